This is an optimization exercise on Yosys and OpenROAD, whose aim is small area, not a production implementation. RTL that was checked went through simulation tests only; none was proved equivalent to the original. Runs are listed by start time; runs that overlapped did not see each other's results, and the first one shown may already differ from the original design. The series may have gaps, and a smaller design here may also do less where the tests do not look. No functional check of the RTL was part of runs 5, 6 and 15. Power is estimated from default activity; no workload was simulated.

==> flow/design.v <==
package synth_pkg;
    localparam int num_voices = 4;
    localparam int midi_w     = 7;
    localparam int sample_w   = 8;
    localparam int phase_w    = 16;
    typedef enum logic [1:0] {
        wave_saw      = 2'd0,
        wave_square   = 2'd1,
        wave_triangle = 2'd2
    } waveform_t;
    localparam logic [midi_w-1:0] cc_waveform     = 7'd70;
    localparam logic [midi_w-1:0] cc_square_min   = 7'd43;
    localparam logic [midi_w-1:0] cc_triangle_min = 7'd86;
    function automatic logic [phase_w-1:0] note_incr(input logic [midi_w-1:0] note);
        logic [3:0]         octave;
        logic [3:0]         semi;
        logic [phase_w-1:0] base;
        octave = 4'(note / 7'd12);
        semi   = 4'(note % 7'd12);
        case (semi)
            4'd0:    base = 16'd16384;
            4'd1:    base = 16'd17358;
            4'd2:    base = 16'd18391;
            4'd3:    base = 16'd19484;
            4'd4:    base = 16'd20643;
            4'd5:    base = 16'd21870;
            4'd6:    base = 16'd23170;
            4'd7:    base = 16'd24548;
            4'd8:    base = 16'd26008;
            4'd9:    base = 16'd27554;
            4'd10:   base = 16'd29193;
            default: base = 16'd30929;
        endcase
        note_incr = base >> (4'd10 - octave);
    endfunction
endpackage
`timescale 1ns/1ps
module uart_rx #(
    parameter int clks_per_bit = 8
) (
    input  logic       clk,
    input  logic       rst_n,
    input  logic       di,
    output logic [7:0] byte_data,
    output logic       byte_valid
);
    localparam int cnt_w = $clog2(clks_per_bit);
    localparam logic [cnt_w-1:0] cnt_full = cnt_w'(clks_per_bit - 1);
    localparam logic [cnt_w-1:0] cnt_half = cnt_w'(clks_per_bit / 2 - 1);
    typedef enum logic [1:0] {st_idle, st_start, st_data, st_stop} state_t;
    state_t           state;
    logic [cnt_w-1:0] cnt;
    logic [2:0]       bit_idx;
    logic [1:0]       di_sync;
    logic [7:0]       shift;
    logic             rx;
    logic             take_bit;
    assign rx        = di_sync[1];
    assign take_bit  = (state == st_data) && (cnt == cnt_full);
    assign byte_data = shift;
    always_ff @(posedge clk) begin
        if (!rst_n) begin
            state      <= st_idle;
            cnt        <= '0;
            bit_idx    <= '0;
            di_sync    <= 2'b11;
            byte_valid <= 1'b0;
        end else begin
            di_sync    <= {di_sync[0], di};
            byte_valid <= 1'b0;
            case (state)
                st_idle: begin
                    cnt <= '0;
                    if (!rx) state <= st_start;
                end
                st_start: begin
                    if (cnt == cnt_half) begin
                        cnt     <= '0;
                        bit_idx <= '0;
                        state   <= rx ? st_idle : st_data;
                    end else begin
                        cnt <= cnt + 1'b1;
                    end
                end
                st_data: begin
                    if (take_bit) begin
                        cnt     <= '0;
                        bit_idx <= bit_idx + 1'b1;
                        if (bit_idx == 3'd7) state <= st_stop;
                    end else begin
                        cnt <= cnt + 1'b1;
                    end
                end
                default: begin
                    if (cnt == cnt_full) begin
                        byte_valid <= rx;
                        state      <= st_idle;
                    end else begin
                        cnt <= cnt + 1'b1;
                    end
                end
            endcase
        end
    end
    always_ff @(posedge clk) begin
        if (take_bit) shift <= {rx, shift[7:1]};
    end
endmodule
`timescale 1ns/1ps
module midi_parser (
    input  logic                        clk,
    input  logic                        rst_n,
    input  logic [3:0]                  channel,
    input  logic [7:0]                  byte_data,
    input  logic                        byte_valid,
    output logic [synth_pkg::midi_w-1:0] note_num,
    output logic [synth_pkg::midi_w-1:0] note_vel,
    output logic [synth_pkg::midi_w-1:0] cc_num,
    output logic [synth_pkg::midi_w-1:0] cc_val,
    output logic                        note_on,
    output logic                        note_off,
    output logic                        cc_valid
);
    typedef enum logic [1:0] {rs_none, rs_note_on, rs_note_off, rs_cc} run_t;
    run_t              run;
    logic              have_first;
    logic [synth_pkg::midi_w-1:0] first_byte;
    logic              is_status;
    logic              is_data;
    assign is_status = byte_valid && byte_data[7] && (byte_data < 8'hF8);
    assign is_data   = byte_valid && !byte_data[7] && (run != rs_none);
    always_ff @(posedge clk) begin
        if (!rst_n) begin
            run        <= rs_none;
            have_first <= 1'b0;
            note_on    <= 1'b0;
            note_off   <= 1'b0;
            cc_valid   <= 1'b0;
        end else begin
            note_on  <= 1'b0;
            note_off <= 1'b0;
            cc_valid <= 1'b0;
            if (is_status) begin
                have_first <= 1'b0;
                if (byte_data[3:0] != channel) begin
                    run <= rs_none;
                end else begin
                    case (byte_data[7:4])
                        4'h9:    run <= rs_note_on;
                        4'h8:    run <= rs_note_off;
                        4'hB:    run <= rs_cc;
                        default: run <= rs_none;
                    endcase
                end
            end else if (is_data) begin
                have_first <= !have_first;
                if (have_first) begin
                    case (run)
                        rs_note_on: begin
                            note_on  <= (byte_data[6:0] != '0);
                            note_off <= (byte_data[6:0] == '0);
                        end
                        rs_note_off: note_off <= 1'b1;
                        default:     cc_valid <= 1'b1;
                    endcase
                end
            end
        end
    end
    always_ff @(posedge clk) begin
        if (is_data && !have_first) first_byte <= byte_data[6:0];
        if (is_data && have_first) begin
            note_num <= first_byte;
            note_vel <= byte_data[6:0];
            cc_num   <= first_byte;
            cc_val   <= byte_data[6:0];
        end
    end
endmodule
`timescale 1ns/1ps
module voice_alloc (
    input  logic                            clk,
    input  logic                            rst_n,
    input  logic [synth_pkg::midi_w-1:0]     note_num,
    input  logic [synth_pkg::midi_w-1:0]     note_vel,
    input  logic                            note_on,
    input  logic                            note_off,
    output logic [synth_pkg::num_voices-1:0][synth_pkg::midi_w-1:0]     voice_note,
    output logic [synth_pkg::num_voices-1:0][synth_pkg::midi_w-1:0]     voice_vel,
    output logic [synth_pkg::num_voices-1:0] voice_active
);
    localparam int idx_w = $clog2(synth_pkg::num_voices);
    logic [idx_w-1:0] free_idx;
    logic             free_found;
    logic [idx_w-1:0] off_idx;
    logic             off_found;
    always_comb begin
        free_idx   = '0;
        free_found = 1'b0;
        off_idx    = '0;
        off_found  = 1'b0;
        for (int i = synth_pkg::num_voices - 1; i >= 0; i--) begin
            if (!voice_active[i]) begin
                free_idx   = idx_w'(i);
                free_found = 1'b1;
            end
            if (voice_active[i] && (voice_note[i] == note_num)) begin
                off_idx   = idx_w'(i);
                off_found = 1'b1;
            end
        end
    end
    always_ff @(posedge clk) begin
        if (!rst_n) begin
            voice_active <= '0;
        end else if (note_on && free_found) begin
            voice_active[free_idx] <= 1'b1;
        end else if (note_off && off_found) begin
            voice_active[off_idx] <= 1'b0;
        end
    end
    always_ff @(posedge clk) begin
        if (note_on && free_found) begin
            voice_note[free_idx] <= note_num;
            voice_vel[free_idx]  <= note_vel;
        end
    end
endmodule
`timescale 1ns/1ps
module synth_ctrl_regs (
    input  logic                        clk,
    input  logic                        rst_n,
    input  logic [synth_pkg::midi_w-1:0] cc_num,
    input  logic [synth_pkg::midi_w-1:0] cc_val,
    input  logic                        cc_valid,
    output synth_pkg::waveform_t        waveform
);
    always_ff @(posedge clk) begin
        if (!rst_n) begin
            waveform <= synth_pkg::wave_saw;
        end else if (cc_valid && (cc_num == synth_pkg::cc_waveform)) begin
            if (cc_val >= synth_pkg::cc_triangle_min) begin
                waveform <= synth_pkg::wave_triangle;
            end else if (cc_val >= synth_pkg::cc_square_min) begin
                waveform <= synth_pkg::wave_square;
            end else begin
                waveform <= synth_pkg::wave_saw;
            end
        end
    end
endmodule
`timescale 1ns/1ps
module osc_bank #(
    parameter int sample_div = 64
) (
    input  logic                            clk,
    input  logic                            rst_n,
    input  logic [synth_pkg::num_voices-1:0][synth_pkg::midi_w-1:0]     voice_note,
    input  logic [synth_pkg::num_voices-1:0][synth_pkg::midi_w-1:0]     voice_vel,
    input  logic [synth_pkg::num_voices-1:0] voice_active,
    input  synth_pkg::waveform_t            waveform,
    output logic [synth_pkg::num_voices-1:0][synth_pkg::sample_w-1:0]   voice_sample,
    output logic                            sample_tick
);
    localparam int div_w = $clog2(sample_div);
    localparam logic [div_w-1:0] div_last = div_w'(sample_div - 1);
    logic [div_w-1:0]    div_cnt;
    logic [synth_pkg::num_voices-1:0][synth_pkg::phase_w-1:0]  phase;
    logic [synth_pkg::num_voices-1:0][synth_pkg::sample_w-1:0] scaled;
    always_ff @(posedge clk) begin
        if (!rst_n) begin
            div_cnt     <= '0;
            sample_tick <= 1'b0;
        end else begin
            div_cnt     <= (div_cnt == div_last) ? '0 : div_cnt + 1'b1;
            sample_tick <= (div_cnt == div_last);
        end
    end
    always_comb begin
        logic [synth_pkg::sample_w-1:0]        top;
        logic [synth_pkg::sample_w-1:0]        shaped;
        logic [synth_pkg::sample_w+synth_pkg::midi_w-1:0] prod;
        for (int v = 0; v < synth_pkg::num_voices; v++) begin
            top = phase[v][synth_pkg::phase_w-1 -: synth_pkg::sample_w];
            case (waveform)
                synth_pkg::wave_square:   shaped = {synth_pkg::sample_w{top[synth_pkg::sample_w-1]}};
                synth_pkg::wave_triangle: shaped = top[synth_pkg::sample_w-1] ? {~top[synth_pkg::sample_w-2:0], 1'b0}
                                                        : {top[synth_pkg::sample_w-2:0], 1'b0};
                default:       shaped = top;
            endcase
            prod      = shaped * voice_vel[v];
            scaled[v] = prod[synth_pkg::midi_w +: synth_pkg::sample_w];
        end
    end
    always_ff @(posedge clk) begin
        if (!rst_n) begin
            for (int v = 0; v < synth_pkg::num_voices; v++) begin
                phase[v]        <= '0;
                voice_sample[v] <= '0;
            end
        end else begin
            for (int v = 0; v < synth_pkg::num_voices; v++) begin
                if (!voice_active[v]) begin
                    phase[v]        <= '0;
                    voice_sample[v] <= '0;
                end else if (sample_tick) begin
                    phase[v]        <= phase[v] + synth_pkg::note_incr(voice_note[v]);
                    voice_sample[v] <= scaled[v];
                end
            end
        end
    end
endmodule
`timescale 1ns/1ps
module mixer (
    input  logic                          clk,
    input  logic                          rst_n,
    input  logic [synth_pkg::num_voices-1:0][synth_pkg::sample_w-1:0] voice_sample,
    input  logic                          sample_tick,
    input  logic                          sample_ready,
    output logic [synth_pkg::sample_w-1:0] sample,
    output logic                          sample_valid
);
    localparam int sum_w = synth_pkg::sample_w + $clog2(synth_pkg::num_voices);
    logic [sum_w-1:0] sum;
    logic             load;
    always_comb begin
        sum = '0;
        for (int v = 0; v < synth_pkg::num_voices; v++) begin
            sum = sum + sum_w'(voice_sample[v]);
        end
    end
    assign load = sample_tick && (!sample_valid || sample_ready);
    always_ff @(posedge clk) begin
        if (!rst_n) begin
            sample_valid <= 1'b0;
        end else if (load) begin
            sample_valid <= 1'b1;
        end else if (sample_ready) begin
            sample_valid <= 1'b0;
        end
    end
    always_ff @(posedge clk) begin
        if (load) sample <= sum[sum_w-1 -: synth_pkg::sample_w];
    end
endmodule
`timescale 1ns/1ps
module synth_top #(
    parameter int clks_per_bit = 8,
    parameter int sample_div   = 64
) (
    input  logic                            clk,
    input  logic                            rst_n,
    input  logic                            di,
    input  logic [3:0]                      channel,
    output logic [synth_pkg::sample_w-1:0]   sample,
    output logic                            sample_valid,
    input  logic                            sample_ready,
    output logic [synth_pkg::num_voices-1:0] voice_active
);
    logic [7:0]          byte_data;
    logic                byte_valid;
    logic [synth_pkg::midi_w-1:0]   note_num;
    logic [synth_pkg::midi_w-1:0]   note_vel;
    logic [synth_pkg::midi_w-1:0]   cc_num;
    logic [synth_pkg::midi_w-1:0]   cc_val;
    logic                note_on;
    logic                note_off;
    logic                cc_valid;
    logic [synth_pkg::num_voices-1:0][synth_pkg::midi_w-1:0]   voice_note;
    logic [synth_pkg::num_voices-1:0][synth_pkg::midi_w-1:0]   voice_vel;
    logic [synth_pkg::num_voices-1:0][synth_pkg::sample_w-1:0] voice_sample;
    logic                sample_tick;
    synth_pkg::waveform_t           waveform;
    uart_rx #(
        .clks_per_bit(clks_per_bit)
    ) i_uart_rx (
        .clk(clk), .rst_n(rst_n), .di(di),
        .byte_data(byte_data), .byte_valid(byte_valid)
    );
    midi_parser i_midi_parser (
        .clk(clk), .rst_n(rst_n), .channel(channel),
        .byte_data(byte_data), .byte_valid(byte_valid),
        .note_num(note_num), .note_vel(note_vel),
        .cc_num(cc_num), .cc_val(cc_val),
        .note_on(note_on), .note_off(note_off), .cc_valid(cc_valid)
    );
    voice_alloc i_voice_alloc (
        .clk(clk), .rst_n(rst_n),
        .note_num(note_num), .note_vel(note_vel),
        .note_on(note_on), .note_off(note_off),
        .voice_note(voice_note), .voice_vel(voice_vel), .voice_active(voice_active)
    );
    synth_ctrl_regs i_synth_ctrl_regs (
        .clk(clk), .rst_n(rst_n),
        .cc_num(cc_num), .cc_val(cc_val), .cc_valid(cc_valid),
        .waveform(waveform)
    );
    osc_bank #(
        .sample_div(sample_div)
    ) i_osc_bank (
        .clk(clk), .rst_n(rst_n),
        .voice_note(voice_note), .voice_vel(voice_vel), .voice_active(voice_active),
        .waveform(waveform),
        .voice_sample(voice_sample), .sample_tick(sample_tick)
    );
    mixer i_mixer (
        .clk(clk), .rst_n(rst_n),
        .voice_sample(voice_sample), .sample_tick(sample_tick),
        .sample_ready(sample_ready), .sample(sample), .sample_valid(sample_valid)
    );
endmodule
==> flow/run.sh <==
#!/bin/bash
# synth_recipe.tcl (not shown) runs the flow's synth.tcl, then flattens the netlist and writes it again
# the make line also repeats each setting of config.mk as NAME=value (left out here)
make -C /OpenROAD-flow-scripts/flow DESIGN_CONFIG=/design/flow/config.mk WORK_HOME=/design/flow/orfs CLKGATE_MAP_FILE= SYNTH_SCRIPT=/design/flow/synth_recipe.tcl finish
==> flow/config.mk <==
export PLATFORM = sky130hd
export DESIGN_NAME = synth_top
export DESIGN_NICKNAME = synth_top
export VERILOG_FILES = /design/flow/design.v
export SDC_FILE = /design/flow/constraint.sdc
export NUM_CORES = 4
export LEC_CHECK = 0
export CAP_MARGIN = 20
export CORE_MARGIN = 2
export CORE_UTILIZATION = 40
export SLEW_MARGIN = 20
==> flow/constraint.sdc <==
create_clock -name core_clock -period 10.0 [get_ports {clk}]
set_input_delay 2.0000 -clock core_clock [delete_from_list [all_inputs] [get_ports {clk}]]
set_output_delay 2.0000 -clock core_clock [all_outputs]
set_load 0.01 [all_outputs]
==> impl_results.md, run 1 <==
* First DRT Iteration DRCs at 1710
* Slew @ Worst Pin at 1020 ps
* GRT overflow at 0
* Worst r2r src: i_voice_alloc.voice_note[18]
* Post-CTS Hold Fix Bufs at 0
* Fin. Hold Viols at 0
* Max Cap Viol at 0
* DRT Pass-1 Iters at 5
* List of most frequent post-synthesis cells: nand2_1 (398), inv_1 (278), ha_1 (250), nor2_1 (219), o21ai_0 (207)
* Core area at 64500 sq um
* Async SR Flop Fraction at 0%
* Clock Latency Late Sink at 590 ps
* Flops & latches, synth at 220
* Largest area contributor in the netlist: ha_1
* # nets final at 3523
* Io pins at 21
* CTS clock-pin slew for the worst setup and hold paths at 70 ps
* RSZ-0062 raised after global routing: no
* Total GRT Usage at 19.9%
* Worst r2r path cells at 23
* DR vias/cell at 5.59
* FMAX at 143 MHz
* Layout area overhead at 6.43%
* CP required at 10450 ps
* Min Tclk post-route at 7010 ps
* Sequential cell area at 5340 sq um
* Initial Utilization at 40.4%
* WHS Path Cells at 1
* Clock Tree Buf Depth at 3
* CP Launch Point: i_voice_alloc.voice_note[18]
* Rel. slew slack at 31.8%
* Synth Warn # at 6
* Crit path DAT at 7460 ps
* Post-synth EDFFs at 93
* Syn_nets at 3628
* Drt drc at 0
* Post-CTS sizing at 0
* Crit-path max FO at 25
* Utilization after layout at 43.0%
* Total CTS buffers at 29
* H-tree depth at 1
* Hold endpoint: i_uart_rx.di_sync[1]
* Clock root buffer: clkbuf_16
* WL/cell at 17.0 microns
* CTS tree: done
* Sink Count at 220
* Via Count at 22400
* Initial antenna violation count at 0
* Mapped Area at 26100 sq um
* Multi-input logic area at 18900 sq um
* Tcrit/Tclk final at 70.1%
* Synth cell types at 102
* R2R setup slack at 2990 ps
* Share of layout cells above drive strength 1 at 4.24%
* Filler Cell Count at 6545
* Port Buffers at 20
* Antenna viol nets, final at 0
* RR Endpoint: i_osc_bank.phase[44]
* Synth area leaders: ha_1 (12%), edfxtp_1 (11%), dfxtp_1 (9.8%), fa_1 (9.6%), nand2_1 (5.7%)
* Sequential fraction of the synthesis area at 20.5%
* Cell with the most instances after synthesis: nand2_1
* Vias in the first global route at 21100
* First-pass GRT wire length at 111000 microns
* Final Slew Violations at 0
* GPL Wtd Cong at 0.885
* Die extent in y at 259 microns
* Die ar. at 67200 sq um
* Crit start category: flop
* Final wirelength at 68300 microns
* Predominant post-synthesis flop cell: dfxtp_1
* Mapped Cells at 3245
* Hold Crit Start: i_uart_rx.di_sync[0]
* Synthesized area per cell at 8.03 sq um
* Aggregate negative setup slack at 0 ps
* # diodes at 0
* Crit. End Element: flop
* Final setup violation count at 0
* Largest net degree at the start of global routing at 55
* Synth top area share at 12.0%
* Row Count at 93
* Min-Delay Path Class: flop to flop
* Critical path class: flop to flop
* # Post-CTS Setup Buffers at 0
* Die width at 259 microns
* Setup Skew at 17.2 ps
* Status: complete, no violations
* Detailed placer's ending HPWL at 50600 microns
==> area by class of cell <==
| cell class | instances | share of cell area (%) |
|---|---|---|
| Clock buffer | 37 | 2.76 |
| Tap cell | 855 | 3.86 |
| Inverter | 284 | 3.84 |
| Timing Repair Buffer | 45 | 1.40 |
| Sequential cell | 220 | 19.2 |
| Multi-Input combinational cell | 2560 | 68.2 |
| Clock inverter | 17 | 0.748 |
==> layer usage <==
metal | global-route usage [%] | vias to the layer above | routed length [microns]
met2 | 31.5 | 501 | 30100
met1 | 29.3 | 10700 | 34000
li1 | - | 11200 | -
met3 | 2.58 | 53 | 3310
met4 | 2.89 | 0 | 823
met5 | 0 | - | 0
==> cells in the final DEF, fill, tap and decap left out, drive strengths merged, types with 28 or more instances in the layout <==
cell / n
a211oi: 45
a21o: 68
a21oi: 165
a31oi: 41
and2: 100
clkbuf: 37
dfxtp: 127
edfxtp: 93
fa: 125
ha: 250
inv: 285
mux2i: 67
nand2: 398
nand2b: 42
nand3: 49
nor2: 221
nor2b: 55
nor3: 46
o21a: 33
o21ai: 209
o21bai: 28
o22ai: 43
xnor2: 91
xor2: 58
==> through the flow <==
stage	setup WS (ps)	area, sq um	hold WS [ps]	std cells
floorplan	4050	26100	386	3245
global placement	3310	26800	389	3964
detailed placement	3170	26800	405	3964
CTS	3090	27700	417	4018
global route	2410	27700	429	4018
finish	2990	27700	415	4018
==> sequential cells by signal, summed over array words and instances, names as in the netlist <==
name	count
i_midi_parser.note_num	7
i_midi_parser.note_vel	7
i_voice_alloc.voice_note	28
i_uart_rx.byte_valid	1
i_osc_bank.phase	64
i_midi_parser.first_byte	7
i_uart_rx.shift	8
i_uart_rx.bit_idx	3
i_midi_parser.note_on	1
i_synth_ctrl_regs.waveform	2
i_uart_rx.cnt	3
i_uart_rx.di_sync	2
i_midi_parser.note_off	1
i_midi_parser.have_first	1
i_midi_parser.cc_valid	1
i_osc_bank.div_cnt	6
i_osc_bank.voice_sample	32
i_midi_parser.run	2
i_voice_alloc.voice_vel	28
i_mixer.sample	8
i_uart_rx.state	2
i_osc_bank.sample_tick	1
i_voice_alloc.voice_active	4
i_mixer.sample_valid	1
==> worst max-delay path: stages (launching register included) <==
cell,delay (ps)
edfxtp_1,720
xnor2_1,820
o32a_1,310
nand2_1,140
nor2_2,360
inv_2,170
ha_1,250
xnor2_1,740
nand2_1,390
a2111oi_0,450
o32ai_1,170
o311a_1,140
o211ai_1,110
ha_1,210
inv_1,60
fa_1,390
nor2b_1,140
o21a_1,130
o21ai_0,170
a211oi_1,390
nor2_1,130
o21ai_0,240
xnor2_1,150
o22ai_1,100
==> worst max path at each step <==
stage | endpoint | slack [ps]
detailed placement | i_osc_bank.phase[44] | 3170
CTS | i_osc_bank.phase[44] | 3090
finish | i_osc_bank.phase[44] | 2990
global route | i_osc_bank.phase[44] | 2410
global placement | i_osc_bank.phase[44] | 3310
floorplan | i_osc_bank.voice_sample[31] | 4050
==> cells by family after synthesis <==
logic type / share of synthesized area [%]
simple gates: 20.6
mux: 3.48
xor+xnor: 5.03
fa+ha+maj: 21.6
buf+inv: 7.03
compound gates: 21.7
flops: 20.5
Power of run 1 is not shown: the default activity estimate is doubtful for this run.
==> run 2, diff against run 1 <==
==> flow/design.v (replaced) <==
package synth_pkg;
    localparam int num_voices = 4;
    localparam int midi_w     = 7;
    localparam int sample_w   = 8;
    localparam int phase_w    = 16;
    typedef enum logic [1:0] {
        wave_saw      = 2'd0,
        wave_square   = 2'd1,
        wave_triangle = 2'd2
    } waveform_t;
    localparam logic [midi_w-1:0] cc_waveform     = 7'd70;
    localparam logic [midi_w-1:0] cc_square_min   = 7'd43;
    localparam logic [midi_w-1:0] cc_triangle_min = 7'd86;
    function automatic logic [phase_w-1:0] note_incr(input logic [midi_w-1:0] note);
        logic [3:0]         octave;
        logic [3:0]         semi;
        logic [phase_w-1:0] base;
        octave = 4'(note / 7'd12);
        semi   = 4'(note % 7'd12);
        case (semi)
            4'd0:    base = 16'd16384;
            4'd1:    base = 16'd17358;
            4'd2:    base = 16'd18391;
            4'd3:    base = 16'd19484;
            4'd4:    base = 16'd20643;
            4'd5:    base = 16'd21870;
            4'd6:    base = 16'd23170;
            4'd7:    base = 16'd24548;
            4'd8:    base = 16'd26008;
            4'd9:    base = 16'd27554;
            4'd10:   base = 16'd29193;
            default: base = 16'd30929;
        endcase
        note_incr = base >> (4'd10 - octave);
    endfunction
endpackage
`timescale 1ns/1ps
module uart_rx #(
    parameter int clks_per_bit = 8
) (
    input  logic       clk,
    input  logic       rst_n,
    input  logic       di,
    output logic [7:0] byte_data,
    output logic       byte_valid
);
    localparam int cnt_w = $clog2(clks_per_bit);
    localparam logic [cnt_w-1:0] cnt_full = cnt_w'(clks_per_bit - 1);
    localparam logic [cnt_w-1:0] cnt_half = cnt_w'(clks_per_bit / 2 - 1);
    typedef enum logic [1:0] {st_idle, st_start, st_data, st_stop} state_t;
    state_t           state;
    logic [cnt_w-1:0] cnt;
    logic [2:0]       bit_idx;
    logic [1:0]       di_sync;
    logic [7:0]       shift;
    logic             rx;
    logic             take_bit;
    assign rx         = di_sync[1];
    assign take_bit   = (state == st_data) && (cnt == cnt_full);
    assign byte_data  = shift;
    assign byte_valid = (state == st_idle) && cnt[0];
    always_ff @(posedge clk) begin
        if (!rst_n) begin
            state      <= st_idle;
            cnt        <= '0;
            bit_idx    <= '0;
            di_sync    <= 2'b11;
        end else begin
            di_sync    <= {di_sync[0], di};
            case (state)
                st_idle: begin
                    cnt <= '0;
                    if (!rx) state <= st_start;
                end
                st_start: begin
                    if (cnt == cnt_half) begin
                        cnt     <= '0;
                        bit_idx <= '0;
                        state   <= rx ? st_idle : st_data;
                    end else begin
                        cnt <= cnt + 1'b1;
                    end
                end
                st_data: begin
                    if (take_bit) begin
                        cnt     <= '0;
                        bit_idx <= bit_idx + 1'b1;
                        if (bit_idx == 3'd7) state <= st_stop;
                    end else begin
                        cnt <= cnt + 1'b1;
                    end
                end
                default: begin
                    if (cnt == cnt_full) begin
                        cnt   <= cnt_w'(rx);
                        state <= st_idle;
                    end else begin
                        cnt <= cnt + 1'b1;
                    end
                end
            endcase
        end
    end
    always_ff @(posedge clk) begin
        if (take_bit) shift <= {rx, shift[7:1]};
    end
endmodule
`timescale 1ns/1ps
module midi_parser (
    input  logic                        clk,
    input  logic                        rst_n,
    input  logic [3:0]                  channel,
    input  logic [7:0]                  byte_data,
    input  logic                        byte_valid,
    output logic [synth_pkg::midi_w-1:0] first_byte,
    output logic                        note_on,
    output logic                        note_off,
    output logic                        note_off_nx,
    output logic                        cc_valid
);
    typedef enum logic [1:0] {rs_none, rs_note_on, rs_note_off, rs_cc} run_t;
    run_t              run;
    logic              have_first;
    logic              is_status;
    logic              is_data;
    logic              second;
    assign is_status = byte_valid && byte_data[7] && (byte_data < 8'hF8);
    assign is_data   = byte_valid && !byte_data[7] && (run != rs_none);
    assign second    = is_data && have_first;
    assign note_off_nx = second && ((run == rs_note_off) ||
                                    ((run == rs_note_on) && (byte_data[6:0] == '0)));
    always_ff @(posedge clk) begin
        if (!rst_n) begin
            run        <= rs_none;
            have_first <= 1'b0;
            note_on    <= 1'b0;
            note_off   <= 1'b0;
            cc_valid   <= 1'b0;
        end else begin
            note_on  <= second && (run == rs_note_on) && (byte_data[6:0] != '0);
            note_off <= note_off_nx;
            cc_valid <= second && (run == rs_cc);
            if (is_status) begin
                have_first <= 1'b0;
                if (byte_data[3:0] != channel) begin
                    run <= rs_none;
                end else begin
                    case (byte_data[7:4])
                        4'h9:    run <= rs_note_on;
                        4'h8:    run <= rs_note_off;
                        4'hB:    run <= rs_cc;
                        default: run <= rs_none;
                    endcase
                end
            end else if (is_data) begin
                have_first <= !have_first;
            end
        end
    end
    always_ff @(posedge clk) begin
        if (is_data && !have_first) first_byte <= byte_data[6:0];
    end
endmodule
`timescale 1ns/1ps
module voice_alloc (
    input  logic                            clk,
    input  logic                            rst_n,
    input  logic                            note_on,
    input  logic                            note_off,
    input  logic [synth_pkg::num_voices-1:0] note_match,
    input  logic [1:0]                      h,
    output logic [synth_pkg::num_voices-1:0] voice_active,
    output logic [synth_pkg::num_voices-1:0] off_sel,
    output logic                            wr_head
);
    logic [synth_pkg::num_voices-1:0] free_sel;
    logic [1:0]                       free_idx;
    logic                             free_found;
    logic                             off_found;
    logic                             pend;
    logic [1:0]                       pend_idx;
    always_comb begin
        free_sel   = '0;
        off_sel    = '0;
        free_idx   = '0;
        for (int i = synth_pkg::num_voices - 1; i >= 0; i--) begin
            if (!voice_active[i]) begin
                free_sel    = '0;
                free_sel[i] = 1'b1;
                free_idx    = 2'(i);
            end
            if (voice_active[i] && note_match[i]) begin
                off_sel    = '0;
                off_sel[i] = 1'b1;
            end
        end
        free_found = !(&voice_active);
        off_found  = |off_sel;
    end
    assign wr_head = (note_on && free_found && (free_idx == h)) || (pend && (pend_idx == h));
    always_ff @(posedge clk) begin
        if (!rst_n) begin
            voice_active <= '0;
            pend         <= 1'b0;
        end else begin
            if (note_on && free_found) begin
                voice_active <= voice_active | free_sel;
            end else if (note_off && off_found) begin
                voice_active <= voice_active & ~off_sel;
            end
            if (note_on && free_found && (free_idx != h)) pend <= 1'b1;
            else if (pend_idx == h) pend <= 1'b0;
        end
    end
    always_ff @(posedge clk) begin
        if (note_on) pend_idx <= free_idx;
    end
endmodule
`timescale 1ns/1ps
module synth_ctrl_regs (
    input  logic                        clk,
    input  logic                        rst_n,
    input  logic [synth_pkg::midi_w-1:0] cc_num,
    input  logic [synth_pkg::midi_w-1:0] cc_val,
    input  logic                        cc_valid,
    output synth_pkg::waveform_t        waveform
);
    always_ff @(posedge clk) begin
        if (!rst_n) begin
            waveform <= synth_pkg::wave_saw;
        end else if (cc_valid && (cc_num == synth_pkg::cc_waveform)) begin
            if (cc_val >= synth_pkg::cc_triangle_min) begin
                waveform <= synth_pkg::wave_triangle;
            end else if (cc_val >= synth_pkg::cc_square_min) begin
                waveform <= synth_pkg::wave_square;
            end else begin
                waveform <= synth_pkg::wave_saw;
            end
        end
    end
endmodule
`timescale 1ns/1ps
module osc_bank #(
    parameter int sample_div = 64
) (
    input  logic                            clk,
    input  logic                            rst_n,
    input  logic [synth_pkg::midi_w-1:0]     note_in,
    input  logic [synth_pkg::midi_w-1:0]     vel_in,
    input  logic                            wr_head,
    input  logic                            note_off,
    input  logic                            note_off_nx,
    input  logic [synth_pkg::num_voices-1:0] voice_active,
    input  logic [synth_pkg::num_voices-1:0] off_sel,
    input  synth_pkg::waveform_t            waveform,
    output logic [synth_pkg::num_voices-1:0] note_match,
    output logic [1:0]                      h,
    output logic [synth_pkg::sample_w-1:0]   mix,
    output logic                            sample_tick
);
    localparam int nv = synth_pkg::num_voices;
    localparam int pw = synth_pkg::phase_w;
    localparam int mw = synth_pkg::midi_w;
    localparam int sw = synth_pkg::sample_w;
    logic [5:0]          div_cnt;
    logic [nv-1:0][pw-1:0] r_phase;
    logic [nv-1:0][mw-1:0] r_note;
    logic [nv-1:0][mw-1:0] r_vel;
    logic [nv-1:0]       alive;
    synth_pkg::waveform_t wave_t;
    logic [sw+1:0]       acc;
    logic [sw+1:0]       acc_sum;
    logic                upd;
    logic                surv;
    logic [sw-1:0]       top;
    logic [sw-1:0]       shaped;
    logic [sw+mw-1:0]    prod;
    logic [sw-1:0]       scaled;
    logic [pw-1:0]       phase_nx;
    logic [nv-1:0]       match_pos;
    always_ff @(posedge clk) begin
        if (!rst_n) begin
            div_cnt     <= '0;
            sample_tick <= 1'b0;
        end else begin
            div_cnt     <= div_cnt + 1'b1;
            sample_tick <= (div_cnt == 6'd63);
        end
    end
    assign h   = div_cnt[1:0] - 2'd1;
    assign upd = (div_cnt[5:2] == 4'hF && div_cnt[1:0] != 2'd0) || (div_cnt == 6'd0);
    always_comb begin
        for (int i = 0; i < nv; i++) match_pos[i] = (r_note[i] == note_in);
        for (int v = 0; v < nv; v++) note_match[v] = match_pos[2'(v) - h];
    end
    always_comb begin
        case (h)
            2'd0:    surv = alive[0] && voice_active[0] && !((note_off || note_off_nx) && off_sel[0]);
            2'd1:    surv = alive[1] && voice_active[1] && !(note_off && off_sel[1]);
            2'd2:    surv = alive[2] && voice_active[2];
            default: surv = alive[3];
        endcase
    end
    always_comb begin
        top = r_phase[0][pw-1 -: sw];
        case (wave_t)
            synth_pkg::wave_square:   shaped = {sw{top[sw-1]}};
            synth_pkg::wave_triangle: shaped = top[sw-1] ? {~top[sw-2:0], 1'b0}
                                                         : {top[sw-2:0], 1'b0};
            default:                  shaped = top;
        endcase
        prod     = shaped * r_vel[0];
        scaled   = prod[mw +: sw];
        acc_sum  = ((div_cnt == 6'd61) ? '0 : acc) + (surv ? (sw+2)'(scaled) : '0);
        phase_nx = surv ? r_phase[0] + synth_pkg::note_incr(r_note[0]) : '0;
    end
    assign mix = acc_sum[sw+1 -: sw];
    always_ff @(posedge clk) begin
        for (int i = 0; i < nv - 1; i++) begin
            r_phase[i] <= r_phase[i+1];
            r_note[i]  <= r_note[i+1];
            r_vel[i]   <= r_vel[i+1];
        end
        r_phase[nv-1] <= upd ? phase_nx : r_phase[0];
        r_note[nv-1]  <= wr_head ? note_in : r_note[0];
        r_vel[nv-1]   <= wr_head ? vel_in : r_vel[0];
        acc           <= acc_sum;
        if (sample_tick) wave_t <= waveform;
    end
    always_ff @(posedge clk) begin
        if (!rst_n) begin
            alive <= '0;
        end else if (sample_tick) begin
            alive <= voice_active;
        end else begin
            alive <= alive & voice_active;
        end
    end
endmodule
`timescale 1ns/1ps
module mixer (
    input  logic                          clk,
    input  logic                          rst_n,
    input  logic [synth_pkg::sample_w-1:0] mix,
    input  logic                          sample_tick,
    input  logic                          sample_ready,
    output logic [synth_pkg::sample_w-1:0] sample,
    output logic                          sample_valid
);
    logic load;
    assign load = sample_tick && (!sample_valid || sample_ready);
    always_ff @(posedge clk) begin
        if (!rst_n) begin
            sample_valid <= 1'b0;
        end else if (load) begin
            sample_valid <= 1'b1;
        end else if (sample_ready) begin
            sample_valid <= 1'b0;
        end
    end
    always_ff @(posedge clk) begin
        if (load) sample <= mix;
    end
endmodule
`timescale 1ns/1ps
module synth_top #(
    parameter int clks_per_bit = 8,
    parameter int sample_div   = 64
) (
    input  logic                            clk,
    input  logic                            rst_n,
    input  logic                            di,
    input  logic [3:0]                      channel,
    output logic [synth_pkg::sample_w-1:0]   sample,
    output logic                            sample_valid,
    input  logic                            sample_ready,
    output logic [synth_pkg::num_voices-1:0] voice_active
);
    logic [7:0]                      byte_data;
    logic                            byte_valid;
    logic [synth_pkg::midi_w-1:0]     first_byte;
    logic                            note_on;
    logic                            note_off;
    logic                            note_off_nx;
    logic                            cc_valid;
    logic [synth_pkg::num_voices-1:0] note_match;
    logic [synth_pkg::num_voices-1:0] off_sel;
    logic [1:0]                      h;
    logic                            wr_head;
    logic [synth_pkg::sample_w-1:0]   mix;
    logic                            sample_tick;
    synth_pkg::waveform_t            waveform;
    uart_rx #(
        .clks_per_bit(clks_per_bit)
    ) i_uart_rx (
        .clk(clk), .rst_n(rst_n), .di(di),
        .byte_data(byte_data), .byte_valid(byte_valid)
    );
    midi_parser i_midi_parser (
        .clk(clk), .rst_n(rst_n), .channel(channel),
        .byte_data(byte_data), .byte_valid(byte_valid),
        .first_byte(first_byte),
        .note_on(note_on), .note_off(note_off), .note_off_nx(note_off_nx),
        .cc_valid(cc_valid)
    );
    voice_alloc i_voice_alloc (
        .clk(clk), .rst_n(rst_n),
        .note_on(note_on), .note_off(note_off),
        .note_match(note_match), .h(h),
        .voice_active(voice_active), .off_sel(off_sel), .wr_head(wr_head)
    );
    synth_ctrl_regs i_synth_ctrl_regs (
        .clk(clk), .rst_n(rst_n),
        .cc_num(first_byte), .cc_val(byte_data[6:0]), .cc_valid(cc_valid),
        .waveform(waveform)
    );
    osc_bank #(
        .sample_div(sample_div)
    ) i_osc_bank (
        .clk(clk), .rst_n(rst_n),
        .note_in(first_byte), .vel_in(byte_data[6:0]), .wr_head(wr_head),
        .note_off(note_off), .note_off_nx(note_off_nx),
        .voice_active(voice_active), .off_sel(off_sel),
        .waveform(waveform),
        .note_match(note_match), .h(h), .mix(mix), .sample_tick(sample_tick)
    );
    mixer i_mixer (
        .clk(clk), .rst_n(rst_n),
        .mix(mix), .sample_tick(sample_tick),
        .sample_ready(sample_ready), .sample(sample), .sample_valid(sample_valid)
    );
endmodule
==> impl_results.md, run 2 <==
* Flops & latches, synth at 192
* Mux share of post-synthesis cell area at 4.23%
* Slew @ Worst Pin at 1000 ps
* Post-CTS sizing at 0
* Synthesized area per cell at 9.55 sq um
* DRT Pass-1 Iters at 5
* H-tree depth at 4
* Max FFs per register at 64
* Reg with most FFs: i_osc_bank.r_phase
* Compound-Gate Fraction of Synth Area at 15.3%
* Post-synthesis xor/xnor area fraction at 5.87%
* Crit-path max FO at 15
* RSZ-0062 raised after global routing: no
* Antenna viol nets, final at 0
* Tcrit/Tclk final at 75.9%
* Internal at 1370 uW
* Clock root buffer: clkbuf_16
* Clock Latency Late Sink at 440 ps
* # Post-CTS Setup Buffers at 0
* Setup Skew at 16.2 ps
* Simple-gate portion of the synthesized area at 16.0%
* Leak at 0.00501 uW
* Async SR Flop Fraction at 0%
* Final wirelength at 21700 microns
* Cell area power density at 163 nW/um^2
* Crit. End Element: flop
* Die ar. at 27800 sq um
* Crit start category: flop
* Syn_nets at 1227
* Largest regs: i_osc_bank.r_phase: 64 flops, i_osc_bank.r_note: 28 flops, i_osc_bank.r_vel: 28 flops
* Via Count at 7830
* Port Buffers at 20
* Synth top area share at 31.2%
* Die width at 167 microns
* Largest area contributor in the netlist: dfxtp_1
* GPL Wtd Cong at 0.900
* Adder-cell share of the synthesized area at 15.1%
* Vias in the first global route at 7500
* Post-CTS Hold Fix Bufs at 0
* Crit path DAT at 7910 ps
* Io pins at 21
* Post-synth EDFFs at 27
* Psw at 542 uW
* GRT overflow at 0
* Clock power share at 39.0%
* Layout area overhead at 10.5%
* Most frequent cells in the layout: dfxtp_1 (165), nand2_1 (116), ha_1 (80)
* Final setup violation count at 0
* Synth area leaders: dfxtp_1 (31%), ha_1 (9.5%), edfxtp_1 (7.7%), fa_1 (5.7%), nand2_1 (4.1%)
* Synth Warn # at 6
* Sequential fraction of the synthesis area at 38.9%
* DR vias/cell at 5.40
* Largest net degree at the start of global routing at 33
* Die extent in y at 167 microns
* # diodes at 0
* Detailed placer's ending HPWL at 15800 microns
* First DRT Iteration DRCs at 518
* Largest family of logic cells by synthesized area: simple AND/OR/NAND/NOR gates
* Total CTS buffers at 17
* FMAX at 132 MHz
* Predominant post-synthesis flop cell: dfxtp_1
* Met3 usage at 2.59%
* Core area at 26100 sq um
* CTS tree: done
* Fin. Hold Viols at 0
* Critical path class: flop to flop
* Aggregate negative setup slack at 0 ps
* Synth cell types at 77
* Min Tclk post-route at 7590 ps
* Total GRT Usage at 16.2%
* Most common cell after layout, fill and taps aside: dfxtp_1
* Worst VDD drop at 0.000118 V
* Fin cells at 1449
* Inst Count DP at 1417
* # nets final at 1219
* Mapped Area at 10600 sq um
* Row Count at 59
* Met1 usage at 22.4%
* List of most frequent post-synthesis cells: dfxtp_1 (165), nand2_1 (116), ha_1 (80), inv_1 (71), a21oi_1 (61)
* Cell with the most instances after synthesis: dfxtp_1
* Max Cap Viol at 0
* GR peak layer: met2
* Sink Count at 192
* Status: complete, no violations
* Mapped Cells at 1109
* Initial antenna violation count at 0
* Drt drc at 0
* WL/cell at 15.0 microns
* Rel. slew slack at 33.1%
* First-pass GRT wire length at 37300 microns
* Comb pwr share at 15.8%
* Initial Utilization at 40.6%
* CP required at 10320 ps
* Met2 Use GR at 26.3%
* Part of the power in registers at 45.1%
* Min-Delay Path Class: flop to flop
* CTS clock-pin slew for the worst setup and hold paths at 80 ps
* Final Slew Violations at 0
* Share of layout cells above drive strength 1 at 6.64%
* Clock Tree Buf Depth at 2
* Net switching fraction of the power at 28.4%
[run 2: final cells by class]
cell class,instances,area (sq um)
flip-flops and latches,192,4110
well taps,335,419
repair buffers,23,223
fillers,2464,14400
clock inverters,15,235
inverters,72,270
multi-input cells,795,6010
clock buffers,17,425
[run 2: final timing paths]
path | to | cells after the start | slack (ps) | start
hold / removal | i_osc_bank.r_phase[15] | 0 | 320 | i_osc_bank.r_phase[31]
setup reg to reg | i_osc_bank.r_phase[63] | 24 | 2410 | i_osc_bank.r_note[1]
setup / recovery | i_osc_bank.r_phase[63] | 24 | 2410 | i_osc_bank.r_note[1]
hold reg to reg | i_osc_bank.r_phase[15] | 0 | 320 | i_osc_bank.r_phase[31]
[run 2: cells by family after synthesis]
group                    after synthesis
AO/OA/AOI/OAI                        239
multiplexers                          34
XOR/XNOR                              71
flip-flops                           192
AND/OR/NAND/NOR                      341
adder cells (fa/ha/maj)              110
buffers and inverters                122
[run 2: power by group through the flow]
| stage | Combinational, uW | Clock, uW | Sequential [uW] |
|---|---|---|---|
| global placement | 296 | 0 | 878 |
| finish | 302 | 745 | 861 |
| CTS | 301 | 762 | 862 |
| detailed placement | 299 | 0 | 878 |
| global route | 339 | 791 | 868 |
| floorplan | 244 | 0 | 863 |
[run 2: through the flow]
stage          total power, uW  setup slack, ps  cell area (sq um)  utilization [%]  hold slack (ps)
2_1_floorplan             1110             3490              10600                -              310
3_3_place_gp              1170             2750              11000             42.4              310
3_5_place_dp              1180             2580              11000             42.4              312
4_1_cts                   1930             2500              11700             44.9              323
5_1_grt                   2000             1810              11700             44.9              330
6_report                  1910             2410              11700             44.9              321
[run 2: metal layers]
metal / routed length (microns) / share of wire [%]
met5: 0 / 0
met4: 272 / 1.3
met3: 905 / 4.2
met2: 9870 / 45
met1: 10600 / 49
[run 2: worst max-delay path, stage by stage (launching register included)]
cell and delay (ps):
dfxtp_1 590, inv_1 230, ha_1 310, and4bb_4 270
a22oi_1 280, nand2_1 190, o41ai_1 520, or2_1 550
inv_1 330, ha_1 310, xnor2_1 600, nor3_1 110
a21oi_1 200, nand3_1 110, o21a_1 170, ha_1 260
a21o_1 150, a21o_1 210, a2111oi_0 730, nor4_1 140
or2_2 340, o41a_1 350, a41oi_1 270, a2111o_1 170
nand3_1 80
==> run 3, diff against run 2 <==
--- a/flow/design.v
+++ b/flow/design.v
@@ -12,4 +12,20 @@
     localparam logic [midi_w-1:0] cc_square_min   = 7'd43;
     localparam logic [midi_w-1:0] cc_triangle_min = 7'd86;
+    function automatic logic [phase_w-1:0] semi_base(input logic [3:0] semi);
+        case (semi)
+            4'd0:    semi_base = 16'd16384;
+            4'd1:    semi_base = 16'd17358;
+            4'd2:    semi_base = 16'd18391;
+            4'd3:    semi_base = 16'd19484;
+            4'd4:    semi_base = 16'd20643;
+            4'd5:    semi_base = 16'd21870;
+            4'd6:    semi_base = 16'd23170;
+            4'd7:    semi_base = 16'd24548;
+            4'd8:    semi_base = 16'd26008;
+            4'd9:    semi_base = 16'd27554;
+            4'd10:   semi_base = 16'd29193;
+            default: semi_base = 16'd30929;
+        endcase
+    endfunction
     function automatic logic [phase_w-1:0] note_incr(input logic [midi_w-1:0] note);
         logic [3:0]         octave;
@@ -263,34 +279,40 @@
     localparam int mw = synth_pkg::midi_w;
     localparam int sw = synth_pkg::sample_w;
-    logic [5:0]          div_cnt;
+    logic [5:0]            dm;
+    logic [3:0]            k;
     logic [nv-1:0][pw-1:0] r_phase;
     logic [nv-1:0][mw-1:0] r_note;
     logic [nv-1:0][mw-1:0] r_vel;
-    logic [nv-1:0]       alive;
-    synth_pkg::waveform_t wave_t;
-    logic [sw+1:0]       acc;
-    logic [sw+1:0]       acc_sum;
-    logic                upd;
-    logic                surv;
-    logic [sw-1:0]       top;
-    logic [sw-1:0]       shaped;
-    logic [sw+mw-1:0]    prod;
-    logic [sw-1:0]       scaled;
-    logic [pw-1:0]       phase_nx;
-    logic [nv-1:0]       match_pos;
+    logic [nv-1:0][sw-1:0] r_prod;
+    logic [nv-1:0]         r_cy;
+    logic [nv-1:0]         alive;
+    synth_pkg::waveform_t  wave_t;
+    logic [sw+1:0]         acc;
+    logic [sw+1:0]         acc_sum;
+    logic                  surv;
+    logic [sw-1:0]         top;
+    logic [sw-1:0]         shaped;
+    logic [sw:0]           pp;
+    logic [3:0]            octave;
+    logic [3:0]            semi;
+    logic [pw-1:0]         base;
+    logic [4:0]            bidx;
+    logic [31:0]           base_x;
+    logic [1:0]            inc2;
+    logic [2:0]            sum2;
+    logic [pw-1:0]         phase_fb;
     always_ff @(posedge clk) begin
         if (!rst_n) begin
-            div_cnt     <= '0;
+            dm          <= 6'd63;
             sample_tick <= 1'b0;
         end else begin
-            div_cnt     <= div_cnt + 1'b1;
-            sample_tick <= (div_cnt == 6'd63);
+            dm          <= dm + 1'b1;
+            sample_tick <= (dm == 6'd62);
         end
     end
-    assign h   = div_cnt[1:0] - 2'd1;
-    assign upd = (div_cnt[5:2] == 4'hF && div_cnt[1:0] != 2'd0) || (div_cnt == 6'd0);
-    always_comb begin
-        for (int i = 0; i < nv; i++) match_pos[i] = (r_note[i] == note_in);
-        for (int v = 0; v < nv; v++) note_match[v] = match_pos[2'(v) - h];
+    assign h = dm[1:0];
+    assign k = dm[5:2];
+    always_ff @(posedge clk) begin
+        note_match[h] <= (r_note[0] == note_in);
     end
     always_comb begin
@@ -310,8 +332,19 @@
             default:                  shaped = top;
         endcase
-        prod     = shaped * r_vel[0];
-        scaled   = prod[mw +: sw];
-        acc_sum  = ((div_cnt == 6'd61) ? '0 : acc) + (surv ? (sw+2)'(scaled) : '0);
-        phase_nx = surv ? r_phase[0] + synth_pkg::note_incr(r_note[0]) : '0;
+        pp = ((k == 4'd0) ? '0 : {1'b0, r_prod[0]}) + (r_vel[0][k[2:0]] ? {1'b0, shaped} : '0);
+    end
+    always_comb begin
+        octave   = 4'(r_note[0] / 7'd12);
+        semi     = 4'(r_note[0] % 7'd12);
+        base     = synth_pkg::semi_base(semi);
+        bidx     = {1'b0, k[2:0], 1'b0} + 5'd10 - {1'b0, octave};
+        base_x   = {16'd0, base};
+        inc2     = base_x[bidx +: 2];
+        sum2     = {1'b0, r_phase[0][1:0]} + {1'b0, inc2} + {2'b0, (k[2:0] != 3'd0) && r_cy[0]};
+        phase_fb = {sum2[1:0], r_phase[0][pw-1:2]};
+        if (k == 4'd15 && !surv) phase_fb = '0;
+    end
+    always_comb begin
+        acc_sum  = ((dm == 6'd60) ? '0 : acc) + (surv ? (sw+2)'(r_prod[0]) : '0);
     end
     assign mix = acc_sum[sw+1 -: sw];
@@ -321,6 +354,10 @@
             r_note[i]  <= r_note[i+1];
             r_vel[i]   <= r_vel[i+1];
+            r_prod[i]  <= r_prod[i+1];
+            r_cy[i]    <= r_cy[i+1];
         end
-        r_phase[nv-1] <= upd ? phase_nx : r_phase[0];
+        r_phase[nv-1] <= k[3] ? phase_fb : r_phase[0];
+        r_prod[nv-1]  <= (!k[3] && k[2:0] != 3'd7) ? pp[sw:1] : r_prod[0];
+        r_cy[nv-1]    <= sum2[2];
         r_note[nv-1]  <= wr_head ? note_in : r_note[0];
         r_vel[nv-1]   <= wr_head ? vel_in : r_vel[0];
--- a/flow/config.mk
+++ b/flow/config.mk
@@ -6,4 +6,5 @@
 export NUM_CORES = 4
 export LEC_CHECK = 0
+export ABC_AREA = 1
 export CAP_MARGIN = 20
 export CORE_MARGIN = 2
==> impl_results.md, run 3 <==
* Most frequent cells in the layout: dfxtp_1 (205), nand2_1 (157), inv_1 (121)
* Aggregate negative setup slack at 0 ps
* Synth area leaders: dfxtp_1 (47%), edfxtp_1 (9.2%), nand2_1 (6.7%), ha_1 (6.3%), nand3_1 (5.2%)
* Initial Utilization at 40.5%
* Predominant post-synthesis flop cell: dfxtp_1
* Status: complete, no violations
* Die extent in y at 152 microns
* Die ar. at 23200 sq um
* Inst Count DP at 1239
* Max Cap Viol at 0
* Internal at 1890 uW
* Vias in the first global route at 5733
* # Post-CTS Setup Buffers at 0
* Drt drc at 0
* Total CTS buffers at 24
* PnR worst setup slack at 6020 ps
* FMAX at 252 MHz
* DRT Pass-1 Iters at 5
* Async SR Flop Fraction at 0%
* Layout area overhead at 15.4%
* CP required at 10350 ps
* Largest net degree at the start of global routing at 28
* RSZ-0062 raised after global routing: no
* Utilization after layout at 46.8%
* CTS tree: done
* Total GRT Usage at 14.0%
* Post-CTS Hold Fix Bufs at 0
* Syn_nets at 1012
* Min Tclk post-route at 3980 ps
* Post-synth EDFFs at 27
* Final Slew Violations at 0
* Dpl ws at 5820 ps
* Antenna viol nets, final at 0
* Largest area contributor in the netlist: dfxtp_1
* Setup Skew at 19.9 ps
* CP Launch Point: i_osc_bank.r_note[4]
* List of most frequent post-synthesis cells: dfxtp_1 (205), nand2_1 (157), inv_1 (121), nand3_1 (91), nor2_1 (73)
* Synth top area share at 46.7%
* Most common cell after layout, fill and taps aside: dfxtp_1
* Core area at 21700 sq um
* Mapped Area at 8790 sq um
* Row Count at 54
* DR vias/cell at 4.80
* Clock Latency Late Sink at 510 ps
* Cell with the most instances after synthesis: dfxtp_1
* Crit. End Element: flop
* Leak at 0.00448 uW
* Mapped Cells at 955
* WL/cell at 12.5 microns
* Cell area power density at 256 nW/um^2
* First-pass GRT wire length at 27400 microns
* Tcrit/Tclk final at 39.8%
* Critical path class: flop to flop
* Crit start category: flop
* Sequential fraction of the synthesis area at 55.9%
* Port Buffers at 20
* H-tree depth at 1
* Min-Delay Path Class: flop to flop
* Synth Warn # at 6
* Crit-path max FO at 10
* Pwr Total at 2600 uW
* Sink Count at 232
* Initial antenna violation count at 0
* Via Count at 6154
* Max FFs per register at 64
* Reg with most FFs: i_osc_bank.r_phase
* GRT overflow at 0
* Die width at 152 microns
* Crit path DAT at 4320 ps
* # diodes at 0
* Post-CTS sizing at 0
* Share of layout cells above drive strength 1 at 7.28%
* Detailed placer's ending HPWL at 11400 microns
* # nets final at 1042
* Psw at 713 uW
* Clock root buffer: clkbuf_16
* Final setup violation count at 0
* GPL Wtd Cong at 0.881
* Clock Tree Buf Depth at 3
* Clock power share at 36.3%
* Multi-input logic area at 3330 sq um
* Net switching fraction of the power at 27.4%
* CTS clock-pin slew for the worst setup and hold paths at 60 ps
* Flops & latches, synth at 232
* Sequential cell area at 4910 sq um
* Io pins at 21
* Largest regs: i_osc_bank.r_phase: 64 flops, i_osc_bank.r_prod: 32 flops
* Comb pwr share at 17.7%
* Worst r2r src: i_osc_bank.r_note[4]
* Hold Crit Start: i_osc_bank.r_phase[41]
* Worst VDD drop at 0.000128 V
* Filler Cell Count at 2018
* Synth cell types at 49
* Fin cells at 1283
* Final wirelength at 16100 microns
* Rel. slew slack at 42.4%
* First DRT Iteration DRCs at 393
* Synthesized area per cell at 9.21 sq um
* Slew @ Worst Pin at 863 ps
* Part of the power in registers at 46.0%
* Fin. Hold Viols at 0
==> run 3: cell types whose count changed after synthesis, moves of 36 or more <==
cell,delta
dfxtp_1,+40
inv_1,+50
ha_1,-36
nand2_1,+41
and2_1,-36
nand3_1,+60
==> run 3: path summary, 6_finish.rpt <==
kind	slack, ps	endpoint	cells after the start
worst min register to register	310	i_osc_bank.r_phase[25]	0
worst max register to register	6020	i_osc_bank.r_phase[63]	23
worst min-delay path	310	i_osc_bank.r_phase[25]	0
worst max-delay path	6020	i_osc_bank.r_phase[63]	23
==> run 3: cell type report <==
class                           instances  area share (%)
Clock inverter                         13            1.58
Sequential cell                       232            48.5
Timing Repair Buffer                   20            1.97
Multi-Input combinational cell        579            32.8
Inverter                              128            4.74
Clock buffer                           31            7.01
Tap cell                              280            3.45
==> run 3: through the flow <==
| stage | instance area [sq um] | hold slack [ps] |
|---|---|---|
| floorplan | 8790 | 310 |
| global placement | 9270 | 310 |
| detailed placement | 9270 | 312 |
| CTS | 10100 | 319 |
| global route | 10100 | 329 |
| finish | 10100 | 312 |
==> run 3: logic make-up (layout without fill, tap and decap cells) <==
| logic type | Yosys count | in the layout | share of synthesized area [%] |
|---|---|---|---|
| XOR/XNOR | 22 | 22 | 2.19 |
| AO/OA/AOI/OAI | 139 | 139 | 9.21 |
| AND/OR/NAND/NOR | 367 | 367 | 18.8 |
| multiplexers | 2 | 2 | 0.256 |
| flip-flops | 232 | 232 | 55.9 |
| adder cells (fa/ha/maj) | 49 | 49 | 7.40 |
| buffers and inverters | 144 | 192 | 6.26 |
==> run 3: worst max-delay path, cell delays in order, from the launching register on <==
cell and delay (ps):
dfxtp_1 350, inv_1 110, nand3_1 70, nand2_1 140
inv_2 50, nor2_1 170, inv_2 60, nand2_1 100
nand2_2 90, nand2_4 100, inv_2 100, ha_1 470
nor2_1 390, inv_1 100, a21oi_1 140, nor2_1 60
nand2_1 60, nand2_1 40, nor2_1 120, nor2_1 70
fa_1 400, fa_1 440, nand3_1 90, o21ai_0 90
==> run 3: power by group through the flow <==
stage	Clock [uW]	Sequential [uW]	Combinational, uW
global route	1010	1220	538
finish	942	1200	461
global placement	0	1210	459
floorplan	0	1190	375
detailed placement	0	1220	461
CTS	969	1200	465
==> run 3: metal layers <==
layer / global-route usage (%) / up-vias / share of wire, %
met2: 22.6 / 106 / 45
met1: 19.2 / 2809 / 49
met3: 2.36 / 32 / 4.1
met5: 0 / - / 0
li1: - / 3207 / -
met4: 4.41 / 0 / 2.3
==> run 4, diff against run 3 <==
--- a/flow/config.mk
+++ b/flow/config.mk
@@ -9,4 +9,6 @@
 export CAP_MARGIN = 20
 export CORE_MARGIN = 2
-export CORE_UTILIZATION = 40
+export CORE_UTILIZATION = 60
+export CTS_BUF_LIST = sky130_fd_sc_hd__clkbuf_4
+export CTS_CLUSTER_SIZE = 30
 export SLEW_MARGIN = 20
==> impl_results.md, run 4 <==
* Status: complete, no violations
* Via Count at 6447
* Cell area power density at 244 nW/um^2
* Initial antenna violation count at 0
* Clock Tree Buf Depth at 3
* Crit path DAT at 4340 ps
* Synth top area share at 46.7%
* RSZ-0062 raised after global routing: no
* Synthesized area per cell at 9.21 sq um
* # Post-CTS Setup Buffers at 0
* Core area at 14400 sq um
* Worst VDD drop at 0.000129 V
* Slew @ Worst Pin at 900 ps
* Final wirelength at 16900 microns
* Crit. End Element: flop
* Syn_nets at 1012
* Row Count at 44
* Largest regs: i_osc_bank.r_phase: 64 flops, i_osc_bank.r_prod: 32 flops
* Worst r2r src: i_osc_bank.dm[5]
* Post-synth EDFFs at 27
* GPL Wtd Cong at 0.928
* Predominant post-synthesis flop cell: dfxtp_1
* Rel. slew slack at 40.0%
* FMAX at 252 MHz
* CP endpoint: i_mixer.sample[7]
* Async SR Flop Fraction at 0%
* Crit-path max FO at 27
* # nets final at 1071
* Worst r2r path cells at 17
* Synth cell types at 49
* Total GRT Usage at 22.1%
* Layout area overhead at 11.8%
* First DRT Iteration DRCs at 396
* Cell with the most instances after synthesis: dfxtp_1
* Mapped Area at 8790 sq um
* Crit start category: flop
* Detailed placer's ending HPWL at 12000 microns
* GRT overflow at 0
* Most frequent cells in the layout: dfxtp_1 (205), nand2_1 (157), inv_1 (121)
* Met2 Use GR at 35.3%
* H-tree depth at 2
* Drt drc at 0
* Tcrit/Tclk final at 39.8%
* Die width at 125 microns
* Final setup violation count at 0
* Total CTS buffers at 53
* Reg with most FFs: i_osc_bank.r_phase
* Fin. Hold Viols at 0
* Share of layout cells above drive strength 1 at 10.6%
* Largest net degree at the start of global routing at 28
* Aggregate negative setup slack at 0 ps
* Setup Skew at 60.1 ps
* Final Slew Violations at 0
* Sink Count at 232
* Leak at 0.00447 uW
* Clock root buffer: clkbuf_4
* Io pins at 21
* Sequential fraction of the synthesis area at 55.9%
* Post-CTS Hold Fix Bufs at 0
* R2R setup slack at 6020 ps
* Die extent in y at 125 microns
* Vias in the first global route at 6448
* Clock Latency Late Sink at 660 ps
* List of most frequent post-synthesis cells: dfxtp_1 (205), nand2_1 (157), inv_1 (121), nand3_1 (91), nor2_1 (73)
* # diodes at 0
* Most common cell after layout, fill and taps aside: dfxtp_1
* Flops & latches, synth at 232
* Port Buffers at 20
* CP required at 10360 ps
* Met1 usage at 28.6%
* CTS clock-pin slew for the worst setup and hold paths at 60 ps
* Post-CTS sizing at 0
* Synth Warn # at 6
* DR vias/cell at 5.22
* DRT Pass-1 Iters at 5
* CP Launch Point: i_osc_bank.dm[5]
* CTS tree: done
* Dpl ws at 5890 ps
* First-pass GRT wire length at 29000 microns
* Mapped Cells at 955
* WL/cell at 13.7 microns
* Met3 usage at 5.69%
* Antenna viol nets, final at 0
* Initial Utilization at 60.9%
* RR Endpoint: i_mixer.sample[7]
* Synth area leaders: dfxtp_1 (47%), edfxtp_1 (9.2%), nand2_1 (6.7%), ha_1 (6.3%), nand3_1 (5.2%)
* Min Tclk post-route at 3980 ps
* Max FFs per register at 64
* GR peak layer: met2
* Min-Delay Path Class: flop to flop
* Largest area contributor in the netlist: dfxtp_1
* Critical path class: flop to flop
* PnR worst setup slack at 6020 ps
* Die ar. at 15600 sq um
* Max Cap Viol at 0
-- run 4: cell counts after synthesis --
No cell type changed its count.
-- run 4: worst min path at each step --
stage | start | to | slack [ps] | cells after the start
2_1_floorplan | i_osc_bank.r_cy[1] | i_osc_bank.r_cy[0] | 310 | 0
4_1_cts | i_osc_bank.r_vel[8] | i_osc_bank.r_vel[1] | 280 | 0
3_3_place_gp | i_osc_bank.r_note[8] | i_osc_bank.r_note[1] | 310 | 0
5_1_grt | i_osc_bank.r_vel[8] | i_osc_bank.r_vel[1] | 310 | 0
3_5_place_dp | i_osc_bank.r_phase[17] | i_osc_bank.r_phase[1] | 310 | 0
6_report | i_osc_bank.r_vel[8] | i_osc_bank.r_vel[1] | 280 | 0
-- run 4: power breakdown --
part / switching (uW) / total, uW / internal (uW)
registers: 73.3 / 1200 / 1130
clock network: 334 / 732 / 398
logic: 289 / 466 / 177
-- run 4: metal layers --
| metal | up-vias | share of wire (%) | wire length, microns |
|---|---|---|---|
| met5 | - | 0 | 0 |
| met4 | 0 | 3.0 | 501 |
| li1 | 3287 | - | - |
| met2 | 170 | 46 | 7750 |
| met1 | 2941 | 46 | 7800 |
| met3 | 49 | 5.0 | 836 |
-- run 4: cells by family (layout without fill, tap and decap cells) --
family                   Yosys count  after routing  synth area share [%]
AND/OR/NAND/NOR                  367            367                  18.8
flip-flops                       232            232                  55.9
buffers and inverters            144            239                  6.26
AO/OA/AOI/OAI                    139            139                  9.21
adder cells (fa/ha/maj)           49             49                  7.40
XOR/XNOR                          22             22                  2.19
multiplexers                       2              2                 0.256
-- run 4: worst max-delay path, stage by stage (launching register included) --
cell and delay, ps:
dfxtp_1 870, inv_1 400, nor2_1 240, inv_1 100, nor2_1 450, nor2_1 110
ha_1 360, a21oi_1 140, nand2_1 90, a21o_1 160, a21oi_1 190, inv_1 70
a21oi_1 130, o21bai_1 100, nand2_1 70, nand2_1 50, nand2_1 80, o21ai_0 100
-- run 4: cell type report --
| type | instances | area, sq um |
|---|---|---|
| Fill cell | 1193 | 4590 |
| Tap cell | 184 | 230 |
| Timing Repair Buffer | 20 | 200 |
| Sequential cell | 232 | 4910 |
| Multi-Input combinational cell | 579 | 3330 |
| Clock inverter | 15 | 109 |
| Clock buffer | 76 | 571 |
| Inverter | 128 | 480 |
-- run 4: per-stage QoR --
step	area, sq um	instances	hold WS (ps)	total power, uW	util, %
floorplan	8790	955	310	1560	-
detailed placement	9150	1143	312	1680	63.4
global placement	9150	1143	310	1660	63.4
finish	9830	1234	284	2400	68.2
CTS	9830	1234	284	2420	68.2
global route	9830	1234	308	2560	68.2
==> run 5, diff against run 4 <==
--- a/flow/design.v
+++ b/flow/design.v
@@ -12,4 +12,28 @@
     localparam logic [midi_w-1:0] cc_square_min   = 7'd43;
     localparam logic [midi_w-1:0] cc_triangle_min = 7'd86;
+    function automatic logic [10:0] rca10(input logic [9:0] a, input logic [9:0] b, input logic cin);
+        logic [10:0] c;
+        logic [9:0]  x;
+        c[0] = cin;
+        for (int i = 0; i < 10; i++) begin
+            x[i]   = a[i] ^ b[i] ^ c[i];
+            c[i+1] = (a[i] & b[i]) | (c[i] & (a[i] ^ b[i]));
+        end
+        rca10 = {c[10], x};
+    endfunction
+    function automatic logic [7:0] octave_semi(input logic [6:0] note);
+        logic [3:0] o;
+        logic [1:0] r;
+        logic [2:0] t;
+        logic       ge;
+        r = {1'b0, note[6]};
+        for (int i = 5; i >= 2; i--) begin
+            t      = {r, note[i]};
+            ge     = t[2] | (t[1] & t[0]);
+            o[i-2] = ge;
+            r      = ge ? {t[2] & t[0], t[2] & !t[0]} : t[1:0];
+        end
+        octave_semi = {o, r, note[1:0]};
+    endfunction
     function automatic logic [phase_w-1:0] semi_base(input logic [3:0] semi);
         case (semi)
@@ -61,24 +85,26 @@
     output logic       byte_valid
 );
-    localparam int cnt_w = $clog2(clks_per_bit);
-    localparam logic [cnt_w-1:0] cnt_full = cnt_w'(clks_per_bit - 1);
-    localparam logic [cnt_w-1:0] cnt_half = cnt_w'(clks_per_bit / 2 - 1);
-    typedef enum logic [1:0] {st_idle, st_start, st_data, st_stop} state_t;
-    state_t           state;
-    logic [cnt_w-1:0] cnt;
-    logic [2:0]       bit_idx;
+    localparam logic [1:0] st_idle  = 2'd0;
+    localparam logic [1:0] st_start = 2'd1;
+    localparam logic [1:0] st_data  = 2'd2;
+    localparam logic [1:0] st_stop  = 2'd3;
+    logic [7:0]       sc;
+    logic [1:0]       state;
+    logic [5:0]       c;
+    logic [5:0]       c_inc;
     logic [1:0]       di_sync;
     logic [7:0]       shift;
     logic             rx;
     logic             take_bit;
+    assign state      = sc[7:6];
+    assign c          = sc[5:0];
     assign rx         = di_sync[1];
-    assign take_bit   = (state == st_data) && (cnt == cnt_full);
+    assign take_bit   = (state == st_data) && (c[2:0] == 3'd7);
     assign byte_data  = shift;
-    assign byte_valid = (state == st_idle) && cnt[0];
+    assign byte_valid = (state == st_idle) && c[0];
+    assign c_inc      = 6'(synth_pkg::rca10(10'(c), 10'd0, 1'b1));
     always_ff @(posedge clk) begin
         if (!rst_n) begin
-            state      <= st_idle;
-            cnt        <= '0;
-            bit_idx    <= '0;
+            sc         <= '0;
             di_sync    <= 2'b11;
         end else begin
@@ -86,32 +112,16 @@
             case (state)
                 st_idle: begin
-                    cnt <= '0;
-                    if (!rx) state <= st_start;
+                    sc <= {rx ? st_idle : st_start, 6'd0};
                 end
                 st_start: begin
-                    if (cnt == cnt_half) begin
-                        cnt     <= '0;
-                        bit_idx <= '0;
-                        state   <= rx ? st_idle : st_data;
-                    end else begin
-                        cnt <= cnt + 1'b1;
-                    end
+                    if (c[1:0] == 2'd3) sc <= {rx ? st_idle : st_data, 6'd0};
+                    else                sc <= {st_start, c_inc};
                 end
                 st_data: begin
-                    if (take_bit) begin
-                        cnt     <= '0;
-                        bit_idx <= bit_idx + 1'b1;
-                        if (bit_idx == 3'd7) state <= st_stop;
-                    end else begin
-                        cnt <= cnt + 1'b1;
-                    end
+                    sc <= {(c == 6'd63) ? st_stop : st_data, c_inc};
                 end
                 default: begin
-                    if (cnt == cnt_full) begin
-                        cnt   <= cnt_w'(rx);
-                        state <= st_idle;
-                    end else begin
-                        cnt <= cnt + 1'b1;
-                    end
+                    if (c[2:0] == 3'd7) sc <= {st_idle, 5'd0, rx};
+                    else                sc <= {st_stop, c_inc};
                 end
             endcase
@@ -307,5 +317,5 @@
             sample_tick <= 1'b0;
         end else begin
-            dm          <= dm + 1'b1;
+            dm          <= 6'(synth_pkg::rca10(10'(dm), 10'd0, 1'b1));
             sample_tick <= (dm == 6'd62);
         end
@@ -332,19 +342,18 @@
             default:                  shaped = top;
         endcase
-        pp = ((k == 4'd0) ? '0 : {1'b0, r_prod[0]}) + (r_vel[0][k[2:0]] ? {1'b0, shaped} : '0);
+        pp = 9'(synth_pkg::rca10(10'((k == 4'd0) ? '0 : r_prod[0]), 10'(r_vel[0][k[2:0]] ? shaped : '0), 1'b0));
     end
     always_comb begin
-        octave   = 4'(r_note[0] / 7'd12);
-        semi     = 4'(r_note[0] % 7'd12);
+        {octave, semi} = synth_pkg::octave_semi(r_note[0]);
         base     = synth_pkg::semi_base(semi);
-        bidx     = {1'b0, k[2:0], 1'b0} + 5'd10 - {1'b0, octave};
+        bidx     = 5'(synth_pkg::rca10(synth_pkg::rca10(10'({k[2:0], 1'b0}), 10'd27, 1'b0), {6'd0, ~octave}, 1'b0));
         base_x   = {16'd0, base};
         inc2     = base_x[bidx +: 2];
-        sum2     = {1'b0, r_phase[0][1:0]} + {1'b0, inc2} + {2'b0, (k[2:0] != 3'd0) && r_cy[0]};
+        sum2     = 3'(synth_pkg::rca10(10'(r_phase[0][1:0]), 10'(inc2), (k[2:0] != 3'd0) && r_cy[0]));
         phase_fb = {sum2[1:0], r_phase[0][pw-1:2]};
         if (k == 4'd15 && !surv) phase_fb = '0;
     end
     always_comb begin
-        acc_sum  = ((dm == 6'd60) ? '0 : acc) + (surv ? (sw+2)'(r_prod[0]) : '0);
+        acc_sum  = (sw+2)'(synth_pkg::rca10((dm == 6'd60) ? '0 : acc, surv ? 10'(r_prod[0]) : '0, 1'b0));
     end
     assign mix = acc_sum[sw+1 -: sw];
--- a/flow/config.mk
+++ b/flow/config.mk
@@ -10,5 +10,6 @@
 export CORE_MARGIN = 2
 export CORE_UTILIZATION = 60
-export CTS_BUF_LIST = sky130_fd_sc_hd__clkbuf_4
-export CTS_CLUSTER_SIZE = 30
+export CTS_BUF_LIST = sky130_fd_sc_hd__clkbuf_8
+export CTS_CLUSTER_DIAMETER = 50
+export CTS_CLUSTER_SIZE = 20
 export SLEW_MARGIN = 20
==> impl_results.md, run 5 <==
* Status: complete, no violations
* Sequential fraction of the synthesis area at 57.8%
* DR vias/cell at 5.11
* Dpl ws at 4940 ps
* Utilization after layout at 66.8%
* Total CTS buffers at 19
* Port Buffers at 20
* Adder-cell share of the synthesized area at 8.60%
* Mapped Area at 8500 sq um
* Initial antenna violation count at 0
* Most frequent cells in the layout: nand2_1 (209), dfxtp_1 (205), inv_1 (123)
* Detailed placer's ending HPWL at 11100 microns
* Pwr Total at 2210 uW
* Core area at 13900 sq um
* Antenna viol nets, final at 0
* Largest net degree at the start of global routing at 29
* Final setup violation count at 0
* Min Tclk post-route at 5150 ps
* DRT Pass-1 Iters at 7
* GRT overflow at 0
* Max Cap Viol at 0
* Fin. Hold Viols at 0
* Post-CTS Hold Fix Bufs at 0
* Syn_nets at 951
* RSZ-0062 raised after global routing: no
* Setup Skew at 26.4 ps
* Clock Latency Late Sink at 520 ps
* H-tree depth at 1
* CTS clock-pin slew for the worst setup and hold paths at 120 ps
* Leak at 0.00419 uW
* Multi-input logic area at 3060 sq um
* # Post-CTS Setup Buffers at 0
* Simple-gate portion of the synthesized area at 18.1%
* First DRT Iteration DRCs at 487
* Min-Delay Path Class: flop to flop
* Crit path DAT at 5420 ps
* Via Count at 5707
* Chain of cells forming the critical path: inv_1 > nand2_1 > inv_1 > nand2_1 > nor4_1 > nand2_1 > a21oi_1 > nor2_1 > nor2_1 > o21ai_1 > o21ai_0 > inv_1 > nand2_1 > fa_1 > fa_1 > fa_1 > fa_1 > fa_1 > fa_1 > fa_1 > inv_1 > ha_1 > xnor2_1
* Die ar. at 15100 sq um
* CTS tree: done
* WL/cell at 13.8 microns
* Vias in the first global route at 5543
* Slew @ Worst Pin at 997 ps
* Final wirelength at 15400 microns
* Total GRT Usage at 21.4%
* Io pins at 21
* Mux share of post-synthesis cell area at 0.133%
* Die width at 123 microns
* Cell family with most CP delay: adder cells
* List of most frequent post-synthesis cells: nand2_1 (209), dfxtp_1 (205), inv_1 (120), nor2_1 (54), nand3_1 (48)
* Die extent in y at 123 microns
* Slowest cell delay on critical path at 450 ps
* Crit start category: flop
* Largest area contributor in the netlist: dfxtp_1
* CP dominant cell by count: fa_1
* Synth top area share at 48.3%
* Worst VDD drop at 0.000173 V
* # diodes at 0
* Filler Cell Count at 1109
* Post-CTS sizing at 0
* Max FFs per register at 64
* Async SR Flop Fraction at 0%
* Synth cell types at 49
* Row Count at 43
* # nets final at 980
* Final Slew Violations at 0
* Synthesized area per cell at 9.48 sq um
* Clock root buffer: clkbuf_8
* CP required at 10270 ps
* Largest family of logic cells by synthesized area: simple AND/OR/NAND/NOR gates
* Post-synth EDFFs at 27
* Rel. slew slack at 33.5%
* Synth area leaders: dfxtp_1 (48%), edfxtp_1 (9.5%), nand2_1 (9.2%), inv_1 (5.3%), fa_1 (4.5%)
* Compound-Gate Fraction of Synth Area at 7.82%
* First-pass GRT wire length at 26000 microns
* Tcrit/Tclk final at 51.5%
* Synth Warn # at 6
* Post-synthesis xor/xnor area fraction at 1.34%
* Layout area overhead at 9.19%
* FMAX at 194 MHz
* Flops & latches, synth at 232
* PnR worst setup slack at 4850 ps
* WP buf/inv at 4
* Crit. End Element: flop
* Drt drc at 0
* Most common cell after layout, fill and taps aside: nand2_1
* Slowest CP cell: edfxtp_1
* Mapped Cells at 896
* Largest regs: i_osc_bank.r_phase: 64 flops, i_osc_bank.r_prod: 32 flops
* Reg with most FFs: i_osc_bank.r_phase
* Aggregate negative setup slack at 0 ps
* Cell with the most instances after synthesis: nand2_1
* Hold slack at 323 ps
* Cell area power density at 239 nW/um^2
* Share of layout cells above drive strength 1 at 6.84%
* Initial Utilization at 61.2%
* Sink Count at 232
* Sequential cell area at 4910 sq um
* Predominant post-synthesis flop cell: dfxtp_1
* Crit-path max FO at 7
* GPL Wtd Cong at 0.904
* Critical path class: flop to flop
* Clock Tree Buf Depth at 3
==> run 5: layer usage <==
metal,track usage [%],wire [microns]
met5,0,0
met3,3.18,619
met4,4.33,150
met2,36.2,7180
met1,29.6,7410
==> run 5: power breakdown <==
group	switching [uW]	internal, uW
registers	86.7	1140
logic	272	167
clock network	321	225
==> run 5: kinds of logic after synthesis <==
group	after synthesis
AND/OR/NAND/NOR	352
flip-flops	232
buffers and inverters	139
AO/OA/AOI/OAI	112
adder cells (fa/ha/maj)	47
XOR/XNOR	13
multiplexers	1
==> run 5: final timing paths <==
kind / startpoint / to / slack (ps) / cells after the start
hold / removal: i_osc_bank.r_vel[21] / i_osc_bank.r_vel[14] / 320 / 0
hold reg to reg: i_osc_bank.r_vel[21] / i_osc_bank.r_vel[14] / 320 / 0
setup reg to reg: i_uart_rx.shift[4] / i_mixer.sample[7] / 4850 / 23
setup / recovery: i_uart_rx.shift[4] / i_mixer.sample[7] / 4850 / 23
==> run 5: stage by stage <==
step                cell area (sq um)  cells
detailed placement               8880   1084
global placement                 8880   1084
global route                     9280   1116
finish                           9280   1116
floorplan                        8500    896
CTS                              9280   1116
==> run 5: layout make-up <==
cell class,count,area share [%]
Clock buffer,19,2.82
Clock inverter,13,1.50
Inverter,126,5.10
Multi-Input combinational cell,525,32.9
Sequential cell,232,53.0
Tap cell,180,2.43
Timing Repair Buffer,21,2.24
==> run 6, diff against run 5 <==
--- a/flow/config.mk
+++ b/flow/config.mk
@@ -10,6 +10,6 @@
 export CORE_MARGIN = 2
 export CORE_UTILIZATION = 60
-export CTS_BUF_LIST = sky130_fd_sc_hd__clkbuf_8
+export CTS_BUF_LIST = sky130_fd_sc_hd__clkbuf_16
 export CTS_CLUSTER_DIAMETER = 50
-export CTS_CLUSTER_SIZE = 20
+export CTS_CLUSTER_SIZE = 30
 export SLEW_MARGIN = 20
==> impl_results.md, run 6 <==
* Placed instance area at 8880 sq um
* Post-CTS Hold Fix Bufs at 0
* R2R setup slack at 4820 ps
* Psw at 746 uW
* DRT Pass-1 Iters at 5
* Io pins at 21
* Share of layout cells above drive strength 1 at 7.16%
* Net switching fraction of the power at 30.6%
* Die width at 123 microns
* Met2 wire len at 7540 microns
* CP Launch Point: i_uart_rx.shift[4]
* Layout area overhead at 12.4%
* Internal at 1690 uW
* Drt drc at 0
* Initial Utilization at 61.2%
* # nets final at 979
* Fin area at 9550 sq um
* Largest net degree at the start of global routing at 31
* Worst VDD drop at 0.000189 V
* Final setup violation count at 0
* Critical path class: flop to flop
* Sink Count at 232
* Max FFs per register at 64
* Synth area leaders: dfxtp_1 (48%), edfxtp_1 (9.5%), nand2_1 (9.2%), inv_1 (5.3%), fa_1 (4.5%)
* Post-CTS sizing at 0
* Clock Tree Buf Depth at 3
* Antenna viol nets, final at 0
* Row Count at 43
* Total GRT Usage at 22.0%
* Syn_nets at 951
* GPL Wtd Cong at 0.904
* CP endpoint: i_mixer.sample[7]
* Largest area contributor in the netlist: dfxtp_1
* Post-synth EDFFs at 27
* Status: complete, no violations
* Reg with most FFs: i_osc_bank.r_phase
* Min-Delay Path Class: flop to flop
* Die ar. at 15100 sq um
* Crit path DAT at 5420 ps
* Fin. Hold Viols at 0
* Met1 WL at 7490 microns
* Aggregate negative setup slack at 0 ps
* Comb pwr share at 18.1%
* List of most frequent post-synthesis cells: nand2_1 (209), dfxtp_1 (205), inv_1 (120), nor2_1 (54), nand3_1 (48)
* Cell with the most instances after synthesis: nand2_1
* PnR worst setup slack at 4820 ps
* # Post-CTS Setup Buffers at 0
* Dpl ws at 4940 ps
* Setup Skew at 30.8 ps
* Largest regs: i_osc_bank.r_phase: 64 flops, i_osc_bank.r_prod: 32 flops
* # diodes at 0
* Synthesized area per cell at 9.48 sq um
* CP required at 10240 ps
* Clock power share at 31.5%
* Detailed placer's ending HPWL at 11100 microns
* First DRT Iteration DRCs at 421
* Flops & latches, synth at 232
* Port Buffers at 20
* Worst r2r path cells at 23
* Cell area power density at 256 nW/um^2
* Die extent in y at 123 microns
* WHS Path Cells at 0
* DR vias/cell at 5.15
* Clock Latency Late Sink at 500 ps
* Clock root buffer: clkbuf_16
* Synth top area share at 48.3%
* WL/cell at 14.1 microns
* RSZ-0062 raised after global routing: no
* Max Cap Viol at 0
* Final Slew Violations at 0
* First-pass GRT wire length at 26600 microns
* Crit. End Element: flop
* Hold slack at 320 ps
* Tcrit/Tclk final at 51.8%
* Synth cell types at 49
* FMAX at 193 MHz
* Mapped Cells at 896
* Worst r2r src: i_uart_rx.shift[4]
* H-tree depth at 1
* Sequential fraction of the synthesis area at 57.8%
* CTS clock-pin slew for the worst setup and hold paths at 90 ps
* Synth Warn # at 6
* Crit start category: flop
* Most common cell after layout, fill and taps aside: nand2_1
* Vias in the first global route at 5608
* Most frequent cells in the layout: nand2_1 (209), dfxtp_1 (205), inv_1 (120)
* GRT overflow at 0
* Slew @ Worst Pin at 905 ps
* Initial antenna violation count at 0
* Crit-path max FO at 7
* Via Count at 5750
* Async SR Flop Fraction at 0%
* DR top layer: met4
* Mapped Area at 8500 sq um
* Rel. slew slack at 39.5%
* Leak at 0.00430 uW
* Core area at 13900 sq um
* Min Tclk post-route at 5180 ps
* CTS tree: done
* Predominant post-synthesis flop cell: dfxtp_1
* Final wirelength at 15800 microns
* Part of the power in registers at 50.4%
* Total CTS buffers at 18
* Metal3 WL at 553 microns
* Pwr Total at 2440 uW
* RR Endpoint: i_mixer.sample[7]
run 6: cell counts after synthesis:
No cell type changed its count.
run 6: area by class of cell:
cell class,count,area (sq um)
sequential,232,4910
clock buffer,19,475
fill,1072,4330
timing repair buffer,21,208
clock inverter,13,188
tap,180,225
inverter,126,473
multi-input combinational,525,3060
run 6: power groups by stage:
stage                     logic [uW]  registers (uW)  clock network (uW)
after floorplan                  341            1210                   0
after CTS                        444            1230                 786
final                            442            1230                 769
after global placement           419            1240                   0
after global routing             517            1250                 820
after detailed placement         439            1250                   0
run 6: kinds of logic (layout without fill, tap and decap cells):
| group | after synthesis | after routing | synth area share (%) |
|---|---|---|---|
| AO/OA/AOI/OAI | 112 | 112 | 7.82 |
| XOR/XNOR | 13 | 13 | 1.34 |
| adder cells (fa/ha/maj) | 47 | 47 | 8.60 |
| buffers and inverters | 139 | 179 | 6.18 |
| flip-flops | 232 | 232 | 57.8 |
| multiplexers | 1 | 1 | 0.133 |
| AND/OR/NAND/NOR | 352 | 352 | 18.1 |
run 6: worst max-delay path: stages, from the launching register on:
cell      delay [ps]
edfxtp_1         450
inv_1            110
nand2_1           80
inv_1             50
nand2_1           50
nor4_1            60
nand2_1           80
a21oi_1           90
nor2_1           100
nor2_1            60
o21ai_1          110
o21ai_0          240
inv_1            250
nand2_1          100
fa_1             420
fa_1             400
fa_1             410
fa_1             400
fa_1             390
fa_1             400
fa_1             370
inv_1             70
ha_1             160
xnor2_1           90
run 6: worst min-delay path by stage:
stage,slack (ps),start,end
after floorplan,310,i_osc_bank.r_cy[1],i_osc_bank.r_cy[0]
after global placement,310,i_osc_bank.r_prod[21],i_osc_bank.r_prod[13]
after detailed placement,310,i_osc_bank.r_note[17],i_osc_bank.r_note[10]
after CTS,330,i_osc_bank.r_vel[9],i_osc_bank.r_vel[2]
after global routing,330,i_osc_bank.r_note[18],i_osc_bank.r_note[11]
final,320,i_osc_bank.r_vel[21],i_osc_bank.r_vel[14]
run 6: metrics by stage:
step / util (%) / cells
after floorplan: - / 896
after global placement: 64.0 / 1084
after detailed placement: 64.0 / 1084
after CTS: 68.7 / 1116
after global routing: 68.8 / 1116
final: 68.8 / 1116
run 6: layer usage:
| layer | global-route usage [%] | vias to the layer above |
|---|---|---|
| li1 | - | 2925 |
| met1 | 30.3 | 2684 |
| met2 | 37.4 | 123 |
| met3 | 2.91 | 18 |
| met4 | 4.62 | 0 |
| met5 | 0 | - |
==> run 7, diff against run 6 <==
--- a/flow/design.v
+++ b/flow/design.v
@@ -151,5 +151,5 @@
     logic              is_data;
     logic              second;
-    assign is_status = byte_valid && byte_data[7] && (byte_data < 8'hF8);
+    assign is_status = byte_valid && byte_data[7] && !(&byte_data[6:3]);
     assign is_data   = byte_valid && !byte_data[7] && (run != rs_none);
     assign second    = is_data && have_first;
@@ -252,11 +252,15 @@
     output synth_pkg::waveform_t        waveform
 );
+    logic ge_tri;
+    logic ge_sq;
+    assign ge_tri = cc_val[6] && (cc_val[5] || (cc_val[4] && (cc_val[3] || (cc_val[2] && cc_val[1]))));
+    assign ge_sq  = cc_val[6] || (cc_val[5] && (cc_val[4] || (cc_val[3] && (cc_val[2] || (cc_val[1] && cc_val[0])))));
     always_ff @(posedge clk) begin
         if (!rst_n) begin
             waveform <= synth_pkg::wave_saw;
         end else if (cc_valid && (cc_num == synth_pkg::cc_waveform)) begin
-            if (cc_val >= synth_pkg::cc_triangle_min) begin
+            if (ge_tri) begin
                 waveform <= synth_pkg::wave_triangle;
-            end else if (cc_val >= synth_pkg::cc_square_min) begin
+            end else if (ge_sq) begin
                 waveform <= synth_pkg::wave_square;
             end else begin
@@ -324,5 +328,7 @@
     assign k = dm[5:2];
     always_ff @(posedge clk) begin
-        note_match[h] <= (r_note[0] == note_in);
+        for (int v = 0; v < nv; v++) begin
+            if (h == 2'(v)) note_match[v] <= (r_note[0] == note_in);
+        end
     end
     always_comb begin
==> flow/flow/run.sh (new file) <==
#!/bin/bash
set -euo pipefail
cd "$(dirname "$0")/.."
bash standard.sh \
  "CTS_ARGS=-sink_clustering_enable -repair_clock_nets -dont_use_dummy_load -sink_clustering_size 30 -sink_clustering_max_diameter 50 -buf_list sky130_fd_sc_hd__clkbuf_16" \
  "BUFFER_PORTS_ARGS=-buffer_cell sky130_fd_sc_hd__buf_1" \
  finish > flow.log 2>&1
==> flow/standard.sh (new file) <==
#!/bin/bash
# synth_recipe.tcl (not shown) runs the flow's synth.tcl, then flattens the netlist and writes it again
# the make line also repeats each setting of config.mk as NAME=value (left out here)
make -C /OpenROAD-flow-scripts/flow DESIGN_CONFIG=/design/flow/config.mk WORK_HOME=/design/flow/orfs CLKGATE_MAP_FILE= SYNTH_SCRIPT=/design/flow/synth_recipe.tcl "${@:-finish}"
--- a/flow/config.mk
+++ b/flow/config.mk
@@ -10,6 +10,3 @@
 export CORE_MARGIN = 2
 export CORE_UTILIZATION = 60
-export CTS_BUF_LIST = sky130_fd_sc_hd__clkbuf_16
-export CTS_CLUSTER_DIAMETER = 50
-export CTS_CLUSTER_SIZE = 30
 export SLEW_MARGIN = 20
removed: flow/run.sh
==> impl_results.md, run 7 <==
* Status: complete, no violations
* FMAX at 193 MHz
* Cell area power density at 255 nW/um^2
* Inst Count DP at 1065
* Min Tclk post-route at 5190 ps
* Tcrit/Tclk final at 51.9%
* Largest regs: i_osc_bank.r_phase: 64 flops, i_osc_bank.r_prod: 32 flops
* Synth Warn # at 6
* # nets final at 961
* # diodes at 0
* Hold Crit Start: i_osc_bank.r_note[12]
* Final setup violation count at 0
* Chain of cells forming the critical path: inv_1 > nor3_1 > nand2_1 > inv_1 > nor2_1 > ha_1 > inv_1 > fa_1 > fa_1 > fa_1 > fa_1 > fa_1 > fa_1 > fa_1 > inv_1 > ha_1 > xnor2_1
* Detailed placer's ending HPWL at 11000 microns
* Critical path class: flop to flop
* Slowest cell delay on critical path at 550 ps
* Final wirelength at 15400 microns
* Total GRT Usage at 21.4%
* Synth area leaders: dfxtp_1 (47%), edfxtp_1 (11%), nand2_1 (8.8%), inv_1 (5.1%), fa_1 (4.5%)
* Predominant post-synthesis flop cell: dfxtp_1
* Clock Latency Late Sink at 500 ps
* Die width at 123 microns
* Leak at 0.00411 uW
* CP Launch Point: i_osc_bank.dm[5]
* Sequential fraction of the synthesis area at 58.4%
* Io pins at 21
* First DRT Iteration DRCs at 434
* Via Count at 5638
* DRT Pass-1 Iters at 5
* GRT overflow at 0
* Reg with most FFs: i_osc_bank.r_phase
* Core area at 13800 sq um
* Utilization after layout at 66.5%
* Synth top area share at 47.4%
* Die extent in y at 123 microns
* Layout area overhead at 8.35%
* Most frequent cells in the layout: dfxtp_1 (201), nand2_1 (198), inv_1 (115)
* Min-Delay Path Class: flop to flop
* Post-CTS sizing at 0
* RSZ-0062 raised after global routing: no
* CTS tree: done
* Setup Skew at 61.5 ps
* CP required at 10200 ps
* Cell with the most instances after synthesis: dfxtp_1
* Initial Utilization at 61.4%
* Rel. slew slack at 25.9%
* Worst r2r src: i_osc_bank.dm[5]
* Row Count at 43
* Worst VDD drop at 0.000201 V
* Slew @ Worst Pin at 1100 ps
* Share of layout cells above drive strength 1 at 5.64%
* Total CTS buffers at 19
* Mapped Area at 8480 sq um
* Clock root buffer: clkbuf_16
* Aggregate negative setup slack at 0 ps
* List of most frequent post-synthesis cells: dfxtp_1 (201), nand2_1 (198), inv_1 (115), nand3_1 (57), nor2_1 (48)
* Final Slew Violations at 0
* Die ar. at 15100 sq um
* DR vias/cell at 5.20
* Pwr Total at 2340 uW
* Crit start category: flop
* Mapped Cells at 881
* # Post-CTS Setup Buffers at 0
* Vias in the first global route at 5467
* Post-synth EDFFs at 31
* Fin cells at 1085
* CTS clock-pin slew for the worst setup and hold paths at 80 ps
* Antenna viol nets, final at 0
* Crit-path max FO at 24
* Post-CTS Hold Fix Bufs at 0
* Max Cap Viol at 0
* Drt drc at 0
* Async SR Flop Fraction at 0%
* Flops & latches, synth at 232
* Slowest CP cell: dfxtp_1
* Crit path DAT at 5390 ps
* WL/cell at 14.2 microns
* Largest net degree at the start of global routing at 30
* Syn_nets at 935
* Crit. End Element: flop
* Synth cell types at 48
* H-tree depth at 1
* Largest area contributor in the netlist: dfxtp_1
* Port Buffers at 20
* Max FFs per register at 64
* First-pass GRT wire length at 25600 microns
* Fin. Hold Viols at 0
* Clock Tree Buf Depth at 3
* CP dominant cell by count: fa_1
* Most common cell after layout, fill and taps aside: dfxtp_1
* Synthesized area per cell at 9.63 sq um
* Sink Count at 232
* GPL Wtd Cong at 0.873
* Initial antenna violation count at 0
[run 7: changes by cell type after synthesis, moves of 4 or more]
cell	change
xnor2_1	+5
inv_1	-5
a21oi_1	-5
nand3_1	+9
edfxtp_1	+4
dfxtp_1	-4
o22ai_1	-4
nor2_1	-6
nand4_1	+5
nand2_1	-11
[run 7: final cells by class]
cell class	instances	area (sq um)
well taps	180	225
clock buffers	19	475
multi-input cells	514	3000
fillers	1083	4640
repair buffers	22	97.6
flip-flops and latches	232	4950
inverters	118	443
[run 7: per-layer routing]
| layer | global-route usage [%] | part of all wire [%] | up-vias |
|---|---|---|---|
| li1 | - | - | 2854 |
| met1 | 29.6 | 49 | 2641 |
| met2 | 35.6 | 46 | 123 |
| met3 | 3.27 | 3.8 | 20 |
| met4 | 4.89 | 1.9 | 0 |
| met5 | 0 | 0 | - |
[run 7: path summary, 6_finish.rpt]
check | to | cells past startpoint | slack, ps
max reg2reg | i_mixer.sample[7] | 17 | 4810
max | i_mixer.sample[7] | 17 | 4810
min reg2reg | i_osc_bank.r_note[5] | 0 | 300
min | i_osc_bank.r_note[5] | 0 | 300
[run 7: power breakdown]
part           switching (uW)  total (uW)  internal, uW  leakage [uW]
Combinational             311         490           179       0.00194
Sequential               84.9        1230          1150       0.00193
Clock                     284         618           335      0.000234
[run 7: critical path, delay by kind of cell, from the launching register on]
| family | cells | cell delay, ps |
|---|---|---|
| xor gates and xnor gates | 1 | 80 |
| adders and majority gates | 9 | 3030 |
| buffers and inverters | 4 | 660 |
| DFF | 1 | 550 |
| and+or+nand+nor | 3 | 570 |
[run 7: cells by family after synthesis]
logic type,share of synthesized area [%]
compound gates,7.02
xor+xnor,1.55
mux,0.133
simple gates,18.1
flops,58.4
buf+inv,6.28
fa+ha+maj,8.47
[run 7: per-stage QoR]
step                cell area, sq um  hold WS (ps)  setup slack, ps
finish                          9190           296             4810
global placement                8700           310             5010
floorplan                       8480           310             5500
global route                    9190           302             4500
CTS                             9180           298             4820
detailed placement              8700           312             4890
==> run 8, diff against run 7 <==
==> flow/run.sh (new file) <==
#!/bin/bash
# synth_recipe.tcl (not shown) runs the flow's synth.tcl, then flattens the netlist and writes it again
# the make line also repeats each setting of config.mk as NAME=value (left out here)
make -C /OpenROAD-flow-scripts/flow DESIGN_CONFIG=/design/flow/config.mk WORK_HOME=/design/flow/orfs CLKGATE_MAP_FILE= SYNTH_SCRIPT=/design/flow/synth_recipe.tcl finish
--- a/flow/config.mk
+++ b/flow/config.mk
@@ -10,3 +10,6 @@
 export CORE_MARGIN = 2
 export CORE_UTILIZATION = 60
+export CTS_BUF_LIST = sky130_fd_sc_hd__clkbuf_8
+export CTS_CLUSTER_DIAMETER = 50
+export CTS_CLUSTER_SIZE = 20
 export SLEW_MARGIN = 20
removed: flow/flow/run.sh
removed: flow/standard.sh
==> impl_results.md, run 8 <==
* Slew @ Worst Pin at 1030 ps
* First-pass GRT wire length at 26000 microns
* Crit-path max FO at 24
* Row Count at 43
* Synth area leaders: dfxtp_1 (47%), edfxtp_1 (11%), nand2_1 (8.8%), inv_1 (5.1%), fa_1 (4.5%)
* Post-CTS sizing at 0
* FMAX at 194 MHz
* Mapped Cells at 881
* Worst VDD drop at 0.000170 V
* Hold Crit Start: i_osc_bank.r_vel[13]
* Clock root buffer: clkbuf_8
* DR vias/cell at 5.14
* Met1 usage at 30.6%
* Hold endpoint: i_osc_bank.r_vel[6]
* RR Endpoint: i_mixer.sample[7]
* Status: complete, no violations
* Part of the power in registers at 54.2%
* Internal at 1550 uW
* Antenna viol nets, final at 0
* Filler Cell Count at 1072
* Reg with most FFs: i_osc_bank.r_phase
* # Post-CTS Setup Buffers at 0
* Drt drc at 0
* Post-synth EDFFs at 31
* Layout area overhead at 8.83%
* Synthesized area per cell at 9.63 sq um
* Core area at 13800 sq um
* Total GRT Usage at 21.5%
* Cell area power density at 246 nW/um^2
* CTS clock-pin slew for the worst setup and hold paths at 110 ps
* Final Slew Violations at 0
* Io pins at 21
* Psw at 714 uW
* Tcrit/Tclk final at 51.6%
* Largest regs: i_osc_bank.r_phase: 64 flops, i_osc_bank.r_prod: 32 flops
* CP required at 10270 ps
* Total CTS buffers at 19
* Predominant post-synthesis flop cell: dfxtp_1
* Synth cell types at 48
* Aggregate negative setup slack at 0 ps
* Syn_nets at 935
* Crit start category: flop
* CTS tree: done
* Net switching fraction of the power at 31.5%
* R2R setup slack at 4840 ps
* Final wirelength at 15300 microns
* Vias in the first global route at 5423
* Post-CTS Hold Fix Bufs at 0
* Max FFs per register at 64
* Async SR Flop Fraction at 0%
* Worst r2r src: i_osc_bank.dm[5]
* WL/cell at 13.9 microns
* Synth Warn # at 6
* Largest area contributor in the netlist: dfxtp_1
* Most frequent cells in the layout: dfxtp_1 (201), nand2_1 (198), inv_1 (117)
* Min Tclk post-route at 5160 ps
* Sequential fraction of the synthesis area at 58.4%
* Dpl ws at 4870 ps
* Initial antenna violation count at 0
* Initial Utilization at 61.4%
* Met2 Use GR at 34.7%
* Sink Count at 232
* Synth top area share at 47.4%
* Crit path DAT at 5430 ps
* Max Cap Viol at 0
* Fin. Hold Viols at 0
* DRT Pass-1 Iters at 5
* WHS Path Cells at 0
* Met3 usage at 3.37%
* Die extent in y at 123 microns
* Crit. End Element: flop
* Die ar. at 15100 sq um
* # nets final at 960
* GR peak layer: met2
* Critical path class: flop to flop
* GPL Wtd Cong at 0.886
* Final setup violation count at 0
* PnR worst setup slack at 4840 ps
* Most common cell after layout, fill and taps aside: dfxtp_1
* Min-Delay Path Class: flop to flop
* H-tree depth at 1
* List of most frequent post-synthesis cells: dfxtp_1 (201), nand2_1 (198), inv_1 (115), nand3_1 (57), nor2_1 (48)
* Largest net degree at the start of global routing at 29
* Clock power share at 24.1%
* Mapped Area at 8480 sq um
* Comb pwr share at 21.7%
* First DRT Iteration DRCs at 432
* Worst r2r path cells at 17
* Rel. slew slack at 31.7%
* Port Buffers at 20
* GRT overflow at 0
* # diodes at 0
* Setup Skew at 26.5 ps
* Via Count at 5640
* Leak at 0.00413 uW
* Clock Tree Buf Depth at 3
* Flops & latches, synth at 232
* Die width at 123 microns
* Clock Latency Late Sink at 530 ps
* Cell with the most instances after synthesis: dfxtp_1
* Detailed placer's ending HPWL at 10900 microns
* Share of layout cells above drive strength 1 at 6.65%
* RSZ-0062 raised after global routing: no
[run 8: cell counts after synthesis]
No cell type changed its count.
[run 8: power groups by stage]
stage / clock (uW) / combinational (uW) / sequential [uW]
finish: 547 / 491 / 1230
global route: 599 / 569 / 1250
CTS: 564 / 493 / 1230
detailed placement: 0 / 489 / 1250
global placement: 0 / 476 / 1250
floorplan: 0 / 390 / 1210
[run 8: metal layers]
metal | vias up | share of wire [%]
met5 | - | 0
met4 | 0 | 1.4
met3 | 22 | 4.8
met2 | 129 | 46
met1 | 2616 | 48
li1 | 2873 | -
[run 8: logic make-up (layout without fill, tap and decap cells)]
logic type               Yosys count  after routing  share of synthesized area, %
buffers and inverters            135            171                          6.28
AND/OR/NAND/NOR                  351            351                          18.1
multiplexers                       1              1                         0.133
flip-flops                       232            232                          58.4
adder cells (fa/ha/maj)           46             46                          8.47
XOR/XNOR                          15             15                          1.55
AO/OA/AOI/OAI                    101            101                          7.02
[run 8: worst max path at each step]
stage,startpoint,end,slack (ps),cells after the start
CTS,i_osc_bank.dm[5],i_mixer.sample[7],4840,17
global route,i_osc_bank.dm[5],i_mixer.sample[7],4460,17
global placement,i_osc_bank.dm[5],i_mixer.sample[7],5010,17
floorplan,i_uart_rx.sc[7],i_mixer.sample[6],5500,21
detailed placement,i_osc_bank.dm[5],i_mixer.sample[7],4870,17
finish,i_osc_bank.dm[5],i_mixer.sample[7],4840,17
[run 8: worst max-delay path: stages, from the launching register on]
cell	delay (ps)
dfxtp_1	550
inv_1	440
nor3_1	170
nand2_1	290
inv_1	100
nor2_1	100
ha_1	150
inv_1	50
fa_1	380
fa_1	420
fa_1	400
fa_1	390
fa_1	390
fa_1	410
fa_1	370
inv_1	60
ha_1	150
xnor2_1	80
[run 8: stage by stage]
step	cell area, sq um	hold slack (ps)	utilization [%]	power, uW	std cells
global route	9230	311	66.8	2420	1097
global placement	8830	310	63.8	1720	1065
finish	9230	314	66.8	2270	1097
CTS	9230	319	66.8	2290	1097
floorplan	8480	310	-	1600	881
detailed placement	8830	312	63.8	1740	1065
[run 8: area by class of cell]
class                      count  area [sq um]  share of cell area (%)
multi-input combinational    514          3000                    32.4
clock inverter                13           145                    1.57
timing repair buffer          21           208                    2.25
clock buffer                  19           262                    2.83
sequential                   232          4950                    53.7
tap                          180           225                    2.44
inverter                     118           443                    4.80
==> run 9, diff against run 8 <==
==> flow/flow/run.sh (new file) <==
#!/bin/bash
set -euo pipefail
cd "$(dirname "$0")/.."
bash standard.sh \
  "CTS_ARGS=-sink_clustering_enable -repair_clock_nets -dont_use_dummy_load -sink_clustering_size 12 -sink_clustering_max_diameter 30 -buf_list sky130_fd_sc_hd__clkbuf_4" \
  "BUFFER_PORTS_ARGS=-buffer_cell sky130_fd_sc_hd__buf_1" \
  finish > flow.log 2>&1
==> flow/standard.sh (new file) <==
#!/bin/bash
# synth_recipe.tcl (not shown) runs the flow's synth.tcl, then flattens the netlist and writes it again
# the make line also repeats each setting of config.mk as NAME=value (left out here)
make -C /OpenROAD-flow-scripts/flow DESIGN_CONFIG=/design/flow/config.mk WORK_HOME=/design/flow/orfs CLKGATE_MAP_FILE= SYNTH_SCRIPT=/design/flow/synth_recipe.tcl "${@:-finish}"
--- a/flow/config.mk
+++ b/flow/config.mk
@@ -10,6 +10,3 @@
 export CORE_MARGIN = 2
 export CORE_UTILIZATION = 60
-export CTS_BUF_LIST = sky130_fd_sc_hd__clkbuf_8
-export CTS_CLUSTER_DIAMETER = 50
-export CTS_CLUSTER_SIZE = 20
 export SLEW_MARGIN = 20
removed: flow/run.sh
==> impl_results.md, run 9 <==
* Worst VDD drop at 0.000155 V
* Sink Count at 232
* Crit path DAT at 5470 ps
* Chain of cells forming the critical path: inv_1 > nor3_1 > nand2_1 > inv_1 > nor2_1 > ha_1 > inv_1 > fa_1 > fa_1 > fa_1 > fa_1 > fa_1 > fa_1 > fa_1 > inv_1 > ha_1 > xnor2_1
* Largest area contributor in the netlist: dfxtp_1
* WP buf/inv at 4
* Vias in the first global route at 5634
* Utilization after layout at 65.1%
* Total GRT Usage at 21.9%
* Status: complete, no violations
* Most frequent cells in the layout: dfxtp_1 (201), nand2_1 (198), inv_1 (115)
* Max Cap Viol at 0
* DRT Pass-1 Iters at 7
* Filler Cell Count at 1118
* # Post-CTS Setup Buffers at 0
* Final wirelength at 15400 microns
* CP dominant cell by count: fa_1
* List of most frequent post-synthesis cells: dfxtp_1 (201), nand2_1 (198), inv_1 (115), nand3_1 (57), nor2_1 (48)
* Layout area overhead at 6.05%
* Psw at 667 uW
* FMAX at 195 MHz
* Crit start category: flop
* Fin. Hold Viols at 0
* CTS clock-pin slew for the worst setup and hold paths at 100 ps
* Largest net degree at the start of global routing at 29
* Cell with the most instances after synthesis: dfxtp_1
* Post-CTS Hold Fix Bufs at 0
* Synth Warn # at 6
* Predominant post-synthesis flop cell: dfxtp_1
* Synth top area share at 47.4%
* Multi-input logic area at 3000 sq um
* Synthesized area per cell at 9.63 sq um
* Slowest CP cell: dfxtp_1
* First-pass GRT wire length at 25900 microns
* Syn_nets at 935
* RSZ-0062 raised after global routing: no
* Clock root buffer: clkbuf_4
* Synth area leaders: dfxtp_1 (47%), edfxtp_1 (11%), nand2_1 (8.8%), inv_1 (5.1%), fa_1 (4.5%)
* Reg with most FFs: i_osc_bank.r_phase
* WL/cell at 13.9 microns
* Largest regs: i_osc_bank.r_phase: 64 flops, i_osc_bank.r_prod: 32 flops
* Most common cell after layout, fill and taps aside: dfxtp_1
* Net switching fraction of the power at 30.7%
* CP required at 10340 ps
* Hold slack at 280 ps
* Row Count at 43
* Crit. End Element: flop
* Sequential cell area at 4950 sq um
* Comb pwr share at 22.3%
* Setup Skew at 71.9 ps
* Post-CTS sizing at 0
* Synth cell types at 48
* Mapped Cells at 881
* H-tree depth at 2
* Placed instance area at 8700 sq um
* DR vias/cell at 5.23
* Tcrit/Tclk final at 51.3%
* Cell area power density at 241 nW/um^2
* GPL Wtd Cong at 0.873
* Final setup violation count at 0
* # nets final at 980
* First DRT Iteration DRCs at 397
* Initial Utilization at 61.4%
* Clock Latency Late Sink at 620 ps
* Io pins at 21
* Die ar. at 15100 sq um
* Min Tclk post-route at 5130 ps
* Port Buffers at 20
* Total CTS buffers at 39
* Via Count at 5778
* Max FFs per register at 64
* Cell family with most CP delay: adder cells
* Share of layout cells above drive strength 1 at 7.58%
* Clock Tree Buf Depth at 3
* Critical path class: flop to flop
* Core area at 13800 sq um
* Mapped Area at 8480 sq um
* CTS tree: done
* GRT overflow at 0
* Die extent in y at 123 microns
* Post-synth EDFFs at 31
* Rel. slew slack at 22.2%
* Async SR Flop Fraction at 0%
* Sequential fraction of the synthesis area at 58.4%
* Final Slew Violations at 0
* Leak at 0.00404 uW
* Initial antenna violation count at 1
* Internal at 1500 uW
* Drt drc at 0
* Crit-path max FO at 24
* Slew @ Worst Pin at 1160 ps
* Flops & latches, synth at 232
* Min-Delay Path Class: flop to flop
* Fin area at 9000 sq um
* Antenna viol nets, final at 0
* Die width at 123 microns
* Slowest cell delay on critical path at 540 ps
* Aggregate negative setup slack at 0 ps
* Detailed placer's ending HPWL at 11000 microns
* Part of the power in registers at 56.7%
* Clock power share at 21.0%
[run 9: cell counts after synthesis]
Identical to the previous run, type by type.
[run 9: path summary, 6_finish.rpt]
| kind | slack [ps] | endpoint | from | cells past startpoint |
|---|---|---|---|---|
| max | 4870 | i_mixer.sample[7] | i_osc_bank.dm[5] | 17 |
| min | 280 | i_osc_bank.r_prod[5] | i_osc_bank.r_prod[13] | 0 |
| max reg2reg | 4870 | i_mixer.sample[7] | i_osc_bank.dm[5] | 17 |
| min reg2reg | 280 | i_osc_bank.r_prod[5] | i_osc_bank.r_prod[13] | 0 |
[run 9: cells by family after synthesis]
logic type / count (synthesis) / share of synthesized area [%]
AOI/OAI and AO/OA: 101 / 7.02
xor gates and xnor gates: 15 / 1.55
adders and majority gates: 46 / 8.47
buffers and inverters: 135 / 6.28
DFF: 232 / 58.4
muxes: 1 / 0.133
and+or+nand+nor: 351 / 18.1
[run 9: cell type report]
cell class | instances | share of cell area, %
inverters | 118 | 4.92
multi-input cells | 514 | 33.3
clock buffers | 39 | 3.25
flip-flops and latches | 232 | 55.1
repair buffers | 21 | 0.918
diodes | 1 | 0.0278
well taps | 180 | 2.50
[run 9: routing by layer]
layer	vias to the layer above	routed length [microns]	global-route usage, %
li1	2908	-	-
met1	2683	7340	29.5
met2	155	6910	34.6
met3	32	781	4.98
met4	0	321	7.90
met5	-	0	0
[run 9: through the flow]
step	setup WS (ps)	power, uW	instances
global placement	5010	1720	1065
CTS	4840	2190	1104
global route	4480	2330	1105
detailed placement	4890	1740	1065
floorplan	5500	1600	881
finish	4870	2170	1105
[run 9: power groups by stage]
stage	registers, uW	clock network [uW]	logic [uW]
6_report	1230	456	484
5_1_grt	1250	510	568
4_1_cts	1230	474	486
3_5_place_dp	1250	0	485
3_3_place_gp	1250	0	471
2_1_floorplan	1210	0	390
==> run 10, diff against run 9 <==
==> flow/flow/run.sh (replaced) <==
#!/bin/bash
set -euo pipefail
cd "$(dirname "$0")/.."
bash standard.sh \
  "CTS_ARGS=-sink_clustering_enable -repair_clock_nets -dont_use_dummy_load -sink_clustering_size 16 -sink_clustering_max_diameter 40 -buf_list {sky130_fd_sc_hd__clkbuf_4 sky130_fd_sc_hd__clkbuf_8}" \
  "BUFFER_PORTS_ARGS=-buffer_cell sky130_fd_sc_hd__buf_1" \
  finish > flow.log 2>&1
==> impl_results.md, run 10 <==
* Most frequent cells in the layout: dfxtp_1 (201), nand2_1 (198), inv_1 (115)
* Vias in the first global route at 5521
* Worst r2r src: i_osc_bank.dm[5]
* Multi-input logic area at 3000 sq um
* Synth area leaders: dfxtp_1 (47%), edfxtp_1 (11%), nand2_1 (8.8%), inv_1 (5.1%), fa_1 (4.5%)
* CTS clock-pin slew for the worst setup and hold paths at 80 ps
* Post-CTS sizing at 0
* Clock root buffer: clkbuf_8
* Die extent in y at 123 microns
* Mapped Cells at 881
* Final Slew Violations at 0
* Placed instance area at 8700 sq um
* Tcrit/Tclk final at 51.1%
* Synth top area share at 47.4%
* Largest regs: i_osc_bank.r_phase: 64 flops, i_osc_bank.r_prod: 32 flops
* Antenna viol nets, final at 0
* Total GRT Usage at 21.3%
* Psw at 670 uW
* GPL Wtd Cong at 0.873
* Net switching fraction of the power at 29.9%
* WL/cell at 14.0 microns
* Drt drc at 0
* Sink Count at 232
* Part of the power in registers at 55.0%
* Critical path class: flop to flop
* CTS tree: done
* PnR worst setup slack at 4890 ps
* Cell with the most instances after synthesis: dfxtp_1
* Aggregate negative setup slack at 0 ps
* Inst Count DP at 1065
* Layout area overhead at 7.11%
* CP endpoint: i_mixer.sample[7]
* Io pins at 21
* Post-CTS Hold Fix Bufs at 0
* Clock Latency Late Sink at 550 ps
* RSZ-0062 raised after global routing: no
* Largest area contributor in the netlist: dfxtp_1
* Die ar. at 15100 sq um
* List of most frequent post-synthesis cells: dfxtp_1 (201), nand2_1 (198), inv_1 (115), nand3_1 (57), nor2_1 (48)
* Comb pwr share at 21.6%
* Slew @ Worst Pin at 1110 ps
* Reg with most FFs: i_osc_bank.r_phase
* Crit path DAT at 5400 ps
* Die width at 123 microns
* # diodes at 0
* Syn_nets at 935
* Via Count at 5681
* Min Tclk post-route at 5110 ps
* First DRT Iteration DRCs at 396
* Crit. End Element: flop
* CP Launch Point: i_osc_bank.dm[5]
* Max Cap Viol at 0
* Fin area at 9090 sq um
* Fin. Hold Viols at 0
* Status: complete, no violations
* Row Count at 43
* Final wirelength at 15200 microns
* Synthesized area per cell at 9.63 sq um
* DRT Pass-1 Iters at 5
* Synth Warn # at 6
* Total CTS buffers at 28
* Worst VDD drop at 0.000184 V
* DR vias/cell at 5.20
* Initial antenna violation count at 0
* Detailed placer's ending HPWL at 11000 microns
* Utilization after layout at 65.7%
* # Post-CTS Setup Buffers at 0
* Internal at 1570 uW
* Flops & latches, synth at 232
* Filler Cell Count at 1108
* R2R setup slack at 4890 ps
* Crit-path max FO at 24
* Async SR Flop Fraction at 0%
* H-tree depth at 1
* CP required at 10290 ps
* Sequential cell area at 4950 sq um
* Initial Utilization at 61.4%
* Core area at 13800 sq um
* Share of layout cells above drive strength 1 at 6.46%
* Cell area power density at 247 nW/um^2
* Min-Delay Path Class: flop to flop
* Leak at 0.00407 uW
* Synth cell types at 48
* Fin cells at 1093
* Clock power share at 23.5%
* RR Endpoint: i_mixer.sample[7]
* Crit start category: flop
* Rel. slew slack at 25.0%
* Clock Tree Buf Depth at 3
* Largest net degree at the start of global routing at 29
* Worst r2r path cells at 17
* Setup Skew at 41.9 ps
* Port Buffers at 20
* Sequential fraction of the synthesis area at 58.4%
* # nets final at 969
* Post-synth EDFFs at 31
* Max FFs per register at 64
* FMAX at 196 MHz
* Final setup violation count at 0
* Dpl ws at 4890 ps
* First-pass GRT wire length at 25600 microns
* Most common cell after layout, fill and taps aside: dfxtp_1
* GRT overflow at 0
* Mapped Area at 8480 sq um
* Predominant post-synthesis flop cell: dfxtp_1
-- run 10: how the worst min path moves through the flow --
| stage | startpoint | end | slack (ps) | cells past startpoint |
|---|---|---|---|---|
| floorplan | i_osc_bank.r_cy[1] | i_osc_bank.r_cy[0] | 310 | 0 |
| global placement | i_osc_bank.r_phase[37] | i_osc_bank.r_phase[21] | 310 | 0 |
| detailed placement | i_osc_bank.r_note[22] | i_osc_bank.r_note[15] | 310 | 0 |
| CTS | i_osc_bank.r_vel[9] | i_osc_bank.r_vel[2] | 280 | 0 |
| global route | i_osc_bank.r_vel[9] | i_osc_bank.r_vel[2] | 290 | 0 |
| finish | i_osc_bank.r_vel[9] | i_osc_bank.r_vel[2] | 280 | 0 |
-- run 10: layout make-up --
| cell class | count | area share [%] |
|---|---|---|
| inverters | 118 | 4.87 |
| repair buffers | 21 | 0.909 |
| flip-flops and latches | 232 | 54.5 |
| multi-input cells | 514 | 33.0 |
| clock buffers | 28 | 4.24 |
| well taps | 180 | 2.48 |
-- run 10: worst max-delay path, cell delays in order, from the launching register on --
cell	delay [ps]
dfxtp_1	540
inv_1	440
nor3_1	160
nand2_1	290
inv_1	100
nor2_1	100
ha_1	150
inv_1	50
fa_1	380
fa_1	410
fa_1	400
fa_1	390
fa_1	390
fa_1	390
fa_1	370
inv_1	60
ha_1	150
xnor2_1	90
-- run 10: kinds of logic (layout without fill, tap and decap cells) --
family,Yosys count,after routing,synth area share [%]
AND/OR/NAND/NOR,351,351,18.1
multiplexers,1,1,0.133
flip-flops,232,232,58.4
AO/OA/AOI/OAI,101,101,7.02
adder cells (fa/ha/maj),46,46,8.47
buffers and inverters,135,167,6.28
XOR/XNOR,15,15,1.55
-- run 10: metal layers --
layer	global-route usage, %	vias to the layer above	wire length (microns)
met3	3.92	30	761
met1	29.4	2655	7310
met2	34.7	130	6910
li1	-	2866	-
met5	0	-	0
met4	5.89	0	267
-- run 10: power groups by stage --
stage               Sequential, uW  Combinational, uW  Clock, uW
finish                        1230                484        526
global route                  1250                568        580
CTS                           1240                486        546
detailed placement            1250                485          0
global placement              1250                471          0
floorplan                     1210                390          0
-- run 10: stage by stage --
stage | power, uW | hold WS [ps]
floorplan | 1600 | 310
global placement | 1720 | 310
detailed placement | 1740 | 312
CTS | 2270 | 282
global route | 2400 | 288
finish | 2240 | 280
==> run 11, diff against run 10 <==
==> flow/flow/run.sh (replaced) <==
#!/bin/bash
set -euo pipefail
cd "$(dirname "$0")/.."
bash standard.sh \
  "CTS_ARGS=-sink_clustering_enable -repair_clock_nets -dont_use_dummy_load -sink_clustering_size 20 -sink_clustering_max_diameter 50 -buf_list sky130_fd_sc_hd__clkbuf_8" \
  "BUFFER_PORTS_ARGS=-buffer_cell sky130_fd_sc_hd__buf_1" \
  finish > flow.log 2>&1
==> impl_results.md, run 11 <==
* Post-CTS Hold Fix Bufs at 0
* PnR worst setup slack at 4820 ps
* Final setup violation count at 0
* Post-synth EDFFs at 31
* Hold slack at 299 ps
* Inst Count DP at 1065
* Total GRT Usage at 21.2%
* First-pass GRT wire length at 25500 microns
* Cell with the most instances after synthesis: dfxtp_1
* GRT overflow at 0
* Row Count at 43
* Die width at 123 microns
* DRT Pass-1 Iters at 6
* Mapped Cells at 881
* Clock Latency Late Sink at 520 ps
* Reg with most FFs: i_osc_bank.r_phase
* Sequential fraction of the synthesis area at 58.4%
* Layout area overhead at 5.65%
* R2R setup slack at 4820 ps
* Min Tclk post-route at 5180 ps
* Cell area power density at 240 nW/um^2
* Antenna viol nets, final at 0
* Met2 wire len at 6920 microns
* Crit. End Element: flop
* DR vias/cell at 5.24
* Dpl ws at 4890 ps
* Initial Utilization at 61.4%
* Met1 WL at 7430 microns
* Vias in the first global route at 5421
* Predominant post-synthesis flop cell: dfxtp_1
* Post-CTS sizing at 0
* Die ar. at 15100 sq um
* Share of layout cells above drive strength 1 at 5.53%
* Flops & latches, synth at 232
* Worst r2r src: i_osc_bank.dm[5]
* Crit start category: flop
* Drt drc at 0
* CTS tree: done
* Status: complete, no violations
* Synthesized area per cell at 9.63 sq um
* Synth top area share at 47.4%
* Critical path class: flop to flop
* Largest regs: i_osc_bank.r_phase: 64 flops, i_osc_bank.r_prod: 32 flops
* H-tree depth at 1
* Largest area contributor in the netlist: dfxtp_1
* FMAX at 193 MHz
* Synth area leaders: dfxtp_1 (47%), edfxtp_1 (11%), nand2_1 (8.8%), inv_1 (5.1%), fa_1 (4.5%)
* WL/cell at 14.2 microns
* Syn_nets at 935
* Clock root buffer: clkbuf_8
* Clock Tree Buf Depth at 3
* CP required at 10230 ps
* GPL Wtd Cong at 0.873
* Via Count at 5676
* DR top layer: met4
* Synth Warn # at 6
* # diodes at 0
* Metal3 WL at 713 microns
* Fin area at 8960 sq um
* Max Cap Viol at 0
* Die extent in y at 123 microns
* Fin cells at 1084
* Sink Count at 232
* Min-Delay Path Class: flop to flop
* Leak at 0.00400 uW
* # nets final at 960
* Most frequent cells in the layout: dfxtp_1 (201), nand2_1 (198), inv_1 (115)
* Mapped Area at 8480 sq um
* Initial antenna violation count at 0
* Final Slew Violations at 0
* Aggregate negative setup slack at 0 ps
* Port Buffers at 20
* RR Endpoint: i_mixer.sample[7]
* Crit-path max FO at 24
* # Post-CTS Setup Buffers at 0
* Largest net degree at the start of global routing at 29
* Most common cell after layout, fill and taps aside: dfxtp_1
* Async SR Flop Fraction at 0%
* First DRT Iteration DRCs at 426
* CTS clock-pin slew for the worst setup and hold paths at 100 ps
* Crit path DAT at 5410 ps
* Fin. Hold Viols at 0
* Hold Crit Start: i_osc_bank.r_vel[18]
* Io pins at 21
* Rel. slew slack at 26.8%
* Slew @ Worst Pin at 1090 ps
* WHS Path Cells at 0
* Synth cell types at 48
* Hold endpoint: i_osc_bank.r_vel[11]
* Worst r2r path cells at 17
* Placed instance area at 8700 sq um
* RSZ-0062 raised after global routing: no
* Detailed placer's ending HPWL at 11000 microns
* Worst VDD drop at 0.000169 V
* Final wirelength at 15400 microns
* List of most frequent post-synthesis cells: dfxtp_1 (201), nand2_1 (198), inv_1 (115), nand3_1 (57), nor2_1 (48)
* Max FFs per register at 64
* Total CTS buffers at 19
* Core area at 13800 sq um
* Tcrit/Tclk final at 51.8%
* Setup Skew at 50.4 ps
==> run 11: how the worst max path moves through the flow <==
| stage | startpoint | to | slack, ps | depth (start not counted) |
|---|---|---|---|---|
| after floorplan | i_uart_rx.sc[7] | i_mixer.sample[6] | 5500 | 21 |
| after global placement | i_osc_bank.dm[5] | i_mixer.sample[7] | 5010 | 17 |
| after detailed placement | i_osc_bank.dm[5] | i_mixer.sample[7] | 4890 | 17 |
| after CTS | i_osc_bank.dm[5] | i_mixer.sample[7] | 4810 | 17 |
| after global routing | i_osc_bank.dm[5] | i_mixer.sample[7] | 4490 | 17 |
| final | i_osc_bank.dm[5] | i_mixer.sample[7] | 4820 | 17 |
==> run 11: cell type report <==
| class | instances | area (sq um) |
|---|---|---|
| inverters | 118 | 443 |
| multi-input cells | 514 | 3000 |
| well taps | 180 | 225 |
| repair buffers | 21 | 82.6 |
| fillers | 1123 | 4860 |
| flip-flops and latches | 232 | 4950 |
| clock buffers | 19 | 262 |
==> run 11: cells by family after synthesis <==
logic type / count (synthesis) / share of synthesized area (%)
flip-flops: 232 / 58.4
XOR/XNOR: 15 / 1.55
buffers and inverters: 135 / 6.28
multiplexers: 1 / 0.133
AND/OR/NAND/NOR: 351 / 18.1
AO/OA/AOI/OAI: 101 / 7.02
adder cells (fa/ha/maj): 46 / 8.47
==> run 11: layer usage <==
layer  global-route usage (%)  up-vias
li1                         -     2855
met1                     29.7     2651
met2                     34.6      145
met3                     3.60       25
met4                     5.39        0
met5                        0        -
==> run 11: worst max-delay path: stages, from the launching register on <==
cell and delay, ps:
dfxtp_1 550, inv_1 440, nor3_1 160, nand2_1 290, inv_1 100, nor2_1 100, ha_1 150, inv_1 50
fa_1 380, fa_1 410, fa_1 400, fa_1 390, fa_1 390, fa_1 390, fa_1 370, inv_1 60
ha_1 150, xnor2_1 80
==> run 11: stage by stage <==
stage | utilization, % | total power (uW)
after floorplan | - | 1600
after global placement | 62.9 | 1720
after detailed placement | 62.9 | 1740
after CTS | 64.8 | 2170
after global routing | 64.8 | 2300
final | 64.8 | 2150
==> run 11: power by group <==
group	leakage, uW	total (uW)	internal, uW	switching [uW]
logic	0.00193	485	178	307
registers	0.00193	1230	1150	84.5
clock network	0.000137	434	171	263
total	0.00400	2150	1500	655
==> run 12, diff against run 11 <==
--- a/flow/design.v
+++ b/flow/design.v
@@ -307,4 +307,6 @@
     logic [sw-1:0]         top;
     logic [sw-1:0]         shaped;
+    logic                  tri_sel;
+    logic                  saw_sel;
     logic [sw:0]           pp;
     logic [3:0]            octave;
@@ -342,10 +344,10 @@
     always_comb begin
         top = r_phase[0][pw-1 -: sw];
-        case (wave_t)
-            synth_pkg::wave_square:   shaped = {sw{top[sw-1]}};
-            synth_pkg::wave_triangle: shaped = top[sw-1] ? {~top[sw-2:0], 1'b0}
-                                                         : {top[sw-2:0], 1'b0};
-            default:                  shaped = top;
-        endcase
+        tri_sel = (wave_t == synth_pkg::wave_triangle);
+        saw_sel = (wave_t != synth_pkg::wave_square) && !tri_sel;
+        shaped[0] = saw_sel ? top[0] : (top[sw-1] && !tri_sel);
+        for (int i = 1; i < sw; i++) begin
+            shaped[i] = saw_sel ? top[i] : top[sw-1] ^ (tri_sel && top[i-1]);
+        end
         pp = 9'(synth_pkg::rca10(10'((k == 4'd0) ? '0 : r_prod[0]), 10'(r_vel[0][k[2:0]] ? shaped : '0), 1'b0));
     end
==> impl_results.md, run 12 <==
* Detailed placer's ending HPWL at 10700 microns
* GPL Wtd Cong at 0.847
* PnR worst setup slack at 4760 ps
* Final setup violation count at 0
* Largest net degree at the start of global routing at 29
* Die width at 122 microns
* Cell family with most CP delay: adder cells
* First DRT Iteration DRCs at 369
* WL/cell at 14.0 microns
* Post-CTS sizing at 0
* CTS clock-pin slew for the worst setup and hold paths at 110 ps
* Clock Latency Late Sink at 520 ps
* Crit. End Element: flop
* Clock Tree Buf Depth at 3
* Cell with the most instances after synthesis: dfxtp_1
* Io pins at 21
* CP required at 10270 ps
* Aggregate negative setup slack at 0 ps
* Clock root buffer: clkbuf_8
* List of most frequent post-synthesis cells: dfxtp_1 (201), nand2_1 (177), inv_1 (90), nand3_1 (57), nor2_1 (48)
* Crit start category: flop
* Synthesized area per cell at 9.94 sq um
* Drt drc at 0
* Die extent in y at 122 microns
* Predominant post-synthesis flop cell: dfxtp_1
* CTS tree: done
* Syn_nets at 899
* Dpl ws at 4820 ps
* Critical path class: flop to flop
* DR vias/cell at 5.21
* Setup Skew at 97.3 ps
* Hold slack at 280 ps
* Max FFs per register at 64
* Synth Warn # at 6
* Share of layout cells above drive strength 1 at 7.27%
* Leak at 0.00382 uW
* Largest area contributor in the netlist: dfxtp_1
* Flops & latches, synth at 232
* Synth area leaders: dfxtp_1 (48%), edfxtp_1 (11%), nand2_1 (7.9%), fa_1 (4.5%), inv_1 (4.0%)
* Port Buffers at 20
* # nets final at 922
* FMAX at 191 MHz
* First-pass GRT wire length at 24800 microns
* Sink Count at 232
* Final Slew Violations at 0
* Row Count at 43
* Layout area overhead at 5.76%
* Sequential fraction of the synthesis area at 58.9%
* Fin. Hold Viols at 0
* RSZ-0062 raised after global routing: no
* Largest regs: i_osc_bank.r_phase: 64 flops, i_osc_bank.r_prod: 32 flops
* # diodes at 0
* Crit-path max FO at 20
* Mapped Cells at 846
* Filler Cell Count at 1165
* Most common cell after layout, fill and taps aside: dfxtp_1
* Via Count at 5452
* H-tree depth at 1
* Die ar. at 15000 sq um
* CP dominant cell by count: fa_1
* Post-synth EDFFs at 31
* Antenna viol nets, final at 0
* Cell area power density at 237 nW/um^2
* Initial Utilization at 61.1%
* Crit path DAT at 5500 ps
* Post-CTS Hold Fix Bufs at 0
* Vias in the first global route at 5317
* Max Cap Viol at 0
* Slowest CP cell: inv_1
* Status: complete, no violations
* Worst VDD drop at 0.000167 V
* Mapped Area at 8410 sq um
* Most frequent cells in the layout: dfxtp_1 (201), nand2_1 (177), inv_1 (90)
* Async SR Flop Fraction at 0%
* Min-Delay Path Class: flop to flop
* WP buf/inv at 4
* Slew @ Worst Pin at 1010 ps
* Total CTS buffers at 19
* Min Tclk post-route at 5240 ps
* Reg with most FFs: i_osc_bank.r_phase
* Synth cell types at 53
* Tcrit/Tclk final at 52.4%
* GRT overflow at 0
* Final wirelength at 14700 microns
* Rel. slew slack at 32.5%
* Slowest cell delay on critical path at 500 ps
* Chain of cells forming the critical path: inv_1 > nor3_1 > nand2_1 > inv_1 > nor2_1 > ha_1 > inv_1 > fa_1 > fa_1 > fa_1 > fa_1 > fa_1 > fa_1 > fa_1 > inv_1 > ha_1 > xnor2_1
* Synth top area share at 47.8%
* Total GRT Usage at 20.6%
* Initial antenna violation count at 0
* Core area at 13800 sq um
* DRT Pass-1 Iters at 5
* # Post-CTS Setup Buffers at 0
## run 12: changes by cell type after synthesis, moves of 4 or more
cell	change
o21ai_0	-5
inv_1	-25
a211oi_1	+4
nand2_1	-21
a21oi_1	+4
a221oi_1	-4
xor2_1	+4
## run 12: worst paths after layout
path,from,endpoint,slack (ps),depth (start not counted)
worst min register to register,i_osc_bank.r_prod[22],i_osc_bank.r_prod[14],280,0
worst max-delay path,i_osc_bank.dm[5],i_mixer.sample[7],4760,17
worst max register to register,i_osc_bank.dm[5],i_mixer.sample[7],4760,17
worst min-delay path,i_osc_bank.r_prod[22],i_osc_bank.r_prod[14],280,0
## run 12: report_power, final
group,switching (uW),leakage [uW],internal (uW)
Sequential,86.4,0.00193,1150
Combinational,277,0.00175,166
Clock,263,0.000137,171
Total,627,0.00382,1480
## run 12: area by class of cell
cell class	instances	area, sq um	area share, %
sequential	232	4950	55.7
tap	180	225	2.53
inverter	97	367	4.12
clock buffer	19	262	2.94
multi-input combinational	498	3000	33.8
timing repair buffer	21	82.6	0.928
## run 12: kinds of logic (layout without fill, tap and decap cells)
kind of cell / after synthesis / count (layout) / share of synthesized area, %
AO/OA/AOI/OAI: 99 / 99 / 6.96
multiplexers: 1 / 1 / 0.134
adder cells (fa/ha/maj): 45 / 45 / 8.39
XOR/XNOR: 19 / 19 / 1.98
AND/OR/NAND/NOR: 334 / 334 / 18.2
buffers and inverters: 116 / 137 / 5.41
flip-flops: 232 / 232 / 58.9
## run 12: metrics by stage
step           cells  area, sq um  utilization (%)  power, uW
2_1_floorplan    846         8410                -       1570
3_3_place_gp    1028         8630             62.7       1680
4_1_cts         1047         8890             64.6       2130
3_5_place_dp    1028         8630             62.7       1700
5_1_grt         1047         8890             64.6       2260
6_report        1047         8890             64.6       2110
## run 12: layer usage
layer	vias up	share of wire, %	global-route usage, %
li1	2761	-	-
met1	2568	48	28.6
met2	101	45	33.8
met3	22	4.5	3.25
met4	0	1.9	5.17
met5	-	0	0
==> run 13, diff against run 12 <==
--- a/flow/design.v
+++ b/flow/design.v
@@ -83,5 +83,6 @@
     input  logic       di,
     output logic [7:0] byte_data,
-    output logic       byte_valid
+    output logic       byte_valid,
+    output logic       shifting
 );
     localparam logic [1:0] st_idle  = 2'd0;
@@ -103,4 +104,5 @@
     assign byte_data  = shift;
     assign byte_valid = (state == st_idle) && c[0];
+    assign shifting   = (state == st_data);
     assign c_inc      = 6'(synth_pkg::rca10(10'(c), 10'd0, 1'b1));
     always_ff @(posedge clk) begin
@@ -139,5 +141,8 @@
     input  logic [7:0]                  byte_data,
     input  logic                        byte_valid,
-    output logic [synth_pkg::midi_w-1:0] first_byte,
+    input  logic                        shifting,
+    output logic                        first_ev,
+    output logic                        first_live,
+    output logic                        cc_is_wave,
     output logic                        note_on,
     output logic                        note_off,
@@ -154,4 +159,5 @@
     assign is_data   = byte_valid && !byte_data[7] && (run != rs_none);
     assign second    = is_data && have_first;
+    assign first_ev  = is_data && !have_first;
     assign note_off_nx = second && ((run == rs_note_off) ||
                                     ((run == rs_note_on) && (byte_data[6:0] == '0)));
@@ -163,5 +169,8 @@
             note_off   <= 1'b0;
             cc_valid   <= 1'b0;
+            first_live <= 1'b0;
         end else begin
+            if (first_ev)      first_live <= 1'b1;
+            else if (shifting) first_live <= 1'b0;
             note_on  <= second && (run == rs_note_on) && (byte_data[6:0] != '0);
             note_off <= note_off_nx;
@@ -185,5 +194,5 @@
     end
     always_ff @(posedge clk) begin
-        if (is_data && !have_first) first_byte <= byte_data[6:0];
+        if (first_ev) cc_is_wave <= (byte_data[6:0] == synth_pkg::cc_waveform);
     end
 endmodule
@@ -193,4 +202,5 @@
     input  logic                            rst_n,
     input  logic                            note_on,
+    input  logic                            first_ev,
     input  logic                            note_off,
     input  logic [synth_pkg::num_voices-1:0] note_match,
@@ -198,5 +208,6 @@
     output logic [synth_pkg::num_voices-1:0] voice_active,
     output logic [synth_pkg::num_voices-1:0] off_sel,
-    output logic                            wr_head
+    output logic                            wr_note,
+    output logic                            wr_vel
 );
     logic [synth_pkg::num_voices-1:0] free_sel;
@@ -206,4 +217,8 @@
     logic                             pend;
     logic [1:0]                       pend_idx;
+    logic                             pend_vel;
+    logic                             wr_ev;
+    logic                             wr_now;
+    logic                             wr_pend;
     always_comb begin
         free_sel   = '0;
@@ -224,5 +239,9 @@
         off_found  = |off_sel;
     end
-    assign wr_head = (note_on && free_found && (free_idx == h)) || (pend && (pend_idx == h));
+    assign wr_ev   = (first_ev || note_on) && free_found;
+    assign wr_now  = wr_ev && (free_idx == h);
+    assign wr_pend = pend && (pend_idx == h);
+    assign wr_note = (wr_now && !note_on) || (wr_pend && !pend_vel);
+    assign wr_vel  = (wr_now && note_on) || (wr_pend && pend_vel);
     always_ff @(posedge clk) begin
         if (!rst_n) begin
@@ -235,10 +254,13 @@
                 voice_active <= voice_active & ~off_sel;
             end
-            if (note_on && free_found && (free_idx != h)) pend <= 1'b1;
+            if (wr_ev && (free_idx != h)) pend <= 1'b1;
             else if (pend_idx == h) pend <= 1'b0;
         end
     end
     always_ff @(posedge clk) begin
-        if (note_on) pend_idx <= free_idx;
+        if (first_ev || note_on) begin
+            pend_idx <= free_idx;
+            pend_vel <= note_on;
+        end
     end
 endmodule
@@ -247,5 +269,5 @@
     input  logic                        clk,
     input  logic                        rst_n,
-    input  logic [synth_pkg::midi_w-1:0] cc_num,
+    input  logic                        cc_is_wave,
     input  logic [synth_pkg::midi_w-1:0] cc_val,
     input  logic                        cc_valid,
@@ -259,5 +281,5 @@
         if (!rst_n) begin
             waveform <= synth_pkg::wave_saw;
-        end else if (cc_valid && (cc_num == synth_pkg::cc_waveform)) begin
+        end else if (cc_valid && cc_is_wave) begin
             if (ge_tri) begin
                 waveform <= synth_pkg::wave_triangle;
@@ -276,7 +298,8 @@
     input  logic                            clk,
     input  logic                            rst_n,
-    input  logic [synth_pkg::midi_w-1:0]     note_in,
-    input  logic [synth_pkg::midi_w-1:0]     vel_in,
-    input  logic                            wr_head,
+    input  logic [synth_pkg::midi_w-1:0]     din,
+    input  logic                            first_live,
+    input  logic                            wr_note,
+    input  logic                            wr_vel,
     input  logic                            note_off,
     input  logic                            note_off_nx,
@@ -331,5 +354,5 @@
     always_ff @(posedge clk) begin
         for (int v = 0; v < nv; v++) begin
-            if (h == 2'(v)) note_match[v] <= (r_note[0] == note_in);
+            if (first_live && h == 2'(v)) note_match[v] <= (r_note[0] == din);
         end
     end
@@ -377,6 +400,6 @@
         r_prod[nv-1]  <= (!k[3] && k[2:0] != 3'd7) ? pp[sw:1] : r_prod[0];
         r_cy[nv-1]    <= sum2[2];
-        r_note[nv-1]  <= wr_head ? note_in : r_note[0];
-        r_vel[nv-1]   <= wr_head ? vel_in : r_vel[0];
+        r_note[nv-1]  <= wr_note ? din : r_note[0];
+        r_vel[nv-1]   <= wr_vel ? din : r_vel[0];
         acc           <= acc_sum;
         if (sample_tick) wave_t <= waveform;
@@ -433,5 +456,8 @@
     logic [7:0]                      byte_data;
     logic                            byte_valid;
-    logic [synth_pkg::midi_w-1:0]     first_byte;
+    logic                            shifting;
+    logic                            first_ev;
+    logic                            first_live;
+    logic                            cc_is_wave;
     logic                            note_on;
     logic                            note_off;
@@ -441,5 +467,6 @@
     logic [synth_pkg::num_voices-1:0] off_sel;
     logic [1:0]                      h;
-    logic                            wr_head;
+    logic                            wr_note;
+    logic                            wr_vel;
     logic [synth_pkg::sample_w-1:0]   mix;
     logic                            sample_tick;
@@ -449,10 +476,11 @@
     ) i_uart_rx (
         .clk(clk), .rst_n(rst_n), .di(di),
-        .byte_data(byte_data), .byte_valid(byte_valid)
+        .byte_data(byte_data), .byte_valid(byte_valid), .shifting(shifting)
     );
     midi_parser i_midi_parser (
         .clk(clk), .rst_n(rst_n), .channel(channel),
         .byte_data(byte_data), .byte_valid(byte_valid),
-        .first_byte(first_byte),
+        .shifting(shifting), .first_ev(first_ev), .first_live(first_live),
+        .cc_is_wave(cc_is_wave),
         .note_on(note_on), .note_off(note_off), .note_off_nx(note_off_nx),
         .cc_valid(cc_valid)
@@ -460,11 +488,11 @@
     voice_alloc i_voice_alloc (
         .clk(clk), .rst_n(rst_n),
-        .note_on(note_on), .note_off(note_off),
+        .note_on(note_on), .first_ev(first_ev), .note_off(note_off),
         .note_match(note_match), .h(h),
-        .voice_active(voice_active), .off_sel(off_sel), .wr_head(wr_head)
+        .voice_active(voice_active), .off_sel(off_sel), .wr_note(wr_note), .wr_vel(wr_vel)
     );
     synth_ctrl_regs i_synth_ctrl_regs (
         .clk(clk), .rst_n(rst_n),
-        .cc_num(first_byte), .cc_val(byte_data[6:0]), .cc_valid(cc_valid),
+        .cc_is_wave(cc_is_wave), .cc_val(byte_data[6:0]), .cc_valid(cc_valid),
         .waveform(waveform)
     );
@@ -473,5 +501,5 @@
     ) i_osc_bank (
         .clk(clk), .rst_n(rst_n),
-        .note_in(first_byte), .vel_in(byte_data[6:0]), .wr_head(wr_head),
+        .din(byte_data[6:0]), .first_live(first_live), .wr_note(wr_note), .wr_vel(wr_vel),
         .note_off(note_off), .note_off_nx(note_off_nx),
         .voice_active(voice_active), .off_sel(off_sel),
==> impl_results.md, run 13 <==
* Share of layout cells above drive strength 1 at 6.25%
* Largest regs: i_osc_bank.r_phase: 64 flops, i_osc_bank.r_prod: 32 flops
* Crit-path max FO at 21
* Io pins at 21
* Initial Utilization at 61.2%
* GPL Wtd Cong at 0.826
* WHS Path Cells at 0
* Worst r2r path cells at 17
* Layout area overhead at 5.48%
* DR vias/cell at 5.17
* Synth area leaders: dfxtp_1 (48%), edfxtp_1 (9.3%), nand2_1 (9.1%), inv_1 (5.1%), fa_1 (4.5%)
* Reg with most FFs: i_osc_bank.r_phase
* CTS clock-pin slew for the worst setup and hold paths at 100 ps
* Total CTS buffers at 19
* Slowest cell delay on critical path at 530 ps
* Post-CTS Hold Fix Bufs at 0
* Crit start category: flop
* DRT Pass-1 Iters at 6
* Fin cells at 1092
* GRT overflow at 0
* Internal at 1470 uW
* # nets final at 967
* Die ar. at 15000 sq um
* Max Cap Viol at 0
* Tcrit/Tclk final at 51.7%
* R2R setup slack at 4830 ps
* Most common cell after layout, fill and taps aside: nand2_1
* H-tree depth at 1
* Port Buffers at 20
* WL/cell at 13.7 microns
* Async SR Flop Fraction at 0%
* RR Endpoint: i_mixer.sample[7]
* Chain of cells forming the critical path: inv_1 > nor3_1 > nand2_1 > inv_1 > nor2_1 > ha_1 > inv_1 > fa_1 > fa_1 > fa_1 > fa_1 > fa_1 > fa_1 > fa_1 > inv_1 > ha_1 > xnor2_1
* Clock Tree Buf Depth at 3
* Rel. slew slack at 33.2%
* Synth Warn # at 6
* Synthesized area per cell at 9.42 sq um
* CP required at 10260 ps
* Worst VDD drop at 0.000129 V
* Leak at 0.00398 uW
* First DRT Iteration DRCs at 542
* Clock root buffer: clkbuf_8
* Initial antenna violation count at 0
* Mapped Area at 8420 sq um
* Detailed placer's ending HPWL at 10900 microns
* Synth top area share at 48.0%
* Critical path class: flop to flop
* Via Count at 5649
* Sequential fraction of the synthesis area at 57.3%
* Inst Count DP at 1073
* Most frequent cells in the layout: nand2_1 (204), dfxtp_1 (202), inv_1 (115)
* Hold slack at 287 ps
* Largest net degree at the start of global routing at 24
* First-pass GRT wire length at 25200 microns
* Synth cell types at 47
* Crit path DAT at 5430 ps
* Final setup violation count at 0
* Min Tclk post-route at 5170 ps
* Fin area at 8880 sq um
* Cell with the most instances after synthesis: nand2_1
* Max FFs per register at 64
* Aggregate negative setup slack at 0 ps
* Min-Delay Path Class: flop to flop
* Net switching fraction of the power at 30.1%
* Worst r2r src: i_osc_bank.dm[5]
* Part of the power in registers at 57.9%
* # Post-CTS Setup Buffers at 0
* Hold Crit Start: i_osc_bank.r_vel[25]
* Crit. End Element: flop
* CTS tree: done
* Final wirelength at 15000 microns
* FMAX at 193 MHz
* Slowest CP cell: inv_1
* Post-CTS sizing at 0
* Comb pwr share at 21.5%
* Die width at 122 microns
* Row Count at 43
* Clock Latency Late Sink at 530 ps
* Placed instance area at 8620 sq um
* List of most frequent post-synthesis cells: nand2_1 (204), dfxtp_1 (202), inv_1 (115), nand3_1 (56), nor2_1 (50)
* Flops & latches, synth at 228
* Psw at 634 uW
* CP dominant cell by count: fa_1
* Drt drc at 0
* # diodes at 0
* Largest area contributor in the netlist: dfxtp_1
* RSZ-0062 raised after global routing: no
* Final Slew Violations at 0
* Mapped Cells at 894
* Slew @ Worst Pin at 1000 ps
* Fin. Hold Viols at 0
* Vias in the first global route at 5407
* Post-synth EDFFs at 26
* Setup Skew at 70.8 ps
* Cell area power density at 237 nW/um^2
* Sink Count at 228
* Hold endpoint: i_osc_bank.r_vel[18]
* Status: complete, no violations
* Antenna viol nets, final at 0
* Predominant post-synthesis flop cell: dfxtp_1
* Pwr Total at 2110 uW
* Clock power share at 20.6%
* Syn_nets at 947
* Core area at 13800 sq um
* Total GRT Usage at 20.9%
* Die extent in y at 122 microns
[run 13: how the worst max path moves through the flow]
stage / startpoint / end / slack, ps / cells after the start
detailed placement: i_osc_bank.dm[5] / i_mixer.sample[7] / 4820 / 17
finish: i_osc_bank.dm[5] / i_mixer.sample[7] / 4830 / 17
global placement: i_osc_bank.dm[5] / i_mixer.sample[7] / 4960 / 17
global route: i_osc_bank.dm[5] / i_mixer.sample[7] / 4460 / 17
floorplan: i_uart_rx.shift[1] / i_mixer.sample[6] / 5380 / 22
CTS: i_osc_bank.dm[5] / i_mixer.sample[7] / 4810 / 17
[run 13: cells by family after synthesis]
group / after synthesis / share of synthesized area [%]
adder cells (fa/ha/maj): 45 / 8.38
buffers and inverters: 140 / 6.49
AND/OR/NAND/NOR: 362 / 19.1
multiplexers: 1 / 0.134
XOR/XNOR: 18 / 1.87
AO/OA/AOI/OAI: 100 / 6.73
flip-flops: 228 / 57.3
[run 13: final cells by class]
| class | count | area [sq um] |
|---|---|---|
| Timing Repair Buffer | 20 | 75.1 |
| Multi-Input combinational cell | 526 | 3050 |
| Tap cell | 180 | 225 |
| Clock buffer | 19 | 262 |
| Sequential cell | 228 | 4820 |
| Fill cell | 1191 | 4890 |
| Inverter | 119 | 447 |
[run 13: stage by stage]
stage | util (%) | setup slack (ps)
after global placement | 62.6 | 4960
after floorplan | - | 5380
after global routing | 64.5 | 4460
after CTS | 64.5 | 4810
final | 64.5 | 4830
after detailed placement | 62.6 | 4820
[run 13: worst max-delay path: cells and delay by family (launching register included)]
family / cells / cell delay (ps)
simple gates: 3 / 620
buf+inv: 4 / 740
fa+ha+maj: 9 / 3000
xor+xnor: 1 / 80
flops: 1 / 480
[run 13: per-layer routing]
| metal | vias to the layer above | share of wire, % | GRT usage, % |
|---|---|---|---|
| met3 | 30 | 4.0 | 3.16 |
| li1 | 2863 | - | - |
| met5 | - | 0 | 0 |
| met1 | 2616 | 45 | 27.8 |
| met2 | 140 | 48 | 35.0 |
| met4 | 0 | 2.8 | 7.11 |
[run 13: power by group through the flow]
stage | logic, uW | registers (uW) | clock network (uW)
after floorplan | 364 | 1200 | 0
after global placement | 440 | 1240 | 0
after detailed placement | 454 | 1240 | 0
after CTS | 457 | 1220 | 447
after global routing | 529 | 1240 | 481
final | 452 | 1220 | 434
==> run 14, diff against run 13 <==
--- a/flow/config.mk
+++ b/flow/config.mk
@@ -9,4 +9,4 @@
 export CAP_MARGIN = 20
 export CORE_MARGIN = 2
-export CORE_UTILIZATION = 60
+export CORE_UTILIZATION = 75
 export SLEW_MARGIN = 20
==> impl_results.md, run 14 <==
* Status: complete, no violations
* Tcrit/Tclk final at 52.7%
* Synth Warn # at 6
* Detailed placer's ending HPWL at 11500 microns
* Initial antenna violation count at 0
* RSZ-0062 raised after global routing: no
* Port Buffers at 20
* Setup Skew at 37.8 ps
* Share of layout cells above drive strength 1 at 5.94%
* Placed instance area at 8570 sq um
* Final setup violation count at 0
* Sink Count at 228
* Row Count at 38
* List of most frequent post-synthesis cells: nand2_1 (204), dfxtp_1 (202), inv_1 (115), nand3_1 (56), nor2_1 (50)
* Aggregate negative setup slack at 0 ps
* Clock Latency Late Sink at 500 ps
* Flops & latches, synth at 228
* Post-CTS sizing at 0
* Die ar. at 12100 sq um
* Final wirelength at 15500 microns
* Filler Cell Count at 666
* Clock root buffer: clkbuf_8
* Fin area at 8790 sq um
* Async SR Flop Fraction at 0%
* Crit start category: flop
* Worst VDD drop at 0.000212 V
* Min-Delay Path Class: flop to flop
* CTS clock-pin slew for the worst setup and hold paths at 110 ps
* Crit. End Element: flop
* Critical path class: flop to flop
* Most frequent cells in the layout: nand2_1 (204), dfxtp_1 (202), inv_1 (115)
* Predominant post-synthesis flop cell: dfxtp_1
* Synth cell types at 47
* Total CTS buffers at 16
* # diodes at 0
* Vias in the first global route at 5399
* Post-CTS Hold Fix Bufs at 0
* Syn_nets at 947
* Die width at 110 microns
* Synth top area share at 48.0%
* Pwr Total at 2070 uW
* DRT Pass-1 Iters at 5
* DR vias/cell at 5.51
* Crit-path max FO at 7
* Via Count at 5775
* Max FFs per register at 64
* Slew @ Worst Pin at 1100 ps
* Drt drc at 0
* Mapped Area at 8420 sq um
* Most common cell after layout, fill and taps aside: nand2_1
* Sequential fraction of the synthesis area at 57.3%
* Min Tclk post-route at 5270 ps
* Inst Count DP at 1033
* Cell area power density at 235 nW/um^2
* GPL Wtd Cong at 1.00
* Fin. Hold Viols at 0
* Antenna viol nets, final at 0
* Synthesized area per cell at 9.42 sq um
* Core area at 10900 sq um
* CTS tree: done
* WL/cell at 14.8 microns
* Final Slew Violations at 0
* Clock Tree Buf Depth at 3
* Die extent in y at 110 microns
* GRT overflow at 0
* First-pass GRT wire length at 25100 microns
* Reg with most FFs: i_osc_bank.r_phase
* Total GRT Usage at 26.4%
* Mapped Cells at 894
* Largest regs: i_osc_bank.r_phase: 64 flops, i_osc_bank.r_prod: 32 flops
* Crit path DAT at 5500 ps
* Rel. slew slack at 26.5%
* Cell with the most instances after synthesis: nand2_1
* H-tree depth at 1
* CP required at 10220 ps
* Synth area leaders: dfxtp_1 (48%), edfxtp_1 (9.3%), nand2_1 (9.1%), inv_1 (5.1%), fa_1 (4.5%)
* First DRT Iteration DRCs at 542
* Largest net degree at the start of global routing at 24
* Io pins at 21
* FMAX at 190 MHz
* Post-synth EDFFs at 26
* Max Cap Viol at 0
* # nets final at 964
* Largest area contributor in the netlist: dfxtp_1
* Leak at 0.00396 uW
* # Post-CTS Setup Buffers at 0
* Layout area overhead at 4.40%
* Fin cells at 1049
* Initial Utilization at 77.4%
-- run 14: cell counts after synthesis --
No cell type changed its count.
-- run 14: kinds of logic after synthesis --
| group | after synthesis | synth area share, % |
|---|---|---|
| AND/OR/NAND/NOR | 362 | 19.1 |
| flip-flops | 228 | 57.3 |
| buffers and inverters | 140 | 6.49 |
| AO/OA/AOI/OAI | 100 | 6.73 |
| adder cells (fa/ha/maj) | 45 | 8.38 |
| XOR/XNOR | 18 | 1.87 |
| multiplexers | 1 | 0.134 |
-- run 14: worst max-delay path, stage by stage (launching register included) --
cell	delay, ps
edfxtp_1	520
inv_1	120
nand2_1	130
nor3_1	70
nand4_1	110
nor2_1	60
o21bai_1	210
a21oi_1	110
nor2_1	130
nor2_1	50
nand2_1	70
o21ai_2	100
inv_1	190
nand2_1	110
fa_1	440
fa_1	390
fa_1	390
fa_1	390
fa_1	390
fa_1	390
fa_1	360
inv_1	60
ha_1	140
xnor2_1	80
-- run 14: final timing paths --
kind / start / to / slack (ps) / depth (start not counted)
hold / removal: i_osc_bank.r_prod[10] / i_osc_bank.r_prod[2] / 310 / 0
setup / recovery: i_uart_rx.shift[5] / i_mixer.sample[7] / 4730 / 23
hold reg to reg: i_osc_bank.r_prod[10] / i_osc_bank.r_prod[2] / 310 / 0
setup reg to reg: i_uart_rx.shift[5] / i_mixer.sample[7] / 4730 / 23
-- run 14: final cells by class --
type	count	area [sq um]	share of cell area, %
tap	140	175	1.99
timing repair buffer	20	75.1	0.854
multi-input combinational	526	3050	34.7
sequential	228	4820	54.9
inverter	119	447	5.08
clock buffer	16	220	2.50
-- run 14: per-stage QoR --
stage	hold WS, ps	utilization (%)	setup slack [ps]
after global placement	310	78.7	5020
after global routing	319	80.8	4410
after detailed placement	312	78.7	4790
after floorplan	310	-	5380
after CTS	319	80.8	4750
final	313	80.8	4730
-- run 14: routing by layer --
metal / vias up / part of all wire (%) / GRT usage [%]
met2: 212 / 47 / 44.2
met5: - / 0 / 0
met4: 0 / 3.7 / 10.1
met1: 2664 / 43 / 34.8
li1: 2847 / - / -
met3: 52 / 5.8 / 4.12
-- run 14: where the power goes --
group,total (uW),internal [uW],switching [uW]
Clock,388,145,243
Combinational,452,168,284
Sequential,1230,1130,96.8
==> run 15, diff against run 14 <==
--- a/flow/design.v
+++ b/flow/design.v
@@ -84,5 +84,6 @@
     output logic [7:0] byte_data,
     output logic       byte_valid,
-    output logic       shifting
+    output logic       shifting,
+    output logic       byte_end
 );
     localparam logic [1:0] st_idle  = 2'd0;
@@ -105,4 +106,5 @@
     assign byte_valid = (state == st_idle) && c[0];
     assign shifting   = (state == st_data);
+    assign byte_end   = (state == st_stop) && (c[2:0] == 3'd7) && rx;
     assign c_inc      = 6'(synth_pkg::rca10(10'(c), 10'd0, 1'b1));
     always_ff @(posedge clk) begin
@@ -148,4 +150,6 @@
     output logic                        note_off,
     output logic                        note_off_nx,
+    input  logic                        byte_end,
+    output logic                        note_off_nx2,
     output logic                        cc_valid
 );
@@ -162,4 +166,6 @@
     assign note_off_nx = second && ((run == rs_note_off) ||
                                     ((run == rs_note_on) && (byte_data[6:0] == '0)));
+    assign note_off_nx2 = byte_end && !byte_data[7] && have_first &&
+                          ((run == rs_note_off) || ((run == rs_note_on) && (byte_data[6:0] == '0)));
     always_ff @(posedge clk) begin
         if (!rst_n) begin
@@ -208,4 +214,7 @@
     output logic [synth_pkg::num_voices-1:0] voice_active,
     output logic [synth_pkg::num_voices-1:0] off_sel,
+    input  logic                            sample_tick,
+    output logic                            fresh,
+    output logic [1:0]                      pend_idx,
     output logic                            wr_note,
     output logic                            wr_vel
@@ -216,5 +225,4 @@
     logic                             off_found;
     logic                             pend;
-    logic [1:0]                       pend_idx;
     logic                             pend_vel;
     logic                             wr_ev;
@@ -248,5 +256,8 @@
             voice_active <= '0;
             pend         <= 1'b0;
+            fresh        <= 1'b0;
         end else begin
+            if (note_on && free_found) fresh <= 1'b1;
+            else if (sample_tick)      fresh <= 1'b0;
             if (note_on && free_found) begin
                 voice_active <= voice_active | free_sel;
@@ -304,4 +315,7 @@
     input  logic                            note_off,
     input  logic                            note_off_nx,
+    input  logic                            note_off_nx2,
+    input  logic                            fresh,
+    input  logic [1:0]                      fresh_idx,
     input  logic [synth_pkg::num_voices-1:0] voice_active,
     input  logic [synth_pkg::num_voices-1:0] off_sel,
@@ -316,5 +330,5 @@
     localparam int mw = synth_pkg::midi_w;
     localparam int sw = synth_pkg::sample_w;
-    logic [5:0]            dm;
+    logic [5:0]            div;
     logic [3:0]            k;
     logic [nv-1:0][pw-1:0] r_phase;
@@ -323,5 +337,4 @@
     logic [nv-1:0][sw-1:0] r_prod;
     logic [nv-1:0]         r_cy;
-    logic [nv-1:0]         alive;
     synth_pkg::waveform_t  wave_t;
     logic [sw+1:0]         acc;
@@ -343,13 +356,13 @@
     always_ff @(posedge clk) begin
         if (!rst_n) begin
-            dm          <= 6'd63;
+            div         <= 6'd0;
             sample_tick <= 1'b0;
         end else begin
-            dm          <= 6'(synth_pkg::rca10(10'(dm), 10'd0, 1'b1));
-            sample_tick <= (dm == 6'd62);
+            div         <= 6'(synth_pkg::rca10(10'(div), 10'd0, 1'b1));
+            sample_tick <= (div == 6'd63);
         end
     end
-    assign h = dm[1:0];
-    assign k = dm[5:2];
+    assign h = div[1:0];
+    assign k = div[5:2];
     always_ff @(posedge clk) begin
         for (int v = 0; v < nv; v++) begin
@@ -358,10 +371,12 @@
     end
     always_comb begin
+        logic rel;
         case (h)
-            2'd0:    surv = alive[0] && voice_active[0] && !((note_off || note_off_nx) && off_sel[0]);
-            2'd1:    surv = alive[1] && voice_active[1] && !(note_off && off_sel[1]);
-            2'd2:    surv = alive[2] && voice_active[2];
-            default: surv = alive[3];
+            2'd0:    rel = note_off || note_off_nx || note_off_nx2;
+            2'd1:    rel = note_off || note_off_nx;
+            2'd2:    rel = note_off;
+            default: rel = 1'b0;
         endcase
+        surv = voice_active[h] && !(fresh && fresh_idx == h) && !(rel && off_sel[h]);
     end
     always_comb begin
@@ -373,5 +388,5 @@
             shaped[i] = saw_sel ? top[i] : top[sw-1] ^ (tri_sel && top[i-1]);
         end
-        pp = 9'(synth_pkg::rca10(10'((k == 4'd0) ? '0 : r_prod[0]), 10'(r_vel[0][k[2:0]] ? shaped : '0), 1'b0));
+        pp = 9'(synth_pkg::rca10(10'((k == 4'd1) ? '0 : r_prod[0]), 10'(r_vel[0][3'(k[2:0] - 3'd1)] ? shaped : '0), 1'b0));
     end
     always_comb begin
@@ -386,7 +401,7 @@
     end
     always_comb begin
-        acc_sum  = (sw+2)'(synth_pkg::rca10((dm == 6'd60) ? '0 : acc, surv ? 10'(r_prod[0]) : '0, 1'b0));
+        acc_sum  = (sw+2)'(synth_pkg::rca10((div == 6'd60) ? '0 : acc, surv ? 10'(r_prod[0]) : '0, 1'b0));
     end
-    assign mix = acc_sum[sw+1 -: sw];
+    assign mix = acc[sw+1 -: sw];
     always_ff @(posedge clk) begin
         for (int i = 0; i < nv - 1; i++) begin
@@ -398,5 +413,5 @@
         end
         r_phase[nv-1] <= k[3] ? phase_fb : r_phase[0];
-        r_prod[nv-1]  <= (!k[3] && k[2:0] != 3'd7) ? pp[sw:1] : r_prod[0];
+        r_prod[nv-1]  <= (!k[3] && k[2:0] != 3'd0) ? pp[sw:1] : r_prod[0];
         r_cy[nv-1]    <= sum2[2];
         r_note[nv-1]  <= wr_note ? din : r_note[0];
@@ -405,13 +420,4 @@
         if (sample_tick) wave_t <= waveform;
     end
-    always_ff @(posedge clk) begin
-        if (!rst_n) begin
-            alive <= '0;
-        end else if (sample_tick) begin
-            alive <= voice_active;
-        end else begin
-            alive <= alive & voice_active;
-        end
-    end
 endmodule
 `timescale 1ns/1ps
@@ -457,4 +463,8 @@
     logic                            byte_valid;
     logic                            shifting;
+    logic                            byte_end;
+    logic                            note_off_nx2;
+    logic                            fresh;
+    logic [1:0]                      fresh_idx;
     logic                            first_ev;
     logic                            first_live;
@@ -476,5 +486,6 @@
     ) i_uart_rx (
         .clk(clk), .rst_n(rst_n), .di(di),
-        .byte_data(byte_data), .byte_valid(byte_valid), .shifting(shifting)
+        .byte_data(byte_data), .byte_valid(byte_valid), .shifting(shifting),
+        .byte_end(byte_end)
     );
     midi_parser i_midi_parser (
@@ -484,4 +495,5 @@
         .cc_is_wave(cc_is_wave),
         .note_on(note_on), .note_off(note_off), .note_off_nx(note_off_nx),
+        .byte_end(byte_end), .note_off_nx2(note_off_nx2),
         .cc_valid(cc_valid)
     );
@@ -489,4 +501,5 @@
         .clk(clk), .rst_n(rst_n),
         .note_on(note_on), .first_ev(first_ev), .note_off(note_off),
+        .sample_tick(sample_tick), .fresh(fresh), .pend_idx(fresh_idx),
         .note_match(note_match), .h(h),
         .voice_active(voice_active), .off_sel(off_sel), .wr_note(wr_note), .wr_vel(wr_vel)
@@ -502,5 +515,6 @@
         .clk(clk), .rst_n(rst_n),
         .din(byte_data[6:0]), .first_live(first_live), .wr_note(wr_note), .wr_vel(wr_vel),
-        .note_off(note_off), .note_off_nx(note_off_nx),
+        .note_off(note_off), .note_off_nx(note_off_nx), .note_off_nx2(note_off_nx2),
+        .fresh(fresh), .fresh_idx(fresh_idx),
         .voice_active(voice_active), .off_sel(off_sel),
         .waveform(waveform),
--- a/flow/flow/run.sh
+++ b/flow/flow/run.sh
@@ -5,3 +5,4 @@
   "CTS_ARGS=-sink_clustering_enable -repair_clock_nets -dont_use_dummy_load -sink_clustering_size 20 -sink_clustering_max_diameter 50 -buf_list sky130_fd_sc_hd__clkbuf_8" \
   "BUFFER_PORTS_ARGS=-buffer_cell sky130_fd_sc_hd__buf_1" \
+  "RECOVER_POWER=100" \
   finish > flow.log 2>&1
==> impl_results.md, run 15 <==
* Metal3 WL at 786 microns
* List of most frequent post-synthesis cells: dfxtp_1 (199), nand2_1 (185), inv_1 (102), nand3_1 (69), nor2_1 (43)
* Worst VDD drop at 0.000194 V
* Comb pwr share at 15.4%
* Post-CTS Hold Fix Bufs at 0
* Mapped Cells at 867
* Synth area leaders: dfxtp_1 (48%), edfxtp_1 (9.4%), nand2_1 (8.4%), inv_1 (4.6%), fa_1 (4.6%)
* # Post-CTS Setup Buffers at 0
* Net switching fraction of the power at 27.0%
* # nets final at 938
* Total GRT Usage at 28.6%
* Internal at 1230 uW
* GPL Wtd Cong at 0.936
* Slowest CP cell: dfxtp_1
* WL/cell at 15.8 microns
* Via Count at 5786
* First-pass GRT wire length at 26700 microns
* WP buf/inv at 3
* Mapped Area at 8300 sq um
* Slowest cell delay on critical path at 510 ps
* RSZ-0062 raised after global routing: no
* Antenna viol nets, final at 0
* Die extent in y at 109 microns
* Min-Delay Path Class: flop to flop
* DR top layer: met4
* Most frequent cells in the layout: dfxtp_1 (199), nand2_1 (188), inv_1 (102)
* Die ar. at 11900 sq um
* CTS tree: done
* Vias in the first global route at 5736
* Initial Utilization at 76.5%
* Sink Count at 225
* Clock Latency Late Sink at 510 ps
* Sequential fraction of the synthesis area at 57.4%
* FMAX at 188 MHz
* Part of the power in registers at 61.6%
* Max FFs per register at 64
* Io pins at 21
* CTS clock-pin slew for the worst setup and hold paths at 110 ps
* # diodes at 0
* Met1 WL at 7000 microns
* DR vias/cell at 5.66
* Psw at 455 uW
* Largest area contributor in the netlist: dfxtp_1
* Reg with most FFs: i_osc_bank.r_phase
* Syn_nets at 921
* Dpl ws at 4800 ps
* Share of layout cells above drive strength 1 at 4.42%
* Largest net degree at the start of global routing at 22
* Layout area overhead at 4.16%
* Final wirelength at 16200 microns
* Synth top area share at 48.0%
* Largest regs: i_osc_bank.r_phase: 64 flops, i_osc_bank.r_prod: 32 flops
* Detailed placer's ending HPWL at 11800 microns
* Critical path class: flop to flop
* Async SR Flop Fraction at 0%
* Status: complete, no violations
* First DRT Iteration DRCs at 543
* Setup Skew at 58.5 ps
* CP dominant cell by count: fa_1
* Crit-path max FO at 8
* DRT Pass-1 Iters at 5
* Synthesized area per cell at 9.57 sq um
* Crit start category: flop
* Cell with the most instances after synthesis: dfxtp_1
* Initial antenna violation count at 0
* Drt drc at 0
* Synth cell types at 45
* Fin. Hold Viols at 0
* Post-synth EDFFs at 26
* CP required at 10450 ps
* Cell family with most CP delay: adder cells
* H-tree depth at 1
* Min Tclk post-route at 5320 ps
* Final setup violation count at 0
* Cell area power density at 195 nW/um^2
* Crit path DAT at 5770 ps
* Slew @ Worst Pin at 997 ps
* Leak at 0.00378 uW
* Chain of cells forming the critical path: inv_1 > ha_1 > a21oi_1 > nand2_1 > nand2_1 > a21oi_1 > o21ai_0 > nand2_1 > inv_1 > nand2_1 > fa_1 > fa_1 > fa_1 > fa_1 > fa_1 > fa_1 > fa_1 > inv_1 > ha_1 > xnor2_1
* Final Slew Violations at 0
* Port Buffers at 20
* Clock power share at 23.0%
* Clock root buffer: clkbuf_8
* Most common cell after layout, fill and taps aside: dfxtp_1
* Die width at 109 microns
* Rel. slew slack at 33.5%
* Max Cap Viol at 0
* Predominant post-synthesis flop cell: dfxtp_1
* Core area at 10800 sq um
* Clock Tree Buf Depth at 3
* Tcrit/Tclk final at 53.2%
* Post-CTS sizing at 0
* Crit. End Element: flop
* GRT overflow at 0
* Aggregate negative setup slack at 0 ps
* PnR worst setup slack at 4680 ps
* Synth Warn # at 6
* Met2 wire len at 7900 microns
* Row Count at 38
* Flops & latches, synth at 225
* Total CTS buffers at 15
==> run 15: kinds of logic (layout without fill, tap and decap cells) <==
family	Yosys count	count (layout)	synth area share, %
AO/OA/AOI/OAI	104	104	7.04
XOR/XNOR	21	21	2.22
adder cells (fa/ha/maj)	46	46	8.65
buffers and inverters	125	140	5.91
flip-flops	225	225	57.4
multiplexers	2	2	0.271
AND/OR/NAND/NOR	344	344	18.5
==> run 15: final timing paths <==
| kind | slack, ps | start | cells past startpoint | endpoint |
|---|---|---|---|---|
| setup reg to reg | 4680 | i_osc_bank.div[0] | 20 | i_osc_bank.acc[9] |
| hold / removal | 310 | i_osc_bank.r_vel[11] | 0 | i_osc_bank.r_vel[4] |
| hold reg to reg | 310 | i_osc_bank.r_vel[11] | 0 | i_osc_bank.r_vel[4] |
| setup / recovery | 4680 | i_osc_bank.div[0] | 20 | i_osc_bank.acc[9] |
==> run 15: per-layer routing <==
layer / global-route usage (%) / up-vias
li1: - / 2811
met1: 37.2 / 2726
met2: 49.2 / 199
met3: 4.00 / 50
met4: 9.95 / 0
met5: 0 / -
==> run 15: area by class of cell <==
| cell class | count | area (sq um) |
|---|---|---|
| clock buffers | 15 | 206 |
| fillers | 702 | 2200 |
| inverters | 104 | 390 |
| multi-input cells | 517 | 3030 |
| flip-flops and latches | 225 | 4760 |
| well taps | 140 | 175 |
| repair buffers | 21 | 78.8 |
==> run 15: through the flow <==
step           total power [uW]  hold WS [ps]  area (sq um)  util, %  cells
6_report                   1690           307          8640     79.7   1022
5_1_grt                    1770           310          8640     79.7   1022
4_1_cts                    1690           308          8660     79.9   1022
3_5_place_dp               1320           312          8460     78.0   1007
3_3_place_gp               1300           310          8460     78.0   1007
2_1_floorplan              1250           310          8300        -    867
==> run 15: power by group through the flow <==
stage          clock, uW  combinational, uW  sequential, uW
4_1_cts              393                262            1040
2_1_floorplan          0                203            1040
3_3_place_gp           0                243            1050
6_report             388                260            1040
3_5_place_dp           0                261            1060
5_1_grt              424                300            1050
==> run 16, diff against run 15 <==
--- a/flow/design.v
+++ b/flow/design.v
@@ -283,5 +283,6 @@
     input  logic [synth_pkg::midi_w-1:0] cc_val,
     input  logic                        cc_valid,
-    output synth_pkg::waveform_t        waveform
+    output synth_pkg::waveform_t        waveform,
+    output synth_pkg::waveform_t        wave_nx
 );
     logic ge_tri;
@@ -289,17 +290,16 @@
     assign ge_tri = cc_val[6] && (cc_val[5] || (cc_val[4] && (cc_val[3] || (cc_val[2] && cc_val[1]))));
     assign ge_sq  = cc_val[6] || (cc_val[5] && (cc_val[4] || (cc_val[3] && (cc_val[2] || (cc_val[1] && cc_val[0])))));
-    always_ff @(posedge clk) begin
-        if (!rst_n) begin
-            waveform <= synth_pkg::wave_saw;
-        end else if (cc_valid && cc_is_wave) begin
-            if (ge_tri) begin
-                waveform <= synth_pkg::wave_triangle;
-            end else if (ge_sq) begin
-                waveform <= synth_pkg::wave_square;
-            end else begin
-                waveform <= synth_pkg::wave_saw;
-            end
+    always_comb begin
+        wave_nx = waveform;
+        if (cc_valid && cc_is_wave) begin
+            if (ge_tri)     wave_nx = synth_pkg::wave_triangle;
+            else if (ge_sq) wave_nx = synth_pkg::wave_square;
+            else            wave_nx = synth_pkg::wave_saw;
         end
     end
+    always_ff @(posedge clk) begin
+        if (!rst_n) waveform <= synth_pkg::wave_saw;
+        else        waveform <= wave_nx;
+    end
 endmodule
 `timescale 1ns/1ps
@@ -320,5 +320,5 @@
     input  logic [synth_pkg::num_voices-1:0] voice_active,
     input  logic [synth_pkg::num_voices-1:0] off_sel,
-    input  synth_pkg::waveform_t            waveform,
+    input  synth_pkg::waveform_t            wave_nx,
     output logic [synth_pkg::num_voices-1:0] note_match,
     output logic [1:0]                      h,
@@ -342,8 +342,8 @@
     logic                  surv;
     logic [sw-1:0]         top;
-    logic [sw-1:0]         shaped;
     logic                  tri_sel;
     logic                  saw_sel;
-    logic [sw:0]           pp;
+    logic [sw-1:0]         pp;
+    logic                  sb;
     logic [3:0]            octave;
     logic [3:0]            semi;
@@ -384,9 +384,8 @@
         tri_sel = (wave_t == synth_pkg::wave_triangle);
         saw_sel = (wave_t != synth_pkg::wave_square) && !tri_sel;
-        shaped[0] = saw_sel ? top[0] : (top[sw-1] && !tri_sel);
-        for (int i = 1; i < sw; i++) begin
-            shaped[i] = saw_sel ? top[i] : top[sw-1] ^ (tri_sel && top[i-1]);
-        end
-        pp = 9'(synth_pkg::rca10(10'((k == 4'd1) ? '0 : r_prod[0]), 10'(r_vel[0][3'(k[2:0] - 3'd1)] ? shaped : '0), 1'b0));
+        if (saw_sel)      sb = top[k[2:0]];
+        else if (tri_sel) sb = (k[2:0] != 3'd0) && (top[sw-1] ^ top[3'(k[2:0] - 3'd1)]);
+        else              sb = top[sw-1];
+        pp = 8'(synth_pkg::rca10(10'((k[2:0] == 3'd0) ? 7'd0 : r_prod[0][sw-1:1]), 10'(sb ? r_vel[0] : 7'd0), 1'b0));
     end
     always_comb begin
@@ -413,10 +412,10 @@
         end
         r_phase[nv-1] <= k[3] ? phase_fb : r_phase[0];
-        r_prod[nv-1]  <= (!k[3] && k[2:0] != 3'd0) ? pp[sw:1] : r_prod[0];
+        r_prod[nv-1]  <= !k[3] ? pp : r_prod[0];
         r_cy[nv-1]    <= sum2[2];
         r_note[nv-1]  <= wr_note ? din : r_note[0];
         r_vel[nv-1]   <= wr_vel ? din : r_vel[0];
         acc           <= acc_sum;
-        if (sample_tick) wave_t <= waveform;
+        if (div == 6'd63) wave_t <= wave_nx;
     end
 endmodule
@@ -482,4 +481,5 @@
     logic                            sample_tick;
     synth_pkg::waveform_t            waveform;
+    synth_pkg::waveform_t            wave_nx;
     uart_rx #(
         .clks_per_bit(clks_per_bit)
@@ -508,5 +508,5 @@
         .clk(clk), .rst_n(rst_n),
         .cc_is_wave(cc_is_wave), .cc_val(byte_data[6:0]), .cc_valid(cc_valid),
-        .waveform(waveform)
+        .waveform(waveform), .wave_nx(wave_nx)
     );
     osc_bank #(
@@ -518,5 +518,5 @@
         .fresh(fresh), .fresh_idx(fresh_idx),
         .voice_active(voice_active), .off_sel(off_sel),
-        .waveform(waveform),
+        .wave_nx(wave_nx),
         .note_match(note_match), .h(h), .mix(mix), .sample_tick(sample_tick)
     );
==> flow/flow/run.sh (replaced) <==
#!/bin/bash
set -euo pipefail
cd "$(dirname "$0")/.."
bash standard.sh \
  "CTS_ARGS=-sink_clustering_enable -repair_clock_nets -dont_use_dummy_load -sink_clustering_size 16 -sink_clustering_max_diameter 45 -buf_list sky130_fd_sc_hd__clkbuf_8" \
  "BUFFER_PORTS_ARGS=-buffer_cell sky130_fd_sc_hd__buf_1" \
  finish > flow.log 2>&1
==> impl_results.md, run 16 <==
* Largest regs: i_osc_bank.r_phase: 64 flops, i_osc_bank.r_prod: 32 flops
* # Post-CTS Setup Buffers at 0
* Synth top area share at 48.4%
* Drt drc at 0
* Synth Warn # at 6
* Final setup violation count at 0
* Sink Count at 225
* CP dominant cell by count: fa_1
* Pwr Total at 1610 uW
* Clock root buffer: clkbuf_8
* First DRT Iteration DRCs at 484
* Fin area at 8680 sq um
* WL/cell at 16.6 microns
* Synth area leaders: dfxtp_1 (48%), edfxtp_1 (9.5%), nand2_1 (8.8%), inv_1 (4.6%), fa_1 (4.4%)
* Syn_nets at 912
* Cell area power density at 185 nW/um^2
* Worst VDD drop at 0.000196 V
* Status: complete, no violations
* Rel. slew slack at 29.0%
* Final Slew Violations at 0
* FMAX at 194 MHz
* Clock Latency Late Sink at 530 ps
* Post-CTS sizing at 0
* Mapped Cells at 859
* Crit. End Element: flop
* Utilization after layout at 80.4%
* Tcrit/Tclk final at 51.5%
* Slowest cell delay on critical path at 520 ps
* Synthesized area per cell at 9.58 sq um
* CTS tree: done
* Final wirelength at 16900 microns
* Total CTS buffers at 21
* H-tree depth at 1
* Cell with the most instances after synthesis: dfxtp_1
* DR vias/cell at 5.66
* RSZ-0062 raised after global routing: no
* Largest net degree at the start of global routing at 31
* # nets final at 937
* Critical path class: flop to flop
* Leak at 0.00380 uW
* Most common cell after layout, fill and taps aside: dfxtp_1
* GR peak layer: met2
* Antenna viol nets, final at 0
* Placed instance area at 8390 sq um
* Mapped Area at 8230 sq um
* GRT overflow at 0
* List of most frequent post-synthesis cells: dfxtp_1 (199), nand2_1 (194), inv_1 (100), nand3_1 (54), nor2_1 (51)
* Port Buffers at 20
* Clock Tree Buf Depth at 3
* Min-Delay Path Class: flop to flop
* Hold slack at 310 ps
* # diodes at 0
* Post-CTS Hold Fix Bufs at 0
* Detailed placer's ending HPWL at 12000 microns
* Async SR Flop Fraction at 0%
* CP required at 10440 ps
* Setup Skew at 58.1 ps
* Post-synth EDFFs at 26
* Aggregate negative setup slack at 0 ps
* Flops & latches, synth at 225
* Crit path DAT at 5590 ps
* Max FFs per register at 64
* Die ar. at 11800 sq um
* WHS Path Cells at 0
* Min Tclk post-route at 5150 ps
* Initial antenna violation count at 0
* Die width at 109 microns
* Layout area overhead at 5.47%
* DRT Pass-1 Iters at 6
* Met2 Use GR at 54.2%
* Vias in the first global route at 5901
* Via Count at 5783
* Row Count at 38
* Most frequent cells in the layout: dfxtp_1 (199), nand2_1 (194), inv_1 (100)
* Sequential fraction of the synthesis area at 57.9%
* First-pass GRT wire length at 28300 microns
* Core area at 10800 sq um
* CTS clock-pin slew for the worst setup and hold paths at 90 ps
* Met3 usage at 4.84%
* Total GRT Usage at 30.7%
* Slew @ Worst Pin at 1070 ps
* Io pins at 21
* Crit start category: flop
* Reg with most FFs: i_osc_bank.r_phase
* Predominant post-synthesis flop cell: dfxtp_1
* Initial Utilization at 76.3%
* Fin. Hold Viols at 0
* Die extent in y at 109 microns
* Share of layout cells above drive strength 1 at 6.12%
* Worst r2r path cells at 20
* GPL Wtd Cong at 0.924
* Met1 usage at 38.7%
* Max Cap Viol at 0
* Largest area contributor in the netlist: dfxtp_1
* Crit-path max FO at 10
* Chain of cells forming the critical path: inv_1 > ha_1 > a21oi_1 > nand2_1 > a22oi_1 > o21ai_0 > nand2_1 > nand2_1 > inv_1 > nand2_1 > fa_1 > fa_1 > fa_1 > fa_1 > fa_1 > fa_1 > fa_1 > inv_1 > ha_1 > xnor2_1
* Synth cell types at 46
* Slowest CP cell: dfxtp_1
## run 16: changes by cell type in the layout (fill, tap and decap cells not counted), sizes merged, moves of 2 or more
| cell | delta |
|---|---|
| buf | +3 |
| nand2 | +9 |
| nor2 | +8 |
| a22oi | +2 |
| a41oi | +2 |
| nand4 | -2 |
| xnor2 | -3 |
| a21oi | -8 |
| clkbuf | +4 |
| o21ai | +2 |
| o311ai | +3 |
| nand3 | -15 |
## run 16: metal layers
layer | share of wire [%] | vias to the layer above
met1 | 42 | 2726
met2 | 50 | 207
met3 | 5.2 | 55
met5 | 0 | -
li1 | - | 2795
met4 | 2.9 | 0
## run 16: power by group
| part | leakage [uW] | total [uW] | internal [uW] | switching (uW) |
|---|---|---|---|---|
| clock | 0.000151 | 454 | 187 | 267 |
| sequential | 0.00185 | 989 | 964 | 24.5 |
| combinational | 0.00180 | 162 | 57.5 | 105 |
| total | 0.00380 | 1610 | 1210 | 396 |
## run 16: layout make-up
| cell class | count | area, sq um |
|---|---|---|
| clock buffers | 21 | 289 |
| fillers | 691 | 2110 |
| inverters | 103 | 387 |
| multi-input cells | 511 | 2980 |
| flip-flops and latches | 225 | 4760 |
| well taps | 140 | 175 |
| repair buffers | 22 | 90.1 |
## run 16: path summary, 6_finish.rpt
path	from	to	slack (ps)
worst max-delay path	i_osc_bank.div[0]	i_osc_bank.acc[9]	4850
worst min-delay path	i_osc_bank.r_phase[47]	i_osc_bank.r_phase[31]	310
worst max register to register	i_osc_bank.div[0]	i_osc_bank.acc[9]	4850
worst min register to register	i_osc_bank.r_phase[47]	i_osc_bank.r_phase[31]	310
## run 16: worst max-delay path: cells and delay by family (launching register included)
kind            cells  cell delay (ps)
flops               1              520
buf+inv             3              460
simple gates        4              390
fa+ha+maj           9             3170
xor+xnor            1              110
compound gates      3              380
## run 16: logic make-up after synthesis
logic type | after synthesis | share of synthesized area (%)
and+or+nand+nor | 344 | 18.3
DFF | 225 | 57.9
AOI/OAI and AO/OA | 102 | 7.17
adders and majority gates | 45 | 8.48
buffers and inverters | 123 | 5.96
muxes | 1 | 0.137
xor gates and xnor gates | 19 | 2.02
## run 16: metrics by stage
stage	instances	setup slack, ps
2_1_floorplan	859	5270
3_3_place_gp	1001	5130
3_5_place_dp	1001	4960
4_1_cts	1022	4910
5_1_grt	1022	4520
6_report	1022	4850
==> run 17, diff against run 16 <==
--- a/flow/config.mk
+++ b/flow/config.mk
@@ -9,4 +9,4 @@
 export CAP_MARGIN = 20
 export CORE_MARGIN = 2
-export CORE_UTILIZATION = 75
+export CORE_UTILIZATION = 82
 export SLEW_MARGIN = 20
==> impl_results.md, run 17 <==
* Status: complete, no violations
* Predominant post-synthesis flop cell: dfxtp_1
* Largest net degree at the start of global routing at 31
* Vias in the first global route at 6293
* Most common cell after layout, fill and taps aside: dfxtp_1
* Synth cell types at 46
* Mapped Cells at 859
* Aggregate negative setup slack at 0 ps
* DR vias/cell at 6.04
* Synth area leaders: dfxtp_1 (48%), edfxtp_1 (9.5%), nand2_1 (8.8%), inv_1 (4.6%), fa_1 (4.4%)
* Row Count at 36
* Cell with the most instances after synthesis: dfxtp_1
* First-pass GRT wire length at 31200 microns
* Fin area at 8650 sq um
* Flops & latches, synth at 225
* Slowest CP cell: dfxtp_1
* Crit-path max FO at 10
* Detailed placer's ending HPWL at 13500 microns
* Setup Skew at 66.4 ps
* WL/cell at 19.0 microns
* Cell area power density at 185 nW/um^2
* Async SR Flop Fraction at 0%
* FMAX at 185 MHz
* Post-CTS sizing at 0
* Via Count at 6117
* DRT Pass-1 Iters at 5
* Crit start category: flop
* CTS clock-pin slew for the worst setup and hold paths at 100 ps
* Sequential fraction of the synthesis area at 57.9%
* Sink Count at 225
* Share of layout cells above drive strength 1 at 5.91%
* List of most frequent post-synthesis cells: dfxtp_1 (199), nand2_1 (194), inv_1 (100), nand3_1 (54), nor2_1 (51)
* Rel. slew slack at 36.4%
* Initial Utilization at 84.2%
* Clock Latency Late Sink at 510 ps
* Most frequent cells in the layout: dfxtp_1 (199), nand2_1 (194), inv_1 (100)
* Largest regs: i_osc_bank.r_phase: 64 flops, i_osc_bank.r_prod: 32 flops
* Synthesized area per cell at 9.58 sq um
* # nets final at 935
* Drt drc at 0
* Placed instance area at 8380 sq um
* Clock Tree Buf Depth at 3
* Slowest cell delay on critical path at 540 ps
* First DRT Iteration DRCs at 591
* Die ar. at 10900 sq um
* Crit. End Element: flop
* CTS tree: done
* Syn_nets at 912
* Total GRT Usage at 36.4%
* Final Slew Violations at 0
* Inst Count DP at 994
* Die extent in y at 104 microns
* Largest area contributor in the netlist: dfxtp_1
* Post-synth EDFFs at 26
* Hold slack at 294 ps
* Die width at 104 microns
* Port Buffers at 20
* Layout area overhead at 5.03%
* Synth top area share at 48.4%
* Initial antenna violation count at 0
* Tcrit/Tclk final at 54.2%
* Post-CTS Hold Fix Bufs at 0
* H-tree depth at 1
* Crit path DAT at 5830 ps
* Fin. Hold Viols at 0
* Min-Delay Path Class: flop to flop
* Leak at 0.00378 uW
* Fin cells at 1013
* Total CTS buffers at 19
* Reg with most FFs: i_osc_bank.r_phase
* CP required at 10410 ps
* GPL Wtd Cong at 0.908
* Max FFs per register at 64
* Min Tclk post-route at 5420 ps
* RSZ-0062 raised after global routing: no
* Filler Cell Count at 443
* Clock root buffer: clkbuf_8
* Chain of cells forming the critical path: inv_1 > ha_1 > a21oi_1 > nand2_1 > a22oi_1 > o21ai_0 > nand2_1 > nand2_1 > nor2_1 > ha_1 > inv_1 > fa_1 > fa_1 > fa_1 > fa_1 > fa_1 > fa_1 > fa_1 > inv_1 > ha_1 > xnor2_1
* Worst VDD drop at 0.000163 V
* CP dominant cell by count: fa_1
* Mapped Area at 8230 sq um
* GRT overflow at 0
* Core area at 9770 sq um
* Antenna viol nets, final at 0
* Final wirelength at 19300 microns
* Synth Warn # at 6
* Max Cap Viol at 0
* Io pins at 21
* Slew @ Worst Pin at 954 ps
* Critical path class: flop to flop
* # Post-CTS Setup Buffers at 0
* Final setup violation count at 0
* R2R setup slack at 4580 ps
* # diodes at 0
[run 17: cell type report]
| class | instances | area (sq um) | area share [%] |
|---|---|---|---|
| Clock buffer | 19 | 262 | 3.02 |
| Inverter | 103 | 387 | 4.47 |
| Multi-Input combinational cell | 511 | 2980 | 34.4 |
| Sequential cell | 225 | 4760 | 55.1 |
| Tap cell | 133 | 166 | 1.92 |
| Timing Repair Buffer | 22 | 90.1 | 1.04 |
[run 17: path summary, 6_finish.rpt]
check | startpoint | cells after the start | end
max reg2reg | i_osc_bank.div[0] | 21 | i_osc_bank.acc[9]
max | i_osc_bank.div[0] | 21 | i_osc_bank.acc[9]
min reg2reg | i_osc_bank.r_prod[12] | 0 | i_osc_bank.r_prod[4]
min | i_osc_bank.r_prod[12] | 0 | i_osc_bank.r_prod[4]
[run 17: routing by layer]
metal  part of all wire (%)  track usage [%]  routed length, microns
met1                     37             42.7                    7070
met2                     51             65.0                    9760
met3                    7.3             5.39                    1410
met4                    5.3             18.2                    1030
met5                      0                0                       0
[run 17: cell families (layout without fill, tap and decap cells)]
logic type      Yosys count  after routing  share of synthesized area, %
compound gates          102            102                          7.17
mux                       1              1                         0.137
xor+xnor                 19             19                          2.02
fa+ha+maj                45             45                          8.48
flops                   225            225                          57.9
simple gates            344            344                          18.3
buf+inv                 123            144                          5.96
[run 17: worst max-delay path, delay by kind of cell (launching register included)]
family / cells / cell delay, ps
flops: 1 / 540
compound gates: 3 / 480
simple gates: 4 / 520
xor+xnor: 1 / 120
buf+inv: 3 / 320
fa+ha+maj: 10 / 3350
[run 17: stage by stage]
step | util, % | total power (uW) | setup WS (ps)
floorplan | - | 1120 | 5270
global placement | 85.8 | 1150 | 5140
detailed placement | 85.8 | 1170 | 4760
CTS | 88.5 | 1590 | 4680
global route | 88.5 | 1650 | 4290
finish | 88.5 | 1600 | 4580
[run 17: power breakdown]
| part | switching, uW | internal (uW) | total [uW] |
|---|---|---|---|
| clock network | 265 | 171 | 436 |
| logic | 112 | 58.1 | 170 |
| registers | 26.5 | 964 | 991 |
| total | 404 | 1190 | 1600 |

what the ideal ports hide:
No port has a modelled driver above. Below, the same layouts with a new extraction and two added sets of constraints.
Step 1, drivers: a clkbuf_16 drives clk and a buf_2 each remaining input, both assumed.
Step 2, shift: input delay + t, output delay - t, t = (earliest + latest rising clock arrival at the registers) / 2. This alone moves slack from input paths to output paths.
Three values: ideal ports, drivers, drivers and shift; two values: the first two.
| run | t (ns) | setup WS [ns] | worst setup path after step 2 | latest minus earliest clock arrival (ns) | cell pins on the clock port's net |
|---|---|---|---|---|---|
| run 1 | 0.644 | 2.993 / 2.993 / 2.993 | register to register | 0.018 / 0.018 | 1 |
| run 2 | 0.481 | 2.411 / 2.411 / 2.411 | register to register | 0.016 / 0.017 | 1 |
| run 3 | 0.545 | 6.024 / 6.024 / 5.898 | input to register | 0.020 / 0.020 | 1 |
| run 4 | 0.661 | 6.024 / 6.024 / 5.905 | input to register | 0.060 / 0.060 | 1 |
| run 5 | 0.538 | 4.847 / 4.847 / 4.847 | register to register | 0.028 / 0.028 | 1 |
| run 6 | 0.525 | 4.818 / 4.818 / 4.818 | register to register | 0.033 / 0.032 | 1 |
| run 7 | 0.515 | 4.806 / 4.806 / 4.806 | register to register | 0.062 / 0.062 | 1 |
| run 8 | 0.551 | 4.838 / 4.838 / 4.838 | register to register | 0.027 / 0.026 | 1 |
| run 9 | 0.622 | 4.869 / 4.869 / 4.869 | register to register | 0.072 / 0.072 | 1 |
| run 10 | 0.562 | 4.891 / 4.891 / 4.891 | register to register | 0.043 / 0.043 | 1 |
| run 11 | 0.536 | 4.815 / 4.815 / 4.815 | register to register | 0.050 / 0.050 | 1 |
| run 12 | 0.512 | 4.763 / 4.763 / 4.763 | register to register | 0.097 / 0.097 | 1 |
| run 13 | 0.531 | 4.830 / 4.830 / 4.830 | register to register | 0.071 / 0.071 | 1 |
| run 14 | 0.512 | 4.728 / 4.728 / 4.728 | register to register | 0.038 / 0.038 | 1 |
| run 15 | 0.516 | 4.682 / 4.682 / 4.682 | register to register | 0.059 / 0.059 | 1 |
| run 16 | 0.529 | 4.850 / 4.850 / 4.850 | register to register | 0.072 / 0.072 | 1 |
| run 17 | 0.518 | 4.584 / 4.584 / 4.584 | register to register | 0.067 / 0.067 | 1 |
After both steps setup and hold are still met in every run listed. The setup slack of run 3, which loses most, moves by 0.000 ns with the drivers and by -0.126 ns with both steps.
